This design comes from an exercise in tuning for small area on the open sky130 flow, not from production work.
In this exercise RTL edits were held to simulation tests only and were not proved equivalent to the original.
The runs stand in the order in which they began. Some may have run side by side, so a run need not build on the results above it, and the first need not be the original design.
Some runs may be left out. An edit can pass the tests and still lose a function that they never use.
No driver is modelled on the clock port, so clocking that relies on it looks cheaper here than on a real chip.
Power is estimated from default activity; no workload was simulated.

File: config.mk
export PLATFORM = sky130hd
export DESIGN_NAME = ddr_traffic_driver
export DESIGN_NICKNAME = ddr_traffic_driver
export VERILOG_FILES = /design/flow/design.v
export SDC_FILE = /design/flow/constraint.sdc
export NUM_CORES = 4
export LEC_CHECK = 0
export CAP_MARGIN = 20
export CORE_MARGIN = 2
export CORE_UTILIZATION = 40
export SLEW_MARGIN = 20
File: constraint.sdc
create_clock -name core_clock -period 5.0 [get_ports {clk}]
set_input_delay 1.0000 -clock core_clock [delete_from_list [all_inputs] [get_ports {clk}]]
set_output_delay 1.0000 -clock core_clock [all_outputs]
set_load 0.01 [all_outputs]
File: design.v
`timescale 1ns/1ps
package ddr_traffic_pkg;
  localparam int BANK_BITS  = 2;
  localparam int ROW_BITS   = 13;
  localparam int COL_BITS   = 9;
  localparam int DATA_BYTES = 16;
  localparam int DATA_BITS  = DATA_BYTES * 8;
  localparam int ADDR_STEP = 4;
  typedef struct packed {
    logic [BANK_BITS-1:0] bank;
    logic [ROW_BITS-1:0]  row;
    logic [COL_BITS-1:0]  col;
  } mem_addr_t;
  typedef logic [DATA_BITS-1:0]  data_word_t;
  typedef logic [DATA_BYTES-1:0] byte_en_t;
  typedef enum logic [1:0] {
    idle,
    seq_addr,
    dm_pin,
    addr_pin
  } test_mode_t;
  typedef struct packed {
    logic       write_req;
    logic       read_req;
    logic       reset_address;
    logic       reset_be;
    logic       reset_data;
    logic       dgen_load;
    logic       first_write;
    test_mode_t mode;
  } seq_ctrl_t;
endpackage
`timescale 1ns/1ps
module ddr_lfsr8 #(
  parameter logic [7:0] SEED = 8'd1
) (
  input  logic       clk,
  input  logic       reset_n,
  input  logic       enable,
  input  logic       pause,
  input  logic       load,
  input  logic [7:0] ldata,
  output logic [7:0] data
);
  logic feedback;
  assign feedback = data[7] ^ data[5] ^ data[4] ^ data[3];
  always_ff @(posedge clk or negedge reset_n)
  begin
    if (!reset_n)
      data <= SEED;
    else if (load)
      data <= ldata;
    else if (enable && !pause)
      data <= {data[6:0], feedback};
  end
endmodule
`timescale 1ns/1ps
module ddr_test_sequencer (
  input  logic                       clk,
  input  logic                       reset_n,
  input  logic                       local_ready,
  input  logic                       local_wdata_req,
  input  logic                       local_rdata_valid,
  input  logic                       reached_max,
  output ddr_traffic_pkg::seq_ctrl_t ctrl,
  output logic                       test_complete
);
  typedef enum logic [3:0] {
    s_start,
    s_select,
    s_zero_write,
    s_zero_drain,
    s_reload,
    s_write,
    s_write_drain,
    s_read,
    s_read_drain,
    s_complete
  } seq_state_t;
  seq_state_t state;
  ddr_traffic_pkg::test_mode_t next_test;
  logic [7:0] writes_remaining;
  logic [7:0] reads_remaining;
  logic       write_accept;
  logic       read_accept;
  assign write_accept = ctrl.write_req & local_ready;
  assign read_accept  = ctrl.read_req & local_ready;
  always_ff @(posedge clk or negedge reset_n)
  begin
    if (!reset_n)
    begin
      writes_remaining <= '0;
      reads_remaining  <= '0;
    end
    else if (state == s_select)
    begin
      writes_remaining <= '0;
      reads_remaining  <= '0;
    end
    else
    begin
      if (write_accept && !local_wdata_req)
        writes_remaining <= writes_remaining + 8'd1;
      else if (!write_accept && local_wdata_req && writes_remaining != '0)
        writes_remaining <= writes_remaining - 8'd1;
      if (read_accept && !local_rdata_valid)
        reads_remaining <= reads_remaining + 8'd1;
      else if (!read_accept && local_rdata_valid && reads_remaining != '0)
        reads_remaining <= reads_remaining - 8'd1;
    end
  end
  always_ff @(posedge clk or negedge reset_n)
  begin
    if (!reset_n)
    begin
      state         <= s_start;
      next_test     <= ddr_traffic_pkg::idle;
      ctrl          <= '0;
      test_complete <= 1'b0;
    end
    else
    begin
      case (state)
        s_start:
        begin
          next_test     <= ddr_traffic_pkg::seq_addr;
          test_complete <= 1'b0;
          state         <= s_select;
        end
        s_select:
        begin
          ctrl.reset_address <= 1'b0;
          ctrl.reset_be      <= 1'b0;
          ctrl.write_req     <= 1'b1;
          ctrl.first_write   <= 1'b1;
          ctrl.mode          <= next_test;
          if (next_test == ddr_traffic_pkg::dm_pin)
          begin
            ctrl.reset_data <= 1'b1;
            state           <= s_zero_write;
          end
          else
            state <= s_write;
        end
        s_zero_write:
        begin
          ctrl.first_write <= 1'b0;
          if (write_accept && reached_max)
          begin
            ctrl.write_req <= 1'b0;
            state          <= s_zero_drain;
          end
        end
        s_zero_drain:
        begin
          if (writes_remaining == '0)
          begin
            ctrl.reset_be      <= 1'b1;
            ctrl.reset_address <= 1'b1;
            ctrl.dgen_load     <= 1'b1;
            state              <= s_reload;
          end
        end
        s_reload:
        begin
          ctrl.reset_address <= 1'b0;
          ctrl.dgen_load     <= 1'b0;
          ctrl.reset_be      <= 1'b0;
          ctrl.reset_data    <= 1'b0;
          ctrl.write_req     <= 1'b1;
          state              <= s_write;
        end
        s_write:
        begin
          ctrl.first_write <= 1'b0;
          if (write_accept && reached_max)
          begin
            ctrl.reset_address <= 1'b1;
            ctrl.write_req     <= 1'b0;
            state              <= s_write_drain;
          end
        end
        s_write_drain:
        begin
          ctrl.reset_address <= 1'b0;
          if (writes_remaining == '0)
          begin
            ctrl.dgen_load <= 1'b1;
            ctrl.reset_be  <= 1'b1;
            ctrl.read_req  <= 1'b1;
            state          <= s_read;
          end
        end
        s_read:
        begin
          ctrl.dgen_load <= 1'b0;
          ctrl.reset_be  <= 1'b0;
          if (read_accept && reached_max)
          begin
            ctrl.read_req <= 1'b0;
            state         <= s_read_drain;
          end
        end
        s_read_drain:
        begin
          if (reads_remaining == '0)
          begin
            ctrl.reset_address <= 1'b1;
            ctrl.mode          <= ddr_traffic_pkg::idle;
            case (ctrl.mode)
              ddr_traffic_pkg::seq_addr:
              begin
                next_test <= ddr_traffic_pkg::dm_pin;
                state     <= s_select;
              end
              ddr_traffic_pkg::dm_pin:
              begin
                next_test <= ddr_traffic_pkg::addr_pin;
                state     <= s_select;
              end
              default:
              begin
                ctrl.dgen_load <= 1'b1;
                state          <= s_complete;
              end
            endcase
          end
        end
        s_complete:
        begin
          ctrl.reset_address <= 1'b0;
          ctrl.reset_be      <= 1'b0;
          ctrl.dgen_load     <= 1'b0;
          test_complete      <= 1'b1;
          state              <= s_start;
        end
        default:
          state <= s_start;
      endcase
    end
  end
endmodule
`timescale 1ns/1ps
module ddr_addr_gen #(
  parameter int MAX_ROW  = 3,
  parameter int MAX_COL  = 16,
  parameter int MAX_BANK = 3
) (
  input  logic                       clk,
  input  logic                       reset_n,
  input  logic                       local_ready,
  input  ddr_traffic_pkg::seq_ctrl_t ctrl,
  output ddr_traffic_pkg::mem_addr_t addr,
  output logic                       reached_max
);
  localparam logic [ddr_traffic_pkg::ROW_BITS-1:0]  row_last   = ddr_traffic_pkg::ROW_BITS'(MAX_ROW);
  localparam logic [ddr_traffic_pkg::COL_BITS-1:0]  col_last   = ddr_traffic_pkg::COL_BITS'(MAX_COL);
  localparam logic [ddr_traffic_pkg::BANK_BITS-1:0] bank_last  = ddr_traffic_pkg::BANK_BITS'(MAX_BANK);
  localparam logic [ddr_traffic_pkg::ROW_BITS-1:0]  row_msb    = {1'b1, {(ddr_traffic_pkg::ROW_BITS-1){1'b0}}};
  localparam logic [ddr_traffic_pkg::ROW_BITS-1:0]  row_msb_lo = {1'b0, {(ddr_traffic_pkg::ROW_BITS-1){1'b1}}};
  ddr_traffic_pkg::mem_addr_t              seq_next;
  ddr_traffic_pkg::mem_addr_t              walk_next;
  logic [ddr_traffic_pkg::BANK_BITS-1:0]   bank_inc;
  logic                   advance;
  logic                   walk_mode;
  assign walk_mode = (ctrl.mode == ddr_traffic_pkg::dm_pin) || (ctrl.mode == ddr_traffic_pkg::addr_pin);
  assign advance   = local_ready && (ctrl.write_req || ctrl.read_req) && (ctrl.mode != ddr_traffic_pkg::idle);
  assign bank_inc  = (addr.bank == bank_last) ? '0 : addr.bank + 1'b1;
  assign reached_max = walk_mode ? (addr.row == '1) :
                       (ctrl.mode == ddr_traffic_pkg::seq_addr) && (addr.col == col_last) &&
                       (addr.row == row_last) && (addr.bank == bank_last);
  always_comb
  begin
    seq_next = addr;
    if (addr.col >= col_last)
    begin
      seq_next.col = '0;
      if (addr.row == row_last)
      begin
        seq_next.row  = '0;
        seq_next.bank = bank_inc;
      end
      else
        seq_next.row = addr.row + 1'b1;
    end
    else
      seq_next.col = addr.col + ddr_traffic_pkg::COL_BITS'(ddr_traffic_pkg::ADDR_STEP);
  end
  always_comb
  begin
    walk_next.bank = bank_inc;
    if (addr.row == '0)
    begin
      walk_next.row = ddr_traffic_pkg::ROW_BITS'(1);
      walk_next.col = ddr_traffic_pkg::COL_BITS'(4);
    end
    else if (addr.row == row_msb)
    begin
      walk_next.row = {{(ddr_traffic_pkg::ROW_BITS-1){1'b1}}, 1'b0};
      walk_next.col = {{(ddr_traffic_pkg::COL_BITS-3){1'b1}}, 3'b000};
    end
    else if (addr.row == row_msb_lo)
    begin
      walk_next.row = '1;
      walk_next.col = {{(ddr_traffic_pkg::COL_BITS-2){1'b1}}, 2'b00};
    end
    else
    begin
      walk_next.row = {addr.row[ddr_traffic_pkg::ROW_BITS-2:0], addr.row[ddr_traffic_pkg::ROW_BITS-1]};
      walk_next.col = {addr.col[ddr_traffic_pkg::COL_BITS-2:2], addr.col[ddr_traffic_pkg::COL_BITS-1], addr.col[1:0]};
    end
  end
  always_ff @(posedge clk or negedge reset_n)
  begin
    if (!reset_n)
      addr <= '0;
    else if (ctrl.reset_address)
      addr <= '0;
    else if (advance)
      addr <= walk_mode ? walk_next : seq_next;
  end
endmodule
`timescale 1ns/1ps
module ddr_data_gen (
  input  logic                        clk,
  input  logic                        reset_n,
  input  logic                        local_wdata_req,
  input  logic                        local_rdata_valid,
  input  ddr_traffic_pkg::seq_ctrl_t  ctrl,
  output ddr_traffic_pkg::data_word_t wdata,
  output ddr_traffic_pkg::data_word_t expected,
  output ddr_traffic_pkg::byte_en_t   be
);
  ddr_traffic_pkg::data_word_t lfsr_data;
  ddr_traffic_pkg::data_word_t ldata;
  logic       lfsr_enable;
  logic       lfsr_pause;
  logic       dm_mode;
  logic       be_step;
  logic       be_all_ones;
  assign dm_mode = (ctrl.mode == ddr_traffic_pkg::dm_pin);
  assign lfsr_enable = ~ctrl.reset_data;
  assign lfsr_pause  = ~(local_wdata_req | local_rdata_valid);
  for (genvar lane = 0; lane < ddr_traffic_pkg::DATA_BYTES; lane++)
  begin : g_lane
    ddr_lfsr8 #(
      .SEED (8'(1 + 10 * lane))
    ) u_lfsr (
      .clk     (clk),
      .reset_n (reset_n),
      .enable  (lfsr_enable),
      .pause   (lfsr_pause),
      .load    (ctrl.dgen_load),
      .ldata   (ldata[8*lane +: 8]),
      .data    (lfsr_data[8*lane +: 8])
    );
  end
  always_ff @(posedge clk)
  begin
    if (ctrl.first_write)
      ldata <= lfsr_data;
  end
  assign wdata    = ctrl.reset_data ? '0 : lfsr_data;
  assign expected = lfsr_data;
  assign be_step     = dm_mode && ((local_wdata_req && !ctrl.reset_data) || local_rdata_valid);
  assign be_all_ones = !dm_mode || ctrl.reset_data;
  always_ff @(posedge clk or negedge reset_n)
  begin
    if (!reset_n)
      be <= '1;
    else if (ctrl.reset_be)
      be <= ddr_traffic_pkg::byte_en_t'(1);
    else if (be_step)
      be <= {be[ddr_traffic_pkg::DATA_BYTES-2:0], be[ddr_traffic_pkg::DATA_BYTES-1]};
    else if (be_all_ones)
      be <= '1;
  end
endmodule
`timescale 1ns/1ps
module ddr_read_checker (
  input  logic                        clk,
  input  logic                        reset_n,
  input  logic                        local_rdata_valid,
  input  ddr_traffic_pkg::data_word_t local_rdata,
  input  ddr_traffic_pkg::data_word_t expected,
  input  ddr_traffic_pkg::byte_en_t   be,
  output ddr_traffic_pkg::byte_en_t   pnf_per_byte,
  output logic                        pnf_persist
);
  ddr_traffic_pkg::byte_en_t compare;
  ddr_traffic_pkg::byte_en_t compare_reg;
  ddr_traffic_pkg::byte_en_t compare_valid;
  logic     last_rdata_valid;
  logic     rdata_seen;
  logic     rdata_seen_d1;
  logic     rdata_seen_d2;
  logic     persist_pre;
  logic     persist_hold;
  always_comb
  begin
    for (int lane = 0; lane < ddr_traffic_pkg::DATA_BYTES; lane++)
      compare[lane] = ((expected[8*lane +: 8] & {8{be[lane]}}) == local_rdata[8*lane +: 8]);
  end
  assign persist_hold = rdata_seen_d2 ? persist_pre : 1'b1;
  always_ff @(posedge clk or negedge reset_n)
  begin
    if (!reset_n)
    begin
      compare_reg      <= '1;
      compare_valid    <= '1;
      pnf_per_byte     <= '1;
      last_rdata_valid <= 1'b0;
      rdata_seen       <= 1'b0;
      rdata_seen_d1    <= 1'b0;
      rdata_seen_d2    <= 1'b0;
      persist_pre      <= 1'b0;
      pnf_persist      <= 1'b0;
    end
    else
    begin
      compare_reg      <= compare;
      last_rdata_valid <= local_rdata_valid;
      if (local_rdata_valid)
        rdata_seen <= 1'b1;
      rdata_seen_d1 <= rdata_seen;
      rdata_seen_d2 <= rdata_seen_d1;
      if (last_rdata_valid)
        compare_valid <= compare_reg;
      persist_pre  <= (&compare_valid) && rdata_seen_d1 && persist_hold;
      pnf_per_byte <= compare_valid;
      pnf_persist  <= persist_pre;
    end
  end
endmodule
`timescale 1ns/1ps
module ddr_traffic_driver #(
  parameter int MAX_ROW  = 3,
  parameter int MAX_COL  = 16,
  parameter int MAX_BANK = 3
) (
  input  logic                        clk,
  input  logic                        reset_n,
  input  logic                        local_ready,
  input  logic                        local_wdata_req,
  input  logic                        local_rdata_valid,
  input  ddr_traffic_pkg::data_word_t local_rdata,
  output ddr_traffic_pkg::mem_addr_t  local_addr,
  output logic                        local_write_req,
  output logic                        local_read_req,
  output ddr_traffic_pkg::data_word_t local_wdata,
  output ddr_traffic_pkg::byte_en_t   local_be,
  output ddr_traffic_pkg::byte_en_t   pnf_per_byte,
  output logic                        pnf_persist,
  output logic                        test_complete,
  output logic [7:0]                  test_status
);
  ddr_traffic_pkg::seq_ctrl_t  ctrl;
  logic       reached_max;
  ddr_traffic_pkg::data_word_t expected;
  assign local_write_req = ctrl.write_req;
  assign local_read_req  = ctrl.read_req;
  assign test_status = {test_complete, 3'b000, ctrl.mode == ddr_traffic_pkg::addr_pin,
                        ctrl.mode == ddr_traffic_pkg::dm_pin, 1'b0, ctrl.mode == ddr_traffic_pkg::seq_addr};
  ddr_test_sequencer u_sequencer (
    .clk               (clk),
    .reset_n           (reset_n),
    .local_ready       (local_ready),
    .local_wdata_req   (local_wdata_req),
    .local_rdata_valid (local_rdata_valid),
    .reached_max       (reached_max),
    .ctrl              (ctrl),
    .test_complete     (test_complete)
  );
  ddr_addr_gen #(
    .MAX_ROW  (MAX_ROW),
    .MAX_COL  (MAX_COL),
    .MAX_BANK (MAX_BANK)
  ) u_addr_gen (
    .clk         (clk),
    .reset_n     (reset_n),
    .local_ready (local_ready),
    .ctrl        (ctrl),
    .addr        (local_addr),
    .reached_max (reached_max)
  );
  ddr_data_gen u_data_gen (
    .clk               (clk),
    .reset_n           (reset_n),
    .local_wdata_req   (local_wdata_req),
    .local_rdata_valid (local_rdata_valid),
    .ctrl              (ctrl),
    .wdata             (local_wdata),
    .expected          (expected),
    .be                (local_be)
  );
  ddr_read_checker u_read_checker (
    .clk               (clk),
    .reset_n           (reset_n),
    .local_rdata_valid (local_rdata_valid),
    .local_rdata       (local_rdata),
    .expected          (expected),
    .be                (local_be),
    .pnf_per_byte      (pnf_per_byte),
    .pnf_persist       (pnf_persist)
  );
endmodule
File: run.sh
#!/bin/bash
# synth_recipe.tcl (not shown) runs the flow's synth.tcl, then flattens the netlist and writes it again
# the make line also repeats each setting of config.mk as NAME=value (left out here)
make -C /OpenROAD-flow-scripts/flow DESIGN_CONFIG=/design/flow/config.mk WORK_HOME=/design/flow/orfs CLKGATE_MAP_FILE= SYNTH_SCRIPT=/design/flow/synth_recipe.tcl finish
==> results.toml, run 1 <==
[setup_path]
endpoint_kind = "output port"
r2r_cells = 8
reg2reg_slack_ps = 2000
critPathArrivalTime_ps = 2680
start_kind = "register"
r2r_end = "u_sequencer.state[1]"
cp_max_fo = 65
cp.required_ps = 4000
worstReg2RegStart = "u_sequencer.ctrl[0]"
path_class = "reg -> out"

[pwr]
cell_internal_pwr_mw = 10.1
swShare = 0.366
p_seq_frac = 0.413
power_density_mw_per_mm2 = 637
pwr-share-comb = 0.392
clkPwrFrac = 0.195
ir_drop_uv = 274
leakage_nw = 9.27
p_total_mw = 16.0
switchingPower_mw = 5.87

[detailed_routing]
firstDrtPassIters = 5
wire_per_inst_um = 18.1
drtIter0Drc = 1098
wl_mm = 53.3
ant_nets = 0
via_per_inst = 5.30
route.vias.total = 15600
drc = 0

[final_layout]
fin_nets = 2402
synthToLayoutAreaGrowth_pct = 25.4
n_fill_cell = 4591
final_util = 0.504
drive_gt1_frac = 0.105

[placed_design]
io_buffers = 322
gp_congestion = 0.858
hpwl_mm = 35.5

[clocking]
clockRootBuffer = "clkbuf_16"
cts_buffer_depth = 3
post-cts-setup-buffers = 0
clk_latency_ps = 570
cts_buffers = 42
path_clk_slew_ps = 60
postCtsHoldBufs = 0
htree_levels = 2
cts_resized = 0
cts_tree = "built"
cts.sinks = 380

[yosys]
synth_common_cells = "287 x o21ai_0, 197 x nand2_1, 140 x nor2_1"
yosysSeqAreaShare = 0.514
yosysTopAreaCell = "edfxtp_1"
async_flop_share = 0.663
netlist_instances = 1982
yosys_most_used_dff = "edfxtp_1"
synthTopCellsByArea = "edfxtp_1 19%, dfstp_2 17%, dfrtp_1 16%"
avgSynthCellArea_um2 = 10.1
yosysMostFrequentCell = "o21ai_0"
ys_types = 67
synthDominantCellAreaShare = 0.192
syn-cell-area_mm2 = 0.0201
synth_edf_count = 128
synth_seq_cells = 380
yosysWarnings = 20

[global_route]
grt_pass1_vias = 15400
antenna_found_initial = 2
grt_pass1_wl_mm = 84.9
grt_max_degree = 129
gr-total-overflow = 0
track_usage = 0.201

[die]
die_area_mm2 = 0.0519
core.rowCount = 82
core_mm2 = 0.0499
ios = 329
initial_core_util = 0.402
die_width_um = 228
die_h_um = 228

[sta]
setup_violations = 0
tightest_slew_ps = 1060
max_slew_margin = 0.293
slew_violations = 0
min_period_ps = 3680
rsz0062_at_grt = "no"
fmax_mhz = 272
skew_ps = 24.0
fin_tns_setup_ps = 0
hold_viol = 0
finalCritPeriodShare = 0.736

[worst_hold_path]
hp-class = "reg -> reg"
hold_depth = 0
min_to = "u_read_checker.pnf_per_byte[14]"
min-delay-start = "u_read_checker.compare_valid[14]"

[run]
maxCapViolations = 0

[status]
status = "complete, no violations"
worst max-delay path: stages, from the launching register on:
cell             delay, ps
dfrtp_4                960
buf_4                  510
nor2b_1                130
clkdlybuf4s50_1        510
power by group through the flow:
stage | clock, mW | combinational [mW] | sequential (mW)
after detailed placement | 0 | 6.31 | 6.67
final | 3.12 | 6.28 | 6.61
after CTS | 3.21 | 6.34 | 6.63
after floorplan | 0 | 4.40 | 5.96
after global placement | 0 | 6.18 | 6.59
after global routing | 3.35 | 6.96 | 6.87
metrics by stage:
stage / setup WS [ps] / cells / area (um2) / hold slack (ps)
floorplan: 1480 / 1987 / 20100 / 346
global placement: 1170 / 2874 / 23800 / 359
detailed placement: 1130 / 2874 / 23800 / 364
CTS: 1230 / 2952 / 25100 / 368
global route: 1160 / 2953 / 25200 / 376
finish: 1320 / 2953 / 25200 / 365
placed cells by master (no fill, tap or decap), types with 16 or more instances in the layout:
cell               n
clkbuf_16         44
inv_1             29
clkdlybuf4s50_1  321
mux2_2            16
o21ai_0          287
dfrtp_1          122
nor2_1           139
a22oi_1           70
a21oi_1           34
edfxtp_1         128
nand2_1          197
dfstp_2          127
xnor2_1          120
ha_1              21
nand3_1           81
mux2i_1          115
o22ai_1           19
nor2b_1          135
nor4_1            26
nand3b_1          67
routing by layer:
layer / wire length (um) / GRT usage
met2: 24300 / 0.319
met1: 24700 / 0.275
met3: 2760 / 0.0428
met4: 1510 / 0.0643
met5: 10 / 0
worst max-delay path by stage:
stage	start	endpoint	slack [ps]	cells past startpoint
detailed placement	local_ready	u_sequencer.reads_remaining[6]	1130	10
CTS	u_sequencer.ctrl[4]	local_wdata[102]	1230	3
finish	u_sequencer.ctrl[4]	local_wdata[102]	1320	3
global placement	local_ready	u_sequencer.reads_remaining[6]	1170	9
global route	u_sequencer.ctrl[4]	local_wdata[73]	1160	3
floorplan	u_sequencer.ctrl[2]	u_sequencer.ctrl[2]	1480	2
cells by family after synthesis:
family,share of synthesized area
AND/OR/NAND/NOR,0.175
AO/OA/AOI/OAI,0.141
flip-flops,0.514
buffers and inverters,0.0330
multiplexers,0.0679
XOR/XNOR,0.0546
adder cells (fa/ha/maj),0.0151
other,0.000187
area by class of cell:
cell class / count / area, um2 / share of cell area
timing repair buffer: 335 / 3380 / 0.134
antenna: 1 / 2.50 / 0.0000995
inverter: 29 / 109 / 0.00433
tap: 672 / 841 / 0.0334
clock inverter: 14 / 164 / 0.00652
multi-input combinational: 1458 / 9110 / 0.362
clock buffer: 64 / 1230 / 0.0488
sequential: 380 / 10300 / 0.410
==> run 2: changes to the inputs <==
--- a/design.v
+++ b/design.v
@@ -31,27 +31,40 @@
   } seq_ctrl_t;
 endpackage
 `timescale 1ns/1ps
-module ddr_lfsr8 #(
-  parameter logic [7:0] SEED = 8'd1
-) (
-  input  logic       clk,
-  input  logic       reset_n,
-  input  logic       enable,
-  input  logic       pause,
-  input  logic       load,
-  input  logic [7:0] ldata,
-  output logic [7:0] data
+module ddr_lfsr8 (
+  input  logic                      clk,
+  input  logic                      reset_n,
+  input  logic                      local_wdata_req,
+  input  logic                      local_rdata_valid,
+  input  logic                      dm_mode,
+  input  logic                      reset_data,
+  input  logic                      reset_be,
+  output ddr_traffic_pkg::byte_en_t be
 );
-  logic feedback;
-  assign feedback = data[7] ^ data[5] ^ data[4] ^ data[3];
+  logic       all_ones;
+  logic [3:0] lane;
+  logic       be_step;
+  assign be_step = dm_mode && ((local_wdata_req && !reset_data) || local_rdata_valid);
   always_ff @(posedge clk or negedge reset_n)
   begin
     if (!reset_n)
-      data <= SEED;
-    else if (load)
-      data <= ldata;
-    else if (enable && !pause)
-      data <= {data[6:0], feedback};
+      all_ones <= 1'b1;
+    else if (reset_be)
+      all_ones <= 1'b0;
+    else if (!be_step && (!dm_mode || reset_data))
+      all_ones <= 1'b1;
+  end
+  always_ff @(posedge clk)
+  begin
+    if (reset_be)
+      lane <= '0;
+    else if (be_step)
+      lane <= lane + 4'd1;
+  end
+  always_comb
+  begin
+    for (int i = 0; i < ddr_traffic_pkg::DATA_BYTES; i++)
+      be[i] = all_ones || (lane == 4'(i));
   end
 endmodule
 `timescale 1ns/1ps
@@ -79,35 +92,21 @@
   } seq_state_t;
   seq_state_t state;
   ddr_traffic_pkg::test_mode_t next_test;
-  logic [7:0] writes_remaining;
-  logic [7:0] reads_remaining;
-  logic       write_accept;
-  logic       read_accept;
-  assign write_accept = ctrl.write_req & local_ready;
-  assign read_accept  = ctrl.read_req & local_ready;
+  logic [6:0] remaining;
+  logic       accept;
+  logic       strobe;
+  assign accept = (ctrl.write_req | ctrl.read_req) & local_ready;
+  assign strobe = (ctrl.read_req || state == s_read_drain) ? local_rdata_valid : local_wdata_req;
   always_ff @(posedge clk or negedge reset_n)
   begin
     if (!reset_n)
-    begin
-      writes_remaining <= '0;
-      reads_remaining  <= '0;
-    end
+      remaining <= '0;
     else if (state == s_select)
-    begin
-      writes_remaining <= '0;
-      reads_remaining  <= '0;
-    end
-    else
-    begin
-      if (write_accept && !local_wdata_req)
-        writes_remaining <= writes_remaining + 8'd1;
-      else if (!write_accept && local_wdata_req && writes_remaining != '0)
-        writes_remaining <= writes_remaining - 8'd1;
-      if (read_accept && !local_rdata_valid)
-        reads_remaining <= reads_remaining + 8'd1;
-      else if (!read_accept && local_rdata_valid && reads_remaining != '0)
-        reads_remaining <= reads_remaining - 8'd1;
-    end
+      remaining <= '0;
+    else if (accept && !strobe)
+      remaining <= remaining + 7'd1;
+    else if (!accept && strobe && remaining != '0)
+      remaining <= remaining - 7'd1;
   end
   always_ff @(posedge clk or negedge reset_n)
   begin
@@ -145,7 +144,7 @@
         s_zero_write:
         begin
           ctrl.first_write <= 1'b0;
-          if (write_accept && reached_max)
+          if (accept && reached_max)
           begin
             ctrl.write_req <= 1'b0;
             state          <= s_zero_drain;
@@ -153,7 +152,7 @@
         end
         s_zero_drain:
         begin
-          if (writes_remaining == '0)
+          if (remaining == '0)
           begin
             ctrl.reset_be      <= 1'b1;
             ctrl.reset_address <= 1'b1;
@@ -173,7 +172,7 @@
         s_write:
         begin
           ctrl.first_write <= 1'b0;
-          if (write_accept && reached_max)
+          if (accept && reached_max)
           begin
             ctrl.reset_address <= 1'b1;
             ctrl.write_req     <= 1'b0;
@@ -183,7 +182,7 @@
         s_write_drain:
         begin
           ctrl.reset_address <= 1'b0;
-          if (writes_remaining == '0)
+          if (remaining == '0)
           begin
             ctrl.dgen_load <= 1'b1;
             ctrl.reset_be  <= 1'b1;
@@ -195,7 +194,7 @@
         begin
           ctrl.dgen_load <= 1'b0;
           ctrl.reset_be  <= 1'b0;
-          if (read_accept && reached_max)
+          if (accept && reached_max)
           begin
             ctrl.read_req <= 1'b0;
             state         <= s_read_drain;
@@ -203,7 +202,7 @@
         end
         s_read_drain:
         begin
-          if (reads_remaining == '0)
+          if (remaining == '0)
           begin
             ctrl.reset_address <= 1'b1;
             ctrl.mode          <= ddr_traffic_pkg::idle;
@@ -326,55 +325,275 @@
   input  logic                        reset_n,
   input  logic                        local_wdata_req,
   input  logic                        local_rdata_valid,
-  input  ddr_traffic_pkg::seq_ctrl_t  ctrl,
+  input  logic                        reset_data,
+  input  logic                        dgen_load,
+  input  logic                        first_write,
   output ddr_traffic_pkg::data_word_t wdata,
-  output ddr_traffic_pkg::data_word_t expected,
-  output ddr_traffic_pkg::byte_en_t   be
+  output ddr_traffic_pkg::data_word_t expected
 );
-  ddr_traffic_pkg::data_word_t lfsr_data;
-  ddr_traffic_pkg::data_word_t ldata;
-  logic       lfsr_enable;
-  logic       lfsr_pause;
-  logic       dm_mode;
-  logic       be_step;
-  logic       be_all_ones;
-  assign dm_mode = (ctrl.mode == ddr_traffic_pkg::dm_pin);
-  assign lfsr_enable = ~ctrl.reset_data;
-  assign lfsr_pause  = ~(local_wdata_req | local_rdata_valid);
-  for (genvar lane = 0; lane < ddr_traffic_pkg::DATA_BYTES; lane++)
-  begin : g_lane
-    ddr_lfsr8 #(
-      .SEED (8'(1 + 10 * lane))
-    ) u_lfsr (
-      .clk     (clk),
-      .reset_n (reset_n),
-      .enable  (lfsr_enable),
-      .pause   (lfsr_pause),
-      .load    (ctrl.dgen_load),
-      .ldata   (ldata[8*lane +: 8]),
-      .data    (lfsr_data[8*lane +: 8])
-    );
-  end
-  always_ff @(posedge clk)
-  begin
-    if (ctrl.first_write)
-      ldata <= lfsr_data;
-  end
-  assign wdata    = ctrl.reset_data ? '0 : lfsr_data;
-  assign expected = lfsr_data;
-  assign be_step     = dm_mode && ((local_wdata_req && !ctrl.reset_data) || local_rdata_valid);
-  assign be_all_ones = !dm_mode || ctrl.reset_data;
+  logic [7:0] s;
+  logic [7:0] ldata;
+  logic       feedback;
+  assign feedback = s[7] ^ s[5] ^ s[4] ^ s[3];
   always_ff @(posedge clk or negedge reset_n)
   begin
     if (!reset_n)
-      be <= '1;
-    else if (ctrl.reset_be)
-      be <= ddr_traffic_pkg::byte_en_t'(1);
-    else if (be_step)
-      be <= {be[ddr_traffic_pkg::DATA_BYTES-2:0], be[ddr_traffic_pkg::DATA_BYTES-1]};
-    else if (be_all_ones)
-      be <= '1;
+      s <= 8'd1;
+    else if (dgen_load)
+      s <= ldata;
+    else if (!reset_data && (local_wdata_req || local_rdata_valid))
+      s <= {s[6:0], feedback};
+  end
+  always_ff @(posedge clk)
+  begin
+    if (first_write)
+      ldata <= s;
   end
+  logic x0;
+  logic x1;
+  logic x2;
+  logic x3;
+  logic x4;
+  logic x5;
+  logic x6;
+  logic x7;
+  logic x8;
+  logic x9;
+  logic x10;
+  logic x11;
+  logic x12;
+  logic x13;
+  logic x14;
+  logic x15;
+  logic x16;
+  logic x17;
+  logic x18;
+  logic x19;
+  logic x20;
+  logic x21;
+  logic x22;
+  logic x23;
+  logic x24;
+  logic x25;
+  logic x26;
+  logic x27;
+  logic x28;
+  logic x29;
+  logic x30;
+  logic x31;
+  logic x32;
+  logic x33;
+  logic x34;
+  logic x35;
+  logic x36;
+  logic x37;
+  logic x38;
+  logic x39;
+  logic x40;
+  logic x41;
+  logic x42;
+  logic x43;
+  logic x44;
+  logic x45;
+  logic x46;
+  logic x47;
+  logic x48;
+  logic x49;
+  logic x50;
+  logic x51;
+  logic x52;
+  logic x53;
+  logic x54;
+  logic x55;
+  logic x56;
+  logic x57;
+  logic x58;
+  logic x59;
+  logic x60;
+  logic x61;
+  logic x62;
+  logic x63;
+  logic x64;
+  logic x65;
+  logic x66;
+  logic x67;
+  logic x68;
+  logic x69;
+  logic x70;
+  logic x71;
+  logic x72;
+  logic x73;
+  logic x74;
+  logic x75;
+  logic x76;
+  logic x77;
+  logic x78;
+  logic x79;
+  logic x80;
+  logic x81;
+  logic x82;
+  logic x83;
+  logic x84;
+  logic x85;
+  logic x86;
+  logic x87;
+  logic x88;
+  logic x89;
+  logic x90;
+  logic x91;
+  logic x92;
+  logic x93;
+  logic x94;
+  logic x95;
+  logic x96;
+  logic x97;
+  logic x98;
+  logic x99;
+  logic x100;
+  logic x101;
+  logic x102;
+  logic x103;
+  logic x104;
+  logic x105;
+  logic x106;
+  logic x107;
+  logic x108;
+  logic x109;
+  logic x110;
+  logic x111;
+  logic x112;
+  logic x113;
+  assign x0 = s[0] ^ s[2];
+  assign x1 = s[1] ^ x0;
+  assign x2 = s[1] ^ s[3];
+  assign x3 = x0 ^ s[3];
+  assign x4 = s[2] ^ x2;
+  assign x5 = x0 ^ x2;
+  assign x6 = s[2] ^ s[4];
+  assign x7 = x1 ^ x6;
+  assign x8 = s[0] ^ x6;
+  assign x9 = s[1] ^ x8;
+  assign x10 = x3 ^ x6;
+  assign x11 = x2 ^ s[4];
+  assign x12 = s[0] ^ x11;
+  assign x13 = s[3] ^ x6;
+  assign x14 = x2 ^ x6;
+  assign x15 = s[0] ^ x14;
+  assign x16 = x0 ^ s[5];
+  assign x17 = s[3] ^ s[5];
+  assign x18 = x4 ^ x17;
+  assign x19 = x0 ^ x18;
+  assign x20 = s[1] ^ x17;
+  assign x21 = x0 ^ x17;
+  assign x22 = s[2] ^ x20;
+  assign x23 = x6 ^ s[5];
+  assign x24 = s[1] ^ x23;
+  assign x25 = x11 ^ x21;
+  assign x26 = s[4] ^ x17;
+  assign x27 = x5 ^ x23;
+  assign x28 = x6 ^ x17;
+  assign x29 = s[0] ^ x28;
+  assign x30 = s[1] ^ x28;
+  assign x31 = x1 ^ x26;
+  assign x32 = s[0] ^ s[6];
+  assign x33 = s[1] ^ x32;
+  assign x34 = x0 ^ x33;
+  assign x35 = x2 ^ s[6];
+  assign x36 = x2 ^ x32;
+  assign x37 = x1 ^ x36;
+  assign x38 = s[4] ^ x33;
+  assign x39 = x6 ^ s[6];
+  assign x40 = x6 ^ x33;
+  assign x41 = x3 ^ x39;
+  assign x42 = s[4] ^ x35;
+  assign x43 = s[3] ^ x39;
+  assign x44 = x13 ^ x32;
+  assign x45 = x6 ^ x36;
+  assign x46 = x17 ^ s[6];
+  assign x47 = s[5] ^ x36;
+  assign x48 = s[2] ^ x46;
+  assign x49 = x16 ^ x36;
+  assign x50 = x1 ^ x46;
+  assign x51 = x12 ^ x47;
+  assign x52 = x16 ^ x39;
+  assign x53 = x23 ^ x32;
+  assign x54 = x14 ^ x46;
+  assign x55 = s[4] ^ x46;
+  assign x56 = s[1] ^ x55;
+  assign x57 = x26 ^ x33;
+  assign x58 = x20 ^ x39;
+  assign x59 = x23 ^ x36;
+  assign x60 = s[1] ^ s[7];
+  assign x61 = x0 ^ s[7];
+  assign x62 = s[2] ^ x60;
+  assign x63 = x0 ^ x60;
+  assign x64 = x2 ^ x62;
+  assign x65 = s[3] ^ x61;
+  assign x66 = x6 ^ x63;
+  assign x67 = x6 ^ s[7];
+  assign x68 = x6 ^ x60;
+  assign x69 = s[0] ^ x68;
+  assign x70 = x4 ^ x68;
+  assign x71 = x3 ^ x67;
+  assign x72 = x11 ^ x63;
+  assign x73 = s[5] ^ x61;
+  assign x74 = s[5] ^ x62;
+  assign x75 = s[5] ^ x63;
+  assign x76 = x4 ^ x75;
+  assign x77 = x17 ^ x62;
+  assign x78 = x16 ^ x67;
+  assign x79 = x23 ^ x62;
+  assign x80 = x16 ^ x68;
+  assign x81 = s[5] ^ x67;
+  assign x82 = s[0] ^ x81;
+  assign x83 = s[2] ^ x80;
+  assign x84 = x26 ^ s[7];
+  assign x85 = x26 ^ x60;
+  assign x86 = x21 ^ x68;
+  assign x87 = x17 ^ x68;
+  assign x88 = x26 ^ x63;
+  assign x89 = x32 ^ s[7];
+  assign x90 = s[2] ^ x89;
+  assign x91 = s[3] ^ x89;
+  assign x92 = x2 ^ x89;
+  assign x93 = x35 ^ x63;
+  assign x94 = x8 ^ x90;
+  assign x95 = s[6] ^ x68;
+  assign x96 = s[6] ^ x70;
+  assign x97 = x35 ^ x68;
+  assign x98 = x13 ^ x89;
+  assign x99 = x35 ^ x67;
+  assign x100 = x16 ^ x90;
+  assign x101 = s[5] ^ x89;
+  assign x102 = x23 ^ x95;
+  assign x103 = s[1] ^ x101;
+  assign x104 = s[6] ^ x75;
+  assign x105 = x46 ^ x60;
+  assign x106 = x20 ^ x89;
+  assign x107 = x21 ^ x89;
+  assign x108 = s[4] ^ x101;
+  assign x109 = s[6] ^ x81;
+  assign x110 = s[5] ^ x95;
+  assign x111 = s[4] ^ x106;
+  assign x112 = x46 ^ x67;
+  assign x113 = x46 ^ x68;
+  assign expected[7:0] = {s[7], s[6], s[5], s[4], s[3], s[2], s[1], s[0]};
+  assign expected[15:8] = {x94, x46, x23, x11, x3, x87, x45, x69};
+  assign expected[23:16] = {x17, x6, x2, x0, x85, x44, x68, x36};
+  assign expected[31:24] = {x55, x28, x14, x5, x88, x104, x92, x98};
+  assign expected[39:32] = {x39, x20, x8, x79, x41, x67, x35, x16};
+  assign expected[47:40] = {x64, x34, x19, x76, x107, x54, x27, x73};
+  assign expected[55:48] = {x112, x58, x31, x75, x106, x93, x99, x50};
+  assign expected[63:56] = {s[1], s[0], x84, x43, x22, x9, x80, x101};
+  assign expected[71:64] = {x105, x53, x60, x32, x70, x37, x18, x7};
+  assign expected[79:72] = {x85, x44, x68, x36, x72, x110, x57, x61};
+  assign expected[87:80] = {x62, x33, x71, x109, x56, x29, x74, x38};
+  assign expected[95:88] = {x95, x47, x65, x113, x59, x63, x111, x90};
+  assign expected[103:96] = {x30, x15, x83, x103, x91, x97, x49, x25};
+  assign expected[111:104] = {x78, x100, x51, x26, x13, x4, x1, x86};
+  assign expected[119:112] = {x89, x96, x48, x24, x12, x82, x102, x52};
+  assign expected[127:120] = {x10, x81, x42, x21, x77, x40, x66, x108};
+  assign wdata = reset_data ? '0 : expected;
 endmodule
 `timescale 1ns/1ps
 module ddr_read_checker (
@@ -402,11 +621,12 @@
       compare[lane] = ((expected[8*lane +: 8] & {8{be[lane]}}) == local_rdata[8*lane +: 8]);
   end
   assign persist_hold = rdata_seen_d2 ? persist_pre : 1'b1;
+  always_ff @(posedge clk)
+    compare_reg <= compare;
   always_ff @(posedge clk or negedge reset_n)
   begin
     if (!reset_n)
     begin
-      compare_reg      <= '1;
       compare_valid    <= '1;
       pnf_per_byte     <= '1;
       last_rdata_valid <= 1'b0;
@@ -418,7 +638,6 @@
     end
     else
     begin
-      compare_reg      <= compare;
       last_rdata_valid <= local_rdata_valid;
       if (local_rdata_valid)
         rdata_seen <= 1'b1;
@@ -488,9 +707,20 @@
     .reset_n           (reset_n),
     .local_wdata_req   (local_wdata_req),
     .local_rdata_valid (local_rdata_valid),
-    .ctrl              (ctrl),
+    .reset_data        (ctrl.reset_data),
+    .dgen_load         (ctrl.dgen_load),
+    .first_write       (ctrl.first_write),
     .wdata             (local_wdata),
-    .expected          (expected),
+    .expected          (expected)
+  );
+  ddr_lfsr8 u_be_gen (
+    .clk               (clk),
+    .reset_n           (reset_n),
+    .local_wdata_req   (local_wdata_req),
+    .local_rdata_valid (local_rdata_valid),
+    .dm_mode           (ctrl.mode == ddr_traffic_pkg::dm_pin),
+    .reset_data        (ctrl.reset_data),
+    .reset_be          (ctrl.reset_be),
     .be                (local_be)
   );
   ddr_read_checker u_read_checker (
==> run 2 against run 1 <==
Final cell count shrank 30%. Sequential cell count decreased by 260. First-iteration DRC count up 6.1%. Global-route usage rose by 9.0 points. Die area shrank 42%. Critical path type unchanged.
==> results.toml, run 2 <==
[status]
status = "complete, no violations"

[clocking]
postCtsHoldBufs = 0
cts_buffers = 17
cts_resized = 0
htree_levels = 4
path_clk_slew_ps = 60
clockRootBuffer = "clkbuf_16"
cts_tree = "built"
cts_buffer_depth = 2
cts.sinks = 120
post-cts-setup-buffers = 0
clk_latency_ps = 420

[yosys]
async_flop_share = 0.767
ys_types = 94
synthDominantCellAreaShare = 0.126
yosys_most_used_dff = "dfrtp_1"
syn-cell-area_mm2 = 0.0115
synth_seq_cells = 120
synth_edf_count = 8
avgSynthCellArea_um2 = 8.29
netlist_instances = 1387
synth_common_cells = "188 x nor2_1, 112 x nand2_1, 110 x xnor2_1"
synthTopCellsByArea = "dfrtp_1 13%, xnor2_1 8.4%, dfstp_2 7.8%"
yosysTopAreaCell = "dfrtp_1"
yosysMostFrequentCell = "nor2_1"
yosysWarnings = 5
yosysSeqAreaShare = 0.260

[sta]
setup_violations = 0
hold_viol = 0
skew_ps = 18.0
min_period_ps = 4590
rsz0062_at_grt = "no"
tightest_slew_ps = 1110
max_slew_margin = 0.262
fmax_mhz = 218
fin_tns_setup_ps = 0
finalCritPeriodShare = 0.918
slew_violations = 0

[setup_path]
r2r_end = "u_sequencer.remaining[6]"
cp.required_ps = 4000
critPathArrivalTime_ps = 3590
path_class = "reg -> out"
cp_max_fo = 15
worstReg2RegStart = "u_sequencer.state[3]"
endpoint_kind = "output port"
r2r_cells = 13
start_kind = "register"
reg2reg_slack_ps = 1170

[detailed_routing]
ant_nets = 0
firstDrtPassIters = 8
via_per_inst = 5.59
route.vias.total = 11600
drtIter0Drc = 1165
drc = 0
wire_per_inst_um = 21.7
wl_mm = 45.0

[placed_design]
gp_congestion = 0.884
io_buffers = 322
hpwl_mm = 35.3

[final_layout]
largest_register_ffs = 22
final_cell_mix = "321 x clkdlybuf4s50_1, 188 x nor2_1, 112 x nand2_1, 110 x xnor2_1, 86 x a21oi_1"
top_register = "u_addr_gen.addr"
final_common_cell = "clkdlybuf4s50_1"
fin_nets = 1823
synthToLayoutAreaGrowth_pct = 35.2
drive_gt1_frac = 0.111
n_fill_cell = 2670

[die]
die_width_um = 174
core_mm2 = 0.0285
initial_core_util = 0.404
ios = 329
die_h_um = 174
core.rowCount = 62
die_area_mm2 = 0.0301

[run]
maxCapViolations = 0

[global_route]
grt_pass1_wl_mm = 66.6
track_usage = 0.290
grt_pass1_vias = 10800
grt_max_degree = 60
gr-total-overflow = 0
antenna_found_initial = 6

[worst_hold_path]
min-delay-start = "u_read_checker.compare_valid[3]"
hold_depth = 0
min_to = "u_read_checker.pnf_per_byte[3]"
hp-class = "reg -> reg"
run 2: cell count changes after synthesis, moves of 56 or more:
| cell | previous run | this run |
|---|---|---|
| a22oi_1 | 70 | 14 |
| dfrtp_1 | 125 | 58 |
| dfstp_2 | 127 | 34 |
| edfxtp_1 | 128 | 8 |
| mux2i_1 | 115 | 28 |
| nand2_1 | 197 | 112 |
| nand3b_1 | 67 | 9 |
| nor2b_1 | 135 | 26 |
| o21ai_0 | 287 | 80 |
run 2: cell families (layout without fill, tap and decap cells):
group	count (synthesis)	count (layout)	share of synthesized area
and+or+nand+nor	529	529	0.227
AOI/OAI and AO/OA	327	327	0.185
buffers and inverters	136	427	0.0578
xor gates and xnor gates	206	206	0.202
muxes	48	48	0.0459
DFF	120	120	0.260
other	1	10	0.000326
adders and majority gates	20	20	0.0224
run 2: final cells by class:
cell class                 count  area (um2)  share of cell area
tap                          384         480              0.0309
inverter                      40         155             0.00998
multi-input combinational   1136        7870               0.506
clock inverter                14         136             0.00877
sequential                   120        2990               0.192
clock buffer                  18         439              0.0283
antenna                        4        10.0            0.000644
timing repair buffer         355        3470               0.223
run 2: per-stage QoR:
stage | instance area [um2] | instances | util | setup slack (ps) | hold slack, ps
3_3_place_gp | 15000 | 2035 | 0.525 | 916 | 359
5_1_grt | 15500 | 2071 | 0.546 | 167 | 375
4_1_cts | 15500 | 2067 | 0.546 | 365 | 372
6_report | 15500 | 2071 | 0.546 | 410 | 368
3_5_place_dp | 15000 | 2035 | 0.525 | 811 | 363
2_1_floorplan | 11500 | 1392 | - | 2080 | 346
run 2: per-layer routing:
layer	share of wire	vias up	GRT usage
met5	0	-	0
met1	0.44	5561	0.393
met2	0.46	450	0.463
li1	-	5497	-
met4	0.036	0	0.113
met3	0.068	78	0.0500
run 2: worst max path at each step:
stage                                     from                  endpoint  slack (ps)  cells past startpoint
final                          u_data_gen.s[2]          local_wdata[116]         410                      5
after global routing           u_data_gen.s[2]           local_wdata[42]         170                      5
after CTS                      u_data_gen.s[2]          local_wdata[116]         360                      5
after detailed placement       u_data_gen.s[2]          local_wdata[116]         810                      5
after global placement         u_data_gen.s[3]           local_wdata[50]         920                      5
after floorplan           u_sequencer.state[0]  u_sequencer.remaining[6]        2080                     14
run 2: worst max-delay path, stage by stage, from the launching register on:
cell	delay, ps
dfrtp_1	1080
xor2_4	320
xnor2_2	690
xor2_1	230
nor2_1	260
clkdlybuf4s50_1	590
Power of run 2 is left out: the tool's default activity adds up to more than one toggle a clock period on the data nets, which glitch-free logic cannot reach.
==> run 3: changes to the inputs <==
--- a/design.v
+++ b/design.v
@@ -19,16 +19,6 @@
     dm_pin,
     addr_pin
   } test_mode_t;
-  typedef struct packed {
-    logic       write_req;
-    logic       read_req;
-    logic       reset_address;
-    logic       reset_be;
-    logic       reset_data;
-    logic       dgen_load;
-    logic       first_write;
-    test_mode_t mode;
-  } seq_ctrl_t;
 endpackage
 `timescale 1ns/1ps
 module ddr_lfsr8 (
@@ -69,170 +59,132 @@
 endmodule
 `timescale 1ns/1ps
 module ddr_test_sequencer (
-  input  logic                       clk,
-  input  logic                       reset_n,
-  input  logic                       local_ready,
-  input  logic                       local_wdata_req,
-  input  logic                       local_rdata_valid,
-  input  logic                       reached_max,
-  output ddr_traffic_pkg::seq_ctrl_t ctrl,
-  output logic                       test_complete
+  input  logic                        clk,
+  input  logic                        reset_n,
+  input  logic                        local_ready,
+  input  logic                        local_wdata_req,
+  input  logic                        local_rdata_valid,
+  input  logic                        reached_max,
+  output logic                        write_req,
+  output logic                        read_req,
+  output logic                        reset_address,
+  output logic                        reset_be,
+  output logic                        reset_data,
+  output logic                        dgen_load,
+  output logic                        first_write,
+  output logic                        active,
+  output ddr_traffic_pkg::test_mode_t test,
+  output logic                        test_complete
 );
   typedef enum logic [3:0] {
-    s_start,
-    s_select,
-    s_zero_write,
-    s_zero_drain,
-    s_reload,
-    s_write,
-    s_write_drain,
-    s_read,
-    s_read_drain,
-    s_complete
+    s_start      = 4'b0000,   
+    s_start_done = 4'b0001,   
+    s_select0    = 4'b0010,   
+    s_select1    = 4'b0011,   
+    s_zero_w1    = 4'b0100,
+    s_zero_write = 4'b0101,
+    s_write1     = 4'b0110,   
+    s_write      = 4'b0111,
+    s_zero_drain = 4'b1100,
+    s_reload     = 4'b1101,
+    s_wdrain1    = 4'b1000,
+    s_wdrain     = 4'b1001,
+    s_complete   = 4'b1010,
+    s_rdrain     = 4'b1011,
+    s_read1      = 4'b1110,
+    s_read       = 4'b1111
   } seq_state_t;
   seq_state_t state;
-  ddr_traffic_pkg::test_mode_t next_test;
   logic [6:0] remaining;
   logic       accept;
   logic       strobe;
-  assign accept = (ctrl.write_req | ctrl.read_req) & local_ready;
-  assign strobe = (ctrl.read_req || state == s_read_drain) ? local_rdata_valid : local_wdata_req;
+  logic       read_phase;
+  logic       drained;
+  assign write_req     = (state == s_zero_w1) || (state == s_zero_write) ||
+                         (state == s_write1) || (state == s_write);
+  assign read_req      = (state == s_read1) || (state == s_read);
+  assign reset_data    = (state == s_zero_w1) || (state == s_zero_write) ||
+                         (state == s_zero_drain) || (state == s_reload);
+  assign first_write   = (state == s_zero_w1) || (state == s_write1);
+  assign reset_address = (state == s_select1) || (state == s_reload) ||
+                         (state == s_wdrain1) || (state == s_complete);
+  assign reset_be      = (state == s_reload) || (state == s_read1);
+  assign dgen_load     = (state == s_reload) || (state == s_read1) || (state == s_complete);
+  assign active        = !((state == s_start) || (state == s_start_done) || (state == s_select0) ||
+                           (state == s_select1) || (state == s_complete));
+  assign test_complete = (state == s_start_done);
+  assign read_phase    = (state == s_read1) || (state == s_read) || (state == s_rdrain);
+  assign accept  = (write_req | read_req) & local_ready;
+  assign strobe  = read_phase ? local_rdata_valid : local_wdata_req;
+  assign drained = (remaining == '0);
   always_ff @(posedge clk or negedge reset_n)
   begin
     if (!reset_n)
       remaining <= '0;
-    else if (state == s_select)
+    else if ((state == s_select0) || (state == s_select1))
       remaining <= '0;
     else if (accept && !strobe)
       remaining <= remaining + 7'd1;
-    else if (!accept && strobe && remaining != '0)
+    else if (!accept && strobe && !drained)
       remaining <= remaining - 7'd1;
   end
   always_ff @(posedge clk or negedge reset_n)
   begin
     if (!reset_n)
     begin
-      state         <= s_start;
-      next_test     <= ddr_traffic_pkg::idle;
-      ctrl          <= '0;
-      test_complete <= 1'b0;
+      state <= s_start;
+      test  <= ddr_traffic_pkg::seq_addr;
     end
     else
     begin
       case (state)
-        s_start:
+        s_start, s_start_done:
+          state <= s_select0;
+        s_select0:
         begin
-          next_test     <= ddr_traffic_pkg::seq_addr;
-          test_complete <= 1'b0;
-          state         <= s_select;
+          test  <= ddr_traffic_pkg::seq_addr;
+          state <= s_write1;
         end
-        s_select:
+        s_select1:
         begin
-          ctrl.reset_address <= 1'b0;
-          ctrl.reset_be      <= 1'b0;
-          ctrl.write_req     <= 1'b1;
-          ctrl.first_write   <= 1'b1;
-          ctrl.mode          <= next_test;
-          if (next_test == ddr_traffic_pkg::dm_pin)
+          if (test == ddr_traffic_pkg::seq_addr)
           begin
-            ctrl.reset_data <= 1'b1;
-            state           <= s_zero_write;
+            test  <= ddr_traffic_pkg::dm_pin;
+            state <= s_zero_w1;
           end
           else
-            state <= s_write;
-        end
-        s_zero_write:
-        begin
-          ctrl.first_write <= 1'b0;
-          if (accept && reached_max)
           begin
-            ctrl.write_req <= 1'b0;
-            state          <= s_zero_drain;
+            test  <= ddr_traffic_pkg::addr_pin;
+            state <= s_write1;
           end
         end
+        s_zero_w1:
+          state <= s_zero_write;
+        s_zero_write:
+          if (accept && reached_max)
+            state <= s_zero_drain;
         s_zero_drain:
-        begin
-          if (remaining == '0)
-          begin
-            ctrl.reset_be      <= 1'b1;
-            ctrl.reset_address <= 1'b1;
-            ctrl.dgen_load     <= 1'b1;
-            state              <= s_reload;
-          end
-        end
+          if (drained)
+            state <= s_reload;
         s_reload:
-        begin
-          ctrl.reset_address <= 1'b0;
-          ctrl.dgen_load     <= 1'b0;
-          ctrl.reset_be      <= 1'b0;
-          ctrl.reset_data    <= 1'b0;
-          ctrl.write_req     <= 1'b1;
-          state              <= s_write;
-        end
+          state <= s_write;
+        s_write1:
+          state <= s_write;
         s_write:
-        begin
-          ctrl.first_write <= 1'b0;
           if (accept && reached_max)
-          begin
-            ctrl.reset_address <= 1'b1;
-            ctrl.write_req     <= 1'b0;
-            state              <= s_write_drain;
-          end
-        end
-        s_write_drain:
-        begin
-          ctrl.reset_address <= 1'b0;
-          if (remaining == '0)
-          begin
-            ctrl.dgen_load <= 1'b1;
-            ctrl.reset_be  <= 1'b1;
-            ctrl.read_req  <= 1'b1;
-            state          <= s_read;
-          end
-        end
+            state <= s_wdrain1;
+        s_wdrain1, s_wdrain:
+          state <= drained ? s_read1 : s_wdrain;
+        s_read1:
+          state <= s_read;
         s_read:
-        begin
-          ctrl.dgen_load <= 1'b0;
-          ctrl.reset_be  <= 1'b0;
           if (accept && reached_max)
-          begin
-            ctrl.read_req <= 1'b0;
-            state         <= s_read_drain;
-          end
-        end
-        s_read_drain:
-        begin
-          if (remaining == '0)
-          begin
-            ctrl.reset_address <= 1'b1;
-            ctrl.mode          <= ddr_traffic_pkg::idle;
-            case (ctrl.mode)
-              ddr_traffic_pkg::seq_addr:
-              begin
-                next_test <= ddr_traffic_pkg::dm_pin;
-                state     <= s_select;
-              end
-              ddr_traffic_pkg::dm_pin:
-              begin
-                next_test <= ddr_traffic_pkg::addr_pin;
-                state     <= s_select;
-              end
-              default:
-              begin
-                ctrl.dgen_load <= 1'b1;
-                state          <= s_complete;
-              end
-            endcase
-          end
-        end
+            state <= s_rdrain;
+        s_rdrain:
+          if (drained)
+            state <= (test == ddr_traffic_pkg::addr_pin) ? s_complete : s_select1;
         s_complete:
-        begin
-          ctrl.reset_address <= 1'b0;
-          ctrl.reset_be      <= 1'b0;
-          ctrl.dgen_load     <= 1'b0;
-          test_complete      <= 1'b1;
-          state              <= s_start;
-        end
+          state <= s_start_done;
         default:
           state <= s_start;
       endcase
@@ -245,79 +197,66 @@
   parameter int MAX_COL  = 16,
   parameter int MAX_BANK = 3
 ) (
-  input  logic                       clk,
-  input  logic                       reset_n,
-  input  logic                       local_ready,
-  input  ddr_traffic_pkg::seq_ctrl_t ctrl,
-  output ddr_traffic_pkg::mem_addr_t addr,
-  output logic                       reached_max
+  input  logic                        clk,
+  input  logic                        reset_n,
+  input  logic                        local_ready,
+  input  logic                        write_req,
+  input  logic                        read_req,
+  input  logic                        active,
+  input  logic                        reset_address,
+  input  ddr_traffic_pkg::test_mode_t test,
+  output ddr_traffic_pkg::mem_addr_t  addr,
+  output logic                        reached_max
 );
-  localparam logic [ddr_traffic_pkg::ROW_BITS-1:0]  row_last   = ddr_traffic_pkg::ROW_BITS'(MAX_ROW);
-  localparam logic [ddr_traffic_pkg::COL_BITS-1:0]  col_last   = ddr_traffic_pkg::COL_BITS'(MAX_COL);
-  localparam logic [ddr_traffic_pkg::BANK_BITS-1:0] bank_last  = ddr_traffic_pkg::BANK_BITS'(MAX_BANK);
-  localparam logic [ddr_traffic_pkg::ROW_BITS-1:0]  row_msb    = {1'b1, {(ddr_traffic_pkg::ROW_BITS-1){1'b0}}};
-  localparam logic [ddr_traffic_pkg::ROW_BITS-1:0]  row_msb_lo = {1'b0, {(ddr_traffic_pkg::ROW_BITS-1){1'b1}}};
-  ddr_traffic_pkg::mem_addr_t              seq_next;
-  ddr_traffic_pkg::mem_addr_t              walk_next;
-  logic [ddr_traffic_pkg::BANK_BITS-1:0]   bank_inc;
-  logic                   advance;
-  logic                   walk_mode;
-  assign walk_mode = (ctrl.mode == ddr_traffic_pkg::dm_pin) || (ctrl.mode == ddr_traffic_pkg::addr_pin);
-  assign advance   = local_ready && (ctrl.write_req || ctrl.read_req) && (ctrl.mode != ddr_traffic_pkg::idle);
-  assign bank_inc  = (addr.bank == bank_last) ? '0 : addr.bank + 1'b1;
-  assign reached_max = walk_mode ? (addr.row == '1) :
-                       (ctrl.mode == ddr_traffic_pkg::seq_addr) && (addr.col == col_last) &&
-                       (addr.row == row_last) && (addr.bank == bank_last);
+  logic [1:0] bank;
+  logic [4:0] pos;       
+  logic [4:0] step;      
+  logic       walk;
+  logic       advance;
+  logic [12:0] walk_row;
+  logic [6:0]  walk_col;
+  assign walk    = test[1];    
+  assign advance = local_ready && (write_req || read_req) && active;
+  assign step    = {pos[2:0], bank};
+  assign reached_max = walk ? (step >= 5'd27) : (pos == 5'b11100) && (bank == 2'd3);
   always_comb
   begin
-    seq_next = addr;
-    if (addr.col >= col_last)
-    begin
-      seq_next.col = '0;
-      if (addr.row == row_last)
-      begin
-        seq_next.row  = '0;
-        seq_next.bank = bank_inc;
-      end
-      else
-        seq_next.row = addr.row + 1'b1;
-    end
-    else
-      seq_next.col = addr.col + ddr_traffic_pkg::COL_BITS'(ddr_traffic_pkg::ADDR_STEP);
-  end
-  always_comb
+    for (int i = 0; i < 13; i++)
+      walk_row[i] = (step == 5'(i + 1)) || ((step >= 5'd14) && (step != 5'(i + 14)));
+    for (int m = 0; m < 7; m++)
+      walk_col[m] = (step == 5'(m + 1)) || ((m + 8 <= 13) && (step == 5'(m + 8))) ||
+                    ((step >= 5'd14) && (step != 5'(m + 14)) && !((m + 21 <= 26) && (step == 5'(m + 21))));
+  end
+  assign addr.bank = bank;
+  assign addr.row  = walk ? walk_row : {11'd0, pos[4:3]};
+  assign addr.col  = walk ? {walk_col, 2'b00} : {4'd0, pos[2:0], 2'b00};
+  always_ff @(posedge clk or negedge reset_n)
   begin
-    walk_next.bank = bank_inc;
-    if (addr.row == '0)
-    begin
-      walk_next.row = ddr_traffic_pkg::ROW_BITS'(1);
-      walk_next.col = ddr_traffic_pkg::COL_BITS'(4);
-    end
-    else if (addr.row == row_msb)
+    if (!reset_n)
     begin
-      walk_next.row = {{(ddr_traffic_pkg::ROW_BITS-1){1'b1}}, 1'b0};
-      walk_next.col = {{(ddr_traffic_pkg::COL_BITS-3){1'b1}}, 3'b000};
+      bank <= '0;
+      pos  <= '0;
     end
-    else if (addr.row == row_msb_lo)
+    else if (reset_address)
     begin
-      walk_next.row = '1;
-      walk_next.col = {{(ddr_traffic_pkg::COL_BITS-2){1'b1}}, 2'b00};
+      bank <= '0;
+      pos  <= '0;
     end
-    else
+    else if (advance)
     begin
-      walk_next.row = {addr.row[ddr_traffic_pkg::ROW_BITS-2:0], addr.row[ddr_traffic_pkg::ROW_BITS-1]};
-      walk_next.col = {addr.col[ddr_traffic_pkg::COL_BITS-2:2], addr.col[ddr_traffic_pkg::COL_BITS-1], addr.col[1:0]};
+      if (walk)
+        {pos[2:0], bank} <= step + 5'd1;
+      else if (pos[2:0] == 3'd4)
+      begin
+        pos[2:0] <= '0;
+        pos[4:3] <= pos[4:3] + 2'd1;
+        if (pos[4:3] == 2'd3)
+          bank <= bank + 2'd1;
+      end
+      else
+        pos[2:0] <= pos[2:0] + 3'd1;
     end
   end
-  always_ff @(posedge clk or negedge reset_n)
-  begin
-    if (!reset_n)
-      addr <= '0;
-    else if (ctrl.reset_address)
-      addr <= '0;
-    else if (advance)
-      addr <= walk_mode ? walk_next : seq_next;
-  end
 endmodule
 `timescale 1ns/1ps
 module ddr_data_gen (
@@ -673,13 +612,19 @@
   output logic                        test_complete,
   output logic [7:0]                  test_status
 );
-  ddr_traffic_pkg::seq_ctrl_t  ctrl;
-  logic       reached_max;
+  logic                        reached_max;
+  logic                        reset_address;
+  logic                        reset_be;
+  logic                        reset_data;
+  logic                        dgen_load;
+  logic                        first_write;
+  logic                        active;
+  ddr_traffic_pkg::test_mode_t test;
+  logic                        dm_mode;
   ddr_traffic_pkg::data_word_t expected;
-  assign local_write_req = ctrl.write_req;
-  assign local_read_req  = ctrl.read_req;
-  assign test_status = {test_complete, 3'b000, ctrl.mode == ddr_traffic_pkg::addr_pin,
-                        ctrl.mode == ddr_traffic_pkg::dm_pin, 1'b0, ctrl.mode == ddr_traffic_pkg::seq_addr};
+  assign dm_mode     = active && (test == ddr_traffic_pkg::dm_pin);
+  assign test_status = {test_complete, 3'b000, active && (test == ddr_traffic_pkg::addr_pin),
+                        dm_mode, 1'b0, active && (test == ddr_traffic_pkg::seq_addr)};
   ddr_test_sequencer u_sequencer (
     .clk               (clk),
     .reset_n           (reset_n),
@@ -687,7 +632,15 @@
     .local_wdata_req   (local_wdata_req),
     .local_rdata_valid (local_rdata_valid),
     .reached_max       (reached_max),
-    .ctrl              (ctrl),
+    .write_req         (local_write_req),
+    .read_req          (local_read_req),
+    .reset_address     (reset_address),
+    .reset_be          (reset_be),
+    .reset_data        (reset_data),
+    .dgen_load         (dgen_load),
+    .first_write       (first_write),
+    .active            (active),
+    .test              (test),
     .test_complete     (test_complete)
   );
   ddr_addr_gen #(
@@ -695,21 +648,25 @@
     .MAX_COL  (MAX_COL),
     .MAX_BANK (MAX_BANK)
   ) u_addr_gen (
-    .clk         (clk),
-    .reset_n     (reset_n),
-    .local_ready (local_ready),
-    .ctrl        (ctrl),
-    .addr        (local_addr),
-    .reached_max (reached_max)
+    .clk           (clk),
+    .reset_n       (reset_n),
+    .local_ready   (local_ready),
+    .write_req     (local_write_req),
+    .read_req      (local_read_req),
+    .active        (active),
+    .reset_address (reset_address),
+    .test          (test),
+    .addr          (local_addr),
+    .reached_max   (reached_max)
   );
   ddr_data_gen u_data_gen (
     .clk               (clk),
     .reset_n           (reset_n),
     .local_wdata_req   (local_wdata_req),
     .local_rdata_valid (local_rdata_valid),
-    .reset_data        (ctrl.reset_data),
-    .dgen_load         (ctrl.dgen_load),
-    .first_write       (ctrl.first_write),
+    .reset_data        (reset_data),
+    .dgen_load         (dgen_load),
+    .first_write       (first_write),
     .wdata             (local_wdata),
     .expected          (expected)
   );
@@ -718,9 +675,9 @@
     .reset_n           (reset_n),
     .local_wdata_req   (local_wdata_req),
     .local_rdata_valid (local_rdata_valid),
-    .dm_mode           (ctrl.mode == ddr_traffic_pkg::dm_pin),
-    .reset_data        (ctrl.reset_data),
-    .reset_be          (ctrl.reset_be),
+    .dm_mode           (dm_mode),
+    .reset_data        (reset_data),
+    .reset_be          (reset_be),
     .be                (local_be)
   );
   ddr_read_checker u_read_checker (
==> flow/run.sh (new file) <==
#!/bin/bash
# The standard layout, with the smallest buffer for the port buffers.
set -euo pipefail
export BUFFER_PORTS_ARGS="-buffer_cell sky130_fd_sc_hd__buf_1"
bash standard.sh > standard.log 2>&1
==> standard.sh (new file) <==
#!/bin/bash
# synth_recipe.tcl (not shown) runs the flow's synth.tcl, then flattens the netlist and writes it again
# the make line also repeats each setting of config.mk as NAME=value (left out here)
make -C /OpenROAD-flow-scripts/flow DESIGN_CONFIG=/design/flow/config.mk WORK_HOME=/design/flow/orfs CLKGATE_MAP_FILE= SYNTH_SCRIPT=/design/flow/synth_recipe.tcl "${@:-finish}"
--- a/config.mk
+++ b/config.mk
@@ -5,7 +5,9 @@
 export SDC_FILE = /design/flow/constraint.sdc
 export NUM_CORES = 4
 export LEC_CHECK = 0
+export ABC_AREA = 1
 export CAP_MARGIN = 20
 export CORE_MARGIN = 2
-export CORE_UTILIZATION = 40
+export CORE_UTILIZATION = 55
+export CTS_BUF_LIST = sky130_fd_sc_hd__clkbuf_8 sky130_fd_sc_hd__clkbuf_4
 export SLEW_MARGIN = 20
removed: run.sh
==> run 3 against run 2 <==
Critical path depth up 6. Maximum frequency up 1.7%. Final cell count up 1.5%. First-iteration DRC count up 15%. Core utilization up 10 points. Critical path type unchanged. Register-to-register slack better by 250 ps. Sequential share of layout area up 1.7 points. Via count up 2.6%. Hold slack better by 1.2 ps. Final area down 27%. Global-route usage up 11 points.
==> results.toml, run 3 <==
[clocking]
postCtsHoldBufs = 0
clockRootBuffer = "clkbuf_8"
path_clk_slew_ps = 120
cts_tree = "built"
cts_buffer_depth = 2
htree_levels = 3
cts.sinks = 95
cts_buffers = 9
post-cts-setup-buffers = 0
cts_resized = 0
clk_latency_ps = 390

[yosys]
synth_comb_area_leader = "simple AND/OR/NAND/NOR gates"
syn-cell-area_mm2 = 0.00982
netlist_instances = 1586
ys_types = 54
synth_seq_cells = 95
synthSimpleGateAreaFrac = 0.435
synth_common_cells = "519 x nand2_1, 191 x nor2_1, 149 x inv_1"
yosysWarnings = 5
synthTopCellsByArea = "nand2_1 20%, dfstp_2 9.4%, dfrtp_1 8.2%"
avgSynthCellArea_um2 = 6.19
synth_xor_area_frac = 0.0845
synthMuxAreaShare = 0.0138
yosysMostFrequentCell = "nand2_1"
yosysSeqAreaShare = 0.240
synthDominantCellAreaShare = 0.198
synth_compound_area_frac = 0.0902
synth_edf_count = 8
synthAdderAreaFrac = 0.0275
async_flop_share = 0.705
yosysTopAreaCell = "nand2_1"
yosys_most_used_dff = "dfstp_2"

[placed_design]
gp_congestion = 1.04
io_buffers = 322
hpwl_mm = 30.5

[setup_path]
cp.required_ps = 4000
worstReg2RegStart = "u_data_gen.s[5]"
path_class = "reg -> out"
crit_chain = "inv_1, nand2_1, nand2_2, nand2_1, nand2_1, nand2_1, nand2_1, nand2_1, nand2_1, nor2_1, buf_1"
cpMostUsedCell = "nand2_1"
startpoint = "u_data_gen.s[5]"
max_stage_delay_ps = 800
worst_path_max_delay_cell = "dfrtp_1"
endpoint_kind = "output port"
r2r_cells = 12
critPathCapture = "local_wdata[89]"
path_depth = 11
cp_num_buf_inv = 2
reg2reg_slack_ps = 1420
start_kind = "register"
cp_max_fo = 13
crit_family = "simple AND/OR/NAND/NOR gates"
critPathArrivalTime_ps = 3510
r2r_end = "u_read_checker.compare_reg[8]"

[global_route]
track_usage = 0.399
grt_pass1_wl_mm = 57.1
grt_max_degree = 63
antenna_found_initial = 2
grt_pass1_vias = 10400
gr-total-overflow = 0

[detailed_routing]
via_per_inst = 5.66
wire_per_inst_um = 18.5
ant_nets = 0
wl_mm = 38.9
firstDrtPassIters = 7
route.vias.total = 11900
drtIter0Drc = 1335
drc = 0

[die]
core_mm2 = 0.0174
ios = 329
die_width_um = 138
initial_core_util = 0.566
die_area_mm2 = 0.0189
core.rowCount = 48
die_h_um = 138

[sta]
setup_violations = 0
finalCritPeriodShare = 0.903
rsz0062_at_grt = "no"
min_period_ps = 4510
skew_ps = 14.4
slew_violations = 0
tightest_slew_ps = 1060
hold_viol = 0
fin_tns_setup_ps = 0
fmax_mhz = 222
max_slew_margin = 0.287

[final_layout]
final_cell_mix = "519 x nand2_1, 321 x buf_1, 190 x nor2_1, 149 x inv_1, 140 x nand3_1"
synthToLayoutAreaGrowth_pct = 14.8
final_common_cell = "nand2_1"
fin_nets = 2024
n_fill_cell = 1752
drive_gt1_frac = 0.0859

[status]
status = "complete, no violations"

[worst_hold_path]
hp-class = "reg -> reg"

[run]
maxCapViolations = 0
[run 3: layout make-up]
type / count / area, um2 / area share
multi-input cells: 1256 / 6420 / 0.570
flip-flops and latches: 95 / 2360 / 0.209
repair buffers: 339 / 1350 / 0.120
inverters: 169 / 637 / 0.0565
well taps: 225 / 282 / 0.0250
clock buffers: 9 / 124 / 0.0110
clock inverters: 7 / 86.3 / 0.00766
diodes: 3 / 7.51 / 0.000666
[run 3: worst min path at each step]
stage | from | end | slack (ps) | cells past startpoint
CTS | u_read_checker.compare_valid[1] | u_read_checker.pnf_per_byte[1] | 370 | 0
floorplan | u_read_checker.rdata_seen | u_read_checker.rdata_seen_d1 | 350 | 0
detailed placement | u_read_checker.rdata_seen | u_read_checker.rdata_seen_d1 | 350 | 0
finish | u_read_checker.compare_valid[1] | u_read_checker.pnf_per_byte[1] | 370 | 0
global route | u_read_checker.compare_valid[1] | u_read_checker.pnf_per_byte[1] | 370 | 0
global placement | u_read_checker.compare_valid[4] | u_read_checker.pnf_per_byte[4] | 360 | 0
[run 3: kinds of logic (layout without fill, tap and decap cells)]
family	after synthesis	after routing
adder cells (fa/ha/maj)	21	21
XOR/XNOR	88	88
other	1	9
AND/OR/NAND/NOR	978	978
AO/OA/AOI/OAI	151	151
flip-flops	95	95
multiplexers	12	12
buffers and inverters	240	524
[run 3: routing by layer]
layer  GRT usage  wire [um]
met2       0.635      17600
met1       0.520      15100
met4       0.179       1870
met5           0          0
met3      0.0820       4390
[run 3: through the flow]
| step | util | area, um2 | cells | hold slack, ps | worst slack [ps] |
|---|---|---|---|---|---|
| global route | 0.649 | 11300 | 2102 | 371 | 487 |
| CTS | 0.649 | 11300 | 2100 | 369 | 683 |
| global placement | 0.637 | 11100 | 2084 | 356 | 1130 |
| floorplan | - | 9840 | 1591 | 346 | 2200 |
| detailed placement | 0.637 | 11100 | 2084 | 353 | 1090 |
| finish | 0.649 | 11300 | 2103 | 369 | 487 |
Power of run 3 is not shown: the default activity estimate is doubtful for this run.
==> run 4: changes to the inputs <==
==> flow/run.sh (replaced) <==
#!/bin/bash
# The standard layout with two changes: synthesis maps the logic with an area-oriented ABC
# script (flow/abc_map.script), and the port buffers use the smallest buffer.
set -euo pipefail
export MY_ABC_SCRIPT="$PWD/flow/abc_map.script"
export BUFFER_PORTS_ARGS="-buffer_cell sky130_fd_sc_hd__buf_1"
bash standard.sh "SYNTH_SCRIPT=$PWD/flow/synth.tcl" finish > standard.log 2>&1
==> flow/abc_map.script (new file) <==
strash
&get -n
&dch -f
&nf -R 1000
&put
topo
==> flow/synth.tcl (new file) <==
# The standard flow's synthesis script (synth_recipe.tcl), with an area-oriented ABC script for the
# technology mapping of the logic between the registers
proc synth {args} { yosys synth -nofsm -noshare {*}$args }
proc abc {args} {
  set i [lsearch -exact $args -script]
  if {$i >= 0} { set args [lreplace $args $i [expr {$i + 1}] -script $::env(MY_ABC_SCRIPT)] }
  yosys abc {*}$args
}
source $::env(SCRIPTS_DIR)/synth.tcl
# left out here: clear keep_hierarchy, flatten, clean up, hide names made inside functions, write 1_2_yosys.v
==> run 4 against run 3 <==
Synthesized cell count is 38% lower. Sequential cell count stayed put. Still clean. Clock skew is 2.3 ps lower. Clock-buffer cell count stayed put. Die area is 20% lower. Via count is 28% lower.
==> results.toml, run 4 <==
[global_route]
grt_pass1_vias = 7582
grt_pass1_wl_mm = 42.0
track_usage = 0.369
antenna_found_initial = 1
grt_max_degree = 45
gr-total-overflow = 0

[sta]
fin_tns_setup_ps = 0
finalCritPeriodShare = 0.909
setup_violations = 0
fmax_mhz = 220
max_slew_margin = 0.225
slew_violations = 0
tightest_slew_ps = 1160
skew_ps = 12.1
rsz0062_at_grt = "no"
min_period_ps = 4540
hold_viol = 0
hold_slack_ps = 369

[yosys]
yosysTopAreaCell = "xnor2_1"
synth_common_cells = "255 x nor2_1, 132 x xnor2_1, 103 x xor2_1"
synth_edf_count = 8
netlist_instances = 976
yosys_most_used_dff = "dfstp_2"
synth_seq_cells = 95
syn-cell-area_mm2 = 0.00785
synthDominantCellAreaShare = 0.147
yosysMostFrequentCell = "nor2_1"
synthTopCellsByArea = "xnor2_1 15%, nor2_1 12%, dfstp_2 12%"
avgSynthCellArea_um2 = 8.04
yosysSeqAreaShare = 0.301
yosysWarnings = 5
ys_types = 52
async_flop_share = 0.705

[clocking]
cts_buffers = 9
postCtsHoldBufs = 0
cts_resized = 0
cts_tree = "built"
path_clk_slew_ps = 100
clk_latency_ps = 390
cts.sinks = 95
clockRootBuffer = "clkbuf_8"
cts_buffer_depth = 2
htree_levels = 3
post-cts-setup-buffers = 0

[setup_path]
critPathArrivalTime_ps = 3540
path_class = "reg -> out"
start_kind = "register"
endpoint_kind = "output port"
worstReg2RegStart = "u_data_gen.s[1]"
reg2reg_slack_ps = 1200
cp_max_fo = 15
startpoint = "u_data_gen.s[1]"
cp.required_ps = 4000
r2r_end = "u_read_checker.compare_reg[3]"
critPathCapture = "local_wdata[74]"
r2r_cells = 7

[die]
die_width_um = 123
die_area_mm2 = 0.0152
core_mm2 = 0.0139
initial_core_util = 0.563
ios = 329
die_h_um = 123
core.rowCount = 43

[placed_design]
gp_congestion = 0.995
hpwl_mm = 22.6
io_buffers = 322

[final_layout]
n_fill_cell = 1252
synthToLayoutAreaGrowth_pct = 22.6
drive_gt1_frac = 0.0639
final_util = 0.690
final_cell_mix = "321 x buf_1, 255 x nor2_1, 129 x xnor2_1, 102 x xor2_1, 51 x nand2_1"
fin_nets = 1480
final_common_cell = "buf_1"

[detailed_routing]
wl_mm = 28.9
ant_nets = 0
drtIter0Drc = 918
drc = 0
route.vias.total = 8567
wire_per_inst_um = 19.1
firstDrtPassIters = 6
via_per_inst = 5.67

[worst_hold_path]
hp-class = "reg -> reg"

[status]
status = "complete, no violations"

[run]
maxCapViolations = 0
==> run 4: cell types whose count changed after synthesis, sizes merged, moves of 59 or more <==
cell	delta
xnor2	+89
nand2	-512
xor2	+59
nor2	+59
inv	-166
nand3	-124
==> run 4: stage by stage <==
step,cells,instance area [um2],worst slack (ps)
finish,1512,9620,455
global route,1511,9620,310
CTS,1511,9610,427
global placement,1495,9430,989
floorplan,981,7870,476
detailed placement,1495,9430,851
==> run 4: cell type report <==
cell class | instances | area (um2) | share of cell area
multi-input combinational | 842 | 5330 | 0.554
antenna | 1 | 2.50 | 0.000260
clock inverter | 7 | 61.3 | 0.00637
clock buffer | 9 | 124 | 0.0129
tap | 180 | 225 | 0.0234
inverter | 29 | 109 | 0.0113
sequential | 95 | 2360 | 0.245
timing repair buffer | 349 | 1410 | 0.147
==> run 4: worst max-delay path: stages (launching register included) <==
cell and delay (ps):
dfrtp_1 920, xnor2_1 450, xnor2_2 840, xor2_1 470, xor2_1 260, nor2_1 70
buf_1 150
==> run 4: cells by family (layout without fill, tap and decap cells) <==
kind of cell / count (synthesis) / count (layout) / synth area share
XOR/XNOR: 235 / 235 / 0.262
AO/OA/AOI/OAI: 144 / 144 / 0.118
other: 1 / 7 / 0.000478
buffers and inverters: 44 / 394 / 0.0282
multiplexers: 18 / 18 / 0.0255
adder cells (fa/ha/maj): 21 / 21 / 0.0344
flip-flops: 95 / 95 / 0.301
AND/OR/NAND/NOR: 418 / 418 / 0.230
==> run 4: worst min-delay path by stage <==
| stage | startpoint | end | slack [ps] | depth (start not counted) |
|---|---|---|---|---|
| 2_1_floorplan | u_read_checker.rdata_seen | u_read_checker.rdata_seen_d1 | 350 | 0 |
| 3_3_place_gp | u_read_checker.rdata_seen | u_read_checker.rdata_seen_d1 | 360 | 0 |
| 3_5_place_dp | u_read_checker.rdata_seen_d1 | u_read_checker.rdata_seen_d2 | 360 | 0 |
| 4_1_cts | u_read_checker.compare_valid[12] | u_read_checker.pnf_per_byte[12] | 370 | 0 |
| 5_1_grt | u_read_checker.compare_valid[12] | u_read_checker.pnf_per_byte[12] | 380 | 0 |
| 6_report | u_read_checker.compare_valid[12] | u_read_checker.pnf_per_byte[12] | 370 | 0 |
==> run 4: layer usage <==
layer	part of all wire	wire length [um]	vias up	GRT usage
met3	0.089	2580	56	0.0710
met2	0.47	13700	487	0.584
met1	0.41	11900	4024	0.506
met5	0	0	-	0
met4	0.027	779	0	0.121
li1	-	-	4000	-
Power of run 4 is left out: the tool's default activity adds up to more than one toggle a clock period on the data nets, which glitch-free logic cannot reach.
==> run 5: changes to the inputs <==
--- a/config.mk
+++ b/config.mk
@@ -6,8 +6,8 @@
 export NUM_CORES = 4
 export LEC_CHECK = 0
 export ABC_AREA = 1
-export CAP_MARGIN = 20
+export CAP_MARGIN = 0
 export CORE_MARGIN = 2
-export CORE_UTILIZATION = 55
+export CORE_UTILIZATION = 70
 export CTS_BUF_LIST = sky130_fd_sc_hd__clkbuf_8 sky130_fd_sc_hd__clkbuf_4
-export SLEW_MARGIN = 20
+export SLEW_MARGIN = 0
==> run 5 against run 4 <==
Setup slack got worse by 91 ps. Sequential cell count unchanged. Final cell count decreased by 2.8%. Non-clock buffer count decreased by 2. Sequential share of layout area increased by 0.17 points. Critical endpoint is now local_wdata[36]. Final area decreased by 0.68%. Global-route usage increased by 12 points. Hold slack improved by 16 ps. Largest cell class unchanged. Highest routed layer unchanged. Clock skew increased by 5.7 ps. Die area decreased by 21%.
==> results.toml, run 5 <==
[placed_design]
io_buffers = 322
placedCellCount = 1453
gp_congestion = 1.00
dpl_cell_area_mm2 = 0.00937
hpwl_mm = 23.1

[final_layout]
drive_gt1_frac = 0.0617
design_area_mm2 = 0.00956
synthToLayoutAreaGrowth_pct = 21.8
final_cell_mix = "321 x buf_1, 255 x nor2_1, 129 x xnor2_1, 103 x xor2_1, 51 x nand2_1"
fin_nets = 1478
final_common_cell = "buf_1"
instances_no_fill = 1470

[yosys]
synthTopCellsByArea = "xnor2_1 15%, nor2_1 12%, dfstp_2 12%"
yosysTopAreaCell = "xnor2_1"
synth_seq_cells = 95
synth_common_cells = "255 x nor2_1, 132 x xnor2_1, 103 x xor2_1"
yosysMostFrequentCell = "nor2_1"
yosysSeqAreaShare = 0.301
synth_edf_count = 8
async_flop_share = 0.705
ys_types = 52
yosysWarnings = 5
synthDominantCellAreaShare = 0.147
yosys_most_used_dff = "dfstp_2"
avgSynthCellArea_um2 = 8.04
netlist_instances = 976
syn-cell-area_mm2 = 0.00785

[status]
status = "complete, no violations"

[sta]
finalCritPeriodShare = 0.927
fmax_mhz = 216
hold_slack_ps = 384
rsz0062_at_grt = "no"
skew_ps = 17.7
hold_viol = 0
fin_tns_setup_ps = 0
tightest_slew_ps = 1230
setup_violations = 0
min_period_ps = 4640
slew_violations = 0
max_slew_margin = 0.180

[detailed_routing]
route.vias.total = 9263
via_per_inst = 6.30
wire_per_inst_um = 20.7
firstDrtPassIters = 8
wl_mm = 30.4
drtIter0Drc = 1469
ant_nets = 0
drc = 0

[setup_path]
endpoint_kind = "output port"
critPathArrivalTime_ps = 3640
start_kind = "register"
cp.required_ps = 4000
path_class = "reg -> out"
cp_max_fo = 13

[clocking]
cts_tree = "built"
cts_buffer_depth = 2
cts_buffers = 9
postCtsHoldBufs = 0
clk_latency_ps = 380
htree_levels = 3
path_clk_slew_ps = 100
cts.sinks = 95
post-cts-setup-buffers = 0
cts_resized = 0
clockRootBuffer = "clkbuf_8"

[die]
die_h_um = 110
initial_core_util = 0.721
core.rowCount = 38
die_width_um = 110
core_mm2 = 0.0109
ios = 329
die_area_mm2 = 0.0121

[run]
maxCapViolations = 0

[global_route]
grt_max_degree = 90
grt_pass1_vias = 8446
grt_pass1_wl_mm = 44.5
gr-total-overflow = 0
track_usage = 0.490
antenna_found_initial = 2

[worst_hold_path]
hp-class = "reg -> reg"
run 5: cell type report:
| cell class | count | area, um2 |
|---|---|---|
| Timing Repair Buffer | 347 | 1410 |
| Clock inverter | 6 | 48.8 |
| Multi-Input combinational cell | 842 | 5320 |
| Inverter | 29 | 109 |
| Tap cell | 140 | 175 |
| Fill cell | 613 | 1330 |
| Sequential cell | 95 | 2360 |
| Antenna cell | 1 | 2.50 |
| Clock buffer | 10 | 131 |
run 5: metal layers:
metal / routed length [um] / track usage / vias up / part of all wire
met1: 10400 / 0.595 / 4201 / 0.34
li1: - / - / 3988 / -
met5: 0 / 0.0357 / - / 0
met2: 13700 / 0.737 / 849 / 0.45
met3: 4170 / 0.169 / 225 / 0.14
met4: 2130 / 0.308 / 0 / 0.070
run 5: metrics by stage:
step	utilization	setup WS, ps
5_1_grt	0.878	365
6_report	0.878	364
4_1_cts	0.877	560
3_5_place_dp	0.861	1010
3_3_place_gp	0.861	1140
2_1_floorplan	-	476
run 5: worst max-delay path, stage by stage, from the launching register on:
cell and delay [ps]:
dfrtp_1 640, xnor2_2 670, buf_4 300, xor2_1 850, xnor2_1 240, nor2_1 350
buf_1 200
run 5: final timing paths:
kind	cells past startpoint	slack [ps]	end	from
worst max-delay path	6	360	local_wdata[36]	u_data_gen.s[2]
worst min-delay path	0	380	u_read_checker.pnf_per_byte[5]	u_read_checker.compare_valid[5]
worst max register to register	12	1200	u_sequencer.remaining[6]	u_sequencer.state[1]
worst min register to register	0	380	u_read_checker.pnf_per_byte[5]	u_read_checker.compare_valid[5]
max in group asynchronous	2	3440	u_sequencer.state[0]	reset_n
min in group asynchronous	1	570	u_addr_gen.pos[2]	reset_n
run 5: cells by family (layout without fill, tap and decap cells):
family	Yosys count	after routing	share of synthesized area
AOI/OAI and AO/OA	144	144	0.118
xor gates and xnor gates	235	235	0.262
adders and majority gates	21	21	0.0344
buffers and inverters	44	392	0.0282
DFF	95	95	0.301
muxes	18	18	0.0255
other	1	7	0.000478
and+or+nand+nor	418	418	0.230
Power of run 5 is left out for the same reason.
==> run 6: changes to the inputs <==
--- a/config.mk
+++ b/config.mk
@@ -8,6 +8,7 @@
 export ABC_AREA = 1
 export CAP_MARGIN = 0
 export CORE_MARGIN = 2
-export CORE_UTILIZATION = 70
+export CORE_UTILIZATION = 55
 export CTS_BUF_LIST = sky130_fd_sc_hd__clkbuf_8 sky130_fd_sc_hd__clkbuf_4
+export GPL_TIMING_DRIVEN = 0
 export SLEW_MARGIN = 0
==> run 6 against run 5 <==
Non-clock buffer count fell by 3. Final area rose by 1.3%. Setup slack got worse by 100 ps. Sequential cell count did not move. Register-to-register slack got worse by 80 ps. Core utilization fell by 18 points. Clock-buffer cell count fell by 1. Critical endpoint is now local_wdata[15].
==> results.toml, run 6 <==
[die]
die_area_mm2 = 0.0152
initial_core_util = 0.563
ios = 329
die_width_um = 123
die_h_um = 123
core_mm2 = 0.0139
core.rowCount = 43

[global_route]
track_usage = 0.356
grt_max_degree = 44
gr-total-overflow = 0
antenna_found_initial = 0
grt_pass1_vias = 7503
grt_pass1_wl_mm = 41.1

[worst_hold_path]
hold_depth = 0
min_to = "u_read_checker.pnf_per_byte[13]"
min-delay-start = "u_read_checker.compare_valid[13]"
hp-class = "reg -> reg"

[sta]
finalWorstSetupSlack_ps = 263
min_period_ps = 4740
hold_viol = 0
max_slew_margin = 0.0784
fmax_mhz = 211
setup_violations = 0
rsz0062_at_grt = "no"
slew_violations = 0
skew_ps = 15.4
finalCritPeriodShare = 0.947
tightest_slew_ps = 1370

[final_layout]
diodes = 0
synthToLayoutAreaGrowth_pct = 23.3
final_cell_mix = "321 x buf_1, 255 x nor2_1, 128 x xnor2_1, 100 x xor2_1, 51 x nand2_1"
instances_no_fill = 1506
design_area_mm2 = 0.00968
n_fill_cell = 1277
multi_input_area_mm2 = 0.00535
final_util = 0.694
drive_gt1_frac = 0.0633
ff_latch_area_mm2 = 0.00236
fin_nets = 1475
final_common_cell = "buf_1"

[yosys]
synth_comb_area_leader = "XOR/XNOR gates"
synthAdderAreaFrac = 0.0344
yosysTopAreaCell = "xnor2_1"
synth_common_cells = "255 x nor2_1, 132 x xnor2_1, 103 x xor2_1"
yosysWarnings = 5
synth_compound_area_frac = 0.118
synthMuxAreaShare = 0.0255
synthTopCellsByArea = "xnor2_1 15%, nor2_1 12%, dfstp_2 12%"
netlist_instances = 976
synth_seq_cells = 95
async_flop_share = 0.705
yosys_most_used_dff = "dfstp_2"
yosysMostFrequentCell = "nor2_1"
synth_xor_area_frac = 0.262
ys_types = 52
syn-cell-area_mm2 = 0.00785
yosysSeqAreaShare = 0.301
avgSynthCellArea_um2 = 8.04
synthSimpleGateAreaFrac = 0.230
synthDominantCellAreaShare = 0.147
synth_edf_count = 8

[setup_path]
cp.required_ps = 4000
cpMostUsedCell = "xnor2_1"
max_stage_delay_ps = 840
start_kind = "register"
critPathArrivalTime_ps = 3740
path_class = "reg -> out"
worstReg2RegStart = "u_data_gen.s[6]"
worst_path_max_delay_cell = "xnor2_1"
crit_family = "XOR/XNOR gates"
endpoint_kind = "output port"
cp_num_buf_inv = 1
r2r_end = "u_read_checker.compare_reg[5]"
crit_chain = "xnor2_1, xor2_2, xor2_1, xnor2_1, nor2_1, buf_1"
reg2reg_slack_ps = 1120
r2r_cells = 7
cp_max_fo = 14

[placed_design]
dp_slack_ps = -84.3
io_buffers = 322
hpwl_mm = 21.9
placedCellCount = 1490
dpl_cell_area_mm2 = 0.00946
gp_congestion = 0.970

[status]
status = "complete, no violations"

[clocking]
postCtsHoldBufs = 0
cts_buffer_depth = 2
cts_resized = 3
cts_tree = "built"
post-cts-setup-buffers = 0
cts.sinks = 95
htree_levels = 3
clockRootBuffer = "clkbuf_8"
clk_latency_ps = 360
cts_buffers = 9
path_clk_slew_ps = 100

[detailed_routing]
firstDrtPassIters = 6
wl_mm = 28.1
route.vias.total = 8513
drtIter0Drc = 850
ant_nets = 0
via_per_inst = 5.65
wire_per_inst_um = 18.7
drc = 0

[run]
maxCapViolations = 0
-- run 6: cell counts after synthesis --
No cell type changed its count.
-- run 6: final cells by class --
type / instances / share of cell area
multi-input combinational: 842 / 0.553
sequential: 95 / 0.244
timing repair buffer: 329 / 0.137
tap: 180 / 0.0233
clock buffer: 9 / 0.0128
buffer: 15 / 0.0116
inverter: 29 / 0.0112
clock inverter: 7 / 0.00672
-- run 6: per-stage QoR --
step                      TNS, ps  hold WS, ps
final                           0          367
after global routing            0          372
after CTS                       0          368
after detailed placement    -84.3          362
after global placement     -73780          362
after floorplan                 0          347
-- run 6: metal layers --
layer | vias to the layer above | wire length [um] | GRT usage
met5 | - | 0 | 0
met4 | 0 | 890 | 0.121
met3 | 62 | 2380 | 0.0655
met2 | 449 | 13100 | 0.557
met1 | 4014 | 11800 | 0.496
li1 | 3988 | - | -
-- run 6: worst reg2reg max path, delay by kind of cell (launching register included) --
kind             cells  cell delay [ps]
XOR/XNOR             4             2190
flip-flops           1              710
AND/OR/NAND/NOR      3              830
-- run 6: worst max-delay path by stage --
stage                        to            startpoint  cells past startpoint  slack [ps]
2_1_floorplan   local_wdata[76]  u_sequencer.state[1]                      3         480
3_3_place_gp   u_be_gen.lane[3]  u_sequencer.state[1]                      5       -1110
3_5_place_dp    local_wdata[83]       u_data_gen.s[5]                      6         -80
4_1_cts        local_wdata[109]       u_data_gen.s[1]                      6          50
5_1_grt        local_wdata[101]       u_data_gen.s[2]                      6          50
6_report        local_wdata[15]       u_data_gen.s[6]                      6         260
-- run 6: cells by family (layout without fill, tap and decap cells) --
logic type / Yosys count / in the layout
buf+inv: 44 / 389
mux: 18 / 18
xor+xnor: 235 / 235
other cells: 1 / 6
compound gates: 144 / 144
flops: 95 / 95
fa+ha+maj: 21 / 21
simple gates: 418 / 418
Power of run 6 is left out for the same reason.
==> run 7: changes to the inputs <==
--- a/design.v
+++ b/design.v
@@ -49,12 +49,19 @@
     if (reset_be)
       lane <= '0;
     else if (be_step)
-      lane <= lane + 4'd1;
+      lane <= lane ^ {&lane[2:0], &lane[1:0], lane[0], 1'b1};
   end
+  logic [3:0] lo;
+  logic [3:0] hi;
   always_comb
   begin
+    for (int i = 0; i < 4; i++)
+    begin
+      lo[i] = (lane[1:0] == 2'(i));
+      hi[i] = (lane[3:2] == 2'(i));
+    end
     for (int i = 0; i < ddr_traffic_pkg::DATA_BYTES; i++)
-      be[i] = all_ones || (lane == 4'(i));
+      be[i] = all_ones || (lo[i % 4] && hi[i / 4]);
   end
 endmodule
 `timescale 1ns/1ps
@@ -117,16 +124,25 @@
   assign accept  = (write_req | read_req) & local_ready;
   assign strobe  = read_phase ? local_rdata_valid : local_wdata_req;
   assign drained = (remaining == '0);
+  logic       count_up;
+  logic       count_step;
+  logic [6:0] toggle;
+  assign count_up   = accept && !strobe;
+  assign count_step = count_up || (!accept && strobe && !drained);
+  always_comb
+  begin
+    toggle[0] = count_step;
+    for (int i = 1; i < 7; i++)
+      toggle[i] = toggle[i-1] && (remaining[i-1] == count_up);
+  end
   always_ff @(posedge clk or negedge reset_n)
   begin
     if (!reset_n)
       remaining <= '0;
     else if ((state == s_select0) || (state == s_select1))
       remaining <= '0;
-    else if (accept && !strobe)
-      remaining <= remaining + 7'd1;
-    else if (!accept && strobe && !drained)
-      remaining <= remaining - 7'd1;
+    else
+      remaining <= remaining ^ toggle;
   end
   always_ff @(posedge clk or negedge reset_n)
   begin
@@ -218,7 +234,7 @@
   assign walk    = test[1];    
   assign advance = local_ready && (write_req || read_req) && active;
   assign step    = {pos[2:0], bank};
-  assign reached_max = walk ? (step >= 5'd27) : (pos == 5'b11100) && (bank == 2'd3);
+  assign reached_max = walk ? (step >= 5'd27) : (pos[4:2] == 3'b111) && (bank == 2'd3);
   always_comb
   begin
     for (int i = 0; i < 13; i++)
@@ -245,16 +261,16 @@
     else if (advance)
     begin
       if (walk)
-        {pos[2:0], bank} <= step + 5'd1;
-      else if (pos[2:0] == 3'd4)
+        {pos[2:0], bank} <= step ^ {&step[3:0], &step[2:0], &step[1:0], step[0], 1'b1};
+      else if (pos[2] == 1'b1)
       begin
         pos[2:0] <= '0;
-        pos[4:3] <= pos[4:3] + 2'd1;
+        pos[4:3] <= pos[4:3] ^ {pos[3], 1'b1};
         if (pos[4:3] == 2'd3)
-          bank <= bank + 2'd1;
+          bank <= bank ^ {bank[0], 1'b1};
       end
       else
-        pos[2:0] <= pos[2:0] + 3'd1;
+        pos[2:0] <= pos[2:0] ^ {&pos[1:0], pos[0], 1'b1};
     end
   end
 endmodule
@@ -557,7 +573,8 @@
   always_comb
   begin
     for (int lane = 0; lane < ddr_traffic_pkg::DATA_BYTES; lane++)
-      compare[lane] = ((expected[8*lane +: 8] & {8{be[lane]}}) == local_rdata[8*lane +: 8]);
+      compare[lane] = be[lane] ? (expected[8*lane +: 8] == local_rdata[8*lane +: 8]) :
+                                 (local_rdata[8*lane +: 8] == 8'd0);
   end
   assign persist_hold = rdata_seen_d2 ? persist_pre : 1'b1;
   always_ff @(posedge clk)
==> flow/abc_map.script (replaced) <==
strash
dch -f
amap
topo
dnsize -c
--- a/config.mk
+++ b/config.mk
@@ -6,9 +6,9 @@
 export NUM_CORES = 4
 export LEC_CHECK = 0
 export ABC_AREA = 1
-export CAP_MARGIN = 0
+export CAP_MARGIN = 20
 export CORE_MARGIN = 2
 export CORE_UTILIZATION = 55
 export CTS_BUF_LIST = sky130_fd_sc_hd__clkbuf_8 sky130_fd_sc_hd__clkbuf_4
-export GPL_TIMING_DRIVEN = 0
-export SLEW_MARGIN = 0
+export SETUP_SLACK_MARGIN = 0.2
+export SLEW_MARGIN = 20
==> run 7 against run 6 <==
First-iteration DRC count rose by 69%. Hold slack improved by 9.3 ps. Critical path type unchanged. Clock skew barely moved. Still clean on timing, DRC and antenna.
==> results.toml, run 7 <==
[die]
ios = 329
core_mm2 = 0.0133
core.rowCount = 42
die_h_um = 121
initial_core_util = 0.565
die_area_mm2 = 0.0146
die_width_um = 121

[detailed_routing]
via_per_inst = 6.47
met3_length_mm = 4.03
firstDrtPassIters = 6
drtIter0Drc = 1435
wl_mm = 32.7
wl_met1_mm = 12.3
dr.max_layer_used = "met4"
route.vias.total = 10400
wl_met2_mm = 14.5
wire_per_inst_um = 20.4
drc = 0
ant_nets = 0

[setup_path]
critPathArrivalTime_ps = 3770
crit_chain = "clkinv_1, o22ai_1, clkinv_1, o22ai_1, buf_4, clkinv_1, o22ai_1, buf_4, clkinv_1, o22ai_1, clkinv_1, o22ai_1, nor2_1, buf_1"
crit_family = "buffers and inverters"
cp.required_ps = 4000
start_kind = "register"
r2r_end = "u_read_checker.compare_reg[14]"
worstReg2RegStart = "u_data_gen.s[2]"
r2r_cells = 14
endpoint_kind = "output port"
max_stage_delay_ps = 390
cp_max_fo = 8
reg2reg_slack_ps = 940
path_class = "reg -> out"
worst_path_max_delay_cell = "dfrtp_1"
cp_num_buf_inv = 8

[yosys]
netlist_instances = 1055
synthTopCellsByArea = "o22ai_1 12%, dfstp_2 12%, nor2_1 11%"
ys_types = 45
synth_seq_cells = 95
async_flop_share = 0.705
yosysTopAreaCell = "o22ai_1"
avgSynthCellArea_um2 = 7.12
syn-cell-area_mm2 = 0.00751
synthDominantCellAreaShare = 0.124
yosysMostFrequentCell = "nor2_1"
synth_edf_count = 8
synth_common_cells = "227 x nor2_1, 149 x o22ai_1, 146 x clkinv_1"
yosysWarnings = 5
yosys_most_used_dff = "dfstp_2"
yosysSeqAreaShare = 0.314

[sta]
skew_ps = 15.2
finalWorstSetupSlack_ps = 227
rsz0062_at_grt = "yes"
tightest_slew_ps = 909
fmax_mhz = 210
max_slew_margin = 0.388
fin_tns_setup_ps = 0
slew_violations = 0
min_period_ps = 4770
hold_viol = 0
finalCritPeriodShare = 0.955
setup_violations = 0

[global_route]
grt_pass1_vias = 8991
grt_pass1_wl_mm = 49.1
track_usage = 0.435
grt_max_degree = 80
gr-total-overflow = 0
antenna_found_initial = 2

[final_layout]
final_cell_mix = "321 x buf_1, 226 x nor2_1, 144 x clkinv_1, 139 x o22ai_1, 66 x o21ai_0"
synthToLayoutAreaGrowth_pct = 25.8
final_common_cell = "buf_1"
final_util = 0.711
n_fill_cell = 1193
multi_input_area_mm2 = 0.00458
drive_gt1_frac = 0.0764
fin_nets = 1569
ff_latch_area_mm2 = 0.00236
design_area_mm2 = 0.00945

[worst_hold_path]
hold_depth = 0
min-delay-start = "u_read_checker.compare_valid[0]"
min_to = "u_read_checker.pnf_per_byte[0]"
hp-class = "reg -> reg"

[placed_design]
gp_congestion = 1.08
hpwl_mm = 25.9
io_buffers = 322
dp_slack_ps = 318
dpl_cell_area_mm2 = 0.00920

[clocking]
clk_latency_ps = 400
cts_buffers = 9
post-cts-setup-buffers = 0
cts_tree = "built"
postCtsHoldBufs = 0
clockRootBuffer = "clkbuf_8"
cts.sinks = 95
path_clk_slew_ps = 110
cts_buffer_depth = 2
htree_levels = 3

[status]
status = "complete, no violations"

[run]
maxCapViolations = 0
run 7: cell types whose count changed after synthesis, moves of 17 or more:
cell      delta
xor2_1     -103
o21ai_0     +31
clkinv_1   +117
xnor2_1    -132
or4_1       +17
nor2_1      -28
o22ai_1    +148
run 7: logic make-up after synthesis:
logic type	after synthesis	synth area share
fa+ha+maj	15	0.0250
buf+inv	161	0.0879
simple gates	385	0.226
other cells	1	0.000499
compound gates	398	0.346
flops	95	0.314
run 7: area by class of cell:
cell class | count | share of cell area
diodes | 2 | 0.000530
clock buffers | 10 | 0.0146
clock inverters | 6 | 0.00622
inverters | 146 | 0.0584
multi-input cells | 804 | 0.485
flip-flops and latches | 95 | 0.250
well taps | 176 | 0.0233
repair buffers | 365 | 0.162
run 7: how the worst max path moves through the flow:
stage	start	to	slack, ps	depth (start not counted)
after floorplan	u_data_gen.s[1]	local_wdata[91]	280	11
after global placement	u_data_gen.s[0]	local_wdata[44]	610	12
after detailed placement	u_data_gen.s[2]	local_wdata[44]	320	12
after CTS	u_data_gen.s[2]	local_wdata[104]	290	10
after global routing	u_data_gen.s[2]	local_wdata[18]	90	12
final	u_data_gen.s[1]	local_wdata[91]	230	14
run 7: stage by stage:
stage | hold WS [ps] | std cells
after floorplan | 347 | 1060
after global placement | 360 | 1586
after detailed placement | 360 | 1586
after global routing | 383 | 1602
final | 377 | 1604
after CTS | 380 | 1602
run 7: timing repair:
item | in CTS | in global routing
resized for setup | 3 | 7
setup endpoints to repair | 2 | 20
cloned | 0 | 0
run 7: worst register-to-register path: cells and delay by family (launching register included):
kind | cells | cell delay (ps)
and+or+nand+nor | 1 | 150
buffers and inverters | 5 | 990
AOI/OAI and AO/OA | 8 | 2300
DFF | 1 | 490
run 7: metal layers:
metal	vias up	track usage
met2	795	0.661
met1	4710	0.583
li1	4706	-
met5	-	0
met3	159	0.0940
met4	0	0.219
Power of run 7 is not shown: the default activity estimate is doubtful for this run.
==> run 8: changes to the inputs <==
==> flow/abc_map.script (replaced) <==
strash
&get -n
&dch -f
&nf -R 1000
&put
topo
--- a/config.mk
+++ b/config.mk
@@ -10,5 +10,4 @@
 export CORE_MARGIN = 2
 export CORE_UTILIZATION = 55
 export CTS_BUF_LIST = sky130_fd_sc_hd__clkbuf_8 sky130_fd_sc_hd__clkbuf_4
-export SETUP_SLACK_MARGIN = 0.2
 export SLEW_MARGIN = 20
==> run 8 against run 7 <==
Register-to-register slack improved by 440 ps. Hold slack got worse by 7.7 ps. Die area rose by 0.58%. Critical path type unchanged. Non-clock buffer count fell by 20. Area after synthesis rose by 0.60%. Critical path depth shrank 7. Sequential cell count unchanged. Maximum frequency increased by 3.6%.
==> results.toml, run 8 <==
[yosys]
avgSynthCellArea_um2 = 8.28
synthDominantCellAreaShare = 0.122
synthTopCellsByArea = "dfstp_2 12%, xnor2_1 12%, dfrtp_1 11%"
synth_edf_count = 8
async_flop_share = 0.705
yosysWarnings = 5
ys_types = 50
syn-cell-area_mm2 = 0.00756
yosysSeqAreaShare = 0.312
yosysTopAreaCell = "dfstp_2"
synth_seq_cells = 95
netlist_instances = 913
synth_common_cells = "159 x nor2_1, 105 x xnor2_1, 82 x xor2_1"
yosysMostFrequentCell = "nor2_1"
yosys_most_used_dff = "dfstp_2"

[sta]
skew_ps = 11.3
finalCritPeriodShare = 0.922
max_slew_margin = 0.221
hold_viol = 0
fin_tns_setup_ps = 0
fmax_mhz = 217
tightest_slew_ps = 1160
rsz0062_at_grt = "no"
min_period_ps = 4610
setup_violations = 0
slew_violations = 0
finalWorstSetupSlack_ps = 392

[detailed_routing]
wl_mm = 28.8
route.vias.total = 8587
drtIter0Drc = 1056
wire_per_inst_um = 20.0
via_per_inst = 5.96
firstDrtPassIters = 5
drc = 0
ant_nets = 0

[die]
ios = 329
die_h_um = 121
core_mm2 = 0.0133
die_area_mm2 = 0.0147
initial_core_util = 0.566
core.rowCount = 42
die_width_um = 121

[clocking]
cts.sinks = 95
path_clk_slew_ps = 100
cts_buffers = 9
cts_tree = "built"
htree_levels = 3
post-cts-setup-buffers = 0
clockRootBuffer = "clkbuf_8"
cts_resized = 0
cts_buffer_depth = 2
clk_latency_ps = 360
postCtsHoldBufs = 0

[placed_design]
dpl_cell_area_mm2 = 0.00909
hpwl_mm = 22.9
gp_congestion = 1.07
io_buffers = 322
dp_slack_ps = 959

[setup_path]
cp.required_ps = 4000
critPathArrivalTime_ps = 3610
path_class = "reg -> out"
start_kind = "register"
cp_max_fo = 12
endpoint_kind = "output port"
r2r_cells = 9

[final_layout]
final_common_cell = "buf_1"
diodes = 0
synthToLayoutAreaGrowth_pct = 22.9
final_cell_mix = "321 x buf_1, 159 x nor2_1, 104 x xnor2_1, 81 x xor2_1, 60 x a21oi_1"
drive_gt1_frac = 0.0617
fin_nets = 1407
design_area_mm2 = 0.00929

[run]
maxCapViolations = 0

[global_route]
antenna_found_initial = 0
grt_max_degree = 44
grt_pass1_wl_mm = 42.4
gr-total-overflow = 0
grt_pass1_vias = 7785
track_usage = 0.376

[status]
status = "complete, no violations"

[worst_hold_path]
hp-class = "reg -> reg"
hold_depth = 0
run 8: layer usage:
layer,up-vias,GRT usage,wire (um)
li1,3941,-,-
met1,4051,0.511,11700
met2,538,0.611,13600
met3,57,0.0625,2700
met4,0,0.123,703
met5,-,0,0
run 8: metrics by stage:
step / util / hold WS (ps) / instances
final: 0.696 / 369 / 1440
after global routing: 0.696 / 373 / 1440
after CTS: 0.696 / 367 / 1440
after detailed placement: 0.681 / 365 / 1424
after global placement: 0.681 / 361 / 1424
after floorplan: - / 347 / 918
run 8: path summary, 6_finish.rpt:
check / from / end / slack [ps]
setup / recovery: u_data_gen.s[2] / local_wdata[84] / 390
hold / removal: u_read_checker.compare_valid[3] / u_read_checker.pnf_per_byte[3] / 370
setup reg to reg: u_data_gen.s[2] / u_read_checker.compare_reg[10] / 1380
hold reg to reg: u_read_checker.compare_valid[3] / u_read_checker.pnf_per_byte[3] / 370
max in group asynchronous: reset_n / u_read_checker.pnf_per_byte[13] / 3410
min in group asynchronous: reset_n / u_sequencer.remaining[1] / 640
run 8: critical path, cell delays in order, from the launching register on:
cell	delay, ps
dfrtp_1	750
xor2_2	290
buf_4	260
xnor2_1	820
xnor2_1	360
xnor2_1	510
nor2_1	80
buf_1	150
run 8: cell type report:
cell class,instances,area [um2]
Clock buffer,10,131
Clock inverter,6,67.6
Sequential cell,95,2360
Fill cell,1204,4060
Multi-Input combinational cell,775,5000
Tap cell,176,220
Inverter,33,124
Timing Repair Buffer,345,1380
run 8: cells by family after synthesis:
| logic type | count (synthesis) | synth area share |
|---|---|---|
| XOR/XNOR | 187 | 0.217 |
| AO/OA/AOI/OAI | 186 | 0.158 |
| adder cells (fa/ha/maj) | 15 | 0.0248 |
| AND/OR/NAND/NOR | 361 | 0.227 |
| multiplexers | 20 | 0.0291 |
| flip-flops | 95 | 0.312 |
| other | 1 | 0.000496 |
| buffers and inverters | 48 | 0.0313 |
Power of run 8 is left out: the tool's default activity adds up to more than one toggle a clock period on the data nets, which glitch-free logic cannot reach.
==> run 9: changes to the inputs <==
==> flow/run.sh (replaced) <==
#!/bin/bash
# The standard layout with three changes: synthesis maps the logic with an area-oriented ABC
# script (flow/abc_map.script) and without Yosys's half/full adder extraction, and the port
# buffers use the smallest buffer.
set -euo pipefail
export MY_ABC_SCRIPT="$PWD/flow/abc_map.script"
export BUFFER_PORTS_ARGS="-buffer_cell sky130_fd_sc_hd__buf_1"
bash standard.sh "SYNTH_SCRIPT=$PWD/flow/synth.tcl" "ADDER_MAP_FILE=" finish > standard.log 2>&1
==> run 9 against run 8 <==
Maximum frequency grew 5.8%. Critical path depth decreased by 1. Highest routed layer is now met5. Final area decreased by 0.66%. Die area down 1.7%. Final cell count barely moved. Synthesized cell count decreased by 0.11%. Global-route usage decreased by 0.70 points. Sequential cell count unchanged. Register-to-register slack about the same. Clock skew is 0.61 ps lower. First-iteration DRC count rose by 12%.
==> results.toml, run 9 <==
[sta]
slew_violations = 0
skew_ps = 10.6
max_slew_margin = 0.254
finalCritPeriodShare = 0.871
fmax_mhz = 230
rsz0062_at_grt = "no"
hold_viol = 0
setup_violations = 0
tightest_slew_ps = 1110
fin_tns_setup_ps = 0
min_period_ps = 4350

[yosys]
synthDominantCellAreaShare = 0.124
synth_seq_cells = 95
avgSynthCellArea_um2 = 8.14
async_flop_share = 0.705
yosysTopAreaCell = "dfstp_2"
synthTopCellsByArea = "dfstp_2 12%, xor2_1 11%, xnor2_1 11%"
syn-cell-area_mm2 = 0.00742
yosys_most_used_dff = "dfstp_2"
ys_types = 50
netlist_instances = 912
yosysMostFrequentCell = "nor2_1"
yosysSeqAreaShare = 0.318
synth_edf_count = 8
yosysWarnings = 5
synth_common_cells = "176 x nor2_1, 96 x xor2_1, 93 x xnor2_1"

[setup_path]
startpoint = "u_data_gen.s[2]"
worstReg2RegStart = "u_data_gen.s[2]"
cp_max_fo = 12
r2r_cells = 8
endpoint_kind = "output port"
critPathCapture = "local_wdata[26]"
cp.required_ps = 4000
path_class = "reg -> out"
reg2reg_slack_ps = 1370
start_kind = "register"
critPathArrivalTime_ps = 3350
r2r_end = "u_read_checker.compare_reg[12]"

[detailed_routing]
drtIter0Drc = 1179
wl_mm = 27.6
via_per_inst = 5.96
wire_per_inst_um = 19.1
firstDrtPassIters = 6
ant_nets = 0
route.vias.total = 8582
drc = 0

[run]
maxCapViolations = 0

[global_route]
grt_pass1_vias = 7477
grt_pass1_wl_mm = 41.5
grt_max_degree = 100
gr-total-overflow = 0
track_usage = 0.369
antenna_found_initial = 1

[clocking]
cts_buffer_depth = 2
path_clk_slew_ps = 90
cts_tree = "built"
clk_latency_ps = 370
post-cts-setup-buffers = 0
htree_levels = 3
postCtsHoldBufs = 0
clockRootBuffer = "clkbuf_8"
cts.sinks = 95
cts_buffers = 9
cts_resized = 0

[die]
die_area_mm2 = 0.0144
initial_core_util = 0.563
die_h_um = 120
core_mm2 = 0.0132
core.rowCount = 42
ios = 329
die_width_um = 120

[placed_design]
io_buffers = 322
hpwl_mm = 21.7
gp_congestion = 0.988

[worst_hold_path]
hold_depth = 0
hp-class = "reg -> reg"
min-delay-start = "u_read_checker.compare_valid[9]"

[final_layout]
synthToLayoutAreaGrowth_pct = 24.3
fin_nets = 1391
final_cell_mix = "321 x buf_1, 176 x nor2_1, 95 x xor2_1, 91 x xnor2_1, 49 x o21ai_0"
diodes = 0
final_common_cell = "buf_1"
drive_gt1_frac = 0.0625

[status]
status = "complete, no violations"
[run 9: cell count changes after synthesis, moves of 12 or more]
cell,change
nor2_1,+17
o21ai_0,+17
a21oi_1,-15
ha_1,-15
xor2_1,+14
xnor2_1,-12
[run 9: per-stage QoR]
step	hold WS [ps]	instances	area, um2	setup WS [ps]	utilization
after floorplan	347	917	7440	420	-
after global placement	359	1423	8960	1020	0.679
after detailed placement	362	1423	8960	832	0.679
after CTS	377	1439	9200	423	0.697
after global routing	375	1439	9230	466	0.699
final	378	1439	9230	646	0.699
[run 9: routing by layer]
layer  global-route usage  wire length, um  up-vias
met3               0.0523             2480       65
li1                     -                -     3942
met2                0.570            12700      561
met5                    0               13        -
met1                0.531            11600     4012
met4                0.126              820        2
[run 9: worst max-delay path, cell delays in order, from the launching register on]
cell and delay (ps):
dfrtp_1 820, xor2_2 640, xnor2_1 440, xnor2_1 610
xor2_1 190, nor2_1 130, buf_1 160
[run 9: layout make-up]
class                      count  area [um2]
clock buffer                   9         124
inverter                      23        86.3
timing repair buffer         345        1400
fill                        1195        3960
clock inverter                 7         118
multi-input combinational    784        4920
tap                          176         220
sequential                    95        2360
[run 9: logic make-up (layout without fill, tap and decap cells)]
logic type                Yosys count  in the layout  share of synthesized area
muxes                              17             17                     0.0256
AOI/OAI and AO/OA                 184            184                      0.160
other                               1              6                   0.000505
and+or+nand+nor                   388            388                      0.246
DFF                                95             95                      0.318
buffers and inverters              38            384                     0.0268
xor gates and xnor gates          189            189                      0.223
[run 9: worst min path at each step]
| stage | to | slack [ps] |
|---|---|---|
| final | u_read_checker.pnf_per_byte[9] | 380 |
| after global routing | u_read_checker.pnf_per_byte[9] | 380 |
| after CTS | u_read_checker.pnf_per_byte[9] | 380 |
| after detailed placement | u_read_checker.pnf_persist | 360 |
| after global placement | u_read_checker.rdata_seen_d2 | 360 |
| after floorplan | u_read_checker.rdata_seen_d1 | 350 |
Power of run 9 is left out for the same reason.
==> run 10: changes to the inputs <==
==> flow/run.sh (replaced) <==
#!/bin/bash
# The standard layout with these changes: synthesis maps the logic with an area-oriented ABC
# script (flow/abc_map.script) and without Yosys's half/full adder extraction, the port
# buffers use the smallest buffer, and clock tree synthesis adds no dummy loads.
set -euo pipefail
export MY_ABC_SCRIPT="$PWD/flow/abc_map.script"
export BUFFER_PORTS_ARGS="-buffer_cell sky130_fd_sc_hd__buf_1"
export CTS_ARGS="-sink_clustering_enable -repair_clock_nets -buf_list {sky130_fd_sc_hd__clkbuf_8 sky130_fd_sc_hd__clkbuf_4} -dont_use_dummy_load"
bash standard.sh "SYNTH_SCRIPT=$PWD/flow/synth.tcl" "ADDER_MAP_FILE=" finish > standard.log 2>&1
==> run 10 against run 9 <==
Area after synthesis stayed put. Critical path type unchanged. Sequential share of layout area is 0.33 points higher. Setup slack better by 25 ps. Largest cell class unchanged. Final area is 1.3% lower. Hold slack worse by 20 ps. Still clean on timing, DRC and antenna. Sequential cell count stayed put.
==> results.toml, run 10 <==
[worst_hold_path]
hp-class = "reg -> reg"

[sta]
rsz0062_at_grt = "no"
fin_tns_setup_ps = 0
min_period_ps = 4330
tightest_slew_ps = 1080
max_slew_margin = 0.277
fmax_mhz = 231
finalCritPeriodShare = 0.866
skew_ps = 21.3
hold_viol = 0
setup_violations = 0
slew_violations = 0

[yosys]
yosysMostFrequentCell = "nor2_1"
netlist_instances = 912
yosysWarnings = 5
avgSynthCellArea_um2 = 8.14
syn-cell-area_mm2 = 0.00742
synthDominantCellAreaShare = 0.124
async_flop_share = 0.705
synth_seq_cells = 95
synth_common_cells = "176 x nor2_1, 96 x xor2_1, 93 x xnor2_1"
yosysTopAreaCell = "dfstp_2"
synthTopCellsByArea = "dfstp_2 12%, xor2_1 11%, xnor2_1 11%"
yosysSeqAreaShare = 0.318
ys_types = 50
synth_edf_count = 8
yosys_most_used_dff = "dfstp_2"

[final_layout]
fin_nets = 1391
instances_no_fill = 1432
synthToLayoutAreaGrowth_pct = 22.7
diodes = 0
ff_latch_area_mm2 = 0.00236
multi_input_area_mm2 = 0.00492
final_common_cell = "buf_1"
drive_gt1_frac = 0.0573
final_cell_mix = "321 x buf_1, 176 x nor2_1, 95 x xor2_1, 91 x xnor2_1, 49 x o21ai_0"
n_fill_cell = 1215

[setup_path]
start_kind = "register"
endpoint_kind = "output port"
critPathArrivalTime_ps = 3330
path_class = "reg -> out"
cp_max_fo = 12
cp.required_ps = 4000

[detailed_routing]
wl_mm = 27.5
route.vias.total = 8587
ant_nets = 0
drc = 0
drtIter0Drc = 1180
via_per_inst = 6.00
wire_per_inst_um = 19.2
firstDrtPassIters = 5

[die]
die_width_um = 120
core.rowCount = 42
ios = 329
die_area_mm2 = 0.0144
core_mm2 = 0.0132
die_h_um = 120
initial_core_util = 0.563

[clocking]
cts_buffer_depth = 2
cts_buffers = 9
cts_tree = "built"
postCtsHoldBufs = 0
clk_latency_ps = 370
clockRootBuffer = "clkbuf_8"
htree_levels = 3
post-cts-setup-buffers = 0
cts_resized = 0
path_clk_slew_ps = 100
cts.sinks = 95

[placed_design]
gp_congestion = 0.988
placedCellCount = 1423
io_buffers = 322
hpwl_mm = 21.7

[run]
maxCapViolations = 0

[status]
status = "complete, no violations"

[global_route]
gr-total-overflow = 0
antenna_found_initial = 0
grt_pass1_wl_mm = 41.4
grt_pass1_vias = 7465
track_usage = 0.369
grt_max_degree = 100
## run 10: cell counts after synthesis
No cell type changed its count.
## run 10: final cells by class
type | instances | share of cell area
clock buffers | 9 | 0.0136
inverters | 23 | 0.00948
multi-input cells | 784 | 0.540
flip-flops and latches | 95 | 0.259
well taps | 176 | 0.0242
repair buffers | 345 | 0.153
## run 10: logic make-up after synthesis
| group | count (synthesis) | share of synthesized area |
|---|---|---|
| multiplexers | 17 | 0.0256 |
| AO/OA/AOI/OAI | 184 | 0.160 |
| XOR/XNOR | 189 | 0.223 |
| AND/OR/NAND/NOR | 388 | 0.246 |
| flip-flops | 95 | 0.318 |
| other | 1 | 0.000505 |
| buffers and inverters | 38 | 0.0268 |
## run 10: final timing paths
check,slack [ps],start,depth (start not counted),to
setup / recovery,670,u_data_gen.s[2],6,local_wdata[26]
min in group asynchronous,670,reset_n,1,u_addr_gen.bank[0]
max in group asynchronous,3380,reset_n,2,u_read_checker.compare_valid[8]
hold / removal,360,u_read_checker.compare_valid[6],0,u_read_checker.pnf_per_byte[6]
hold reg to reg,360,u_read_checker.compare_valid[6],0,u_read_checker.pnf_per_byte[6]
setup reg to reg,1370,u_data_gen.s[2],8,u_read_checker.compare_reg[12]
## run 10: metrics by stage
stage / setup WS [ps] / area (um2) / hold WS (ps) / util
final: 671 / 9110 / 358 / 0.691
after global routing: 493 / 9110 / 353 / 0.691
after CTS: 432 / 9080 / 357 / 0.689
after detailed placement: 832 / 8960 / 362 / 0.679
after global placement: 1020 / 8960 / 359 / 0.679
after floorplan: 420 / 7440 / 347 / -
## run 10: routing by layer
metal,global-route usage,vias to the layer above,share of wire
li1,-,3930,-
met4,0.124,0,0.031
met5,0,-,0
met3,0.0532,58,0.092
met1,0.534,4046,0.42
met2,0.566,553,0.46
## run 10: worst max-delay path, stage by stage, from the launching register on
cell     delay [ps]
dfrtp_1         810
xor2_2          630
xnor2_1         450
xnor2_1         600
xor2_1          270
nor2_1           60
buf_1           140
Power of run 10 is left out for the same reason.
==> run 11: changes to the inputs <==
==> flow/run.sh (replaced) <==
#!/bin/bash
# The standard layout with three changes: synthesis maps the logic with an area-oriented ABC
# script (flow/abc_map.script) and without Yosys's half/full adder extraction, and the port
# buffers use the smallest buffer.
set -euo pipefail
export MY_ABC_SCRIPT="$PWD/flow/abc_map.script"
export BUFFER_PORTS_ARGS="-buffer_cell sky130_fd_sc_hd__buf_1"
bash standard.sh "SYNTH_SCRIPT=$PWD/flow/synth.tcl" "ADDER_MAP_FILE=" finish > standard.log 2>&1
==> flow/abc_map.script (replaced) <==
strash
&get -n
&dch -f
&nf -R 1000
&put
strash
dch -f
amap
==> run 11 against run 10 <==
Critical path depth increased by 6. Final cell count increased by 8.2%. Synthesized cell count increased by 11%. Hold slack improved by 1.1 ps. Non-clock buffer count increased by 14. Critical endpoint is now local_wdata[73]. Highest routed layer unchanged.
==> results.toml, run 11 <==
[status]
status = "complete, no violations"

[sta]
setup_violations = 0
fmax_mhz = 208
finalCritPeriodShare = 0.960
skew_ps = 21.0
fin_tns_setup_ps = 0
rsz0062_at_grt = "no"
slew_violations = 0
max_slew_margin = 0.383
tightest_slew_ps = 922
hold_viol = 0
min_period_ps = 4800

[clocking]
cts_tree = "built"
postCtsHoldBufs = 0
cts.sinks = 95
path_clk_slew_ps = 110
htree_levels = 3
post-cts-setup-buffers = 0
cts_buffer_depth = 2
clockRootBuffer = "clkbuf_8"
clk_latency_ps = 390
cts_buffers = 9

[final_layout]
drive_gt1_frac = 0.0697
final_common_cell = "buf_1"
synthToLayoutAreaGrowth_pct = 25.6
diodes = 0
ff_latch_area_mm2 = 0.00236
fin_nets = 1505
multi_input_area_mm2 = 0.00434
final_cell_mix = "321 x buf_1, 234 x nor2_1, 130 x o22ai_1, 120 x clkinv_1, 63 x o21ai_0"
n_fill_cell = 1128

[yosys]
avgSynthCellArea_um2 = 7.13
yosysTopAreaCell = "dfstp_2"
synth_seq_cells = 95
yosysSeqAreaShare = 0.327
synthMuxAreaShare = 0
synth_common_cells = "235 x nor2_1, 134 x o22ai_1, 121 x clkinv_1"
syn-cell-area_mm2 = 0.00722
synthDominantCellAreaShare = 0.127
synth_compound_area_frac = 0.350
yosys_most_used_dff = "dfstp_2"
synthTopCellsByArea = "dfstp_2 13%, nor2_1 12%, o22ai_1 12%"
netlist_instances = 1012
async_flop_share = 0.705
yosysMostFrequentCell = "nor2_1"
yosysWarnings = 5
synthSimpleGateAreaFrac = 0.241
synthAdderAreaFrac = 0
synth_xor_area_frac = 0.00243
ys_types = 44
synth_comb_area_leader = "compound AO/OA/AOI/OAI gates"
synth_edf_count = 8

[die]
die_h_um = 119
ios = 329
die_width_um = 119
core_mm2 = 0.0127
initial_core_util = 0.567
core.rowCount = 41
die_area_mm2 = 0.0141

[global_route]
grt_pass1_vias = 8734
grt_max_degree = 60
grt_pass1_wl_mm = 47.8
gr-total-overflow = 0
antenna_found_initial = 0
track_usage = 0.429

[run]
maxCapViolations = 0

[detailed_routing]
wl_mm = 31.7
drtIter0Drc = 1587
firstDrtPassIters = 8
via_per_inst = 6.57
route.vias.total = 10200
drc = 0
ant_nets = 0
wire_per_inst_um = 20.5

[setup_path]
r2r_cells = 13
cp_num_buf_inv = 7
critPathArrivalTime_ps = 3800
worstReg2RegStart = "u_data_gen.s[2]"
endpoint_kind = "output port"
path_class = "reg -> out"
reg2reg_slack_ps = 670
crit_family = "compound AO/OA/AOI/OAI gates"
start_kind = "register"
cp.required_ps = 4000
crit_chain = "clkinv_1, buf_4, o22ai_1, buf_4, clkinv_1, o22ai_1, clkinv_1, o22ai_1, clkinv_1, o22ai_1, nor2_1, buf_1"
r2r_end = "u_read_checker.compare_reg[14]"
cp_max_fo = 12
worst_path_max_delay_cell = "dfstp_2"
max_stage_delay_ps = 540

[worst_hold_path]
min-delay-start = "u_read_checker.compare_valid[8]"
hp-class = "reg -> reg"
min_to = "u_read_checker.pnf_per_byte[8]"
hold_depth = 0

[placed_design]
io_buffers = 322
hpwl_mm = 24.9
gp_congestion = 1.06
-- run 11: cell type report --
class                   instances  area share
clock buffers                  10      0.0145
flip-flops and latches         95       0.260
well taps                     172      0.0237
repair buffers                359       0.164
clock inverters                 6     0.00841
inverters                     121      0.0501
multi-input cells             786       0.479
-- run 11: kinds of logic (layout without fill, tap and decap cells) --
| family | Yosys count | count (layout) |
|---|---|---|
| buffers and inverters | 136 | 496 |
| other | 1 | 6 |
| XOR/XNOR | 2 | 2 |
| AND/OR/NAND/NOR | 401 | 401 |
| flip-flops | 95 | 95 |
| AO/OA/AOI/OAI | 377 | 377 |
-- run 11: worst max path at each step --
stage                    startpoint          endpoint  slack [ps]  cells past startpoint
floorplan           u_data_gen.s[2]  local_wdata[118]         110                     11
global placement    u_data_gen.s[2]   local_wdata[44]         550                     13
detailed placement  u_data_gen.s[2]   local_wdata[44]         390                     13
CTS                 u_data_gen.s[2]   local_wdata[44]         100                     13
global route        u_data_gen.s[2]   local_wdata[44]           4                     13
finish              u_data_gen.s[0]   local_wdata[73]         200                     12
-- run 11: repair_timing --
| action | 4_1_cts | 5_1_grt |
|---|---|---|
| hold endpoints to repair | 0 | 0 |
| gates resized for setup | 1 | 3 |
| gates cloned | 0 | 0 |
| setup endpoints to repair | 1 | 3 |
-- run 11: per-layer routing --
layer | global-route usage | up-vias | share of wire
met2 | 0.677 | 869 | 0.45
met3 | 0.0936 | 148 | 0.13
met1 | 0.562 | 4626 | 0.37
met4 | 0.196 | 0 | 0.053
met5 | 0 | - | 0
li1 | - | 4537 | -
-- run 11: metrics by stage --
stage	setup slack (ps)	cells	cell area (um2)	util	hold WS [ps]
floorplan	113	1017	7250	-	347
global placement	553	1533	8850	0.696	365
detailed placement	385	1533	8850	0.696	365
CTS	104	1549	9060	0.712	362
global route	3.70	1549	9070	0.713	375
finish	198	1549	9070	0.713	359
-- run 11: worst register-to-register path: stages (launching register included) --
cell	delay, ps
dfrtp_2	510
clkinv_1	240
o22ai_2	240
clkinv_1	100
buf_4	200
o22ai_1	590
clkinv_1	500
o22ai_1	510
nor2_1	80
a2111oi_0	390
nand3_1	150
a2111oi_0	370
o211ai_1	180
o32ai_1	180
Power of run 11 is not shown: the default activity estimate is doubtful for this run.
==> run 12: changes to the inputs <==
--- a/design.v
+++ b/design.v
@@ -224,24 +224,28 @@
   output ddr_traffic_pkg::mem_addr_t  addr,
   output logic                        reached_max
 );
-  logic [1:0] bank;
-  logic [4:0] pos;       
-  logic [4:0] step;      
-  logic       walk;
-  logic       advance;
+  logic [1:0]  bank;
+  logic [4:0]  pos;      
+  logic        walk;
+  logic        advance;
+  logic        phase;
+  logic [3:0]  u;
+  logic [13:1] hit;
   logic [12:0] walk_row;
   logic [6:0]  walk_col;
   assign walk    = test[1];    
   assign advance = local_ready && (write_req || read_req) && active;
-  assign step    = {pos[2:0], bank};
-  assign reached_max = walk ? (step >= 5'd27) : (pos[4:2] == 3'b111) && (bank == 2'd3);
+  assign phase   = pos[4];
+  assign u       = pos[3:0];
+  assign reached_max = walk ? (phase && (u[3:1] == 3'b111)) : (pos[4:2] == 3'b111) && (bank == 2'd3);
   always_comb
   begin
+    for (int i = 1; i <= 13; i++)
+      hit[i] = (u == 4'(i));
     for (int i = 0; i < 13; i++)
-      walk_row[i] = (step == 5'(i + 1)) || ((step >= 5'd14) && (step != 5'(i + 14)));
+      walk_row[i] = phase ^ hit[i + 1];
     for (int m = 0; m < 7; m++)
-      walk_col[m] = (step == 5'(m + 1)) || ((m + 8 <= 13) && (step == 5'(m + 8))) ||
-                    ((step >= 5'd14) && (step != 5'(m + 14)) && !((m + 21 <= 26) && (step == 5'(m + 21))));
+      walk_col[m] = phase ^ (hit[m + 1] || ((m <= 5) && hit[m + 8 > 13 ? 13 : m + 8]));
   end
   assign addr.bank = bank;
   assign addr.row  = walk ? walk_row : {11'd0, pos[4:3]};
@@ -261,7 +265,13 @@
     else if (advance)
     begin
       if (walk)
-        {pos[2:0], bank} <= step ^ {&step[3:0], &step[2:0], &step[1:0], step[0], 1'b1};
+      begin
+        bank <= bank ^ {bank[0], 1'b1};
+        if (!phase && (u == 4'd13))
+          pos <= 5'b10001;
+        else
+          pos[3:0] <= u ^ {&u[2:0], &u[1:0], u[0], 1'b1};
+      end
       else if (pos[2] == 1'b1)
       begin
         pos[2:0] <= '0;
==> flow/run.sh (replaced) <==
#!/bin/bash
# The standard layout with these changes: synthesis maps the logic with an area-oriented ABC
# script (flow/abc_map.script) and without Yosys's half/full adder extraction, the port
# buffers use the smallest buffer, and clock tree synthesis adds no dummy loads.
set -euo pipefail
export MY_ABC_SCRIPT="$PWD/flow/abc_map.script"
export BUFFER_PORTS_ARGS="-buffer_cell sky130_fd_sc_hd__buf_1"
export CTS_ARGS="-sink_clustering_enable -repair_clock_nets -buf_list {sky130_fd_sc_hd__clkbuf_8 sky130_fd_sc_hd__clkbuf_4} -dont_use_dummy_load"
bash standard.sh "SYNTH_SCRIPT=$PWD/flow/synth.tcl" "ADDER_MAP_FILE=" finish > standard.log 2>&1
==> run 12 against run 11 <==
Global-route usage is 0.26 points lower. Highest routed layer is now met5. Clock skew up 13 ps. Sequential cell count unchanged. Critical path depth is 3 higher.
==> results.toml, run 12 <==
[clocking]
cts_buffer_depth = 2
clockRootBuffer = "clkbuf_8"
htree_levels = 3
clk_latency_ps = 370
path_clk_slew_ps = 110
postCtsHoldBufs = 0
cts_buffers = 9
cts_tree = "built"
cts.sinks = 95

[setup_path]
startpoint = "u_data_gen.s[2]"
cp_max_fo = 11
cp_num_buf_inv = 9
max_stage_delay_ps = 490
critPathCapture = "local_wdata[118]"
r2r_cells = 15
crit_chain = "clkinv_1, buf_4, o22ai_2, clkinv_1, o22ai_1, buf_4, clkinv_1, o22ai_2, buf_4, clkinv_1, o22ai_2, clkinv_1, o22ai_1, nor2b_1, buf_1"
worst_path_max_delay_cell = "dfrtp_2"
path_class = "reg -> out"
path_depth = 15
start_kind = "register"
critPathArrivalTime_ps = 3700
worstReg2RegStart = "u_data_gen.s[2]"
reg2reg_slack_ps = 800
cpMostUsedCell = "clkinv_1"
r2r_end = "u_read_checker.compare_reg[10]"
endpoint_kind = "output port"
cp.required_ps = 4000
crit_family = "buffers and inverters"

[detailed_routing]
drtIter0Drc = 1544
wl_mm = 31.2
wire_per_inst_um = 20.5
route.vias.total = 9847
firstDrtPassIters = 9
via_per_inst = 6.45
drc = 0
ant_nets = 0

[placed_design]
placedCellCount = 1517
gp_congestion = 1.12
hpwl_mm = 24.7
io_buffers = 322

[yosys]
synthTopCellsByArea = "dfstp_2 13%, nor2_1 13%, o22ai_1 11%"
avgSynthCellArea_um2 = 7.12
synthDominantCellAreaShare = 0.129
synth_edf_count = 8
yosys_most_used_dff = "dfstp_2"
yosysMostFrequentCell = "nor2_1"
yosysSeqAreaShare = 0.331
synth_seq_cells = 95
synth_common_cells = "240 x nor2_1, 129 x o22ai_1, 100 x nand2_1"
syn-cell-area_mm2 = 0.00712
yosysWarnings = 5
netlist_instances = 1000
yosysTopAreaCell = "dfstp_2"
ys_types = 45
async_flop_share = 0.705

[status]
status = "complete, no violations"

[sta]
tightest_slew_ps = 855
skew_ps = 33.6
setup_violations = 0
hold_viol = 0
max_slew_margin = 0.423
slew_violations = 0
fin_tns_setup_ps = 0
finalCritPeriodShare = 0.940
fmax_mhz = 213
min_period_ps = 4700
hold_slack_ps = 355
rsz0062_at_grt = "no"

[final_layout]
synthToLayoutAreaGrowth_pct = 24.5
drive_gt1_frac = 0.0635
final_cell_mix = "321 x buf_1, 239 x nor2_1, 124 x o22ai_1, 100 x nand2_1, 98 x clkinv_1"
instances_no_fill = 1526
n_fill_cell = 1143
final_common_cell = "buf_1"
fin_nets = 1489
final_util = 0.703
diodes = 0

[die]
core.rowCount = 41
die_width_um = 118
die_h_um = 118
ios = 329
die_area_mm2 = 0.0139
core_mm2 = 0.0126
initial_core_util = 0.565

[global_route]
gr-total-overflow = 0
grt_pass1_vias = 8619
grt_max_degree = 69
antenna_found_initial = 1
track_usage = 0.426
grt_pass1_wl_mm = 46.7

[run]
maxCapViolations = 0

[worst_hold_path]
hp-class = "reg -> reg"
run 12: changes by cell type in the layout (fill, tap and decap cells not counted), moves of 6 or more:
cell / delta
nand2_1: +42
o221ai_1: +13
nor3_1: -15
nand3_1: -8
o2111ai_1: +7
o22ai_1: -6
a222oi_1: -7
clkinv_1: -22
run 12: metal layers:
metal	part of all wire	wire (um)	track usage	up-vias
met5	0.00042	13	0	-
met4	0.047	1470	0.166	2
met3	0.14	4320	0.0945	155
met2	0.44	13800	0.683	828
met1	0.37	11600	0.563	4393
li1	-	-	-	4469
run 12: worst reg2reg max path, stage by stage (launching register included):
cell and delay [ps]:
dfrtp_2 490, clkinv_1 140, buf_4 210, o22ai_2 190, clkinv_1 100, o22ai_1 150, buf_4 190, clkinv_1 240
o22ai_1 460, clkinv_1 220, o22ai_1 280, nor2_1 60, a2111oi_0 570, o221ai_1 220, a2111oi_0 400, a32o_1 210
run 12: metrics by stage:
| stage | area [um2] | worst slack [ps] |
|---|---|---|
| after detailed placement | 8720 | 495 |
| after global placement | 8720 | 560 |
| after floorplan | 7160 | 23.1 |
| final | 8870 | 299 |
| after CTS | 8850 | 98.6 |
| after global routing | 8870 | 49.4 |
run 12: final cells by class:
| class | count | area [um2] | area share |
|---|---|---|---|
| sequential | 95 | 2360 | 0.266 |
| inverter | 99 | 372 | 0.0419 |
| clock buffer | 9 | 124 | 0.0140 |
| timing repair buffer | 355 | 1460 | 0.164 |
| multi-input combinational | 796 | 4340 | 0.489 |
| tap | 172 | 215 | 0.0243 |
run 12: cells by family (layout without fill, tap and decap cells):
kind of cell	count (synthesis)	after routing	synth area share
XOR/XNOR	1	1	0.00123
buffers and inverters	114	463	0.0680
AND/OR/NAND/NOR	418	418	0.247
AO/OA/AOI/OAI	371	371	0.351
other	1	6	0.000526
flip-flops	95	95	0.331
run 12: worst min-delay path by stage:
stage                                           from                               to  slack, ps  cells after the start
floorplan                  u_read_checker.rdata_seen     u_read_checker.rdata_seen_d1        350                      0
global placement           u_read_checker.rdata_seen     u_read_checker.rdata_seen_d1        360                      0
detailed placement  u_read_checker.compare_valid[15]  u_read_checker.pnf_per_byte[15]        370                      0
CTS                 u_read_checker.compare_valid[10]  u_read_checker.pnf_per_byte[10]        350                      0
global route        u_read_checker.compare_valid[10]  u_read_checker.pnf_per_byte[10]        360                      0
finish              u_read_checker.compare_valid[10]  u_read_checker.pnf_per_byte[10]        360                      0
run 12: repair_timing:
action,CTS,global route
setup buffers,0,0
resized for setup,0,5
setup endpoints to repair,0,6
Power of run 12 is not shown: the default activity estimate is doubtful for this run.
==> run 13: changes to the inputs <==
--- a/config.mk
+++ b/config.mk
@@ -8,6 +8,6 @@
 export ABC_AREA = 1
 export CAP_MARGIN = 20
 export CORE_MARGIN = 2
-export CORE_UTILIZATION = 55
+export CORE_UTILIZATION = 62
 export CTS_BUF_LIST = sky130_fd_sc_hd__clkbuf_8 sky130_fd_sc_hd__clkbuf_4
 export SLEW_MARGIN = 20
==> run 13 against run 12 <==
Maximum frequency is 0.94% lower. Synthesized cell count stayed put. Sequential share of layout area is 0.12 points lower. Core utilization is 8.4 points higher. Area after synthesis stayed put. First-iteration DRC count is 4.4% higher. Critical path depth is 3 lower. Sequential cell count stayed put. Non-clock buffer count is 6 higher. Clock skew is 1.1 ps lower. Hold slack worse by 2.7 ps. Critical path type unchanged. Critical endpoint is now local_wdata[120].
==> results.toml, run 13 <==
[placed_design]
gp_congestion = 1.08
hpwl_mm = 24.0
io_buffers = 322
dp_slack_ps = 522
dpl_cell_area_mm2 = 0.00874

[setup_path]
critPathArrivalTime_ps = 3750
cp_max_fo = 14
endpoint_kind = "output port"
start_kind = "register"
cp.required_ps = 4000
path_class = "reg -> out"

[die]
core.rowCount = 39
die_h_um = 111
die_area_mm2 = 0.0124
ios = 329
die_width_um = 111
core_mm2 = 0.0113
initial_core_util = 0.629

[detailed_routing]
firstDrtPassIters = 6
drtIter0Drc = 1612
route.vias.total = 10200
wl_mm = 30.6
wire_per_inst_um = 20.3
drc = 0
via_per_inst = 6.76
ant_nets = 0

[sta]
finalWorstSetupSlack_ps = 254
finalCritPeriodShare = 0.949
rsz0062_at_grt = "no"
min_period_ps = 4750
tightest_slew_ps = 1100
max_slew_margin = 0.262
hold_viol = 0
skew_ps = 32.5
setup_violations = 0
fmax_mhz = 211
slew_violations = 0
fin_tns_setup_ps = 0

[run]
maxCapViolations = 0

[clocking]
htree_levels = 3
cts_buffers = 9
cts_tree = "built"
cts.sinks = 95
clk_latency_ps = 370
clockRootBuffer = "clkbuf_8"
cts_buffer_depth = 2
path_clk_slew_ps = 100

[final_layout]
drive_gt1_frac = 0.0676
design_area_mm2 = 0.00890
final_cell_mix = "321 x buf_1, 239 x nor2_1, 122 x o22ai_1, 100 x nand2_1, 99 x clkinv_1"
fin_nets = 1495
n_fill_cell = 896
synthToLayoutAreaGrowth_pct = 25.0
final_common_cell = "buf_1"

[yosys]
synthDominantCellAreaShare = 0.129
synth_common_cells = "240 x nor2_1, 129 x o22ai_1, 100 x nand2_1"
synthMuxAreaShare = 0
synthAdderAreaFrac = 0
synth_edf_count = 8
synth_compound_area_frac = 0.351
netlist_instances = 1000
async_flop_share = 0.705
yosysTopAreaCell = "dfstp_2"
yosysMostFrequentCell = "nor2_1"
yosys_most_used_dff = "dfstp_2"
synth_seq_cells = 95
ys_types = 45
synthSimpleGateAreaFrac = 0.247
synth_xor_area_frac = 0.00123
yosysWarnings = 5
synthTopCellsByArea = "dfstp_2 13%, nor2_1 13%, o22ai_1 11%"
avgSynthCellArea_um2 = 7.12
yosysSeqAreaShare = 0.331
synth_comb_area_leader = "compound AO/OA/AOI/OAI gates"
syn-cell-area_mm2 = 0.00712

[status]
status = "complete, no violations"

[global_route]
gr-total-overflow = 0
grt_pass1_wl_mm = 46.7
track_usage = 0.474
grt_pass1_vias = 8955
grt_max_degree = 102
antenna_found_initial = 0

[worst_hold_path]
hp-class = "reg -> reg"
[run 13: per-stage QoR]
stage	instances	hold WS, ps	utilization
global placement	1494	365	0.772
finish	1504	353	0.786
CTS	1503	359	0.783
floorplan	1005	347	-
detailed placement	1494	365	0.772
global route	1503	365	0.786
[run 13: path summary, 6_finish.rpt]
check                                                      from                             end  slack [ps]  cells after the start
worst min-delay path            u_read_checker.compare_valid[2]  u_read_checker.pnf_per_byte[2]         350                      0
worst max-delay path                            u_data_gen.s[0]                local_wdata[120]         250                     12
worst min register to register  u_read_checker.compare_valid[2]  u_read_checker.pnf_per_byte[2]         350                      0
worst max register to register                  u_data_gen.s[2]  u_read_checker.compare_reg[10]         880                     15
min in group asynchronous                               reset_n              u_addr_gen.bank[0]         800                      2
max in group asynchronous                               reset_n            u_sequencer.state[3]        3620                      2
[run 13: logic make-up after synthesis]
group	after synthesis
buffers and inverters	114
and+or+nand+nor	418
xor gates and xnor gates	1
AOI/OAI and AO/OA	371
DFF	95
other	1
[run 13: area by class of cell]
| class | instances | area (um2) | area share |
|---|---|---|---|
| Multi-Input combinational cell | 796 | 4350 | 0.489 |
| Inverter | 99 | 372 | 0.0417 |
| Tap cell | 143 | 179 | 0.0201 |
| Antenna cell | 1 | 2.50 | 0.000281 |
| Sequential cell | 95 | 2360 | 0.265 |
| Clock buffer | 9 | 124 | 0.0139 |
| Timing Repair Buffer | 361 | 1520 | 0.170 |
[run 13: metal layers]
layer | part of all wire | track usage | wire length [um]
met5 | 0 | 0 | 0
met4 | 0.066 | 0.270 | 2020
met3 | 0.15 | 0.141 | 4640
met2 | 0.44 | 0.738 | 13500
met1 | 0.34 | 0.586 | 10400
[run 13: worst max-delay path, cell delays in order, from the launching register on]
cell	delay, ps
dfstp_2	700
clkinv_1	140
buf_4	210
o22ai_1	170
clkinv_1	260
o22ai_1	230
buf_4	210
clkinv_1	240
o22ai_2	410
clkinv_1	190
o22ai_1	300
nor2b_1	170
buf_1	160
[run 13: what timing repair did]
item                                    4_1_cts  5_1_grt
endpoints found under the setup margin        0        7
hold buffers                                  0        0
hold endpoints to repair                      0        0
gates resized for setup                       0        5
setup buffers                                 0        0
Power of run 13 is not shown: the default activity estimate is doubtful for this run.
==> run 14: changes to the inputs <==
--- a/flow/run.sh
+++ b/flow/run.sh
@@ -6,4 +6,5 @@
 export MY_ABC_SCRIPT="$PWD/flow/abc_map.script"
 export BUFFER_PORTS_ARGS="-buffer_cell sky130_fd_sc_hd__buf_1"
 export CTS_ARGS="-sink_clustering_enable -repair_clock_nets -buf_list {sky130_fd_sc_hd__clkbuf_8 sky130_fd_sc_hd__clkbuf_4} -dont_use_dummy_load"
+export POST_CTS_TCL="$PWD/flow/post_cts.tcl"
 bash standard.sh "SYNTH_SCRIPT=$PWD/flow/synth.tcl" "ADDER_MAP_FILE=" finish > standard.log 2>&1
==> flow/post_cts.tcl (new file) <==
# After clock tree synthesis: downsize gates on paths that have slack to spare, then legalize.
estimate_parasitics -placement
repair_timing -recover_power 100 -verbose
detailed_placement
check_placement -verbose
estimate_parasitics -placement
report_worst_slack
--- a/config.mk
+++ b/config.mk
@@ -8,6 +8,6 @@
 export ABC_AREA = 1
 export CAP_MARGIN = 20
 export CORE_MARGIN = 2
-export CORE_UTILIZATION = 62
+export CORE_UTILIZATION = 55
 export CTS_BUF_LIST = sky130_fd_sc_hd__clkbuf_8 sky130_fd_sc_hd__clkbuf_4
 export SLEW_MARGIN = 20
==> run 14 against run 13 <==
Maximum frequency is 2.2% lower. Via count is 3.5% lower. Wire length is 1.7% higher. Register-to-register slack worse by 370 ps. Final area is 0.66% lower.
==> results.toml, run 14 <==
[placed_design]
dpl_cell_area_mm2 = 0.00872
io_buffers = 322
placedCellCount = 1517
gp_congestion = 1.12
hpwl_mm = 24.7
dp_slack_ps = 495

[global_route]
grt_pass1_wl_mm = 46.7
track_usage = 0.426
gr-total-overflow = 0
antenna_found_initial = 1
grt_pass1_vias = 8616
grt_max_degree = 69

[sta]
slew_violations = 0
rsz0062_at_grt = "yes"
min_period_ps = 4850
tightest_slew_ps = 846
finalCritPeriodShare = 0.970
max_slew_margin = 0.430
setup_violations = 0
fmax_mhz = 206
skew_ps = 33.1
finalWorstSetupSlack_ps = 149
hold_viol = 0
hold_slack_ps = 374

[final_layout]
drive_gt1_frac = 0.0435
ff_latch_area_mm2 = 0.00236
synthToLayoutAreaGrowth_pct = 24.1
final_cell_mix = "320 x buf_1, 239 x nor2_1, 124 x o22ai_1, 100 x nand2_1, 98 x clkinv_1"
multi_input_area_mm2 = 0.00434
instances_no_fill = 1527
diodes = 0
design_area_mm2 = 0.00884
fin_nets = 1490
final_common_cell = "buf_1"
n_fill_cell = 1151

[setup_path]
cp.required_ps = 4000
reg2reg_slack_ps = 510
cp_max_fo = 12
start_kind = "register"
worstReg2RegStart = "u_data_gen.s[5]"
endpoint_kind = "output port"
critPathArrivalTime_ps = 3850
r2r_end = "u_read_checker.compare_reg[14]"
r2r_cells = 15
path_class = "reg -> out"

[die]
die_h_um = 118
core_mm2 = 0.0126
core.rowCount = 41
ios = 329
die_area_mm2 = 0.0139
die_width_um = 118
initial_core_util = 0.565

[yosys]
yosysTopAreaCell = "dfstp_2"
synth_edf_count = 8
ys_types = 45
netlist_instances = 1000
yosysSeqAreaShare = 0.331
synth_common_cells = "240 x nor2_1, 129 x o22ai_1, 100 x nand2_1"
synthTopCellsByArea = "dfstp_2 13%, nor2_1 13%, o22ai_1 11%"
yosysMostFrequentCell = "nor2_1"
yosysWarnings = 5
synth_seq_cells = 95
avgSynthCellArea_um2 = 7.12
synthDominantCellAreaShare = 0.129
async_flop_share = 0.705
yosys_most_used_dff = "dfstp_2"
syn-cell-area_mm2 = 0.00712

[clocking]
cts_tree = "built"
cts.sinks = 95
clk_latency_ps = 380
path_clk_slew_ps = 80

[worst_hold_path]
min_to = "u_read_checker.rdata_seen_d2"
min-delay-start = "u_read_checker.rdata_seen_d1"
hp-class = "reg -> reg"
hold_depth = 0

[detailed_routing]
route.vias.total = 9803
drc = 0
firstDrtPassIters = 8
drtIter0Drc = 1528
wire_per_inst_um = 20.4
wl_mm = 31.1
ant_nets = 0
via_per_inst = 6.42

[status]
status = "complete, no violations"

[run]
maxCapViolations = 0
## run 14: cell counts after synthesis
No cell type changed its count.
## run 14: kinds of logic after synthesis
family | share of synthesized area
buffers and inverters | 0.0680
XOR/XNOR | 0.00123
other | 0.000526
AO/OA/AOI/OAI | 0.351
AND/OR/NAND/NOR | 0.247
flip-flops | 0.331
## run 14: how the worst max path moves through the flow
stage,start,endpoint,slack (ps),depth (start not counted)
after global placement,u_data_gen.s[2],local_wdata[118],560,15
after floorplan,u_data_gen.s[2],local_wdata[118],20,11
after detailed placement,u_data_gen.s[2],local_wdata[118],500,15
final,u_data_gen.s[2],local_wdata[101],150,15
after global routing,u_data_gen.s[2],local_wdata[101],-60,15
## run 14: area by class of cell
cell class / count / share of cell area
Timing Repair Buffer: 356 / 0.162
Tap cell: 172 / 0.0243
Clock buffer: 9 / 0.0140
Inverter: 99 / 0.0424
Multi-Input combinational cell: 796 / 0.490
Sequential cell: 95 / 0.267
## run 14: metrics by stage
step	util	setup TNS (ps)
6_report	0.701	0
5_1_grt	0.701	-55.2
3_5_place_dp	0.691	0
3_3_place_gp	0.691	0
2_1_floorplan	-	0
## run 14: worst max-delay path, cell delays in order (launching register included)
cell and delay [ps]:
dfrtp_2 470, clkinv_1 120, buf_4 210, o22ai_1 220, buf_4 240, o22ai_1 90, buf_4 180, clkinv_1 160
o22ai_2 80, buf_4 190, clkinv_1 70, clkbuf_1 490, o22ai_2 250, o21ai_0 430, nor2_1 100, buf_1 160
## run 14: metal layers
layer	track usage	share of wire	up-vias	wire length, um
met1	0.564	0.37	4366	11500
met2	0.681	0.44	806	13800
met3	0.0954	0.14	154	4340
met4	0.165	0.046	2	1440
li1	-	-	4475	-
met5	0	0.00042	-	13
Power of run 14 is not shown: the default activity estimate is doubtful for this run.
==> run 15: changes to the inputs <==
--- a/flow/run.sh
+++ b/flow/run.sh
@@ -1,7 +1,8 @@
 #!/bin/bash
 # The standard layout with these changes: synthesis maps the logic with an area-oriented ABC
 # script (flow/abc_map.script) and without Yosys's half/full adder extraction, the port
-# buffers use the smallest buffer, and clock tree synthesis adds no dummy loads.
+# buffers use the smallest buffer, clock tree synthesis adds no dummy loads, and after clock
+# tree synthesis gates on paths with slack to spare are downsized (flow/post_cts.tcl).
 set -euo pipefail
 export MY_ABC_SCRIPT="$PWD/flow/abc_map.script"
 export BUFFER_PORTS_ARGS="-buffer_cell sky130_fd_sc_hd__buf_1"
==> run 15 against run 14 <==
Still clean. Final area did not move. Critical path depth did not move. Setup slack did not move. Sequential cell count did not move. Clock skew did not move.
==> results.toml, run 15 <==
[setup_path]
r2r_end = "u_read_checker.compare_reg[14]"
cp.required_ps = 4000
start_kind = "register"
path_class = "reg -> out"
endpoint_kind = "output port"
worstReg2RegStart = "u_data_gen.s[5]"
path_depth = 15
max_stage_delay_ps = 490
crit_chain = "clkinv_1, buf_4, o22ai_1, buf_4, o22ai_1, buf_4, clkinv_1, o22ai_2, buf_4, clkinv_1, clkbuf_1, o22ai_2, o21ai_0, nor2_1, buf_1"
cp_num_buf_inv = 9
startpoint = "u_data_gen.s[2]"
r2r_cells = 15
crit_family = "buffers and inverters"
critPathArrivalTime_ps = 3850
cpMostUsedCell = "buf_4"
cp_max_fo = 12
worst_path_max_delay_cell = "clkbuf_1"
reg2reg_slack_ps = 510
critPathCapture = "local_wdata[101]"

[yosys]
ys_types = 45
yosysSeqAreaShare = 0.331
yosys_most_used_dff = "dfstp_2"
yosysWarnings = 5
synth_edf_count = 8
avgSynthCellArea_um2 = 7.12
netlist_instances = 1000
synth_seq_cells = 95
synthDominantCellAreaShare = 0.129
yosysTopAreaCell = "dfstp_2"
synth_common_cells = "240 x nor2_1, 129 x o22ai_1, 100 x nand2_1"
async_flop_share = 0.705
yosysMostFrequentCell = "nor2_1"
syn-cell-area_mm2 = 0.00712
synthTopCellsByArea = "dfstp_2 13%, nor2_1 13%, o22ai_1 11%"

[sta]
min_period_ps = 4850
finalCritPeriodShare = 0.970
max_slew_margin = 0.430
setup_violations = 0
hold_slack_ps = 374
rsz0062_at_grt = "yes"
hold_viol = 0
slew_violations = 0
skew_ps = 33.1
tightest_slew_ps = 846
fmax_mhz = 206

[global_route]
gr-total-overflow = 0
antenna_found_initial = 1
track_usage = 0.426
grt_pass1_vias = 8616
grt_max_degree = 69
grt_pass1_wl_mm = 46.7

[placed_design]
io_buffers = 322
gp_congestion = 1.12
hpwl_mm = 24.7
placedCellCount = 1517

[final_layout]
diodes = 0
drive_gt1_frac = 0.0435
synthToLayoutAreaGrowth_pct = 24.1
instances_no_fill = 1527
final_cell_mix = "320 x buf_1, 239 x nor2_1, 124 x o22ai_1, 100 x nand2_1, 98 x clkinv_1"
final_common_cell = "buf_1"
fin_nets = 1490

[die]
die_h_um = 118
die_width_um = 118
initial_core_util = 0.565
ios = 329
die_area_mm2 = 0.0139
core_mm2 = 0.0126
core.rowCount = 41

[detailed_routing]
firstDrtPassIters = 8
wire_per_inst_um = 20.4
via_per_inst = 6.42
route.vias.total = 9803
drtIter0Drc = 1528
drc = 0
ant_nets = 0
wl_mm = 31.1

[status]
status = "complete, no violations"

[run]
maxCapViolations = 0

[clocking]
clk_latency_ps = 380
cts.sinks = 95
path_clk_slew_ps = 80
cts_tree = "built"

[worst_hold_path]
hp-class = "reg -> reg"
[run 15: kinds of logic after synthesis]
| logic type | Yosys count | share of synthesized area |
|---|---|---|
| other | 1 | 0.000526 |
| buffers and inverters | 114 | 0.0680 |
| xor gates and xnor gates | 1 | 0.00123 |
| AOI/OAI and AO/OA | 371 | 0.351 |
| DFF | 95 | 0.331 |
| and+or+nand+nor | 418 | 0.247 |
[run 15: layout make-up]
class,count,area (um2)
inverters,99,375
repair buffers,356,1430
well taps,172,215
flip-flops and latches,95,2360
multi-input cells,796,4340
fillers,1151,3780
clock buffers,9,124
[run 15: worst min-delay path by stage]
stage	start	end	cells after the start
2_1_floorplan	u_read_checker.rdata_seen	u_read_checker.rdata_seen_d1	0
3_3_place_gp	u_read_checker.rdata_seen	u_read_checker.rdata_seen_d1	0
3_5_place_dp	u_read_checker.compare_valid[15]	u_read_checker.pnf_per_byte[15]	0
5_1_grt	u_read_checker.rdata_seen_d1	u_read_checker.rdata_seen_d2	0
6_report	u_read_checker.rdata_seen_d1	u_read_checker.rdata_seen_d2	0
[run 15: per-stage QoR]
stage | util | area (um2) | setup slack [ps] | setup TNS, ps
6_report | 0.701 | 8840 | 149 | 0
5_1_grt | 0.701 | 8840 | -55.2 | -55.2
3_5_place_dp | 0.691 | 8720 | 495 | 0
3_3_place_gp | 0.691 | 8720 | 560 | 0
2_1_floorplan | - | 7160 | 23.1 | 0
[run 15: per-layer routing]
| metal | up-vias | share of wire | global-route usage |
|---|---|---|---|
| li1 | 4475 | - | - |
| met1 | 4366 | 0.37 | 0.564 |
| met2 | 806 | 0.44 | 0.681 |
| met3 | 154 | 0.14 | 0.0954 |
| met4 | 2 | 0.046 | 0.165 |
| met5 | - | 0.00042 | 0 |
[run 15: worst register-to-register path, stage by stage, from the launching register on]
cell and delay (ps):
dfrtp_1 700, clkinv_1 170, o22ai_1 250, clkinv_1 100, clkbuf_1 320, o22ai_1 260, clkbuf_1 460, clkinvlp_4 440
o22ai_1 360, o22ai_1 130, a221o_1 260, a2111oi_0 330, o211ai_1 150, a211oi_1 190, nand3_1 100, o41ai_1 110
Power of run 15 is not shown: the default activity estimate is doubtful for this run.

[port drivers added, routing unchanged]
No port has a modelled driver above. Below, the same layouts with a new extraction and two added sets of constraints.
Step 1 sets driving cells, clkbuf_16 on the clock port and buf_2 on the other inputs (assumed; they add their load-dependent delay and slew).
Step 2, shift: input delay + t, output delay - t, t = (earliest + latest rising clock arrival at the registers) / 2. This alone moves slack from input paths to output paths.
Three values: ideal, step 1, step 2; two values: the first two.
run	t, ns	slack for setup (ns)	clock arrival spread, ns	slew at the worst register clock pin (ns)	worst slew at a driven data input, ns
run 1	0.617	1.318 / 1.262 / 1.089	0.027 / 0.027	0.06 / 0.06	0.08
run 2	0.461	0.410 / 0.361 / 0.822	0.020 / 0.020	0.07 / 0.07	0.09
run 3	0.425	0.487 / 0.443 / 0.869	0.016 / 0.015	0.12 / 0.12	0.10
run 4	0.421	0.455 / 0.416 / 0.837	0.012 / 0.012	0.10 / 0.10	0.09
run 5	0.413	0.364 / 0.324 / 0.737	0.018 / 0.019	0.10 / 0.10	0.13
run 6	0.396	0.263 / 0.224 / 0.620	0.016 / 0.016	0.11 / 0.11	0.07
run 7	0.430	0.227 / 0.185 / 0.615	0.016 / 0.016	0.11 / 0.11	0.09
run 8	0.393	0.392 / 0.357 / 0.750	0.012 / 0.012	0.10 / 0.10	0.08
run 9	0.399	0.646 / 0.608 / 1.007	0.012 / 0.011	0.10 / 0.10	0.07
run 10	0.392	0.671 / 0.634 / 1.026	0.026 / 0.025	0.10 / 0.10	0.07
run 11	0.415	0.198 / 0.160 / 0.575	0.021 / 0.021	0.11 / 0.11	0.07
run 12	0.395	0.299 / 0.260 / 0.655	0.034 / 0.034	0.11 / 0.11	0.08
run 13	0.389	0.254 / 0.219 / 0.608	0.032 / 0.032	0.10 / 0.10	0.06
run 14	0.402	0.149 / 0.106 / 0.509	0.033 / 0.033	0.11 / 0.11	0.07
run 15	0.402	0.149 / 0.106 / 0.509	0.033 / 0.033	0.11 / 0.11	0.07
After both steps every run listed still meets setup and hold. For run 1, which loses most, drivers alone change the setup slack by -0.056 ns; drivers and shift together by -0.229 ns.
